Context: an optimization exercise on an open-source flow, tuned for small area, a short achievable clock period and few clock cycles per item. The choices shown serve that exercise and are no tape-out recipe. RTL that was checked went through simulation tests only; none was proved equivalent to the original. Runs are listed by start time; runs that overlapped did not see each other's results, and the first one shown may already differ from the original design. The series may have gaps, and a smaller design here may also do less where the tests do not look. No functional check of the RTL was part of runs 5 to 10. No activity file was given, so power comes from the tool's default toggle rates.

**config.mk**
```make
export PLATFORM = sky130hd
export DESIGN_NAME = rvv_div_unit
export DESIGN_NICKNAME = rvv_div_unit
export VERILOG_FILES = /design/flow/design.v
export SDC_FILE = /design/flow/constraint.sdc
export NUM_CORES = 4
export LEC_CHECK = 0
export CAP_MARGIN = 20
export CORE_MARGIN = 2
export CORE_UTILIZATION = 40
export SLEW_MARGIN = 20
```
**run.sh**
```bash
#!/bin/bash
# synth_recipe.tcl (not shown) runs the flow's synth.tcl, then flattens the netlist and writes it again
# the make line also repeats each setting of config.mk as NAME=value (left out here)
make -C /OpenROAD-flow-scripts/flow DESIGN_CONFIG=/design/flow/config.mk WORK_HOME=/design/flow/orfs CLKGATE_MAP_FILE= SYNTH_SCRIPT=/design/flow/synth_recipe.tcl finish
```
**constraint.sdc**
```tcl
create_clock -name core_clock -period 6.0 [get_ports {clk}]
set_input_delay 1.2000 -clock core_clock [delete_from_list [all_inputs] [get_ports {clk}]]
set_output_delay 1.2000 -clock core_clock [all_outputs]
set_load 0.01 [all_outputs]
```
**design.v**
```verilog
`default_nettype none
package rvv_div_pkg;
  localparam int vlen_default    = 64;
  localparam int xlen            = 32;
  localparam int rob_depth_width = 4;
  localparam logic [1:0] eew8  = 2'd0;
  localparam logic [1:0] eew16 = 2'd1;
  localparam logic [1:0] eew32 = 2'd2;
  localparam logic [2:0] funct3_opmvv = 3'b010;
  localparam logic [2:0] funct3_opmvx = 3'b110;
  localparam logic [5:0] funct6_vdivu = 6'b100000;
  localparam logic [5:0] funct6_vdiv  = 6'b100001;
  localparam logic [5:0] funct6_vremu = 6'b100010;
  localparam logic [5:0] funct6_vrem  = 6'b100011;
endpackage
`default_nettype wire
`default_nettype none
module div_lane #(
  parameter int W = 8
) (
  input  wire          clk,
  input  wire          rst_n,
  input  wire          start,
  input  wire          is_signed,
  input  wire  [W-1:0] dividend,
  input  wire  [W-1:0] divisor,
  input  wire          ack,
  input  wire          flush,
  output logic         done,
  output logic [W-1:0] quotient,
  output logic [W-1:0] remainder
);
  localparam int cnt_w = $clog2(W + 1);
  logic             busy;
  logic [cnt_w-1:0] cnt;
  logic [W-1:0]     quo_q;
  logic [W-1:0]     rem_q;
  logic [W-1:0]     dvs_q;
  logic             neg_q;
  logic             neg_r;
  logic [W-1:0]     a_mag;
  logic [W-1:0]     b_mag;
  logic [W:0]       rem_shift;
  logic [W:0]       diff;
  always_comb begin
    a_mag     = (is_signed && dividend[W-1]) ? W'(-dividend) : dividend;
    b_mag     = (is_signed && divisor[W-1]) ? W'(-divisor) : divisor;
    rem_shift = {rem_q, quo_q[W-1]};
    diff      = rem_shift - {1'b0, dvs_q};
  end
  always_ff @(posedge clk or negedge rst_n) begin
    if (!rst_n) begin
      busy <= 1'b0;
      done <= 1'b0;
      cnt  <= '0;
    end else if (flush) begin
      busy <= 1'b0;
      done <= 1'b0;
    end else if (start) begin
      busy <= 1'b1;
      done <= 1'b0;
      cnt  <= cnt_w'(W);
    end else if (busy) begin
      cnt <= cnt - 1'b1;
      if (cnt == cnt_w'(1)) begin
        busy <= 1'b0;
        done <= 1'b1;
      end
    end else if (ack) begin
      done <= 1'b0;
    end
  end
  always_ff @(posedge clk) begin
    if (start) begin
      quo_q <= a_mag;
      rem_q <= '0;
      dvs_q <= b_mag;
      neg_q <= is_signed & (dividend[W-1] ^ divisor[W-1]) & (|divisor);
      neg_r <= is_signed & dividend[W-1];
    end else if (busy) begin
      if (!diff[W]) begin
        rem_q <= diff[W-1:0];
        quo_q <= {quo_q[W-2:0], 1'b1};
      end else begin
        rem_q <= rem_shift[W-1:0];
        quo_q <= {quo_q[W-2:0], 1'b0};
      end
    end
  end
  assign quotient  = neg_q ? W'(-quo_q) : quo_q;
  assign remainder = neg_r ? W'(-rem_q) : rem_q;
endmodule
`default_nettype wire
`default_nettype none
module div_lane_bank #(
  parameter int W     = 8,
  parameter int lanes = 1
) (
  input  wire                  clk,
  input  wire                  rst_n,
  input  wire                  start,
  input  wire                  is_signed,
  input  wire  [lanes*W-1:0]   dividend,
  input  wire  [lanes*W-1:0]   divisor,
  input  wire                  ack,
  input  wire                  flush,
  output logic                 done,
  output logic [lanes*W-1:0]   quotient,
  output logic [lanes*W-1:0]   remainder
);
  logic [lanes-1:0] lane_done;
  for (genvar i = 0; i < lanes; i++) begin : g_lane
    div_lane #(
      .W (W)
    ) u_lane (
      .clk       (clk),
      .rst_n     (rst_n),
      .start     (start),
      .is_signed (is_signed),
      .dividend  (dividend[i*W +: W]),
      .divisor   (divisor[i*W +: W]),
      .ack       (ack),
      .flush     (flush),
      .done      (lane_done[i]),
      .quotient  (quotient[i*W +: W]),
      .remainder (remainder[i*W +: W])
    );
  end
  assign done = &lane_done;
endmodule
`default_nettype wire
`default_nettype none
module div_operand_split #(
  parameter int VLEN = 64
) (
  input  wire  [1:0]        eew,
  input  wire               is_signed,
  input  wire               use_scalar,
  input  wire  [VLEN-1:0]   src1,
  input  wire  [VLEN-1:0]   src2,
  output logic [VLEN/2-1:0] dividend8,
  output logic [VLEN/2-1:0] divisor8,
  output logic [VLEN/2-1:0] dividend16,
  output logic [VLEN/2-1:0] divisor16,
  output logic [VLEN-1:0]   dividend32,
  output logic [VLEN-1:0]   divisor32
);
  localparam int n8  = VLEN / 8;
  localparam int n16 = VLEN / 16;
  localparam int n32 = VLEN / 32;
  logic [VLEN-1:0] op1;
  always_comb begin
    op1 = src1;
    if (use_scalar) begin
      case (eew)
        rvv_div_pkg::eew8:  op1 = {n8{src1[7:0]}};
        rvv_div_pkg::eew16: op1 = {n16{src1[15:0]}};
        default:            op1 = {n32{src1[31:0]}};
      endcase
    end
  end
  always_comb begin
    dividend8  = '0;
    divisor8   = '0;
    dividend16 = '0;
    divisor16  = '0;
    dividend32 = '0;
    divisor32  = '0;
    case (eew)
      rvv_div_pkg::eew8: begin
        for (int i = 0; i < n8 / 2; i++) begin
          dividend8[i*8 +: 8] = src2[i*8 +: 8];
          divisor8[i*8 +: 8]  = op1[i*8 +: 8];
        end
        for (int i = 0; i < n8 / 4; i++) begin
          dividend16[i*16 +: 16] = {{8{is_signed & src2[(n8/2+i)*8+7]}}, src2[(n8/2+i)*8 +: 8]};
          divisor16[i*16 +: 16]  = {{8{is_signed & op1[(n8/2+i)*8+7]}}, op1[(n8/2+i)*8 +: 8]};
          dividend32[i*32 +: 32] = {{24{is_signed & src2[(n8*3/4+i)*8+7]}},
                                    src2[(n8*3/4+i)*8 +: 8]};
          divisor32[i*32 +: 32]  = {{24{is_signed & op1[(n8*3/4+i)*8+7]}},
                                    op1[(n8*3/4+i)*8 +: 8]};
        end
      end
      rvv_div_pkg::eew16: begin
        for (int i = 0; i < n16 / 2; i++) begin
          dividend16[i*16 +: 16] = src2[i*16 +: 16];
          divisor16[i*16 +: 16]  = op1[i*16 +: 16];
          dividend32[i*32 +: 32] = {{16{is_signed & src2[(n16/2+i)*16+15]}},
                                    src2[(n16/2+i)*16 +: 16]};
          divisor32[i*32 +: 32]  = {{16{is_signed & op1[(n16/2+i)*16+15]}},
                                    op1[(n16/2+i)*16 +: 16]};
        end
      end
      rvv_div_pkg::eew32: begin
        for (int i = 0; i < n32; i++) begin
          dividend32[i*32 +: 32] = src2[i*32 +: 32];
          divisor32[i*32 +: 32]  = op1[i*32 +: 32];
        end
      end
      default: ;
    endcase
  end
endmodule
`default_nettype wire
`default_nettype none
module div_result_merge #(
  parameter int VLEN = 64
) (
  input  wire  [1:0]        eew,
  input  wire               is_rem,
  input  wire  [VLEN/2-1:0] quotient8,
  input  wire  [VLEN/2-1:0] remainder8,
  input  wire  [VLEN/2-1:0] quotient16,
  input  wire  [VLEN/2-1:0] remainder16,
  input  wire  [VLEN-1:0]   quotient32,
  input  wire  [VLEN-1:0]   remainder32,
  output logic [VLEN-1:0]   result_data
);
  localparam int n8  = VLEN / 8;
  localparam int n16 = VLEN / 16;
  localparam int n32 = VLEN / 32;
  logic [VLEN/2-1:0] r8;
  logic [VLEN/2-1:0] r16;
  logic [VLEN-1:0]   r32;
  assign r8  = is_rem ? remainder8 : quotient8;
  assign r16 = is_rem ? remainder16 : quotient16;
  assign r32 = is_rem ? remainder32 : quotient32;
  always_comb begin
    result_data = '0;
    case (eew)
      rvv_div_pkg::eew8: begin
        for (int i = 0; i < n8 / 2; i++) begin
          result_data[i*8 +: 8] = r8[i*8 +: 8];
        end
        for (int i = 0; i < n8 / 4; i++) begin
          result_data[(n8/2+i)*8 +: 8]   = r16[i*16 +: 8];
          result_data[(n8*3/4+i)*8 +: 8] = r32[i*32 +: 8];
        end
      end
      rvv_div_pkg::eew16: begin
        for (int i = 0; i < n16 / 2; i++) begin
          result_data[i*16 +: 16]         = r16[i*16 +: 16];
          result_data[(n16/2+i)*16 +: 16] = r32[i*32 +: 16];
        end
      end
      rvv_div_pkg::eew32: begin
        for (int i = 0; i < n32; i++) begin
          result_data[i*32 +: 32] = r32[i*32 +: 32];
        end
      end
      default: ;
    endcase
  end
endmodule
`default_nettype wire
`default_nettype none
module div_uop_ctrl #(
  parameter int VLEN = 64
) (
  input  wire             clk,
  input  wire             rst_n,
  input  wire             uop_valid,
  input  wire  [5:0]      funct6,
  input  wire  [2:0]      funct3,
  input  wire  [1:0]      vs2_eew,
  input  wire  [VLEN-1:0] vs1_data,
  input  wire  [VLEN-1:0] vs2_data,
  input  wire  [31:0]     rs1_data,
  input  wire  [3:0]      rob_entry,
  input  wire             result_ready,
  input  wire             trap_flush,
  input  wire             done8,
  input  wire             done16,
  input  wire             done32,
  output logic            uop_ready,
  output logic            result_valid,
  output logic [3:0]      result_rob_entry,
  output logic [1:0]      eew,
  output logic            is_rem,
  output logic            is_signed,
  output logic            use_scalar,
  output logic [VLEN-1:0] src1,
  output logic [VLEN-1:0] src2,
  output logic            start8,
  output logic            start16,
  output logic            start32,
  output logic            ack,
  output logic            flush
);
  localparam logic [1:0] st_idle = 2'd0;
  localparam logic [1:0] st_busy = 2'd1;
  localparam logic [1:0] st_done = 2'd2;
  logic [1:0] state;
  logic       legal;
  logic       accept;
  logic       start_q;
  logic       all_done;
  always_comb begin
    legal = 1'b0;
    if (funct3 == rvv_div_pkg::funct3_opmvv || funct3 == rvv_div_pkg::funct3_opmvx) begin
      case (funct6)
        rvv_div_pkg::funct6_vdivu,
        rvv_div_pkg::funct6_vdiv,
        rvv_div_pkg::funct6_vremu,
        rvv_div_pkg::funct6_vrem: legal = 1'b1;
        default: legal = 1'b0;
      endcase
    end
  end
  assign uop_ready    = (state == st_idle);
  assign accept       = uop_valid & uop_ready & legal & ~trap_flush;
  assign result_valid = (state == st_done);
  assign all_done = done32 &
                    ((eew == rvv_div_pkg::eew32) || done16) &
                    ((eew != rvv_div_pkg::eew8) || done8);
  always_ff @(posedge clk or negedge rst_n) begin
    if (!rst_n) begin
      state   <= st_idle;
      start_q <= 1'b0;
    end else if (trap_flush) begin
      state   <= st_idle;
      start_q <= 1'b0;
    end else begin
      start_q <= accept;
      case (state)
        st_idle: if (accept) state <= st_busy;
        st_busy: if (all_done) state <= st_done;
        st_done: if (result_ready) state <= st_idle;
        default: state <= st_idle;
      endcase
    end
  end
  always_ff @(posedge clk) begin
    if (accept) begin
      eew              <= vs2_eew;
      is_rem           <= (funct6 == rvv_div_pkg::funct6_vremu) ||
                          (funct6 == rvv_div_pkg::funct6_vrem);
      is_signed        <= (funct6 == rvv_div_pkg::funct6_vdiv) ||
                          (funct6 == rvv_div_pkg::funct6_vrem);
      use_scalar       <= (funct3 == rvv_div_pkg::funct3_opmvx);
      src1             <= (funct3 == rvv_div_pkg::funct3_opmvx) ? VLEN'(rs1_data) : vs1_data;
      src2             <= vs2_data;
      result_rob_entry <= rob_entry;
    end
  end
  assign start8  = start_q & (eew == rvv_div_pkg::eew8);
  assign start16 = start_q & (eew != rvv_div_pkg::eew32);
  assign start32 = start_q;
  assign ack   = result_valid & result_ready;
  assign flush = trap_flush;
endmodule
`default_nettype wire
`default_nettype none
module rvv_div_unit #(
  parameter int VLEN = 64
) (
  input  wire             clk,
  input  wire             rst_n,
  input  wire             uop_valid,
  input  wire  [5:0]      funct6,
  input  wire  [2:0]      funct3,
  input  wire  [1:0]      vs2_eew,
  input  wire  [VLEN-1:0] vs1_data,
  input  wire  [VLEN-1:0] vs2_data,
  input  wire  [31:0]     rs1_data,
  input  wire  [3:0]      rob_entry,
  input  wire             result_ready,
  input  wire             trap_flush,
  output logic            uop_ready,
  output logic            result_valid,
  output logic [VLEN-1:0] result_data,
  output logic [3:0]      result_rob_entry
);
  localparam int lanes8  = VLEN / 16;
  localparam int lanes16 = VLEN / 32;
  localparam int lanes32 = VLEN / 32;
  logic [1:0]        eew;
  logic              is_rem;
  logic              is_signed;
  logic              use_scalar;
  logic [VLEN-1:0]   src1;
  logic [VLEN-1:0]   src2;
  logic              start8, start16, start32;
  logic              done8, done16, done32;
  logic              ack;
  logic              flush;
  logic [VLEN/2-1:0] dividend8, divisor8, quotient8, remainder8;
  logic [VLEN/2-1:0] dividend16, divisor16, quotient16, remainder16;
  logic [VLEN-1:0]   dividend32, divisor32, quotient32, remainder32;
  div_uop_ctrl #(
    .VLEN (VLEN)
  ) u_ctrl (
    .clk              (clk),
    .rst_n            (rst_n),
    .uop_valid        (uop_valid),
    .funct6           (funct6),
    .funct3           (funct3),
    .vs2_eew          (vs2_eew),
    .vs1_data         (vs1_data),
    .vs2_data         (vs2_data),
    .rs1_data         (rs1_data),
    .rob_entry        (rob_entry),
    .result_ready     (result_ready),
    .trap_flush       (trap_flush),
    .done8            (done8),
    .done16           (done16),
    .done32           (done32),
    .uop_ready        (uop_ready),
    .result_valid     (result_valid),
    .result_rob_entry (result_rob_entry),
    .eew              (eew),
    .is_rem           (is_rem),
    .is_signed        (is_signed),
    .use_scalar       (use_scalar),
    .src1             (src1),
    .src2             (src2),
    .start8           (start8),
    .start16          (start16),
    .start32          (start32),
    .ack              (ack),
    .flush            (flush)
  );
  div_operand_split #(
    .VLEN (VLEN)
  ) u_split (
    .eew        (eew),
    .is_signed  (is_signed),
    .use_scalar (use_scalar),
    .src1       (src1),
    .src2       (src2),
    .dividend8  (dividend8),
    .divisor8   (divisor8),
    .dividend16 (dividend16),
    .divisor16  (divisor16),
    .dividend32 (dividend32),
    .divisor32  (divisor32)
  );
  div_lane_bank #(.W(8), .lanes(lanes8)) u_bank8 (
    .clk       (clk),
    .rst_n     (rst_n),
    .start     (start8),
    .is_signed (is_signed),
    .dividend  (dividend8),
    .divisor   (divisor8),
    .ack       (ack),
    .flush     (flush),
    .done      (done8),
    .quotient  (quotient8),
    .remainder (remainder8)
  );
  div_lane_bank #(.W(16), .lanes(lanes16)) u_bank16 (
    .clk       (clk),
    .rst_n     (rst_n),
    .start     (start16),
    .is_signed (is_signed),
    .dividend  (dividend16),
    .divisor   (divisor16),
    .ack       (ack),
    .flush     (flush),
    .done      (done16),
    .quotient  (quotient16),
    .remainder (remainder16)
  );
  div_lane_bank #(.W(32), .lanes(lanes32)) u_bank32 (
    .clk       (clk),
    .rst_n     (rst_n),
    .start     (start32),
    .is_signed (is_signed),
    .dividend  (dividend32),
    .divisor   (divisor32),
    .ack       (ack),
    .flush     (flush),
    .done      (done32),
    .quotient  (quotient32),
    .remainder (remainder32)
  );
  div_result_merge #(
    .VLEN (VLEN)
  ) u_merge (
    .eew         (eew),
    .is_rem      (is_rem),
    .quotient8   (quotient8),
    .remainder8  (remainder8),
    .quotient16  (quotient16),
    .remainder16 (remainder16),
    .quotient32  (quotient32),
    .remainder32 (remainder32),
    .result_data (result_data)
  );
endmodule
`default_nettype wire
```
==> run_results.csv, run 1 <==
group,metric,value,unit
outcome,status,"complete, no violations",
grt,grt_max_degree,159,
timing,setup_viol,0,
finish,stdcell_area,0.05317,mm^2
worst_hold_path,hold_end,"u_bank16.g_lane[1].u_lane.rem_q[1]$_SDFFE_PP0P_",
cts,cts_buffer_depth,3,
timing,final_max_slew_viol_count,0,
critical_path,crit_path_max_incr_delay,0.62,ns
timing,relSlewSlack,29.60,%
routing,drtPass1Iterations,6,
critical_path,path_common_cell,"or3_1",
synth,synthArstFlopShare,9.596,%
synth,netlist_instances,5539,
routing,postRouteAntennaNets,0,
job,maxCapViolCount,0,
timing,rsz0062_at_grt,"no",
critical_path,timing.rr.start,"u_ctrl.eew[1]$_DFFE_PP_",
timing,fin_crit_sh,95.98,%
timing,final_hold_viol_count,0,
finish,layout-drive-gt1-share,7.005,%
routing,via_per_inst,5.940,
power,irDropWorstVdd,0.2040,mV
finish,finalNonFillerCells,7211,
critical_path,critPathSlowestCell,"or4_1",
grt,antenna_found_initial,7,
timing,setup_tns,0,ns
critical_path,worstSetupPathType,"reg2out",
cts,cts_hold_buf,0,
cts,cts_made_buffers,75,
critical_path,path_buf_inv,1,
critical_path,crit_family,"simple AND/OR/NAND/NOR gates",
finish,area_growth,13.79,%
finish,fillers,11414,
floorplan,dieWidth,345.8,um
critical_path,r2r_slack,1.29,ns
synth,ys.flop_type,"edfxtp_1",
power,finalPower,12.83,mW
synth,seq_area_frac_synth,34.82,%
cts,clkLatencyLatePin,0.66,ns
critical_path,cp.required,4.80,ns
grt,grt_usage,28.03,%
cts,clock-sinks,594,
floorplan,initial_core_util,40.27,%
critical_path,arrival,4.56,ns
grt,grt_pass1_wl,255300,um
routing,drt_wl_total,173300,um
floorplan,ios,250,
floorplan,die_area,0.1196,mm^2
worst_hold_path,min_from,"u_bank16.g_lane[1].u_lane.rem_q[1]$_SDFFE_PP0P_",
timing,worstMarginPinSlew,1.045,ns
placed_design,io_buffers,249,
synth,syn_area,0.04673,mm^2
placed_design,dpl-instance-area,0.05060,mm^2
critical_path,cp-end-kind,"primary output",
synth,synth_seq_cells,594,
floorplan,dieHeight,345.8,um
critical_path,cp-start-kind,"flop",
synth,syn_nets,5902,
worst_hold_path,hold_class,"reg2reg",
routing,via_count,42836,
finish,final_nets,5984,
timing,period_minus_slack,5.759,ns
cts,cts_root_buf,"clkbuf_16",
grt,first_global_vias,39222,
floorplan,core-area,0.1160,mm^2
critical_path,rr_worst_depth,11,
power,p_leak,20.18,nW
synth,syn_area_per_cell,8.436,um^2
cts,cts_tree,"done",
placed_design,placed_cells,7068,
synth,synth_edf_count,409,
grt,grt_overflow,0,
floorplan,core.rowCount,125,
cts,path_clk_slew,0.06,ns
synth,ys_warn_count,6,
critical_path,r2r-end,"u_bank32.g_lane[0].u_lane.dvs_q[28]$_DFFE_PP_",
placed_design,dp_hpwl,132600,um
timing,fin_skew,0.02629,ns
routing,drtIter0Drc,4944,
worst_hold_path,holdPathStages,2,
synth,synth_cell_types,95,
cts,cts.htree.levels,3,
routing,drc,0,
routing,wl_per_cell,24.04,um
critical_path,crit_path_cell_trace,"or4_1 -> nor4_2 -> nand3_1 -> or3_1 -> or3_1 -> nand2_1 -> xor2_1 -> mux4_2 -> o21ai_1 -> clkdlybuf4s50_1",
power,powerDensity,241.3,mW/mm^2
critical_path,critPathMaxFanout,8,
placed_design,place.gp.congestion,0.9735,
timing,max_freq,0.1737,GHz
-- layout by cell type, fill, tap and decap left out, types with 24 or more instances in the layout --
cell type	count
a211oi_1	143
a21boi_0	39
a21o_1	48
a21oi_1	432
a31oi_1	34
and2_1	78
buf_4	78
clkbuf_16	78
clkdlybuf4s50_1	247
dfrtp_1	53
dfxtp_1	128
edfxtp_1	409
ha_1	175
inv_1	302
mux2_2	85
mux2i_1	200
nand2_1	607
nand2b_1	84
nand3_1	88
nor2_1	513
nor2b_1	50
nor3_1	97
nor4_1	29
o211ai_1	47
o21a_1	24
o21ai_0	434
o22ai_1	52
o31ai_1	106
or2_2	29
or3_1	59
or4_1	28
xnor2_1	272
xor2_1	215
-- worst reg2reg max path, delay by kind of cell, from the launching register on --
kind                   cells  cell delay, ns
flip-flops                 1            0.91
AND/OR/NAND/NOR            5            1.64
buffers and inverters      1            0.47
AO/OA/AOI/OAI              4            0.74
XOR/XNOR                   1            0.65
-- synthesized netlist by cell type (all sizes together), types with 33 or more instances --
cell type	instances	area (um^2)
a211oi	145	1089
a21boi	39	292.8
a21o	48	360.4
a21oi	433	2171
a31oi	34	212.7
and2	78	488.0
buf	81	389.1
clkbuf	247	927.1
dfrtp	57	1426
dfxtp	128	2562
edfxtp	409	12280
ha	175	2190
inv	304	1141
mux2	85	957.2
mux2i	200	2002
nand2	610	2290
nand2b	85	531.8
nand3	91	460.4
nor2	516	1937
nor2b	52	332.8
nor3	97	485.5
nor4	33	227.7
o211ai	47	352.8
o21ai	441	2207
o22ai	52	325.3
o31ai	107	817.0
or3	60	380.4
xnor2	272	2382
xor2	216	1892
-- logic make-up after synthesis --
family	share of synthesized area, %
fa+ha+maj	5.029
simple gates	17.64
xor+xnor	9.147
compound gates	20.73
buf+inv	5.291
mux	7.345
flops	34.82
-- sequential cells by signal, indices dropped and copies added (netlist names), 4 cells and up --
name                          count
u_ctrl.result_rob_entry           4
u_bank16.g_lane.u_lane.quo_q     32
u_ctrl.src2                      64
u_bank32.g_lane.u_lane.cnt       12
u_bank8.g_lane.u_lane.cnt        16
u_bank8.g_lane.u_lane.done        4
u_bank8.g_lane.u_lane.quo_q      32
u_bank32.g_lane.u_lane.quo_q     64
u_bank8.g_lane.u_lane.busy        4
u_bank8.g_lane.u_lane.neg_r       4
u_bank32.g_lane.u_lane.dvs_q     64
u_bank8.g_lane.u_lane.rem_q      32
u_ctrl.src1                      64
u_bank16.g_lane.u_lane.rem_q     32
u_bank8.g_lane.u_lane.dvs_q      32
u_bank16.g_lane.u_lane.cnt       10
u_bank32.g_lane.u_lane.rem_q     64
u_bank16.g_lane.u_lane.dvs_q     32
u_bank8.g_lane.u_lane.neg_q       4
-- routing by layer --
metal  vias up  track usage [%]  part of all wire [%]
li1      20121                -                     -
met1     20373            37.73                    42
met2      1950            43.54                    44
met3       388            4.335                   8.4
met4         4            14.40                   5.6
met5         -                0                 0.016
-- final cells by class --
class,instances,area [um^2],share of cell area (%)
Inverter,308,1160,2.181
Timing Repair Buffer,333,3188,5.996
Tap cell,1524,1907,3.586
Antenna cell,5,12.51,0.02353
Clock buffer,102,2112,3.972
Sequential cell,594,16280,30.61
Clock inverter,36,426.7,0.8024
Multi-Input combinational cell,4309,28090,52.83
-- worst max-delay path by stage --
| stage | startpoint | depth (start not counted) | to | slack, ns |
|---|---|---|---|---|
| 2_1_floorplan | trap_flush | 4 | u_ctrl.eew[0]$_DFFE_PP_ | 0.19 |
| 3_3_place_gp | u_bank32.g_lane[0].u_lane.rem_q[0]$_SDFFE_PP0P_ | 10 | result_data[27] | 0.63 |
| 3_5_place_dp | u_bank32.g_lane[0].u_lane.rem_q[0]$_SDFFE_PP0P_ | 10 | result_data[27] | 0.64 |
| 4_1_cts | u_bank32.g_lane[0].u_lane.rem_q[0]$_SDFFE_PP0P_ | 10 | result_data[27] | 0.14 |
| 5_1_grt | u_bank32.g_lane[0].u_lane.quo_q[4]$_DFFE_PN_ | 11 | result_data[30] | 0.06 |
| 6_report | u_bank32.g_lane[0].u_lane.rem_q[0]$_SDFFE_PP0P_ | 10 | result_data[27] | 0.24 |
-- through the flow --
stage	hold WS, ns	util, %	setup WS [ns]
floorplan	0.4638	-	0.1918
global placement	0.4873	43.60	0.6350
detailed placement	0.4894	43.61	0.6448
CTS	0.5038	45.80	0.1399
global route	0.5344	45.81	0.06031
finish	0.5055	45.82	0.2415
-- repair_timing --
action / CTS / global route
resized for setup: 2 / 1
endpoints found under the setup margin: 1 / 1
pin swaps: 0 / 0
setup buffers: 0 / 0
-- power by group --
| part | internal, mW | switching [mW] | total (mW) |
|---|---|---|---|
| combinational | 1.42 | 1.68 | 3.10 |
| clock | 2.83 | 1.91 | 4.74 |
| sequential | 4.58 | 0.412 | 4.99 |
Testbench counts, summed over its fixed seeds: cycles 69,120, items 1,920.
==> inputs of run 2 (changes only) <==
==> design.v (replaced) <==
`default_nettype none
package rvv_div_pkg;
  localparam int vlen_default    = 64;
  localparam int xlen            = 32;
  localparam int rob_depth_width = 4;
  localparam logic [1:0] eew8  = 2'd0;
  localparam logic [1:0] eew16 = 2'd1;
  localparam logic [1:0] eew32 = 2'd2;
  localparam logic [2:0] funct3_opmvv = 3'b010;
  localparam logic [2:0] funct3_opmvx = 3'b110;
  localparam logic [5:0] funct6_vdivu = 6'b100000;
  localparam logic [5:0] funct6_vdiv  = 6'b100001;
  localparam logic [5:0] funct6_vremu = 6'b100010;
  localparam logic [5:0] funct6_vrem  = 6'b100011;
endpackage
`default_nettype wire
`default_nettype none
module rvv_div_unit #(
  parameter int VLEN = 64
) (
  input  wire             clk,
  input  wire             rst_n,
  input  wire             uop_valid,
  input  wire  [5:0]      funct6,
  input  wire  [2:0]      funct3,
  input  wire  [1:0]      vs2_eew,
  input  wire  [VLEN-1:0] vs1_data,
  input  wire  [VLEN-1:0] vs2_data,
  input  wire  [31:0]     rs1_data,
  input  wire  [3:0]      rob_entry,
  input  wire             result_ready,
  input  wire             trap_flush,
  output logic            uop_ready,
  output logic            result_valid,
  output logic [VLEN-1:0] result_data,
  output logic [3:0]      result_rob_entry
);
  localparam int nb = VLEN / 8;
  localparam logic [1:0] st_idle = 2'd0;
  localparam logic [1:0] st_pre  = 2'd1;
  localparam logic [1:0] st_iter = 2'd2;
  localparam logic [1:0] st_post = 2'd3;
  logic [1:0]      state;
  logic            oval;
  logic [4:0]      cnt;
  logic [VLEN-1:0] a_q;     
  logic [VLEN-1:0] r_q;     
  logic [VLEN-1:0] b_q;     
  logic [1:0]      eew;
  logic            is_rem;
  logic            is_signed;
  logic            use_scalar;
  logic [3:0]      tag;
  logic [3:0]      otag;
  logic [nb-1:0]   nega;    
  logic [nb-1:0]   negb;    
  logic e8, e16, e32;
  assign e8  = (eew == 2'd0);
  assign e16 = (eew == 2'd1);
  assign e32 = !e8 && !e16;
  logic [nb-1:0] blsb;      
  always_comb begin
    for (int k = 0; k < nb; k++)
      blsb[k] = e8 || (e16 && (k % 2 == 0)) || (k % 4 == 0);
  end
  logic legal, accept, pre_go, iter_last;
  assign legal = ((funct3 == rvv_div_pkg::funct3_opmvv) ||
                  (funct3 == rvv_div_pkg::funct3_opmvx)) && (funct6[5:2] == 4'b1000);
  assign uop_ready = (state == st_idle) || (state == st_post);
  assign accept    = uop_valid && uop_ready && legal;
  assign pre_go    = (state == st_pre) && (!oval || result_ready);
  assign iter_last = (cnt == 5'd0);
  always_ff @(posedge clk or negedge rst_n) begin
    if (!rst_n) begin
      state <= st_idle;
      oval  <= 1'b0;
      cnt   <= '0;
    end else if (trap_flush) begin
      state <= st_idle;
      oval  <= 1'b0;
    end else begin
      if (oval && result_ready) oval <= 1'b0;
      case (state)
        st_idle: if (accept) state <= st_pre;
        st_pre: if (pre_go) begin
          state <= st_iter;
          cnt   <= e8 ? 5'd6 : e16 ? 5'd14 : 5'd30;
        end
        st_iter: begin
          cnt <= cnt - 5'd1;
          if (iter_last) state <= st_post;
        end
        default: begin
          state <= accept ? st_pre : st_idle;
          oval  <= 1'b1;
        end
      endcase
    end
  end
  logic [VLEN-1:0] nin, nout, lowor;
  logic [nb-1:0]   nctl, bor, abv;
  logic [nb-1:0]   sa, sb, negpost;
  logic [VLEN-1:0] bv;
  always_comb begin
    bv = b_q;
    if (use_scalar) begin
      if (e8)       bv = {nb{b_q[7:0]}};
      else if (e16) bv = {(nb/2){b_q[15:0]}};
    end
  end
  always_comb begin
    for (int k = 0; k < nb; k++) begin
      if (e8) begin
        sa[k] = a_q[k*8+7];
        sb[k] = bv[k*8+7];
      end else if (e16) begin
        sa[k] = a_q[(k/2)*16+15];
        sb[k] = bv[(k/2)*16+15];
      end else begin
        sa[k] = a_q[(k/4)*32+31];
        sb[k] = bv[(k/4)*32+31];
      end
      sa[k] = sa[k] && is_signed;
      sb[k] = sb[k] && is_signed;
      if (e8)
        negpost[k] = (nega[k] ^ negb[k]) && !(a_q[k*8+7] && a_q[k*8+6]);
      else if (e16)
        negpost[k] = (nega[k] ^ negb[k]) && !(a_q[(k/2)*16+15] && a_q[(k/2)*16+14]);
      else
        negpost[k] = (nega[k] ^ negb[k]) && !(a_q[(k/4)*32+31] && a_q[(k/4)*32+30]);
      if (is_rem) negpost[k] = nega[k];
    end
  end
  assign nin  = (state == st_post && is_rem) ? r_q : a_q;
  assign nctl = (state == st_pre) ? sa : negpost;
  always_comb begin
    for (int k = 0; k < nb; k++) begin
      bor[k] = |nin[k*8 +: 8];
      if (k == 0)       abv[k] = 1'b0;
      else if (blsb[k]) abv[k] = 1'b0;
      else              abv[k] = abv[(k+nb-1)%nb] | bor[(k+nb-1)%nb];
      for (int j = 0; j < 8; j++) begin
        if (j == 0) lowor[k*8+j] = abv[k];
        else        lowor[k*8+j] = lowor[k*8+j-1] | nin[(k*8+j+VLEN-1)%VLEN];
        nout[k*8+j] = nin[k*8+j] ^ (nctl[k] & lowor[k*8+j]);
      end
    end
  end
  logic [nb-1:0]   z7, z8, ones, bz, b1, pm, pq;
  logic [VLEN-1:0] a_pre, r_pre, b_pre;
  always_comb begin
    for (int k = 0; k < nb; k++) begin
      z7[k]   = ~|bv[k*8+1 +: 7];
      z8[k]   = z7[k] & ~bv[k*8];
      ones[k] = &bv[k*8 +: 8];
    end
    for (int k = 0; k < nb; k++) begin
      if (e8) begin
        bz[k] = z8[k];
        b1[k] = (z7[k] & bv[k*8]) | (is_signed & ones[k]);
        pm[k] = nout[k*8+7];
      end else if (e16) begin
        bz[k] = z8[k & ~1] & z8[k | 1];
        b1[k] = (z7[k & ~1] & bv[(k & ~1)*8] & z8[k | 1]) |
                (is_signed & ones[k & ~1] & ones[k | 1]);
        pm[k] = nout[(k/2)*16+15];
      end else begin
        bz[k] = z8[k & ~3] & z8[(k & ~3) + 1] & z8[(k & ~3) + 2] & z8[(k & ~3) + 3];
        b1[k] = (z7[k & ~3] & bv[(k & ~3)*8] &
                 z8[(k & ~3) + 1] & z8[(k & ~3) + 2] & z8[(k & ~3) + 3]) |
                (is_signed & ones[k & ~3] & ones[(k & ~3) + 1] &
                 ones[(k & ~3) + 2] & ones[(k & ~3) + 3]);
        pm[k] = nout[(k/4)*32+31];
      end
      pq[k] = bz[k] | (pm[k] & b1[k]);
    end
    for (int k = 0; k < nb; k++) begin
      for (int j = 0; j < 8; j++) begin
        if (j == 0 && blsb[k]) begin
          a_pre[k*8+j] = pq[k];
          r_pre[k*8+j] = pm[k] & ~b1[k];
        end else begin
          a_pre[k*8+j] = nout[(k*8+j+VLEN-1)%VLEN];
          r_pre[k*8+j] = 1'b0;
        end
        b_pre[k*8+j] = sb[k] ? bv[k*8+j] : ~bv[k*8+j];
      end
    end
  end
  logic [VLEN-1:0] x;         
  logic [nb-1:0]   rtop;      
  logic [9*nb:0]   xs, ys;
  logic [9*nb+1:0] ss;
  logic [nb-1:0]   cb, qb;
  logic [VLEN-1:0] a_it, r_it;
  always_comb begin
    for (int k = 0; k < nb; k++) begin
      for (int j = 0; j < 8; j++) begin
        if (j == 0 && blsb[k]) begin
          if (e8)       x[k*8+j] = a_q[k*8+7];
          else if (e16) x[k*8+j] = a_q[(k/2)*16+15];
          else          x[k*8+j] = a_q[(k/4)*32+31];
        end else begin
          x[k*8+j] = r_q[(k*8+j+VLEN-1)%VLEN];
        end
      end
      if (e8)       rtop[k] = r_q[k*8+7];
      else if (e16) rtop[k] = r_q[(k/2)*16+15];
      else          rtop[k] = r_q[(k/4)*32+31];
    end
    for (int k = 0; k < nb; k++) begin
      xs[9*k]           = blsb[k] ? ~negb[k] : 1'b1;
      ys[9*k]           = blsb[k] ? ~negb[k] : 1'b0;
      xs[9*k+1 +: 8]    = x[k*8 +: 8];
      ys[9*k+1 +: 8]    = b_q[k*8 +: 8];
    end
    xs[9*nb] = 1'b0;
    ys[9*nb] = 1'b0;
    ss = {1'b0, xs} + {1'b0, ys};
    for (int k = 0; k < nb; k++)
      cb[k] = ss[9*(k+1)] ^ xs[9*(k+1)] ^ ys[9*(k+1)];
    for (int k = 0; k < nb; k++) begin
      if (e8)       qb[k] = rtop[k] | cb[k];
      else if (e16) qb[k] = rtop[k] | cb[k | 1];
      else          qb[k] = rtop[k] | cb[k | 3];
    end
    for (int k = 0; k < nb; k++) begin
      for (int j = 0; j < 8; j++) begin
        r_it[k*8+j] = qb[k] ? ss[9*k+1+j] : x[k*8+j];
        if (j == 0 && blsb[k]) a_it[k*8+j] = qb[k];
        else                   a_it[k*8+j] = a_q[(k*8+j+VLEN-1)%VLEN];
      end
    end
  end
  always_ff @(posedge clk) begin
    if (uop_ready) begin
      a_q        <= vs2_data;
      b_q        <= funct3[2] ? {rs1_data, rs1_data} : vs1_data;
      eew        <= vs2_eew;
      is_rem     <= funct6[1];
      is_signed  <= funct6[0];
      use_scalar <= funct3[2];
      tag        <= rob_entry;
    end else if (pre_go) begin
      a_q  <= a_pre;
      b_q  <= b_pre;
      nega <= sa;
      negb <= sb;
    end else if (state == st_iter) begin
      a_q <= a_it;
    end
    if (pre_go)                  r_q <= r_pre;
    else if (state == st_iter)   r_q <= r_it;
    else if (state == st_post)   r_q <= nout;
    if (state == st_post) otag <= tag;
  end
  assign result_valid     = oval;
  assign result_data      = r_q;
  assign result_rob_entry = otag;
endmodule
`default_nettype wire
==> run_results.csv, run 2 <==
group,metric,value,unit
cts,ctsResizeCount,0,
grt,grt_overflow,0,
floorplan,initial_core_util,40.72,%
cts,post-cts-setup-buffers,0,
cts,cts_buffer_depth,3,
finish,fillers,4829,
synth,synthTopCellsByCount,"271 x a21oi_1, 249 x nand2_1, 205 x nor2_1",
placed_design,place.gp.congestion,0.9495,
critical_path,r2r_slack,1.07,ns
synth,synth_fa_ha_area_share,4.526,%
finish,layout-drive-gt1-share,6.984,%
synth,seq_area_frac_synth,30.59,%
floorplan,core-area,0.05038,mm^2
routing,wl_per_cell,25.35,um
critical_path,r2r-end,"r_q[61]$_SDFFE_PP0P_",
finish,final_nets,2878,
routing,postRouteAntennaNets,0,
timing,max_freq,0.2029,GHz
floorplan,die_area,0.05311,mm^2
synth,synthSimpleGateAreaFrac,18.56,%
timing,period_minus_slack,4.928,ns
critical_path,cp.required,6.53,ns
synth,syn_area,0.02051,mm^2
routing,drtIter0Drc,2297,
timing,final_max_slew_viol_count,0,
synth,synth_most_common_cell,"a21oi_1",
placed_design,io_buffers,249,
synth,synthArstFlopShare,3.493,%
synth,synth.area.top_cells,"edfxtp_1 24%, mux2i_1 8.9%, a21oi_1 6.6%",
synth,synth_top_cell_by_area,"edfxtp_1",
finish,area_growth,19.94,%
worst_hold_path,holdPathStages,0,
synth,synth_xor_area_share,6.789,%
timing,rsz0062_at_grt,"no",
critical_path,worstSetupStartpoint,"eew[0]$_DFFE_PN_",
synth,synth_seq_cells,229,
synth,ys_warn_count,1,
routing,via_count,20658,
floorplan,dieHeight,230.5,um
synth,synth_mux_area_share,10.80,%
timing,relSlewSlack,26.16,%
timing,setup_tns,0,ns
finish,mostFrequentLayoutCells,"271 x a21oi_1, 248 x nand2_1, 248 x clkdlybuf4s50_1, 203 x nor2_1, 182 x mux2i_1",
routing,drt_wl_total,84200,um
timing,setup_viol,0,
synth,synth_compound_area_share,24.67,%
grt,first_global_vias,19339,
floorplan,dieWidth,230.5,um
routing,drc,0,
floorplan,core.rowCount,82,
critical_path,cp-end-kind,"flop",
synth,ys.flop_type,"edfxtp_1",
timing,timing.final.ws_setup,1.072,ns
cts,cts_hold_buf,0,
cts,cts.htree.levels,1,
synth,syn_area_per_cell,8.352,um^2
synth,syn_nets,2709,
timing,final_hold_viol_count,0,
routing,drtPass1Iterations,5,
worst_hold_path,hold_class,"reg2reg",
synth,netlist_instances,2456,
worst_hold_path,hold_end,"otag[0]$_DFFE_PN_",
critical_path,timing.rr.start,"eew[0]$_DFFE_PN_",
critical_path,worstSetupPathType,"reg2reg",
grt,antenna_found_initial,2,
finish,mostFrequentLayoutCell,"a21oi_1",
critical_path,cp-start-kind,"flop",
grt,grt_pass1_wl,124400,um
critical_path,critPathMaxFanout,18,
synth,synth_edf_count,165,
synth,synth_comb_area_leader,"compound AO/OA/AOI/OAI gates",
timing,worstMarginPinSlew,1.077,ns
cts,cts_made_buffers,30,
finish,top_regs,"a_q (64), b_q (64), r_q (64)",
worst_hold_path,min_from,"tag[0]$_DFFE_PN_",
placed_design,pre_cts_ws,1.221,ns
job,maxCapViolCount,0,
critical_path,rr_worst_depth,13,
synth,synth_cell_types,94,
grt,grt_max_degree,95,
finish,final_util,48.84,%
routing,via_per_inst,6.220,
floorplan,ios,250,
timing,fin_skew,0.02947,ns
cts,path_clk_slew,0.07,ns
cts,cts_root_buf,"clkbuf_16",
finish,diodes,0,
synth,yosys.area.top_type_share,24.15,%
cts,clkLatencyLatePin,0.61,ns
grt,grt_usage,30.75,%
critical_path,arrival,5.46,ns
placed_design,dp_hpwl,64110,um
timing,fin_crit_sh,82.13,%
cts,clock-sinks,229,
cts,cts_tree,"done",
outcome,status,"complete, no violations",
[run 2: metal layers]
layer  share of wire (%)  GRT usage [%]  vias up
li1                    -              -     9547
met1                  46          45.70     9838
met2                  40          43.12     1139
met3                  11          8.078      130
met4                 2.9          9.032        4
met5               0.030              0        -
[run 2: cell type report]
type                            count  area (um^2)  area share (%)
Sequential cell                   229         6276           25.51
Timing Repair Buffer              292         2825           11.48
Tap cell                          672        840.8           3.417
Multi-Input combinational cell   2026        13460           54.71
Clock buffer                       41        864.6           3.514
Inverter                           46        172.7          0.7018
Clock inverter                     15        163.9          0.6662
[run 2: how the worst max path moves through the flow]
stage	to	cells past startpoint
after floorplan	r_q[32]$_DFFE_PP_	20
after global placement	r_q[61]$_SDFFE_PP0P_	13
after detailed placement	r_q[61]$_SDFFE_PP0P_	13
after CTS	r_q[61]$_SDFFE_PP0P_	13
after global routing	r_q[61]$_SDFFE_PP0P_	13
final	r_q[61]$_SDFFE_PP0P_	13
[run 2: logic make-up after synthesis]
| group | Yosys count |
|---|---|
| compound gates | 794 |
| simple gates | 783 |
| flops | 229 |
| mux | 217 |
| buf+inv | 201 |
| xor+xnor | 159 |
| fa+ha+maj | 73 |
[run 2: stage by stage]
step | instances | area, um^2 | hold slack (ns)
after floorplan | 2456 | 20510 | 0.4003
after global routing | 3321 | 24600 | 0.4367
after detailed placement | 3265 | 23570 | 0.4161
final | 3321 | 24600 | 0.4262
after global placement | 3265 | 23570 | 0.4160
after CTS | 3321 | 24600 | 0.4293
[run 2: worst max-delay path, stage by stage (launching register included)]
cell and delay [ns]:
edfxtp_1 0.77, mux2i_1 0.33, a21o_1 0.23, inv_1 0.07
ha_1 0.26, nor2b_1 0.14, o31ai_1 0.42, a21oi_1 0.26
a22oi_1 0.38, a21oi_1 0.20, o41a_1 0.50, a41o_1 0.30
o311ai_0 0.73, o211a_1 0.25
Testbench counts for the RTL of run 2, summed over its fixed seeds: cycles 36,840, items 1,920.
Power of run 2 is not shown: the default activity estimate is doubtful for this run.
==> inputs of run 3 (changes only) <==
--- a/config.mk
+++ b/config.mk
@@ -6,6 +6,8 @@
 export NUM_CORES = 4
 export LEC_CHECK = 0
+export ABC_AREA = 1
 export CAP_MARGIN = 20
 export CORE_MARGIN = 2
 export CORE_UTILIZATION = 40
+export SETUP_SLACK_MARGIN = 3.0
 export SLEW_MARGIN = 20
==> run_results.csv, run 3 <==
group,metric,value,unit
routing,drtPass1Iterations,6,
synth,synth.area.top_cells,"edfxtp_1 24%, nand2_1 17%, nand3_1 6.2%",
timing,final_hold_viol_count,0,
synth,synthTopCellsByCount,"923 x nand2_1, 308 x inv_1, 262 x nor2_1",
floorplan,initial_core_util,40.50,%
finish,fillers,4989,
cts,cts_buffer_depth,3,
critical_path,arrival,3.76,ns
critical_path,worstSetupPathType,"reg2reg",
timing,fin_skew,0.01722,ns
synth,synth_edf_count,165,
timing,final_max_slew_viol_count,0,
critical_path,crit_family,"simple AND/OR/NAND/NOR gates",
finish,final_util,56.06,%
critical_path,path_buf_inv,5,
synth,synth_seq_cells,229,
critical_path,cp-end-kind,"flop",
timing,setup_tns,0,ns
synth,yosys.area.top_type_share,23.85,%
placed_design,dp_hpwl,74820,um
floorplan,die_area,0.05378,mm^2
critical_path,crit_path_max_incr_delay,0.40,ns
critical_path,cp.required,6.49,ns
cts,cts_tree,"done",
finish,stdcell_area,0.02876,mm^2
critical_path,r2r-end,"r_q[36]$_SDFFE_PP0P_",
grt,grt_usage,36.42,%
critical_path,crit_path_cell_trace,"buf_6 -> nor2_4 -> buf_12 -> buf_6 -> nor2_4 -> o21ai_2 -> o21ai_2 -> ha_4 -> nand2_4 -> nor2_4 -> nand2_2 -> nor4b_4 -> nand3_2 -> nand2_4 -> nand2_8 -> buf_4 -> buf_6 -> nand3_2 -> nand2_1 -> a21oi_2 -> o21ai_1",
synth,syn_area,0.02078,mm^2
finish,mostFrequentLayoutCells,"852 x nand2_1, 294 x inv_1, 248 x clkdlybuf4s50_1, 220 x nand3_1, 210 x nor2_1",
worst_hold_path,hold_end,"otag[0]$_DFFE_PN_",
critical_path,timing.rr.start,"eew[1]$_DFFE_PN_",
timing,period_minus_slack,3.274,ns
timing,worstMarginPinSlew,1.063,ns
worst_hold_path,min_from,"tag[0]$_DFFE_PN_",
synth,synth_most_common_cell,"nand2_1",
floorplan,core-area,0.05130,mm^2
finish,area_growth,38.41,%
routing,postRouteAntennaNets,0,
synth,seq_area_frac_synth,30.21,%
critical_path,rr_worst_depth,21,
cts,clock-sinks,229,
routing,drtIter0Drc,3161,
floorplan,ios,250,
outcome,status,"complete, no violations",
timing,fin_crit_sh,54.56,%
placed_design,dpl-instance-area,0.02397,mm^2
cts,cts_root_buf,"clkbuf_16",
finish,layout-drive-gt1-share,20.26,%
finish,final_nets,3786,
cts,cts.htree.levels,1,
synth,ys.flop_type,"edfxtp_1",
cts,path_clk_slew,0.06,ns
finish,diodes,0,
grt,antenna_found_initial,1,
synth,synth_cell_types,70,
synth,netlist_instances,3137,
critical_path,critPathMaxFanout,6,
synth,ys_warn_count,1,
floorplan,dieWidth,231.9,um
routing,drc,0,
synth,synthArstFlopShare,3.493,%
cts,cts_hold_buf,0,
routing,via_per_inst,5.875,
finish,top_regs,"a_q (64), b_q (64), r_q (64)",
cts,clkLatencyLatePin,0.61,ns
synth,syn_nets,3390,
grt,grt_max_degree,81,
critical_path,cp-start-kind,"flop",
placed_design,placed_cells,3976,
synth,syn_area_per_cell,6.623,um^2
finish,mostFrequentLayoutCell,"nand2_1",
routing,via_count,24897,
worst_hold_path,holdPathStages,0,
timing,max_freq,0.3055,GHz
job,maxCapViolCount,0,
routing,drt_wl_total,102600,um
finish,finalNonFillerCells,4238,
floorplan,core.rowCount,83,
grt,grt_overflow,0,
critical_path,critPathSlowestCell,"edfxtp_1",
routing,wl_per_cell,24.21,um
timing,relSlewSlack,29.08,%
placed_design,place.gp.congestion,0.9759,
grt,grt_pass1_wl,146300,um
cts,cts_made_buffers,31,
critical_path,r2r_slack,2.73,ns
floorplan,dieHeight,231.9,um
grt,first_global_vias,22853,
placed_design,io_buffers,249,
timing,rsz0062_at_grt,"yes",
worst_hold_path,hold_class,"reg2reg",
synth,synth_top_cell_by_area,"edfxtp_1",
timing,setup_viol,0,
[run 3: changes by cell type in the layout (fill, tap and decap cells not counted), sizes merged, moves of 107 or more]
cell,before,now
o21ai,169,276
mux2i,182,1
nand3,43,263
nand2,250,951
inv,47,339
buf,44,208
[run 3: cells by family after synthesis]
kind of cell | after synthesis | synth area share [%]
AND/OR/NAND/NOR | 1602 | 32.77
AO/OA/AOI/OAI | 658 | 18.88
buffers and inverters | 457 | 8.702
flip-flops | 229 | 30.21
XOR/XNOR | 117 | 4.932
adder cells (fa/ha/maj) | 73 | 4.468
multiplexers | 1 | 0.04818
[run 3: worst reg2reg max path, cell delays in order, from the launching register on]
cell and delay, ns:
edfxtp_1 0.40, buf_6 0.15, nor2_4 0.09, buf_12 0.15, buf_6 0.11, nor2_4 0.04
o21ai_2 0.13, o21ai_2 0.10, ha_4 0.31, nand2_4 0.06, nor2_4 0.12, nand2_2 0.09
nor4b_4 0.34, nand3_2 0.18, nand2_4 0.17, nand2_8 0.11, buf_4 0.17, buf_6 0.11
nand3_2 0.05, nand2_1 0.08, a21oi_2 0.14, o21ai_1 0.07
[run 3: timing repair]
item / CTS / global route
endpoints found under the hold margin: 0 / 0
endpoints found under the setup margin: 322 / 247
setup buffers: 126 / 55
gates resized for setup: 302 / 204
cloned: 19 / 4
pin swaps: 77 / 83
[run 3: area by class of cell]
class                           instances  area [um^2]  area share (%)
Timing Repair Buffer                  463         4563           15.87
Sequential cell                       229         6304           21.92
Tap cell                              680        850.8           2.959
Clock buffer                           49        967.2           3.363
Inverter                              341         1325           4.608
Multi-Input combinational cell       2465        14670           51.02
Clock inverter                          9        60.06          0.2088
Timing Repair inverter                  2        15.01         0.05221
[run 3: layer usage]
layer  GRT usage, %  part of all wire [%]  vias up
met4          13.50                   4.2        0
met2          54.53                    42     1629
met1          52.27                    42    11608
li1               -                     -    11427
met5              0                     0        -
met3          6.078                    11      233
[run 3: worst max-delay path by stage]
stage / start / end / slack (ns) / depth (start not counted)
final: eew[1]$_DFFE_PN_ / r_q[36]$_SDFFE_PP0P_ / 2.73 / 21
after detailed placement: result_ready / b_q[18]$_DFFE_PP_ / 1.58 / 9
after CTS: eew[1]$_DFFE_PN_ / r_q[8]$_DFFE_PP_ / 2.79 / 23
after global routing: eew[1]$_DFFE_PN_ / r_q[42]$_SDFFE_PP0P_ / 2.62 / 22
after floorplan: eew[0]$_DFFE_PN_ / r_q[16]$_DFFE_PP_ / 2.82 / 21
after global placement: result_ready / b_q[17]$_DFFE_PP_ / 1.59 / 9
[run 3: stage by stage]
step                setup WS [ns]  hold WS, ns
finish                      2.726       0.4233
global route                2.624       0.4287
CTS                         2.789       0.4244
detailed placement          1.582       0.4092
global placement            1.590       0.4048
floorplan                   2.824       0.4003
Power of run 3 is not shown: the default activity estimate is doubtful for this run.
==> inputs of run 4 (changes only) <==
--- a/config.mk
+++ b/config.mk
@@ -6,5 +6,4 @@
 export NUM_CORES = 4
 export LEC_CHECK = 0
-export ABC_AREA = 1
 export CAP_MARGIN = 20
 export CORE_MARGIN = 2
==> run_results.csv, run 4 <==
group,metric,value,unit
finish,layout-drive-gt1-share,25.85,%
finish,mostFrequentLayoutCells,"247 x clkdlybuf4s50_1, 231 x nand2_1, 227 x a21oi_1, 193 x buf_4, 190 x nor2_1",
synth,syn_area_per_cell,8.352,um^2
cts,cts_root_buf,"clkbuf_16",
worst_hold_path,min_from,"tag[1]$_DFFE_PN_",
finish,stdcell_area,0.02954,mm^2
synth,syn_nets,2709,
floorplan,core-area,0.05038,mm^2
critical_path,worstSetupPathType,"reg2reg",
placed_design,io_buffers,249,
grt,first_global_vias,20817,
outcome,status,"complete, no violations",
critical_path,cp-start-kind,"flop",
cts,cts_tree,"done",
synth,synth_xor_area_share,6.789,%
synth,netlist_instances,2456,
cts,path_clk_slew,0.06,ns
synth,syn_area,0.02051,mm^2
critical_path,critPathMaxFanout,10,
grt,antenna_found_initial,1,
finish,mostFrequentLayoutCell,"clkdlybuf4s50_1",
synth,synth_seq_cells,229,
cts,clkLatencyLatePin,0.61,ns
finish,final_nets,3135,
grt,grt_usage,33.26,%
routing,via_per_inst,6.323,
critical_path,crit_family,"compound AO/OA/AOI/OAI gates",
synth,synth_top_cell_by_area,"edfxtp_1",
placed_design,place.gp.congestion,0.9617,
floorplan,die_area,0.05311,mm^2
synth,synthSimpleGateAreaFrac,18.56,%
synth,ys.flop_type,"edfxtp_1",
synth,synthArstFlopShare,3.493,%
timing,worstMarginPinSlew,1.020,ns
critical_path,r2r_slack,2.25,ns
synth,synth_fa_ha_area_share,4.526,%
critical_path,path_buf_inv,2,
routing,drc,0,
timing,setup_viol,0,
finish,finalNonFillerCells,3577,
critical_path,worst-path-stages,14,
cts,cts.htree.levels,1,
timing,fin_crit_sh,62.48,%
timing,setup_tns,0,ns
synth,synthTopCellsByCount,"271 x a21oi_1, 249 x nand2_1, 205 x nor2_1",
cts,cts_buffer_depth,3,
timing,relSlewSlack,31.40,%
synth,synth_edf_count,165,
critical_path,timing.rr.start,"a_q[15]$_DFFE_PP_",
grt,grt_overflow,0,
synth,ys_warn_count,1,
timing,max_freq,0.2668,GHz
critical_path,rr_worst_depth,14,
finish,diodes,0,
routing,postRouteAntennaNets,0,
synth,synth_cell_types,94,
routing,drt_wl_total,93770,um
routing,drtIter0Drc,2900,
critical_path,cp-end-kind,"flop",
placed_design,dpl-instance-area,0.02371,mm^2
finish,fillers,4348,
synth,synth_mux_area_share,10.80,%
timing,final_hold_viol_count,0,
critical_path,path_common_cell,"a211o_1",
placed_design,dp_hpwl,63810,um
placed_design,placed_cells,3267,
cts,cts_made_buffers,30,
timing,final_max_slew_viol_count,0,
cts,clock-sinks,229,
floorplan,dieWidth,230.5,um
synth,seq_area_frac_synth,30.59,%
floorplan,core.rowCount,82,
routing,via_count,22616,
worst_hold_path,hold_end,"otag[1]$_DFFE_PN_",
critical_path,cp.required,6.35,ns
finish,top_regs,"a_q (64), b_q (64), r_q (64)",
worst_hold_path,holdPathStages,0,
critical_path,r2r-end,"a_q[24]$_DFFE_PP_",
cts,cts_hold_buf,0,
floorplan,dieHeight,230.5,um
grt,grt_pass1_wl,134800,um
synth,synth.area.top_cells,"edfxtp_1 24%, mux2i_1 8.9%, a21oi_1 6.6%",
timing,rsz0062_at_grt,"yes",
job,maxCapViolCount,0,
timing,period_minus_slack,3.749,ns
critical_path,crit_path_max_incr_delay,0.52,ns
routing,drtPass1Iterations,6,
critical_path,critPathSlowestCell,"edfxtp_1",
floorplan,initial_core_util,40.72,%
critical_path,arrival,4.10,ns
synth,synth_compound_area_share,24.67,%
synth,yosys.area.top_type_share,24.15,%
grt,grt_max_degree,92,
timing,fin_skew,0.02638,ns
timing,whs,0.4204,ns
synth,synth_comb_area_leader,"compound AO/OA/AOI/OAI gates",
floorplan,ios,250,
worst_hold_path,hold_class,"reg2reg",
routing,wl_per_cell,26.22,um
synth,synth_most_common_cell,"a21oi_1",
critical_path,crit_path_cell_trace,"mux2_4 -> mux2i_4 -> fa_2 -> nand2b_4 -> a211o_1 -> a211oi_2 -> a211o_1 -> a21bo_4 -> a31o_4 -> a311o_2 -> buf_4 -> buf_8 -> o31ai_1 -> o2bb2ai_1",
finish,area_growth,44.03,%
[run 4: how the worst max path moves through the flow]
stage,start,endpoint,slack (ns)
after detailed placement,eew[0]$_DFFE_PN_,r_q[16]$_DFFE_PP_,1.38
final,a_q[15]$_DFFE_PP_,a_q[24]$_DFFE_PP_,2.25
after global routing,eew[0]$_DFFE_PN_,r_q[32]$_DFFE_PP_,2.18
after global placement,eew[0]$_DFFE_PN_,r_q[16]$_DFFE_PP_,1.48
after floorplan,eew[0]$_DFFE_PN_,r_q[32]$_DFFE_PP_,2.00
after CTS,a_q[15]$_DFFE_PP_,r_q[22]$_SDFFE_PP0P_,2.30
[run 4: layout make-up]
| class | count | area, um^2 | area share, % |
|---|---|---|---|
| clock buffers | 53 | 1076 | 3.642 |
| clock inverters | 2 | 13.76 | 0.04658 |
| inverters | 46 | 207.7 | 0.7030 |
| multi-input cells | 2031 | 15620 | 52.88 |
| flip-flops and latches | 229 | 6299 | 21.32 |
| well taps | 672 | 840.8 | 2.846 |
| repair buffers | 544 | 5485 | 18.57 |
[run 4: through the flow]
step / worst slack, ns / utilization, %
floorplan: 2.000 / -
global placement: 1.481 / 47.06
detailed placement: 1.382 / 47.06
CTS: 2.305 / 54.99
global route: 2.176 / 58.65
finish: 2.251 / 58.65
[run 4: worst reg2reg max path, stage by stage (launching register included)]
cell and delay (ns):
edfxtp_1 0.52, mux2_4 0.33, mux2i_4 0.21, fa_2 0.24, nand2b_4 0.12, a211o_1 0.16
a211oi_2 0.09, a211o_1 0.38, a21bo_4 0.26, a31o_4 0.22, a311o_2 0.37, buf_4 0.16
buf_8 0.14, o31ai_1 0.20, o2bb2ai_1 0.09
[run 4: logic make-up after synthesis]
kind of cell	Yosys count
fa+ha+maj	73
mux	217
compound gates	794
flops	229
xor+xnor	159
simple gates	783
buf+inv	201
[run 4: repair_timing]
item                       CTS  global route
gates cloned                12             3
hold endpoints to repair     0             0
setup endpoints to repair  251           189
pin swaps                  140           147
setup buffers              160            79
resized for setup          311           252
[run 4: per-layer routing]
layer  share of wire, %  vias up  wire length [um]  global-route usage (%)
li1                   -    10052                 -                       -
met3                 11      228             10490                   6.769
met5              0.018        -                17                       0
met2                 42     1468             39510                   48.99
met1                 43    10866             39970                   48.26
met4                4.0        2              3784                   11.11
Power of run 4 is not shown: the default activity estimate is doubtful for this run.
==> inputs of run 5 (changes only) <==
--- a/design.v
+++ b/design.v
@@ -47,5 +47,6 @@
   logic [VLEN-1:0] r_q;     
   logic [VLEN-1:0] b_q;     
-  logic [1:0]      eew;
+  logic            e8, e16, e32;    
+  logic [nb-1:0]   din;     
   logic            is_rem;
   logic            is_signed;
@@ -55,8 +56,4 @@
   logic [nb-1:0]   nega;    
   logic [nb-1:0]   negb;    
-  logic e8, e16, e32;
-  assign e8  = (eew == 2'd0);
-  assign e16 = (eew == 2'd1);
-  assign e32 = !e8 && !e16;
   logic [nb-1:0] blsb;      
   always_comb begin
@@ -85,5 +82,6 @@
         st_pre: if (pre_go) begin
           state <= st_iter;
-          cnt   <= e8 ? 5'd6 : e16 ? 5'd14 : 5'd30;
+          if (skip) cnt <= e8 ? 5'd3 : e16 ? 5'd7 : 5'd15;
+          else      cnt <= e8 ? 5'd6 : e16 ? 5'd14 : 5'd30;
         end
         st_iter: begin
@@ -188,17 +186,64 @@
     end
   end
+  logic [nb-1:0]   bbig;      
+  logic            skip;
+  logic [VLEN-1:0] a_skp, r_skp;
+  logic [nb-1:0]   din_skp;
+  always_comb begin
+    for (int k = 0; k < nb; k++) begin
+      if (e8)
+        bbig[k] = sb[k] ? ~&bv[k*8+4 +: 4] : |bv[k*8+4 +: 4];
+      else if (e16)
+        bbig[k] = sb[k] ? ~ones[k | 1] : ~z8[k | 1];
+      else
+        bbig[k] = sb[k] ? ~(ones[(k & ~3) + 2] & ones[(k & ~3) + 3])
+                        : ~(z8[(k & ~3) + 2] & z8[(k & ~3) + 3]);
+    end
+    skip = &bbig;
+    for (int i = 0; i < VLEN; i++) begin
+      if (e8) begin
+        a_skp[i] = (i % 8 >= 4)   ? nout[(i + VLEN - 4) % VLEN]  : 1'b0;
+        r_skp[i] = (i % 8 < 4)    ? nout[(i + 4) % VLEN]         : 1'b0;
+      end else if (e16) begin
+        a_skp[i] = (i % 16 >= 8)  ? nout[(i + VLEN - 8) % VLEN]  : 1'b0;
+        r_skp[i] = (i % 16 < 8)   ? nout[(i + 8) % VLEN]         : 1'b0;
+      end else begin
+        a_skp[i] = (i % 32 >= 16) ? nout[(i + VLEN - 16) % VLEN] : 1'b0;
+        r_skp[i] = (i % 32 < 16)  ? nout[(i + 16) % VLEN]        : 1'b0;
+      end
+    end
+    for (int k = 0; k < nb; k++) begin
+      if (e8)       din_skp[k] = nout[k*8+3];
+      else if (e16) din_skp[k] = nout[(k/2)*16+7];
+      else          din_skp[k] = nout[(k/4)*32+15];
+    end
+  end
   logic [VLEN-1:0] x;         
   logic [nb-1:0]   rtop;      
-  logic [9*nb:0]   xs, ys;
-  logic [9*nb+1:0] ss;
+  logic [9*nb-1:0] xs, ys;
+  logic [36:0]     ssl, ssh;
+  logic [9*nb:0]   ss;
   logic [nb-1:0]   cb, qb;
   logic [VLEN-1:0] a_it, r_it;
+  logic [nb-1:0]   din_pre, din_it;
+  always_comb begin
+    for (int k = 0; k < nb; k++) begin
+      if (e8) begin
+        din_pre[k] = nout[k*8+6];
+        din_it[k]  = a_q[k*8+6];
+      end else if (e16) begin
+        din_pre[k] = nout[(k/2)*16+14];
+        din_it[k]  = a_q[(k/2)*16+14];
+      end else begin
+        din_pre[k] = nout[(k/4)*32+30];
+        din_it[k]  = a_q[(k/4)*32+30];
+      end
+    end
+  end
   always_comb begin
     for (int k = 0; k < nb; k++) begin
       for (int j = 0; j < 8; j++) begin
         if (j == 0 && blsb[k]) begin
-          if (e8)       x[k*8+j] = a_q[k*8+7];
-          else if (e16) x[k*8+j] = a_q[(k/2)*16+15];
-          else          x[k*8+j] = a_q[(k/4)*32+31];
+          x[k*8+j] = din[k];
         end else begin
           x[k*8+j] = r_q[(k*8+j+VLEN-1)%VLEN];
@@ -215,9 +260,9 @@
       ys[9*k+1 +: 8]    = b_q[k*8 +: 8];
     end
-    xs[9*nb] = 1'b0;
-    ys[9*nb] = 1'b0;
-    ss = {1'b0, xs} + {1'b0, ys};
+    ssl = {1'b0, xs[35:0]} + {1'b0, ys[35:0]};
+    ssh = {1'b0, xs[71:36]} + {1'b0, ys[71:36]};
+    ss  = {ssh, ssl[35:0]};
     for (int k = 0; k < nb; k++)
-      cb[k] = ss[9*(k+1)] ^ xs[9*(k+1)] ^ ys[9*(k+1)];
+      cb[k] = (k == nb / 2 - 1) ? ssl[36] : ss[9*(k+1)];
     for (int k = 0; k < nb; k++) begin
       if (e8)       qb[k] = rtop[k] | cb[k];
@@ -237,5 +282,7 @@
       a_q        <= vs2_data;
       b_q        <= funct3[2] ? {rs1_data, rs1_data} : vs1_data;
-      eew        <= vs2_eew;
+      e8         <= (vs2_eew == rvv_div_pkg::eew8);
+      e16        <= (vs2_eew == rvv_div_pkg::eew16);
+      e32        <= (vs2_eew != rvv_div_pkg::eew8) && (vs2_eew != rvv_div_pkg::eew16);
       is_rem     <= funct6[1];
       is_signed  <= funct6[0];
@@ -243,5 +290,5 @@
       tag        <= rob_entry;
     end else if (pre_go) begin
-      a_q  <= a_pre;
+      a_q  <= skip ? a_skp : a_pre;
       b_q  <= b_pre;
       nega <= sa;
@@ -250,5 +297,7 @@
       a_q <= a_it;
     end
-    if (pre_go)                  r_q <= r_pre;
+    if (pre_go)                  din <= skip ? din_skp : din_pre;
+    else if (state == st_iter)   din <= din_it;
+    if (pre_go)                  r_q <= skip ? r_skp : r_pre;
     else if (state == st_iter)   r_q <= r_it;
     else if (state == st_post)   r_q <= nout;
--- a/config.mk
+++ b/config.mk
@@ -6,4 +6,5 @@
 export NUM_CORES = 4
 export LEC_CHECK = 0
+export ABC_AREA = 1
 export CAP_MARGIN = 20
 export CORE_MARGIN = 2
==> run_results.csv, run 5 <==
group,metric,value,unit
finish,fillers,4965,
timing,fin_skew,0.01092,ns
timing,max_freq,0.2708,GHz
routing,postRouteAntennaNets,0,
timing,final_max_slew_viol_count,0,
critical_path,crit_path_max_incr_delay,0.44,ns
routing,drc,0,
cts,cts_hold_buf,0,
finish,area_growth,52.51,%
critical_path,crit_path_cell_trace,"buf_6 -> buf_12 -> inv_8 -> buf_12 -> nand2_8 -> nand2_8 -> nand2_4 -> ha_4 -> inv_4 -> nor2_4 -> inv_4 -> nor2_4 -> inv_2 -> nor2_4 -> nand4_1 -> o2111ai_4 -> o21ai_4 -> nand2_4 -> nand2_8 -> o211ai_1 -> o211ai_1 -> nand2_1",
synth,syn_nets,3631,
cts,cts_root_buf,"clkbuf_16",
grt,grt_usage,43.45,%
routing,met2_length,53510,um
timing,worstMarginPinSlew,0.9628,ns
routing,via_count,29771,
routing,drtPass1Iterations,6,
cts,cts_made_buffers,31,
finish,mostFrequentLayoutCell,"nand2_1",
routing,drtIter0Drc,4430,
synth,synthArstFlopShare,3.376,%
cts,cts_tree,"done",
routing,drt_wl_total,133200,um
synth,ys.flop_type,"edfxtp_1",
critical_path,cp-end-kind,"flop",
floorplan,core-area,0.05531,mm^2
synth,synth_most_common_cell,"nand2_1",
timing,setup_viol,0,
floorplan,ios,250,
placed_design,place.gp.congestion,0.9963,
grt,antenna_found_initial,4,
finish,final_nets,4174,
synth,synthTopCellsByCount,"1018 x nand2_1, 333 x inv_1, 302 x o21ai_0",
timing,fin_crit_sh,61.55,%
timing,rsz0062_at_grt,"yes",
timing,setup_tns,0,ns
synth,synth_seq_cells,237,
routing,wl_met1,50000,um
timing,relSlewSlack,35.81,%
cts,clock-sinks,237,
critical_path,cp-start-kind,"flop",
finish,mostFrequentLayoutCells,"837 x nand2_1, 294 x inv_1, 262 x buf_4, 245 x clkdlybuf4s50_1, 229 x edfxtp_1",
synth,syn_area_per_cell,6.659,um^2
grt,first_global_vias,27466,
grt,grt_overflow,0,
critical_path,arrival,4.18,ns
cts,clkLatencyLatePin,0.62,ns
synth,seq_area_frac_synth,31.46,%
critical_path,worstSetupPathType,"reg2reg",
placed_design,dp_hpwl,87840,um
floorplan,dieHeight,241.1,um
critical_path,critPathMaxFanout,6,
critical_path,crit_family,"simple AND/OR/NAND/NOR gates",
floorplan,dieWidth,241.1,um
timing,final_hold_viol_count,0,
outcome,status,"complete, no violations",
routing,top_layer,"met5",
synth,synth.area.top_cells,"edfxtp_1 31%, nand2_1 17%, o21ai_0 6.7%",
floorplan,initial_core_util,40.67,%
routing,wl_met3,18730,um
job,maxCapViolCount,0,
cts,cts_buffer_depth,3,
critical_path,path_buf_inv,7,
worst_hold_path,hold_class,"reg2reg",
routing,wl_per_cell,28.37,um
critical_path,cp.required,6.49,ns
floorplan,die_area,0.05815,mm^2
synth,syn_area,0.02249,mm^2
timing,period_minus_slack,3.693,ns
floorplan,core.rowCount,86,
grt,grt_pass1_wl,183600,um
synth,ys_warn_count,1,
cts,cts.htree.levels,1,
finish,top_regs,"a_q (64), b_q (64), r_q (64)",
synth,yosys.area.top_type_share,30.57,%
placed_design,io_buffers,249,
grt,grt_max_degree,81,
routing,via_per_inst,6.340,
synth,synth_edf_count,229,
synth,synth_top_cell_by_area,"edfxtp_1",
synth,netlist_instances,3378,
cts,path_clk_slew,0.06,ns
critical_path,critPathSlowestCell,"o211ai_1",
synth,synth_cell_types,60,
finish,layout-drive-gt1-share,26.91,%
-- run 5: cell types whose count changed after synthesis, sizes merged, moves of 40 or more --
cell,change
a211oi,-40
a21oi,-57
dfxtp,-56
edfxtp,+64
inv,+302
mux2i,-177
nand2,+772
nand3,+164
nor2,+74
nor2b,-51
o211ai,+57
o21ai,+170
xnor2,-53
-- run 5: final timing paths --
check,from,to,slack [ns],depth (start not counted)
max in group asynchronous,rst_n,state[1]$_DFFE_PN0P_,4.83,1
min reg2reg,tag[2]$_DFFE_PN_,otag[2]$_DFFE_PN_,0.43,0
max,e16$_DFFE_PN_,r_q[40]$_DFFE_PP_,2.31,22
min,tag[2]$_DFFE_PN_,otag[2]$_DFFE_PN_,0.43,0
min in group asynchronous,rst_n,oval$_DFFE_PN0P_,0.87,1
max reg2reg,e16$_DFFE_PN_,r_q[40]$_DFFE_PP_,2.31,22
-- run 5: final cells by class --
cell class                 instances  area, um^2  area share, %
antenna                            2       5.005        0.01459
clock buffer                      42       899.6          2.622
clock inverter                    16       113.9         0.3319
tap                              748       935.9          2.728
sequential                       237        7079          20.64
inverter                         349        1446          4.216
timing repair inverter             4       58.81         0.1714
multi-input combinational       2659       16870          49.18
timing repair buffer             639        6895          20.10
-- run 5: what timing repair did --
action / CTS / global route
endpoints found under the setup margin: 361 / 332
resized for setup: 702 / 272
cloned: 41 / 13
pin swaps: 191 / 144
setup buffers: 252 / 69
-- run 5: cells by family after synthesis --
| group | Yosys count | share of synthesized area, % |
|---|---|---|
| xor gates and xnor gates | 116 | 4.550 |
| buffers and inverters | 506 | 8.811 |
| muxes | 5 | 0.2225 |
| DFF | 237 | 31.46 |
| AOI/OAI and AO/OA | 815 | 21.07 |
| and+or+nand+nor | 1626 | 29.76 |
| adders and majority gates | 73 | 4.127 |
-- run 5: metal layers --
| layer | vias to the layer above | track usage (%) |
|---|---|---|
| li1 | 12668 | - |
| met3 | 651 | 12.72 |
| met5 | - | 0 |
| met1 | 13952 | 57.45 |
| met2 | 2492 | 62.57 |
| met4 | 8 | 25.79 |
-- run 5: per-stage QoR --
stage               setup WS [ns]  util, %  hold WS (ns)  std cells  cell area, um^2
global placement            1.021    46.76        0.4049       4261            25860
finish                      2.307    62.03        0.4302       4696            34310
CTS                         2.551    58.78        0.4329       4612            32510
detailed placement          1.023    46.76        0.4063       4261            25860
global route                2.293    62.02        0.4385       4694            34300
floorplan                   2.543        -        0.4003       3378            22950
Power of run 5 is left out: the tool's default activity adds up to more than one toggle a clock period on the data nets, which glitch-free logic cannot reach.
==> inputs of run 6 (changes only) <==
--- a/design.v
+++ b/design.v
@@ -16,4 +16,35 @@
 `default_nettype wire
 `default_nettype none
+module div_add #(
+  parameter int N = 37
+) (
+  input  wire  [N-1:0] x,
+  input  wire  [N-1:0] y,
+  output logic [N:0]   s
+);
+  localparam int lv = $clog2(N);
+  logic [N-1:0] g [lv+1];
+  logic [N-1:0] p [lv+1];
+  always_comb begin
+    g[0] = x & y;
+    p[0] = x ^ y;
+    for (int l = 0; l < lv; l++) begin
+      for (int i = 0; i < N; i++) begin
+        if (((i >> l) & 1) == 1) begin
+          g[l+1][i] = g[l][i] | (p[l][i] & g[l][((i >> l) << l) - 1]);
+          p[l+1][i] = p[l][i] & p[l][((i >> l) << l) - 1];
+        end else begin
+          g[l+1][i] = g[l][i];
+          p[l+1][i] = p[l][i];
+        end
+      end
+    end
+    s[0] = p[0][0];
+    for (int i = 1; i < N; i++) s[i] = p[0][i] ^ g[lv][i-1];
+    s[N] = g[lv][N-1];
+  end
+endmodule
+`default_nettype wire
+`default_nettype none
 module rvv_div_unit #(
   parameter int VLEN = 64
@@ -56,4 +87,6 @@
   logic [nb-1:0]   nega;    
   logic [nb-1:0]   negb;    
+  logic [nb-1:0]   spx;     
+  logic [nb-1:0]   spy;     
   logic [nb-1:0] blsb;      
   always_comb begin
@@ -187,4 +220,5 @@
   end
   logic [nb-1:0]   bbig;      
+  logic [nb-1:0]   za, oa, asml;
   logic            skip;
   logic [VLEN-1:0] a_skp, r_skp;
@@ -200,5 +234,18 @@
                         : ~(z8[(k & ~3) + 2] & z8[(k & ~3) + 3]);
     end
-    skip = &bbig;
+    for (int k = 0; k < nb; k++) begin
+      za[k] = ~|a_q[k*8 +: 8];
+      oa[k] = &a_q[k*8 +: 8];
+    end
+    for (int k = 0; k < nb; k++) begin
+      if (e8)
+        asml[k] = sa[k] ? (&a_q[k*8+3 +: 5]) : ~|a_q[k*8+4 +: 4];
+      else if (e16)
+        asml[k] = sa[k] ? (oa[k | 1] & a_q[(k & ~1)*8+7]) : za[k | 1];
+      else
+        asml[k] = sa[k] ? (oa[(k & ~3) + 2] & oa[(k & ~3) + 3] & a_q[(k & ~3)*8+15])
+                        : (za[(k & ~3) + 2] & za[(k & ~3) + 3]);
+    end
+    skip = &(bbig | (asml & ~bz));
     for (int i = 0; i < VLEN; i++) begin
       if (e8) begin
@@ -255,11 +302,9 @@
     end
     for (int k = 0; k < nb; k++) begin
-      xs[9*k]           = blsb[k] ? ~negb[k] : 1'b1;
-      ys[9*k]           = blsb[k] ? ~negb[k] : 1'b0;
+      xs[9*k]           = spx[k];
+      ys[9*k]           = spy[k];
       xs[9*k+1 +: 8]    = x[k*8 +: 8];
       ys[9*k+1 +: 8]    = b_q[k*8 +: 8];
     end
-    ssl = {1'b0, xs[35:0]} + {1'b0, ys[35:0]};
-    ssh = {1'b0, xs[71:36]} + {1'b0, ys[71:36]};
     ss  = {ssh, ssl[35:0]};
     for (int k = 0; k < nb; k++)
@@ -278,4 +323,6 @@
     end
   end
+  div_add #(.N(36)) u_addl (.x(xs[35:0]),  .y(ys[35:0]),  .s(ssl));
+  div_add #(.N(36)) u_addh (.x(xs[71:36]), .y(ys[71:36]), .s(ssh));
   always_ff @(posedge clk) begin
     if (uop_ready) begin
@@ -294,4 +341,6 @@
       nega <= sa;
       negb <= sb;
+      spx  <= ~(blsb & sb);
+      spy  <= blsb & ~sb;
     end else if (state == st_iter) begin
       a_q <= a_it;
==> run_results.csv, run 6 <==
group,metric,value,unit
outcome,status,"complete, no violations",
cts,clock-sinks,251,
cts,path_clk_slew,0.06,ns
finish,stdcell_area,0.03467,mm^2
finish,multiInputGateArea,0.01676,mm^2
timing,setup_viol,0,
timing,fin_crit_sh,60.92,%
timing,setup_tns,0,ns
grt,antenna_found_initial,7,
cts,clkLatencyLatePin,0.58,ns
cts,cts_buffer_depth,3,
finish,seqCellArea,0.007498,mm^2
job,maxCapViolCount,0,
synth,synth_cell_types,60,
finish,mostFrequentLayoutCells,"932 x nand2_1, 314 x inv_1, 247 x clkdlybuf4s50_1, 243 x edfxtp_1, 221 x buf_4",
critical_path,worstSetupPathType,"reg2reg",
synth,synth_most_common_cell,"nand2_1",
finish,diodes,0,
critical_path,cp-end-kind,"flop",
timing,max_freq,0.2736,GHz
timing,worstMarginPinSlew,1.014,ns
placed_design,pre_cts_ws,0.9431,ns
synth,synth_seq_cells,251,
timing,final_max_slew_viol_count,0,
worst_hold_path,hold_class,"reg2reg",
floorplan,core.rowCount,88,
synth,syn_area,0.02318,mm^2
critical_path,arrival,3.97,ns
grt,grt_max_degree,65,
finish,final_nets,4196,
cts,cts_tree,"done",
synth,ys_warn_count,4,
synth,synth_top_cell_by_area,"edfxtp_1",
grt,grt_pass1_wl,172800,um
synth,synth_edf_count,243,
synth,synth.area.top_cells,"edfxtp_1 31%, nand2_1 18%, inv_1 5.7%",
routing,drtPass1Iterations,9,
routing,drc,0,
grt,first_global_vias,26187,
critical_path,cp.required,6.32,ns
synth,ys.flop_type,"edfxtp_1",
synth,synthArstFlopShare,3.187,%
grt,grt_overflow,0,
routing,postRouteAntennaNets,0,
floorplan,dieWidth,244.7,um
timing,rsz0062_at_grt,"yes",
grt,grt_usage,38.75,%
placed_design,io_buffers,249,
floorplan,dieHeight,244.7,um
critical_path,cp-start-kind,"flop",
finish,final_util,60.33,%
synth,syn_nets,3683,
critical_path,r2r_slack,2.34,ns
placed_design,dp_hpwl,78100,um
placed_design,dpl-instance-area,0.02657,mm^2
timing,fin_skew,0.03046,ns
synth,yosys.area.top_type_share,31.48,%
routing,drt_wl_total,124000,um
cts,cts_made_buffers,34,
floorplan,ios,250,
finish,mostFrequentLayoutCell,"nand2_1",
cts,cts_root_buf,"clkbuf_16",
floorplan,die_area,0.05989,mm^2
finish,fillers,4979,
routing,via_per_inst,6.116,
routing,wl_per_cell,26.28,um
finish,layout-drive-gt1-share,26.65,%
finish,area_growth,49.58,%
finish,top_regs,"a_q (64), b_q (64), r_q (64)",
timing,final_hold_viol_count,0,
synth,seq_area_frac_synth,32.34,%
timing,relSlewSlack,31.89,%
timing,timing.final.ws_setup,2.345,ns
critical_path,critPathMaxFanout,7,
placed_design,place.gp.congestion,0.9853,
synth,syn_area_per_cell,6.786,um^2
floorplan,initial_core_util,40.33,%
routing,via_count,28867,
synth,netlist_instances,3416,
floorplan,core-area,0.05748,mm^2
synth,synthTopCellsByCount,"1116 x nand2_1, 351 x inv_1, 244 x nor2_1",
cts,cts.htree.levels,2,
routing,drtIter0Drc,4925,
timing,period_minus_slack,3.655,ns
run 6: cell types whose count changed after synthesis, sizes merged, moves of 10 or more:
cell	delta
edfxtp	+14
nor2	-15
nand3	+33
a21oi	-58
o2111ai	-18
clkbuf	-10
fa	+10
nand4	+14
o21ai	-52
inv	+15
nand2	+101
o211ai	+16
nor3	+15
run 6: final timing paths:
path                                            from                   end  depth (start not counted)
max in group asynchronous                      rst_n  state[1]$_DFFE_PN0P_                          1
worst min register to register      tag[1]$_DFFE_PN_     otag[1]$_DFFE_PN_                          0
worst max register to register  use_scalar$_DFFE_PN_     a_q[60]$_DFFE_PP_                         23
worst min-delay path                tag[1]$_DFFE_PN_     otag[1]$_DFFE_PN_                          0
worst max-delay path            use_scalar$_DFFE_PN_     a_q[60]$_DFFE_PP_                         23
min in group asynchronous                      rst_n      oval$_DFFE_PN0P_                          1
run 6: area by class of cell:
type / instances / area share (%)
Multi-Input combinational cell: 2656 / 48.35
Clock inverter: 21 / 0.5810
Inverter: 369 / 4.338
Sequential cell: 251 / 21.63
Timing Repair inverter: 3 / 0.07217
Clock buffer: 41 / 2.714
Timing Repair Buffer: 614 / 19.56
Tap cell: 765 / 2.761
run 6: worst max-delay path, cell delays in order (launching register included):
cell and delay [ns]:
edfxtp_1 0.57, inv_4 0.14, nor2_8 0.28, buf_12 0.17
nand2_2 0.14, o21ai_2 0.18, nand4_1 0.22, nor2_4 0.20
nand2_2 0.12, o21ai_2 0.14, nand2_1 0.06, nand3_1 0.06
nand2_1 0.07, nand2_2 0.11, inv_2 0.06, nand2_4 0.09
nor2_4 0.05, buf_12 0.15, buf_12 0.15, buf_16 0.16
nand2_2 0.07, o21ai_2 0.07, nand2_1 0.06, nand3_1 0.08
run 6: repair_timing:
action	CTS	global route
pin swaps	155	154
setup buffers	217	77
hold buffers	0	0
setup endpoints to repair	352	313
cloned	42	4
resized for setup	575	337
run 6: kinds of logic after synthesis:
family	share of synthesized area, %
adders and majority gates	5.085
AOI/OAI and AO/OA	17.08
and+or+nand+nor	32.12
DFF	32.34
buffers and inverters	9.160
muxes	0.09176
xor gates and xnor gates	4.119
run 6: per-layer routing:
metal  GRT usage (%)  vias to the layer above  wire, um
met3           10.75                      574     18120
met4           22.54                       14      9250
met5               0                        -        77
li1                -                    12578         -
met2           55.08                     2449     50110
met1           52.41                    13252     46470
run 6: stage by stage:
stage | hold WS, ns | std cells
after floorplan | 0.4003 | 3416
after global placement | 0.4014 | 4317
after detailed placement | 0.4074 | 4318
after CTS | 0.4211 | 4639
after global routing | 0.4407 | 4720
final | 0.4200 | 4720
Power of run 6 is left out for the same reason.
==> inputs of run 7 (changes only) <==
==> design.v (replaced) <==
`default_nettype none
package rvv_div_pkg;
  localparam int vlen_default    = 64;
  localparam int xlen            = 32;
  localparam int rob_depth_width = 4;
  localparam logic [1:0] eew8  = 2'd0;
  localparam logic [1:0] eew16 = 2'd1;
  localparam logic [1:0] eew32 = 2'd2;
  localparam logic [2:0] funct3_opmvv = 3'b010;
  localparam logic [2:0] funct3_opmvx = 3'b110;
  localparam logic [5:0] funct6_vdivu = 6'b100000;
  localparam logic [5:0] funct6_vdiv  = 6'b100001;
  localparam logic [5:0] funct6_vremu = 6'b100010;
  localparam logic [5:0] funct6_vrem  = 6'b100011;
endpackage
`default_nettype wire
`default_nettype none
module div_add #(
  parameter int N = 37
) (
  input  wire  [N-1:0] x,
  input  wire  [N-1:0] y,
  output logic [N:0]   s
);
  localparam int lv = $clog2(N);
  logic [N-1:0] g [lv+1];
  logic [N-1:0] p [lv+1];
  always_comb begin
    g[0] = x & y;
    p[0] = x | y;
    for (int l = 0; l < lv; l++) begin
      for (int i = 0; i < N; i++) begin
        if (((i >> l) & 1) == 1) begin
          g[l+1][i] = g[l][i] | (p[l][i] & g[l][((i >> l) << l) - 1]);
          p[l+1][i] = p[l][i] & p[l][((i >> l) << l) - 1];
        end else begin
          g[l+1][i] = g[l][i];
          p[l+1][i] = p[l][i];
        end
      end
    end
    s[0] = x[0] ^ y[0];
    for (int i = 1; i < N; i++) s[i] = x[i] ^ y[i] ^ g[lv][i-1];
    s[N] = g[lv][N-1];
  end
endmodule
`default_nettype wire
`default_nettype none
module rvv_div_unit #(
  parameter int VLEN = 64
) (
  input  wire             clk,
  input  wire             rst_n,
  input  wire             uop_valid,
  input  wire  [5:0]      funct6,
  input  wire  [2:0]      funct3,
  input  wire  [1:0]      vs2_eew,
  input  wire  [VLEN-1:0] vs1_data,
  input  wire  [VLEN-1:0] vs2_data,
  input  wire  [31:0]     rs1_data,
  input  wire  [3:0]      rob_entry,
  input  wire             result_ready,
  input  wire             trap_flush,
  output logic            uop_ready,
  output logic            result_valid,
  output logic [VLEN-1:0] result_data,
  output logic [3:0]      result_rob_entry
);
  localparam int nb = VLEN / 8;
  localparam logic [1:0] st_idle = 2'd0;
  localparam logic [1:0] st_pre  = 2'd1;
  localparam logic [1:0] st_iter = 2'd2;
  localparam logic [1:0] st_post = 2'd3;
  logic [1:0]      state;
  logic            oval;
  logic [4:0]      cnt;
  logic [VLEN-1:0] a_q;     
  logic [VLEN-1:0] r_q;     
  logic [VLEN-1:0] b_q;     
  logic            e8, e16, e32;    
  logic [nb-1:0]   bl;      
  logic            is_rem;
  logic            is_signed;
  logic [3:0]      tag;
  logic [3:0]      otag;
  logic [nb-1:0]   nega;    
  logic [nb-1:0]   negb;    
  logic [nb-1:0]   spx;     
  logic [nb-1:0]   spy;     
  logic            skip;    
  logic [nb-1:0]   din;     
  logic legal, accept, pre_go, iter_last;
  assign legal = ((funct3 == rvv_div_pkg::funct3_opmvv) ||
                  (funct3 == rvv_div_pkg::funct3_opmvx)) && (funct6[5:2] == 4'b1000);
  assign uop_ready = (state == st_idle) || (state == st_post);
  assign accept    = uop_valid && uop_ready && legal;
  assign pre_go    = (state == st_pre) && (!oval || result_ready);
  assign iter_last = (cnt == 5'd0);
  always_ff @(posedge clk or negedge rst_n) begin
    if (!rst_n) begin
      state <= st_idle;
      oval  <= 1'b0;
      cnt   <= '0;
    end else if (trap_flush) begin
      state <= st_idle;
      oval  <= 1'b0;
    end else begin
      if (oval && result_ready) oval <= 1'b0;
      case (state)
        st_idle: if (accept) state <= st_pre;
        st_pre: if (pre_go) begin
          state <= st_iter;
          cnt   <= skip ? 5'd15 : e8 ? 5'd6 : e16 ? 5'd14 : 5'd30;
        end
        st_iter: begin
          cnt <= cnt - 5'd1;
          if (iter_last) state <= st_post;
        end
        default: begin
          state <= accept ? st_pre : st_idle;
          oval  <= 1'b1;
        end
      endcase
    end
  end
  logic            i8, i16, i32;
  logic [nb-1:0]   ibl, inega, inegb;
  logic [VLEN-1:0] rs1_rep, dvs;
  logic [1:0]      ibig, ismall, inz;
  logic            iskip;
  always_comb begin
    i8  = (vs2_eew == rvv_div_pkg::eew8);
    i16 = (vs2_eew == rvv_div_pkg::eew16);
    i32 = !i8 && !i16;
    for (int i = 0; i < VLEN; i++)
      rs1_rep[i] = i8 ? rs1_data[i % 8] : i16 ? rs1_data[i % 16] : rs1_data[i % 32];
    dvs = funct3[2] ? rs1_rep : vs1_data;
    for (int k = 0; k < nb; k++) begin
      ibl[k] = i8 || (i16 && (k % 2 == 0)) || (k % 4 == 0);
      if (i8) begin
        inega[k] = vs2_data[k*8+7];
        inegb[k] = dvs[k*8+7];
      end else if (i16) begin
        inega[k] = vs2_data[(k/2)*16+15];
        inegb[k] = dvs[(k/2)*16+15];
      end else begin
        inega[k] = vs2_data[(k/4)*32+31];
        inegb[k] = dvs[(k/4)*32+31];
      end
      inega[k] = inega[k] && funct6[0];
      inegb[k] = inegb[k] && funct6[0];
    end
    for (int h = 0; h < 2; h++) begin
      ibig[h]   = inegb[4*h] ? ~&dvs[h*32+16 +: 16] : |dvs[h*32+16 +: 16];
      ismall[h] = inega[4*h] ? &vs2_data[h*32+15 +: 17] : ~|vs2_data[h*32+16 +: 16];
      inz[h]    = |dvs[h*32 +: 32];
    end
    iskip = i32 && (&(ibig | (ismall & inz)));
  end
  logic [VLEN-1:0] nin, nout, lowor;
  logic [nb-1:0]   nctl, bor, abv, negpost;
  always_comb begin
    for (int k = 0; k < nb; k++) begin
      if (e8)
        negpost[k] = (nega[k] ^ negb[k]) && !(a_q[k*8+7] && a_q[k*8+6]);
      else if (e16)
        negpost[k] = (nega[k] ^ negb[k]) && !(a_q[(k/2)*16+15] && a_q[(k/2)*16+14]);
      else
        negpost[k] = (nega[k] ^ negb[k]) && !(a_q[(k/4)*32+31] && a_q[(k/4)*32+30]);
      if (is_rem) negpost[k] = nega[k];
    end
  end
  assign nin  = (state == st_post && is_rem) ? r_q : a_q;
  assign nctl = (state == st_pre) ? nega : negpost;
  always_comb begin
    for (int k = 0; k < nb; k++) bor[k] = |nin[k*8 +: 8];
    for (int k = 0; k < nb; k++) begin
      abv[k] = 1'b0;
      if (!e8) begin
        if (k % 2 == 1) abv[k] = bor[(k + nb - 1) % nb];
        if (e32 && (k % 4 == 2)) abv[k] = bor[(k + nb - 1) % nb] | bor[(k + nb - 2) % nb];
        if (e32 && (k % 4 == 3)) abv[k] = bor[(k + nb - 1) % nb] | bor[(k + nb - 2) % nb] |
                                          bor[(k + nb - 3) % nb];
      end
      for (int j = 0; j < 8; j++) begin
        lowor[k*8+j] = abv[k];
        for (int m = 0; m < j; m++) lowor[k*8+j] = lowor[k*8+j] | nin[k*8+m];
        nout[k*8+j] = nin[k*8+j] ^ (nctl[k] & lowor[k*8+j]);
      end
    end
  end
  logic [nb-1:0]   z7, z8, ones, bz, b1, pm, pq;
  logic [VLEN-1:0] a_pre, r_pre, b_pre, a_skp, r_skp;
  logic [nb-1:0]   din_pre, din_skp;
  always_comb begin
    for (int k = 0; k < nb; k++) begin
      z7[k]   = ~|b_q[k*8+1 +: 7];
      z8[k]   = z7[k] & ~b_q[k*8];
      ones[k] = &b_q[k*8 +: 8];
    end
    for (int k = 0; k < nb; k++) begin
      if (e8) begin
        bz[k] = z8[k];
        b1[k] = (z7[k] & b_q[k*8]) | (is_signed & ones[k]);
        pm[k] = a_q[k*8+7] & ~(nega[k] & |a_q[k*8 +: 7]);
      end else if (e16) begin
        bz[k] = z8[k & ~1] & z8[k | 1];
        b1[k] = (z7[k & ~1] & b_q[(k & ~1)*8] & z8[k | 1]) |
                (is_signed & ones[k & ~1] & ones[k | 1]);
        pm[k] = a_q[(k/2)*16+15] & ~(nega[k] & |a_q[(k/2)*16 +: 15]);
      end else begin
        bz[k] = z8[k & ~3] & z8[(k & ~3) + 1] & z8[(k & ~3) + 2] & z8[(k & ~3) + 3];
        b1[k] = (z7[k & ~3] & b_q[(k & ~3)*8] &
                 z8[(k & ~3) + 1] & z8[(k & ~3) + 2] & z8[(k & ~3) + 3]) |
                (is_signed & ones[k & ~3] & ones[(k & ~3) + 1] &
                 ones[(k & ~3) + 2] & ones[(k & ~3) + 3]);
        pm[k] = a_q[(k/4)*32+31] & ~(nega[k] & |a_q[(k/4)*32 +: 31]);
      end
      pq[k] = bz[k] | (pm[k] & b1[k]);
    end
    for (int k = 0; k < nb; k++) begin
      for (int j = 0; j < 8; j++) begin
        if (j == 0 && bl[k]) begin
          a_pre[k*8+j] = pq[k];
          r_pre[k*8+j] = pm[k] & ~b1[k];
        end else begin
          a_pre[k*8+j] = nout[(k*8+j+VLEN-1)%VLEN];
          r_pre[k*8+j] = 1'b0;
        end
        b_pre[k*8+j] = negb[k] ? b_q[k*8+j] : ~b_q[k*8+j];
      end
      if (e8)       din_pre[k] = nout[k*8+6];
      else if (e16) din_pre[k] = nout[(k/2)*16+14];
      else          din_pre[k] = nout[(k/4)*32+30];
    end
    for (int h = 0; h < 2; h++) begin
      a_skp[h*32 +: 32] = {nout[h*32 +: 16], 16'd0};
      r_skp[h*32 +: 32] = {16'd0, nout[h*32+16 +: 16]};
    end
    din_skp = {{4{nout[47]}}, {4{nout[15]}}};
  end
  logic [VLEN-1:0] x;         
  logic [nb-1:0]   rtop;      
  logic [9*nb-1:0] xs, ys;
  logic [36:0]     ssl, ssh;
  logic [9*nb:0]   ss;
  logic [nb-1:0]   cb, qb, din_it;
  logic [VLEN-1:0] a_it, r_it;
  always_comb begin
    for (int k = 0; k < nb; k++) begin
      for (int j = 0; j < 8; j++) begin
        if (j == 0) x[k*8+j] = bl[k] ? din[k] : r_q[(k*8+VLEN-1)%VLEN];
        else        x[k*8+j] = r_q[k*8+j-1];
      end
      if (e8)       rtop[k] = r_q[k*8+7];
      else if (e16) rtop[k] = r_q[(k/2)*16+15];
      else          rtop[k] = r_q[(k/4)*32+31];
    end
    for (int k = 0; k < nb; k++) begin
      xs[9*k]        = spx[k];
      ys[9*k]        = spy[k];
      xs[9*k+1 +: 8] = x[k*8 +: 8];
      ys[9*k+1 +: 8] = b_q[k*8 +: 8];
    end
  end
  div_add #(.N(36)) u_addl (.x(xs[35:0]),  .y(ys[35:0]),  .s(ssl));
  div_add #(.N(36)) u_addh (.x(xs[71:36]), .y(ys[71:36]), .s(ssh));
  always_comb begin
    ss = {ssh, ssl[35:0]};
    for (int k = 0; k < nb; k++)
      cb[k] = (k == nb / 2 - 1) ? ssl[36] : ss[9*(k+1)];
    for (int k = 0; k < nb; k++) begin
      if (e8)       qb[k] = rtop[k] | cb[k];
      else if (e16) qb[k] = rtop[k] | cb[k | 1];
      else          qb[k] = rtop[k] | cb[k | 3];
    end
    for (int k = 0; k < nb; k++) begin
      for (int j = 0; j < 8; j++) begin
        r_it[k*8+j] = qb[k] ? ss[9*k+1+j] : x[k*8+j];
        if (j == 0) a_it[k*8+j] = bl[k] ? qb[k] : a_q[(k*8+VLEN-1)%VLEN];
        else        a_it[k*8+j] = a_q[k*8+j-1];
      end
      if (e8)       din_it[k] = a_q[k*8+6];
      else if (e16) din_it[k] = a_q[(k/2)*16+14];
      else          din_it[k] = a_q[(k/4)*32+30];
    end
  end
  always_ff @(posedge clk) begin
    if (uop_ready) begin
      a_q       <= vs2_data;
      b_q       <= dvs;
      e8        <= i8;
      e16       <= i16;
      e32       <= i32;
      bl        <= ibl;
      is_rem    <= funct6[1];
      is_signed <= funct6[0];
      tag       <= rob_entry;
      nega      <= inega;
      negb      <= inegb;
      spx       <= ~(ibl & inegb);
      spy       <= ibl & ~inegb;
      skip      <= iskip;
    end else if (pre_go) begin
      a_q <= skip ? a_skp : a_pre;
      b_q <= b_pre;
    end else if (state == st_iter) begin
      a_q <= a_it;
    end
    if (state == st_iter)      din <= din_it;
    else if (pre_go)           din <= skip ? din_skp : din_pre;
    if (state == st_iter)      r_q <= r_it;
    else if (pre_go)           r_q <= skip ? r_skp : r_pre;
    else if (state == st_post) r_q <= nout;
    if (state == st_post) otag <= tag;
  end
  assign result_valid     = oval;
  assign result_data      = r_q;
  assign result_rob_entry = otag;
endmodule
`default_nettype wire
--- a/config.mk
+++ b/config.mk
@@ -10,4 +10,4 @@
 export CORE_MARGIN = 2
 export CORE_UTILIZATION = 40
-export SETUP_SLACK_MARGIN = 3.0
+export SETUP_SLACK_MARGIN = 2.6
 export SLEW_MARGIN = 20
==> run_results.csv, run 7 <==
group,metric,value,unit
outcome,status,"complete, no violations",
grt,grt_max_degree,214,
timing,rsz0062_at_grt,"yes",
floorplan,dieWidth,239.8,um
timing,setup_tns,0,ns
finish,diodes,0,
synth,synth_seq_cells,253,
grt,grt_pass1_wl,149100,um
routing,postRouteAntennaNets,0,
critical_path,worstSetupStartpoint,"vs2_data[15]",
routing,via_count,24013,
synth,synthSimpleGateAreaFrac,28.90,%
synth,syn_nets,3432,
grt,grt_overflow,0,
synth,synth_cell_types,61,
routing,drc,0,
cts,path_clk_slew,0.06,ns
cts,cts_made_buffers,34,
floorplan,ios,250,
routing,drtIter0Drc,2795,
placed_design,place.gp.congestion,0.9825,
grt,antenna_found_initial,1,
synth,syn_area_per_cell,7.180,um^2
floorplan,dieHeight,239.8,um
cts,clkLatencyLatePin,0.56,ns
synth,seq_area_frac_synth,33.97,%
timing,period_minus_slack,3.479,ns
placed_design,dp_hpwl,79800,um
synth,netlist_instances,3098,
synth,synth_xor_area_share,3.690,%
critical_path,worstSetupPathType,"in2reg",
critical_path,critPathMaxFanout,4,
grt,first_global_vias,22571,
synth,yosys.area.top_type_share,33.07,%
critical_path,cp-end-kind,"flop",
timing,final_max_slew_viol_count,0,
worst_hold_path,min_from,"tag[0]$_DFFE_PN_",
finish,mostFrequentLayoutCells,"854 x nand2_1, 419 x inv_1, 247 x clkdlybuf4s50_1, 245 x edfxtp_1, 208 x nand3_1",
worst_hold_path,hold_class,"reg2reg",
routing,via_per_inst,5.828,
synth,synth_comb_area_leader,"simple AND/OR/NAND/NOR gates",
critical_path,cp.required,6.41,ns
routing,wl_per_cell,25.37,um
synth,synth_edf_count,245,
placed_design,dpl-instance-area,0.02544,mm^2
job,maxCapViolCount,0,
synth,synth.area.top_cells,"edfxtp_1 33%, nand2_1 15%, ha_1 8.0%",
synth,synthArstFlopShare,3.162,%
synth,synth_compound_area_share,14.58,%
synth,synth_top_cell_by_area,"edfxtp_1",
timing,max_freq,0.2874,GHz
timing,worstMarginPinSlew,1.162,ns
cts,cts_hold_buf,0,
placed_design,io_buffers,249,
grt,grt_usage,35.40,%
floorplan,initial_core_util,40.38,%
cts,clock-sinks,253,
finish,top_regs,"a_q (64), b_q (64), r_q (64)",
cts,cts_tree,"done",
floorplan,core.rowCount,86,
floorplan,core-area,0.05509,mm^2
timing,relSlewSlack,21.79,%
synth,syn_area,0.02225,mm^2
cts,cts_root_buf,"clkbuf_16",
critical_path,timing.rr.start,"din[4]$_DFFE_PP_",
floorplan,die_area,0.05752,mm^2
synth,synth_fa_ha_area_share,9.067,%
routing,drt_wl_total,104500,um
timing,final_hold_viol_count,0,
finish,final_util,50.26,%
finish,mostFrequentLayoutCell,"nand2_1",
timing,fin_skew,0.02679,ns
finish,final_nets,3682,
finish,stdcell_area,0.02769,mm^2
critical_path,cp-start-kind,"input port",
synth,synth_mux_area_share,0.04500,%
finish,area_growth,24.48,%
timing,setup_viol,0,
timing,fin_crit_sh,57.99,%
synth,synth_most_common_cell,"nand2_1",
synth,ys.flop_type,"edfxtp_1",
finish,layout-drive-gt1-share,9.075,%
routing,drtPass1Iterations,8,
synth,synthTopCellsByCount,"881 x nand2_1, 429 x inv_1, 245 x edfxtp_1",
synth,ys_warn_count,4,
cts,cts.htree.levels,2,
critical_path,arrival,3.89,ns
cts,cts_buffer_depth,3,
==> run 7: cell families after synthesis <==
family,after synthesis
buffers and inverters,553
muxes,1
AOI/OAI and AO/OA,553
and+or+nand+nor,1492
DFF,253
adders and majority gates,154
xor gates and xnor gates,92
==> run 7: final timing paths <==
kind / to / slack (ns) / depth (start not counted)
max: skip$_DFFE_PN_ / 2.52 / 9
max reg2reg: r_q[35]$_DFFE_PP_ / 2.66 / 20
min in group asynchronous: cnt[1]$_DFFE_PN0P_ / 0.94 / 1
min: otag[0]$_DFFE_PN_ / 0.42 / 0
min reg2reg: otag[0]$_DFFE_PN_ / 0.42 / 0
max in group asynchronous: state[1]$_DFFE_PN0P_ / 4.76 / 1
==> run 7: metrics by stage <==
step                      worst slack (ns)  cells  hold slack [ns]
final                                2.521   4120           0.4187
after floorplan                      2.570   3098           0.4003
after global placement               1.630   4012           0.4026
after global routing                 2.560   4120           0.4249
after CTS                            2.590   4097           0.4204
after detailed placement             1.657   4012           0.4071
==> run 7: repair_timing <==
action / 4_1_cts / 5_1_grt
setup buffers: 20 / 19
gates resized for setup: 77 / 99
hold endpoints to repair: 0 / 0
gates cloned: 5 / 4
pin swaps: 12 / 19
endpoints found under the setup margin: 233 / 95
==> run 7: metal layers <==
metal	wire length [um]	vias up	global-route usage [%]
met5	0	-	0
met4	4172	0	11.91
met3	11620	223	7.376
met2	44610	1451	54.23
met1	44140	11501	49.50
li1	-	10838	-
==> run 7: final cells by class <==
cell class,instances,area (um^2)
inverters,435,1682
clock buffers,40,894.6
well taps,748,935.9
clock inverters,20,162.7
flip-flops and latches,253,7560
fillers,5515,27400
repair buffers,326,3303
multi-input cells,2298,13150
==> run 7: worst max-delay path, cell delays in order <==
cell and delay (ns):
clkdlybuf4s50_1 0.73, nand4_1 0.26, nor4_1 0.93, nand3_1 0.13
o21ai_0 0.23, o21ai_0 0.15, nand2_1 0.11, nand2_1 0.05
nor2_1 0.09
Power of run 7 is not shown: the default activity estimate is doubtful for this run.
==> inputs of run 8 (changes only) <==
--- a/config.mk
+++ b/config.mk
@@ -10,4 +10,4 @@
 export CORE_MARGIN = 2
 export CORE_UTILIZATION = 40
-export SETUP_SLACK_MARGIN = 2.6
+export SETUP_SLACK_MARGIN = 3.2
 export SLEW_MARGIN = 20
==> run_results.csv, run 8 <==
group,metric,value,unit
grt,grt_max_degree,199,
floorplan,core.rowCount,86,
finish,mostFrequentLayoutCells,"712 x nand2_1, 396 x inv_1, 251 x buf_4, 245 x edfxtp_1, 195 x clkdlybuf4s50_1",
floorplan,dieHeight,239.8,um
critical_path,critPathMaxFanout,7,
synth,syn_area,0.02225,mm^2
timing,final_hold_viol_count,0,
synth,synth_top_cell_by_area,"edfxtp_1",
timing,setup_viol,0,
synth,synthTopCellsByCount,"881 x nand2_1, 429 x inv_1, 245 x edfxtp_1",
synth,synthSimpleGateAreaFrac,28.90,%
synth,synth_most_common_cell,"nand2_1",
cts,path_clk_slew,0.06,ns
critical_path,cp.required,6.30,ns
finish,top_regs,"a_q (64), b_q (64), r_q (64)",
critical_path,r2r_slack,2.76,ns
synth,syn_area_per_cell,7.180,um^2
timing,rsz0062_at_grt,"yes",
routing,drtIter0Drc,3140,
timing,relSlewSlack,43.35,%
worst_hold_path,holdPathStages,0,
timing,setup_tns,0,ns
finish,layout-drive-gt1-share,25.41,%
routing,drc,0,
routing,postRouteAntennaNets,0,
placed_design,dp_hpwl,78510,um
placed_design,io_buffers,249,
grt,grt_overflow,0,
worst_hold_path,hold_end,"otag[1]$_DFFE_PN_",
finish,fillers,5015,
cts,cts_buffer_depth,3,
routing,via_per_inst,5.913,
finish,mostFrequentLayoutCell,"nand2_1",
synth,synth_mux_area_share,0.04500,%
routing,drtPass1Iterations,8,
placed_design,place.gp.congestion,1.003,
synth,synth.area.top_cells,"edfxtp_1 33%, nand2_1 15%, ha_1 8.0%",
grt,grt_usage,37.21,%
timing,worstMarginPinSlew,0.8419,ns
floorplan,dieWidth,239.8,um
floorplan,initial_core_util,40.38,%
synth,netlist_instances,3098,
job,maxCapViolCount,0,
grt,grt_pass1_wl,156600,um
critical_path,rr_worst_depth,18,
cts,clock-sinks,253,
synth,synth_edf_count,245,
outcome,status,"complete, no violations",
synth,synth_seq_cells,253,
grt,first_global_vias,24333,
synth,synth_xor_area_share,3.690,%
critical_path,r2r-end,"r_q[38]$_DFFE_PP_",
synth,synth_comb_area_leader,"simple AND/OR/NAND/NOR gates",
floorplan,die_area,0.05752,mm^2
routing,via_count,26059,
synth,synth_compound_area_share,14.58,%
cts,cts_tree,"done",
routing,drt_wl_total,114000,um
timing,period_minus_slack,3.244,ns
cts,clkLatencyLatePin,0.57,ns
floorplan,ios,250,
worst_hold_path,min_from,"tag[1]$_DFFE_PN_",
timing,fin_crit_sh,54.06,%
grt,antenna_found_initial,5,
worst_hold_path,hold_class,"reg2reg",
synth,synthArstFlopShare,3.162,%
synth,yosys.area.top_type_share,33.07,%
floorplan,core-area,0.05509,mm^2
synth,synth_cell_types,61,
finish,final_nets,3969,
cts,cts.htree.levels,2,
synth,ys.flop_type,"edfxtp_1",
critical_path,arrival,3.54,ns
synth,synth_fa_ha_area_share,9.067,%
timing,fin_skew,0.02064,ns
synth,ys_warn_count,4,
critical_path,timing.rr.start,"bl[5]$_DFFE_PN_",
critical_path,cp-start-kind,"flop",
finish,area_growth,46.58,%
cts,cts_root_buf,"clkbuf_16",
synth,seq_area_frac_synth,33.97,%
timing,final_max_slew_viol_count,0,
cts,cts_hold_buf,0,
cts,cts_made_buffers,34,
synth,syn_nets,3432,
timing,max_freq,0.3083,GHz
routing,wl_per_cell,25.87,um
critical_path,cp-end-kind,"flop",
critical_path,worstSetupPathType,"reg2reg",
run 8: cell counts after synthesis:
Identical to the previous run, type by type.
run 8: layout make-up:
type / instances / area [um^2] / share of cell area, %
sequential: 253 / 7560 / 23.18
antenna: 3 / 7.507 / 0.02302
clock inverter: 11 / 85.08 / 0.2609
inverter: 435 / 1725 / 5.291
timing repair buffer: 596 / 5936 / 18.20
tap: 748 / 935.9 / 2.870
clock buffer: 46 / 967.2 / 2.966
timing repair inverter: 2 / 17.52 / 0.05372
multi-input combinational: 2313 / 15370 / 47.15
run 8: kinds of logic after synthesis:
| group | count (synthesis) |
|---|---|
| flip-flops | 253 |
| AND/OR/NAND/NOR | 1492 |
| XOR/XNOR | 92 |
| AO/OA/AOI/OAI | 553 |
| adder cells (fa/ha/maj) | 154 |
| buffers and inverters | 553 |
| multiplexers | 1 |
run 8: critical path, stage by stage, from the launching register on:
cell,delay [ns]
edfxtp_1,0.45
inv_4,0.15
or2_4,0.16
o21ai_4,0.08
ha_4,0.18
inv_2,0.05
nand4_1,0.12
nor4_2,0.27
nand2_1,0.14
nand2_4,0.21
nand2_4,0.08
nand2_4,0.08
nand2_4,0.06
nand2_4,0.10
nand2_4,0.08
nand3_4,0.21
nand2_4,0.12
o211ai_1,0.34
nand2_1,0.09
run 8: routing by layer:
metal	share of wire (%)	global-route usage (%)
met5	0	0
met4	5.1	14.62
met3	12	9.980
met2	44	57.37
met1	39	49.56
run 8: how the worst max path moves through the flow:
stage / slack [ns] / from / cells after the start / endpoint
after floorplan: 3.17 / state[0]$_DFFE_PN0P_ / 7 / uop_ready
after global placement: 0.88 / vs2_eew[1] / 14 / skip$_DFFE_PN_
after detailed placement: 1.39 / vs2_eew[1] / 14 / skip$_DFFE_PN_
after CTS: 2.85 / bl[5]$_DFFE_PN_ / 16 / r_q[38]$_DFFE_PP_
after global routing: 2.68 / b_q[55]$_DFFE_PP_ / 16 / r_q[37]$_DFFE_PP_
final: 2.76 / bl[5]$_DFFE_PN_ / 18 / r_q[38]$_DFFE_PP_
run 8: per-stage QoR:
stage	setup slack (ns)	std cells	cell area (um^2)	hold WS (ns)	util, %
after detailed placement	1.386	4008	25510	0.4089	46.30
final	2.756	4407	32610	0.4171	59.19
after global placement	0.8770	4008	25500	0.4006	46.28
after floorplan	3.169	3098	22460	0.4003	-
after CTS	2.854	4264	29610	0.4183	53.74
after global routing	2.681	4404	32600	0.4163	59.17
run 8: repair_timing:
item	4_1_cts	5_1_grt
setup buffers	176	129
hold endpoints to repair	0	0
pin swaps	92	203
endpoints found under the setup margin	426	290
cloned	23	11
gates resized for setup	362	455
Power of run 8 is not shown: the default activity estimate is doubtful for this run.
==> inputs of run 9 (changes only) <==
--- a/design.v
+++ b/design.v
@@ -125,8 +125,6 @@
   end
   logic            i8, i16, i32;
-  logic [nb-1:0]   ibl, inega, inegb;
+  logic [nb-1:0]   ibl, inega;
   logic [VLEN-1:0] rs1_rep, dvs;
-  logic [1:0]      ibig, ismall, inz;
-  logic            iskip;
   always_comb begin
     i8  = (vs2_eew == rvv_div_pkg::eew8);
@@ -138,23 +136,9 @@
     for (int k = 0; k < nb; k++) begin
       ibl[k] = i8 || (i16 && (k % 2 == 0)) || (k % 4 == 0);
-      if (i8) begin
-        inega[k] = vs2_data[k*8+7];
-        inegb[k] = dvs[k*8+7];
-      end else if (i16) begin
-        inega[k] = vs2_data[(k/2)*16+15];
-        inegb[k] = dvs[(k/2)*16+15];
-      end else begin
-        inega[k] = vs2_data[(k/4)*32+31];
-        inegb[k] = dvs[(k/4)*32+31];
-      end
+      if (i8)       inega[k] = vs2_data[k*8+7];
+      else if (i16) inega[k] = vs2_data[(k/2)*16+15];
+      else          inega[k] = vs2_data[(k/4)*32+31];
       inega[k] = inega[k] && funct6[0];
-      inegb[k] = inegb[k] && funct6[0];
-    end
-    for (int h = 0; h < 2; h++) begin
-      ibig[h]   = inegb[4*h] ? ~&dvs[h*32+16 +: 16] : |dvs[h*32+16 +: 16];
-      ismall[h] = inega[4*h] ? &vs2_data[h*32+15 +: 17] : ~|vs2_data[h*32+16 +: 16];
-      inz[h]    = |dvs[h*32 +: 32];
     end
-    iskip = i32 && (&(ibig | (ismall & inz)));
   end
   logic [VLEN-1:0] nin, nout, lowor;
@@ -190,7 +174,8 @@
     end
   end
-  logic [nb-1:0]   z7, z8, ones, bz, b1, pm, pq;
+  logic [nb-1:0]   z7, z8, ones, bz, b1, pm, pq, sb;
   logic [VLEN-1:0] a_pre, r_pre, b_pre, a_skp, r_skp;
   logic [nb-1:0]   din_pre, din_skp;
+  logic [1:0]      bbig, asml;
   always_comb begin
     for (int k = 0; k < nb; k++) begin
@@ -198,4 +183,8 @@
       z8[k]   = z7[k] & ~b_q[k*8];
       ones[k] = &b_q[k*8 +: 8];
+      if (e8)       sb[k] = b_q[k*8+7];
+      else if (e16) sb[k] = b_q[(k/2)*16+15];
+      else          sb[k] = b_q[(k/4)*32+31];
+      sb[k] = sb[k] && is_signed;
     end
     for (int k = 0; k < nb; k++) begin
@@ -228,5 +217,5 @@
           r_pre[k*8+j] = 1'b0;
         end
-        b_pre[k*8+j] = negb[k] ? b_q[k*8+j] : ~b_q[k*8+j];
+        b_pre[k*8+j] = sb[k] ? b_q[k*8+j] : ~b_q[k*8+j];
       end
       if (e8)       din_pre[k] = nout[k*8+6];
@@ -239,4 +228,9 @@
     end
     din_skp = {{4{nout[47]}}, {4{nout[15]}}};
+    for (int h = 0; h < 2; h++) begin
+      bbig[h] = sb[4*h] ? ~(ones[4*h+2] & ones[4*h+3]) : ~(z8[4*h+2] & z8[4*h+3]);
+      asml[h] = (nega[4*h] ? (&a_q[h*32+15 +: 17]) : ~|a_q[h*32+16 +: 16]) & ~bz[4*h];
+    end
+    skip = e32 & (&(bbig | asml));
   end
   logic [VLEN-1:0] x;         
@@ -298,11 +292,10 @@
       tag       <= rob_entry;
       nega      <= inega;
-      negb      <= inegb;
-      spx       <= ~(ibl & inegb);
-      spy       <= ibl & ~inegb;
-      skip      <= iskip;
     end else if (pre_go) begin
-      a_q <= skip ? a_skp : a_pre;
-      b_q <= b_pre;
+      a_q  <= skip ? a_skp : a_pre;
+      b_q  <= b_pre;
+      negb <= sb;
+      spx  <= ~(bl & sb);
+      spy  <= bl & ~sb;
     end else if (state == st_iter) begin
       a_q <= a_it;
--- a/config.mk
+++ b/config.mk
@@ -10,4 +10,4 @@
 export CORE_MARGIN = 2
 export CORE_UTILIZATION = 40
-export SETUP_SLACK_MARGIN = 3.2
+export SETUP_SLACK_MARGIN = 2.9
 export SLEW_MARGIN = 20
==> run_results.csv, run 9 <==
group,metric,value,unit
finish,area_growth,37.83,%
timing,final_max_slew_viol_count,0,
cts,cts_buffer_depth,3,
timing,fin_skew,0.01772,ns
timing,fin_crit_sh,55.02,%
finish,seqCellArea,0.007530,mm^2
critical_path,cp-start-kind,"flop",
synth,synthArstFlopShare,3.175,%
job,maxCapViolCount,0,
placed_design,io_buffers,249,
critical_path,crit_path_max_incr_delay,0.53,ns
cts,clkLatencyLatePin,0.56,ns
cts,cts.htree.levels,2,
critical_path,path_common_cell,"nand2_1",
floorplan,core.rowCount,84,
synth,netlist_instances,2894,
timing,final_hold_viol_count,0,
timing,whs,0.4182,ns
synth,yosys.area.top_type_share,34.15,%
grt,grt_overflow,0,
routing,drc,0,
timing,max_freq,0.3029,GHz
timing,relSlewSlack,38.28,%
critical_path,crit_path_cell_trace,"ha_4 -> buf_12 -> buf_12 -> buf_12 -> nand2_8 -> nand2_1 -> o21ai_4 -> nand3_2 -> nor2_4 -> nand2_2 -> nand2_4 -> buf_4 -> nand2_1 -> nand2_1 -> xor2_1 -> nand2_1 -> nand3_1 -> nand2_1 -> o21ai_1",
floorplan,die_area,0.05550,mm^2
synth,synth_top_cell_by_area,"edfxtp_1",
synth,ys.flop_type,"edfxtp_1",
grt,first_global_vias,22233,
synth,syn_nets,3228,
routing,via_per_inst,5.862,
synth,ys_warn_count,4,
outcome,status,"complete, no violations",
placed_design,placed_cells,3755,
worst_hold_path,hold_class,"reg2reg",
finish,multiInputGateArea,0.01385,mm^2
finish,fillers,4832,
cts,cts_made_buffers,34,
finish,mostFrequentLayoutCells,"682 x nand2_1, 357 x inv_1, 247 x clkdlybuf4s50_1, 244 x edfxtp_1, 170 x nand3_1",
routing,via_count,23542,
synth,synthTopCellsByCount,"778 x nand2_1, 386 x inv_1, 244 x edfxtp_1",
critical_path,arrival,3.66,ns
finish,mostFrequentLayoutCell,"nand2_1",
critical_path,timing.rr.start,"state[0]$_DFFE_PN0P_",
critical_path,cp.required,6.36,ns
routing,drtPass1Iterations,6,
timing,setup_tns,0,ns
critical_path,critPathSlowestCell,"xor2_1",
finish,stdcell_area,0.02957,mm^2
floorplan,dieWidth,235.6,um
routing,wl_per_cell,25.04,um
critical_path,path_buf_inv,4,
cts,cts_tree,"done",
synth,synth_cell_types,61,
cts,clock-sinks,252,
critical_path,crit_family,"simple AND/OR/NAND/NOR gates",
finish,layout-drive-gt1-share,19.93,%
synth,syn_area,0.02145,mm^2
grt,grt_usage,34.23,%
grt,antenna_found_initial,2,
floorplan,dieHeight,235.6,um
synth,seq_area_frac_synth,35.09,%
routing,drt_wl_total,100600,um
finish,finalNonFillerCells,4016,
floorplan,ios,250,
cts,path_clk_slew,0.06,ns
timing,period_minus_slack,3.301,ns
finish,top_regs,"a_q (64), b_q (64), r_q (64)",
timing,setup_viol,0,
critical_path,worstSetupStartpoint,"state[0]$_DFFE_PN0P_",
worst_hold_path,min_from,"tag[3]$_DFFE_PN_",
synth,syn_area_per_cell,7.413,um^2
grt,grt_max_degree,104,
finish,final_nets,3635,
placed_design,dpl-instance-area,0.02463,mm^2
critical_path,critPathMaxFanout,8,
critical_path,worstSetupPathType,"reg2reg",
timing,worstMarginPinSlew,0.9173,ns
critical_path,cp-end-kind,"flop",
routing,postRouteAntennaNets,0,
grt,grt_pass1_wl,142200,um
floorplan,initial_core_util,40.66,%
synth,synth.area.top_cells,"edfxtp_1 34%, nand2_1 14%, ha_1 8.3%",
routing,drtIter0Drc,2537,
placed_design,place.gp.congestion,1.017,
synth,synth_edf_count,244,
timing,rsz0062_at_grt,"yes",
synth,synth_most_common_cell,"nand2_1",
floorplan,core-area,0.05276,mm^2
synth,synth_seq_cells,252,
placed_design,dp_hpwl,70480,um
cts,cts_root_buf,"clkbuf_16",
[run 9: worst reg2reg max path, cell delays in order (launching register included)]
cell,delay [ns]
dfrtp_2,0.44
ha_4,0.18
buf_12,0.15
buf_12,0.16
buf_12,0.14
nand2_8,0.10
nand2_1,0.10
o21ai_4,0.09
nand3_2,0.12
nor2_4,0.15
nand2_2,0.11
nand2_4,0.13
buf_4,0.14
nand2_1,0.04
nand2_1,0.07
xor2_1,0.53
nand2_1,0.11
nand3_1,0.11
nand2_1,0.06
o21ai_1,0.16
[run 9: final cells by class]
| class | instances | share of cell area, % |
|---|---|---|
| sequential | 252 | 25.46 |
| inverter | 393 | 5.230 |
| clock buffer | 40 | 3.203 |
| tap | 688 | 2.911 |
| timing repair inverter | 4 | 0.1100 |
| timing repair buffer | 462 | 15.69 |
| multi-input combinational | 2154 | 46.84 |
| clock inverter | 22 | 0.5458 |
| antenna | 1 | 0.008463 |
[run 9: metal layers]
layer / GRT usage, % / vias up / routed length [um]
li1: - / 10564 / -
met1: 43.74 / 11270 / 38920
met2: 55.85 / 1362 / 45930
met3: 4.714 / 344 / 8664
met4: 19.11 / 2 / 7043
met5: 0 / - / 18
[run 9: path summary, 6_finish.rpt]
path	end	slack (ns)	depth (start not counted)
setup / recovery	r_q[8]$_DFFE_PP_	2.70	19
hold / removal	otag[3]$_DFFE_PN_	0.42	0
setup reg to reg	r_q[8]$_DFFE_PP_	2.70	19
hold reg to reg	otag[3]$_DFFE_PN_	0.42	0
max in group asynchronous	state[1]$_DFFE_PN0P_	4.74	1
min in group asynchronous	oval$_DFFE_PN0P_	0.94	1
[run 9: cell families after synthesis]
logic type      after synthesis  synth area share (%)
compound gates              554                 15.44
xor+xnor                    102                 4.199
fa+ha+maj                   154                 9.402
buf+inv                     503                 9.308
flops                       252                 35.09
simple gates               1329                 26.56
[run 9: stage by stage]
stage                     util, %  setup WS, ns
after CTS                   51.77         2.839
after floorplan                 -         2.887
final                       56.04         2.699
after global placement      46.68         1.675
after detailed placement    46.69         1.726
after global routing        56.04         2.631
[run 9: what timing repair did]
action,4_1_cts,5_1_grt
gates resized for setup,171,355
endpoints found under the hold margin,0,0
pin swaps,47,147
endpoints found under the setup margin,299,149
hold buffers,0,0
setup buffers,67,105
cloned,20,6
Power of run 9 is not shown: the default activity estimate is doubtful for this run.
==> inputs of run 10 (changes only) <==
--- a/config.mk
+++ b/config.mk
@@ -10,4 +10,4 @@
 export CORE_MARGIN = 2
 export CORE_UTILIZATION = 40
-export SETUP_SLACK_MARGIN = 2.9
+export SETUP_SLACK_MARGIN = 2.6
 export SLEW_MARGIN = 20
==> run_results.csv, run 10 <==
group,metric,value,unit
placed_design,io_buffers,249,
timing,worstMarginPinSlew,1.053,ns
synth,synth_top_cell_by_area,"edfxtp_1",
finish,mostFrequentLayoutCells,"752 x nand2_1, 377 x inv_1, 248 x clkdlybuf4s50_1, 244 x edfxtp_1, 200 x nand3_1",
synth,synth_most_common_cell,"nand2_1",
finish,fillers,5141,
floorplan,die_area,0.05550,mm^2
cts,cts_tree,"done",
timing,fin_crit_sh,55.98,%
cts,clock-sinks,252,
cts,cts_buffer_depth,3,
synth,synth_cell_types,61,
timing,whs,0.4260,ns
critical_path,cp-start-kind,"flop",
timing,relSlewSlack,28.94,%
finish,final_nets,3500,
critical_path,r2r_slack,2.66,ns
synth,syn_area_per_cell,7.413,um^2
synth,synthTopCellsByCount,"778 x nand2_1, 386 x inv_1, 244 x edfxtp_1",
synth,synth_edf_count,244,
routing,drc,0,
routing,drtIter0Drc,2485,
cts,cts_root_buf,"clkbuf_16",
grt,antenna_found_initial,0,
job,maxCapViolCount,0,
synth,synth.area.top_cells,"edfxtp_1 34%, nand2_1 14%, ha_1 8.3%",
synth,syn_nets,3228,
grt,grt_usage,32.97,%
synth,synthSimpleGateAreaFrac,26.56,%
synth,ys.flop_type,"edfxtp_1",
timing,rsz0062_at_grt,"yes",
cts,cts_made_buffers,35,
timing,max_freq,0.2977,GHz
critical_path,r2r-end,"r_q[3]$_DFFE_PP_",
synth,netlist_instances,2894,
synth,ys_warn_count,4,
outcome,status,"complete, no violations",
critical_path,worstSetupStartpoint,"state[0]$_DFFE_PN0P_",
worst_hold_path,hold_class,"reg2reg",
critical_path,cp-end-kind,"primary output",
finish,area_growth,26.25,%
critical_path,rr_worst_depth,12,
finish,top_regs,"a_q (64), b_q (64), r_q (64)",
grt,grt_pass1_wl,136900,um
routing,via_count,22421,
floorplan,ios,250,
synth,synth_comb_area_leader,"simple AND/OR/NAND/NOR gates",
synth,synth_fa_ha_area_share,9.402,%
finish,layout-drive-gt1-share,10.02,%
finish,mostFrequentLayoutCell,"nand2_1",
cts,clkLatencyLatePin,0.57,ns
timing,period_minus_slack,3.359,ns
critical_path,cp.required,4.80,ns
synth,synth_compound_area_share,15.44,%
timing,fin_skew,0.03194,ns
timing,setup_viol,0,
critical_path,worstSetupPathType,"reg2out",
synth,synth_seq_cells,252,
critical_path,arrival,2.16,ns
synth,seq_area_frac_synth,35.09,%
cts,path_clk_slew,0.06,ns
grt,first_global_vias,21446,
routing,drtPass1Iterations,6,
floorplan,core.rowCount,84,
cts,cts_hold_buf,0,
critical_path,critPathMaxFanout,20,
critical_path,critPathSlowestCell,"clkdlybuf4s50_1",
cts,cts.htree.levels,2,
synth,yosys.area.top_type_share,34.15,%
floorplan,initial_core_util,40.66,%
routing,postRouteAntennaNets,0,
critical_path,crit_path_max_incr_delay,0.56,ns
timing,final_hold_viol_count,0,
placed_design,dp_hpwl,70730,um
grt,grt_max_degree,103,
finish,diodes,0,
synth,syn_area,0.02145,mm^2
critical_path,crit_path_cell_trace,"inv_1 -> ha_4 -> inv_16 -> clkdlybuf4s50_1",
synth,synth_mux_area_share,0,%
synth,synth_xor_area_share,4.199,%
routing,via_per_inst,5.777,
timing,final_max_slew_viol_count,0,
floorplan,dieHeight,235.6,um
routing,wl_per_cell,24.62,um
critical_path,timing.rr.start,"b_q[13]$_DFFE_PP_",
timing,setup_tns,0,ns
critical_path,crit_end,"uop_ready",
routing,drt_wl_total,95550,um
synth,synthArstFlopShare,3.175,%
floorplan,core-area,0.05276,mm^2
placed_design,place.gp.congestion,0.9939,
grt,grt_overflow,0,
floorplan,dieWidth,235.6,um
==> run 10: cell counts after synthesis <==
Identical to the previous run, type by type.
==> run 10: routing by layer <==
layer | track usage, % | vias up | part of all wire (%)
met5 | 0 | - | 0
li1 | - | 10260 | -
met3 | 3.823 | 293 | 8.0
met4 | 16.95 | 0 | 6.1
met1 | 41.79 | 10688 | 39
met2 | 55.42 | 1180 | 47
==> run 10: worst min-delay path by stage <==
| stage | depth (start not counted) | to | startpoint | slack, ns |
|---|---|---|---|---|
| floorplan | 0 | otag[0]$_DFFE_PN_ | tag[0]$_DFFE_PN_ | 0.40 |
| global placement | 0 | otag[3]$_DFFE_PN_ | tag[3]$_DFFE_PN_ | 0.41 |
| detailed placement | 0 | otag[0]$_DFFE_PN_ | tag[0]$_DFFE_PN_ | 0.41 |
| CTS | 0 | otag[0]$_DFFE_PN_ | tag[0]$_DFFE_PN_ | 0.43 |
| global route | 0 | otag[3]$_DFFE_PN_ | tag[3]$_DFFE_PN_ | 0.43 |
| finish | 0 | otag[0]$_DFFE_PN_ | tag[0]$_DFFE_PN_ | 0.43 |
==> run 10: layout make-up <==
| cell class | count | area [um^2] | share of cell area, % |
|---|---|---|---|
| multi-input combinational | 2147 | 12640 | 46.65 |
| sequential | 252 | 7530 | 27.80 |
| timing repair buffer | 334 | 3337 | 12.32 |
| inverter | 393 | 1520 | 5.613 |
| clock buffer | 42 | 943.4 | 3.483 |
| tap | 688 | 860.8 | 3.178 |
| clock inverter | 22 | 237.7 | 0.8777 |
| timing repair inverter | 3 | 20.02 | 0.07391 |
==> run 10: critical path, delay by kind of cell, from the launching register on <==
kind | cells | cell delay, ns
buffers and inverters | 3 | 0.87
DFF | 1 | 0.45
adders and majority gates | 1 | 0.30
==> run 10: cell families (layout without fill, tap and decap cells) <==
kind of cell / after synthesis / after routing
XOR/XNOR: 102 / 102
AND/OR/NAND/NOR: 1329 / 1337
flip-flops: 252 / 252
adder cells (fa/ha/maj): 154 / 154
AO/OA/AOI/OAI: 554 / 554
buffers and inverters: 503 / 794
==> run 10: timing repair <==
action                     CTS  global route
hold endpoints to repair     0             0
pin swaps                    5            28
setup buffers               18            28
setup endpoints to repair  213           150
gates resized for setup     64           115
cloned                       4            11
==> run 10: through the flow <==
step / cell area [um^2] / instances / setup slack, ns / util [%]
after floorplan: 21460 / 2894 / 2.603 / -
after global placement: 24580 / 3755 / 1.698 / 46.59
after detailed placement: 24610 / 3756 / 1.664 / 46.64
after CTS: 26220 / 3842 / 2.525 / 49.69
after global routing: 27080 / 3881 / 2.521 / 51.34
final: 27080 / 3881 / 2.641 / 51.34
Power of run 10 is not shown: the default activity estimate is doubtful for this run.
==> inputs of run 11 (changes only) <==
--- a/design.v
+++ b/design.v
@@ -68,9 +68,4 @@
 );
   localparam int nb = VLEN / 8;
-  localparam logic [1:0] st_idle = 2'd0;
-  localparam logic [1:0] st_pre  = 2'd1;
-  localparam logic [1:0] st_iter = 2'd2;
-  localparam logic [1:0] st_post = 2'd3;
-  logic [1:0]      state;
   logic            oval;
   logic [4:0]      cnt;
@@ -80,4 +75,7 @@
   logic            e8, e16, e32;    
   logic [nb-1:0]   bl;      
+  logic            q8, q16;         
+  logic [nb-1:0]   bli;             
+  logic            nw16, nw32;      
   logic            is_rem;
   logic            is_signed;
@@ -89,42 +87,62 @@
   logic [nb-1:0]   spy;     
   logic            skip;    
-  logic [nb-1:0]   din;     
+  logic [nb-1:0]   xl;      
+  logic s_pre, s_iter, s_post;
+  logic post_rem;           
   logic legal, accept, pre_go, iter_last;
+  logic fin;                
+  logic lst;                
+  logic busy;               
+  logic s_pre_n, s_iter_n, fin_n;
   assign legal = ((funct3 == rvv_div_pkg::funct3_opmvv) ||
                   (funct3 == rvv_div_pkg::funct3_opmvx)) && (funct6[5:2] == 4'b1000);
-  assign uop_ready = (state == st_idle) || (state == st_post);
+  assign fin       = s_iter && iter_last && is_rem && !(|nega);
+  assign uop_ready = !busy;
   assign accept    = uop_valid && uop_ready && legal;
-  assign pre_go    = (state == st_pre) && (!oval || result_ready);
-  assign iter_last = (cnt == 5'd0);
+  assign pre_go    = s_pre && (!oval || result_ready);
+  assign iter_last = lst;
+  assign s_pre_n   = accept || (s_pre && !pre_go);
+  assign s_iter_n  = pre_go || (s_iter && !iter_last);
+  assign fin_n     = s_iter && (cnt == 5'd1) && is_rem && !(|nega);
   always_ff @(posedge clk or negedge rst_n) begin
     if (!rst_n) begin
-      state <= st_idle;
-      oval  <= 1'b0;
-      cnt   <= '0;
+      s_pre  <= 1'b0;
+      s_iter <= 1'b0;
+      s_post <= 1'b0;
+      oval   <= 1'b0;
+      cnt    <= '0;
+      lst    <= 1'b0;
+      busy   <= 1'b0;
     end else if (trap_flush) begin
-      state <= st_idle;
-      oval  <= 1'b0;
+      s_pre  <= 1'b0;
+      s_iter <= 1'b0;
+      s_post <= 1'b0;
+      oval   <= 1'b0;
+      lst    <= 1'b0;
+      busy   <= 1'b0;
     end else begin
+      lst  <= s_iter && (cnt == 5'd1);
+      busy <= (s_pre_n || s_iter_n) && !fin_n;
       if (oval && result_ready) oval <= 1'b0;
-      case (state)
-        st_idle: if (accept) state <= st_pre;
-        st_pre: if (pre_go) begin
-          state <= st_iter;
-          cnt   <= skip ? 5'd15 : e8 ? 5'd6 : e16 ? 5'd14 : 5'd30;
-        end
-        st_iter: begin
-          cnt <= cnt - 5'd1;
-          if (iter_last) state <= st_post;
-        end
-        default: begin
-          state <= accept ? st_pre : st_idle;
-          oval  <= 1'b1;
-        end
-      endcase
+      if (s_post || fin) oval <= 1'b1;
+      if (accept) s_pre <= 1'b1;
+      else if (pre_go) s_pre <= 1'b0;
+      if (s_pre) cnt <= skip ? 5'd15 : e8 ? 5'd6 : e16 ? 5'd14 : 5'd30;
+      if (pre_go) begin
+        s_iter <= 1'b1;
+      end else if (s_iter) begin
+        cnt <= cnt - 5'd1;
+        if (iter_last) s_iter <= 1'b0;
+      end
+      s_post <= s_iter && iter_last && !fin;
     end
   end
+  always_ff @(posedge clk) post_rem <= s_iter && iter_last && is_rem && !fin;
   logic            i8, i16, i32;
   logic [nb-1:0]   ibl, inega;
   logic [VLEN-1:0] rs1_rep, dvs;
+  logic            rbig, rnz;
+  logic [1:0]      vbig, vnz, ismall, vok, rok;
+  logic            iskip;
   always_comb begin
     i8  = (vs2_eew == rvv_div_pkg::eew8);
@@ -141,4 +159,16 @@
       inega[k] = inega[k] && funct6[0];
     end
+    rbig = (funct6[0] && rs1_data[31]) ? ~&rs1_data[31:16] : |rs1_data[31:16];
+    rnz  = |rs1_data;
+    for (int h = 0; h < 2; h++) begin
+      vbig[h]   = (funct6[0] && vs1_data[h*32+31]) ? ~&vs1_data[h*32+16 +: 16]
+                                                   : |vs1_data[h*32+16 +: 16];
+      vnz[h]    = |vs1_data[h*32 +: 32];
+      ismall[h] = (funct6[0] && vs2_data[h*32+31]) ? &vs2_data[h*32+15 +: 17]
+                                                   : ~|vs2_data[h*32+16 +: 16];
+      vok[h]    = vbig[h] | (ismall[h] & vnz[h]);
+      rok[h]    = rbig | (ismall[h] & rnz);
+    end
+    iskip = i32 && (funct3[2] ? &rok : &vok);
   end
   logic [VLEN-1:0] nin, nout, lowor;
@@ -155,14 +185,14 @@
     end
   end
-  assign nin  = (state == st_post && is_rem) ? r_q : a_q;
-  assign nctl = (state == st_pre) ? nega : negpost;
+  assign nin  = post_rem ? r_q : a_q;
+  assign nctl = s_pre ? nega : negpost;
   always_comb begin
     for (int k = 0; k < nb; k++) bor[k] = |nin[k*8 +: 8];
     for (int k = 0; k < nb; k++) begin
       abv[k] = 1'b0;
-      if (!e8) begin
+      if (nw16) begin
         if (k % 2 == 1) abv[k] = bor[(k + nb - 1) % nb];
-        if (e32 && (k % 4 == 2)) abv[k] = bor[(k + nb - 1) % nb] | bor[(k + nb - 2) % nb];
-        if (e32 && (k % 4 == 3)) abv[k] = bor[(k + nb - 1) % nb] | bor[(k + nb - 2) % nb] |
+        if (!nw32 && (k % 4 == 2)) abv[k] = bor[(k + nb - 1) % nb] | bor[(k + nb - 2) % nb];
+        if (!nw32 && (k % 4 == 3)) abv[k] = bor[(k + nb - 1) % nb] | bor[(k + nb - 2) % nb] |
                                           bor[(k + nb - 3) % nb];
       end
@@ -177,5 +207,4 @@
   logic [VLEN-1:0] a_pre, r_pre, b_pre, a_skp, r_skp;
   logic [nb-1:0]   din_pre, din_skp;
-  logic [1:0]      bbig, asml;
   always_comb begin
     for (int k = 0; k < nb; k++) begin
@@ -219,7 +248,7 @@
         b_pre[k*8+j] = sb[k] ? b_q[k*8+j] : ~b_q[k*8+j];
       end
-      if (e8)       din_pre[k] = nout[k*8+6];
-      else if (e16) din_pre[k] = nout[(k/2)*16+14];
-      else          din_pre[k] = nout[(k/4)*32+30];
+      if (e8)       din_pre[k] = a_q[k*8+6] ^ (nega[k] & |a_q[k*8 +: 6]);
+      else if (e16) din_pre[k] = a_q[(k/2)*16+14] ^ (nega[k] & |a_q[(k/2)*16 +: 14]);
+      else          din_pre[k] = a_q[(k/4)*32+30] ^ (nega[k] & |a_q[(k/4)*32 +: 30]);
     end
     for (int h = 0; h < 2; h++) begin
@@ -227,10 +256,6 @@
       r_skp[h*32 +: 32] = {16'd0, nout[h*32+16 +: 16]};
     end
-    din_skp = {{4{nout[47]}}, {4{nout[15]}}};
-    for (int h = 0; h < 2; h++) begin
-      bbig[h] = sb[4*h] ? ~(ones[4*h+2] & ones[4*h+3]) : ~(z8[4*h+2] & z8[4*h+3]);
-      asml[h] = (nega[4*h] ? (&a_q[h*32+15 +: 17]) : ~|a_q[h*32+16 +: 16]) & ~bz[4*h];
-    end
-    skip = e32 & (&(bbig | asml));
+    din_skp = {{4{a_q[47] ^ (nega[4] & |a_q[32 +: 15])}},
+               {4{a_q[15] ^ (nega[0] & |a_q[0 +: 15])}}};
   end
   logic [VLEN-1:0] x;         
@@ -240,13 +265,13 @@
   logic [9*nb:0]   ss;
   logic [nb-1:0]   cb, qb, din_it;
-  logic [VLEN-1:0] a_it, r_it;
+  logic [VLEN-1:0] a_it;
   always_comb begin
     for (int k = 0; k < nb; k++) begin
       for (int j = 0; j < 8; j++) begin
-        if (j == 0) x[k*8+j] = bl[k] ? din[k] : r_q[(k*8+VLEN-1)%VLEN];
+        if (j == 0) x[k*8+j] = xl[k];
         else        x[k*8+j] = r_q[k*8+j-1];
       end
-      if (e8)       rtop[k] = r_q[k*8+7];
-      else if (e16) rtop[k] = r_q[(k/2)*16+15];
+      if (q8)       rtop[k] = r_q[k*8+7];
+      else if (q16) rtop[k] = r_q[(k/2)*16+15];
       else          rtop[k] = r_q[(k/4)*32+31];
     end
@@ -265,12 +290,11 @@
       cb[k] = (k == nb / 2 - 1) ? ssl[36] : ss[9*(k+1)];
     for (int k = 0; k < nb; k++) begin
-      if (e8)       qb[k] = rtop[k] | cb[k];
-      else if (e16) qb[k] = rtop[k] | cb[k | 1];
+      if (q8)       qb[k] = rtop[k] | cb[k];
+      else if (q16) qb[k] = rtop[k] | cb[k | 1];
       else          qb[k] = rtop[k] | cb[k | 3];
     end
     for (int k = 0; k < nb; k++) begin
       for (int j = 0; j < 8; j++) begin
-        r_it[k*8+j] = qb[k] ? ss[9*k+1+j] : x[k*8+j];
-        if (j == 0) a_it[k*8+j] = bl[k] ? qb[k] : a_q[(k*8+VLEN-1)%VLEN];
+        if (j == 0) a_it[k*8+j] = bli[k] ? 1'b0 : a_q[(k*8+VLEN-1)%VLEN];
         else        a_it[k*8+j] = a_q[k*8+j-1];
       end
@@ -280,31 +304,61 @@
     end
   end
+  logic            a_en, b_en, r_en, d_en;
+  logic [VLEN-1:0] a_d, b_d, r_d;
+  logic [nb-1:0]   d_d;
+  logic [nb-1:0]   qsel, dsel;
+  logic [VLEN-1:0] a_alt, r_alt;
+  logic [nb-1:0]   d_alt;
+  always_comb begin
+    a_en  = uop_ready || pre_go || s_iter;
+    a_alt = uop_ready ? vs2_data : s_pre ? (skip ? a_skp : a_pre) : a_it;
+    b_en  = uop_ready || pre_go;
+    b_d   = uop_ready ? dvs : b_pre;
+    r_en  = s_iter || pre_go || s_post;
+    r_alt = s_iter ? x : s_pre ? (skip ? r_skp : r_pre) : nout;
+    d_en  = s_iter || pre_go;
+    for (int k = 0; k < nb; k++)
+      d_alt[k] = s_iter ? (bli[k] ? din_it[k] : x[(k*8+VLEN-1)%VLEN])
+                        : skip ? (bl[k] ? din_skp[k] : r_skp[(k*8+VLEN-1)%VLEN])
+                               : (bl[k] ? din_pre[k] : r_pre[(k*8+VLEN-1)%VLEN]);
+    a_d = a_alt;
+    r_d = r_alt;
+    d_d = d_alt;
+    for (int k = 0; k < nb; k++) begin
+      qsel[k] = s_iter && qb[k];
+      dsel[k] = s_iter && !bli[k] && qb[(k + nb - 1) % nb];
+      if (s_iter && !uop_ready && bli[k]) a_d[k*8] = qb[k];
+      for (int j = 0; j < 8; j++)
+        if (qsel[k]) r_d[k*8+j] = ss[9*k+1+j];
+      if (dsel[k]) d_d[k] = ss[(9*k+9*nb-1)%(9*nb)];
+    end
+  end
   always_ff @(posedge clk) begin
+    if (a_en) a_q <= a_d;
+    if (b_en) b_q <= b_d;
+    if (r_en) r_q <= r_d;
+    if (d_en) xl <= d_d;
     if (uop_ready) begin
-      a_q       <= vs2_data;
-      b_q       <= dvs;
       e8        <= i8;
       e16       <= i16;
       e32       <= i32;
       bl        <= ibl;
+      nw16      <= !i8;
+      nw32      <= !i32;
       is_rem    <= funct6[1];
       is_signed <= funct6[0];
       tag       <= rob_entry;
       nega      <= inega;
-    end else if (pre_go) begin
-      a_q  <= skip ? a_skp : a_pre;
-      b_q  <= b_pre;
+      skip      <= iskip;
+    end
+    if (s_pre) begin
       negb <= sb;
       spx  <= ~(bl & sb);
       spy  <= bl & ~sb;
-    end else if (state == st_iter) begin
-      a_q <= a_it;
     end
-    if (state == st_iter)      din <= din_it;
-    else if (pre_go)           din <= skip ? din_skp : din_pre;
-    if (state == st_iter)      r_q <= r_it;
-    else if (pre_go)           r_q <= skip ? r_skp : r_pre;
-    else if (state == st_post) r_q <= nout;
-    if (state == st_post) otag <= tag;
+    if (s_post || fin) otag <= tag;
+    q8  <= e8;
+    q16 <= e16;
+    bli <= bl;
   end
   assign result_valid     = oval;
--- a/config.mk
+++ b/config.mk
@@ -7,7 +7,8 @@
 export LEC_CHECK = 0
 export ABC_AREA = 1
-export CAP_MARGIN = 20
+export CAP_MARGIN = 5
 export CORE_MARGIN = 2
 export CORE_UTILIZATION = 40
-export SETUP_SLACK_MARGIN = 2.6
-export SLEW_MARGIN = 20
+export CTS_BUF_LIST = sky130_fd_sc_hd__clkbuf_8 sky130_fd_sc_hd__clkbuf_4
+export SETUP_SLACK_MARGIN = 2.9
+export SLEW_MARGIN = 5
==> run_results.csv, run 11 <==
group,metric,value,unit
job,maxCapViolCount,0,
placed_design,pre_cts_ws,1.955,ns
finish,area_growth,23.80,%
cts,cts_made_buffers,52,
synth,synth_top_cell_by_area,"edfxtp_1",
cts,cts.htree.levels,2,
synth,seq_area_frac_synth,33.95,%
timing,relSlewSlack,25.25,%
synth,synthTopCellsByCount,"692 x nand2_1, 380 x inv_1, 269 x nor2_1",
synth,ys.flop_type,"edfxtp_1",
cts,clkLatencyLatePin,0.68,ns
timing,max_freq,0.3208,GHz
routing,postRouteAntennaNets,0,
power,irDropWorstVdd,0.1625,mV
cts,cts_tree,"done",
timing,final_max_slew_viol_count,0,
synth,ys_warn_count,4,
finish,mostFrequentLayoutCells,"664 x nand2_1, 372 x inv_1, 253 x nor2_1, 248 x clkdlybuf4s50_1, 245 x edfxtp_1",
timing,fin_crit_sh,51.95,%
synth,synth_edf_count,245,
outcome,status,"complete, no violations",
critical_path,cp-start-kind,"flop",
timing,period_minus_slack,3.117,ns
placed_design,place.gp.congestion,1.044,
floorplan,core.rowCount,87,
synth,synthArstFlopShare,4.231,%
grt,grt_max_degree,140,
routing,via_per_inst,5.889,
critical_path,cp.required,6.43,ns
power,p_leak,11.99,nW
timing,setup_tns,0,ns
critical_path,arrival,3.55,ns
grt,grt_usage,35.19,%
routing,drc,0,
synth,syn_area_per_cell,7.428,um^2
finish,finalNonFillerCells,4089,
timing,rsz0062_at_grt,"yes",
synth,syn_area,0.02271,mm^2
finish,top_regs,"a_q (64), b_q (64), r_q (64)",
timing,worstMarginPinSlew,1.121,ns
grt,antenna_found_initial,5,
grt,grt_overflow,0,
placed_design,placed_cells,3910,
placed_design,dp_hpwl,81530,um
grt,grt_pass1_wl,153100,um
critical_path,critPathMaxFanout,11,
power,powerDensity,208.6,mW/mm^2
routing,drt_wl_total,107900,um
cts,cts_hold_buf,0,
routing,drtPass1Iterations,6,
synth,netlist_instances,3058,
synth,yosys.area.top_type_share,32.39,%
finish,mostFrequentLayoutCell,"nand2_1",
floorplan,die_area,0.05871,mm^2
timing,final_hold_viol_count,0,
synth,synth.area.top_cells,"edfxtp_1 32%, nand2_1 11%, ha_1 7.7%",
cts,cts_root_buf,"clkbuf_8",
critical_path,cp-end-kind,"flop",
synth,synth_most_common_cell,"nand2_1",
floorplan,dieWidth,242.3,um
timing,fin_skew,0.03393,ns
grt,first_global_vias,22627,
floorplan,dieHeight,242.3,um
finish,final_nets,3616,
routing,via_count,24081,
synth,synth_cell_types,67,
floorplan,core-area,0.05628,mm^2
timing,timing.final.ws_setup,2.883,ns
worst_hold_path,hold_class,"reg2reg",
cts,clock-sinks,260,
floorplan,initial_core_util,40.36,%
synth,syn_nets,3390,
routing,drtIter0Drc,2841,
cts,path_clk_slew,0.07,ns
timing,setup_viol,0,
placed_design,io_buffers,249,
critical_path,worstSetupPathType,"reg2reg",
synth,synth_seq_cells,260,
finish,layout-drive-gt1-share,11.75,%
floorplan,ios,250,
cts,cts_buffer_depth,3,
routing,wl_per_cell,26.38,um
-- run 11: cell type report --
type | instances | area (um^2)
clock buffer | 65 | 838.3
timing repair inverter | 3 | 27.53
multi-input combinational | 2233 | 13490
clock inverter | 33 | 305.3
fill | 5581 | 28160
antenna | 5 | 12.51
tap | 756 | 945.9
inverter | 392 | 1514
timing repair buffer | 342 | 3263
sequential | 260 | 7725
-- run 11: kinds of logic (layout without fill, tap and decap cells) --
family / count (synthesis) / in the layout / synth area share (%)
AOI/OAI and AO/OA: 694 / 695 / 18.11
DFF: 260 / 260 / 33.95
other: 0 / 5 / 0
buffers and inverters: 567 / 835 / 10.65
adders and majority gates: 152 / 152 / 8.769
and+or+nand+nor: 1265 / 1266 / 23.77
xor gates and xnor gates: 115 / 115 / 4.500
muxes: 5 / 5 / 0.2424
-- run 11: worst paths after layout --
check,startpoint,to,slack (ns),depth (start not counted)
max,s_pre$_DFFE_PN0P_,a_q[19]$_DFFE_PP_,2.88,9
max reg2reg,s_pre$_DFFE_PN0P_,a_q[19]$_DFFE_PP_,2.88,9
min,tag[2]$_DFFE_PN_,otag[2]$_DFFE_PP_,0.42,0
min reg2reg,tag[2]$_DFFE_PN_,otag[2]$_DFFE_PP_,0.42,0
max in group asynchronous,rst_n,busy$_DFF_PN0_,4.67,1
min in group asynchronous,rst_n,cnt[3]$_DFFE_PN0N_,0.90,1
-- run 11: what timing repair did --
| item | in CTS | in global routing |
|---|---|---|
| pin swaps | 11 | 27 |
| resized for setup | 89 | 126 |
| gates cloned | 1 | 5 |
| endpoints found under the setup margin | 209 | 133 |
| setup buffers | 24 | 46 |
-- run 11: critical path: stages (launching register included) --
cell and delay [ns]:
dfrtp_2 0.55, nor2_4 0.19, buf_4 0.24, a21oi_1 0.09
a21oi_1 0.52, inv_1 0.19, nor2_1 0.24, xor2_2 0.46
nor2_1 0.09, o32a_1 0.34
-- run 11: layer usage --
metal | GRT usage [%] | wire length (um) | vias up
met2 | 52.29 | 46000 | 1478
met4 | 16.54 | 5605 | 2
met3 | 8.242 | 11930 | 260
li1 | - | - | 10815
met1 | 48.22 | 44310 | 11526
met5 | 0 | 9 | -
-- run 11: stage by stage --
step                instance area [um^2]  hold slack, ns  total power [mW]  utilization [%]
floorplan                          22710          0.3427             2.972                -
CTS                                27180          0.4216             5.732            48.30
global route                       28110          0.4220             6.055            49.95
detailed placement                 25430          0.4084             3.576            45.18
finish                             28120          0.4196             5.866            49.97
global placement                   25430          0.4059             3.565            45.18
-- run 11: where the power goes --
part,internal [mW],switching [mW]
sequential,2.11,0.154
combinational,0.551,0.938
clock,1.18,0.938
Testbench counts for the RTL of run 11, summed over its fixed seeds: cycles 31,877, items 1,920.

## port drivers added, routing unchanged
In the flow no input, the clock included, has a driving cell. The finished layouts below were timed again as built, in two steps.
Step 1 sets driving cells, clkbuf_16 on the clock port and buf_2 on the other inputs (assumed; they add their load-dependent delay and slew).
Step 2 moves the port delays by t, midway between the first and last clock arrival at a register: inputs arrive t later, outputs are due t later. That takes back most of the time a late clock gives input paths.
Slacks: ideal ports / drivers / drivers and shift; pairs: ideal ports / drivers.
run | t, ns | slack for setup (ns) | worst hold slack (ns) | clock arrival spread, ns
run 1 | 0.714 | 0.241 / 0.172 / 0.886 | 0.505 / 0.505 / 0.505 | 0.028 / 0.028
run 2 | 0.657 | 1.072 / 1.072 / 1.072 | 0.426 / 0.426 / 0.426 | 0.031 / 0.030
run 3 | 0.660 | 2.726 / 2.726 / 2.377 | 0.423 / 0.423 / 0.423 | 0.018 / 0.018
run 4 | 0.655 | 2.251 / 2.251 / 2.251 | 0.420 / 0.420 / 0.420 | 0.027 / 0.026
run 5 | 0.681 | 2.307 / 2.307 / 1.929 | 0.430 / 0.430 / 0.430 | 0.013 / 0.013
run 6 | 0.629 | 2.345 / 2.345 / 2.225 | 0.420 / 0.420 / 0.420 | 0.031 / 0.031
run 7 | 0.605 | 2.521 / 2.550 / 1.945 | 0.419 / 0.419 / 0.419 | 0.031 / 0.031
run 8 | 0.621 | 2.756 / 2.756 / 2.375 | 0.417 / 0.417 / 0.417 | 0.023 / 0.023
run 9 | 0.607 | 2.699 / 2.699 / 2.418 | 0.418 / 0.418 / 0.418 | 0.018 / 0.018
run 10 | 0.615 | 2.641 / 2.584 / 2.091 | 0.426 / 0.426 / 0.426 | 0.032 / 0.032
run 11 | 0.718 | 2.883 / 2.870 / 2.273 | 0.420 / 0.420 / 0.420 | 0.035 / 0.035
After both steps setup and hold are still met in every run listed. For run 11, which loses most, drivers alone change the setup slack by -0.013 ns; drivers and shift together by -0.610 ns.
